This is an optimization exercise on Yosys and OpenROAD, whose aim is small area, a short achievable clock period and few clock cycles per item, not a production implementation.
The RTL was checked by simulation tests, not by an equivalence proof against the original design.
The runs stand in the order in which they began. Some may have run side by side, so a run need not build on the results above it, and the first need not be the original design.
Not every run is shown, and edits may drop behaviour that the tests do not exercise.
Power and IR drop assume default switching activity.

**flow/run.sh**
```bash
#!/bin/bash
# synth_recipe.tcl (not shown) runs the flow's synth.tcl, then flattens the netlist and writes it again
# the make line also repeats each setting of config.mk as NAME=value (left out here)
make -C /OpenROAD-flow-scripts/flow DESIGN_CONFIG=/design/flow/config.mk WORK_HOME=/design/flow/orfs CLKGATE_MAP_FILE= SYNTH_SCRIPT=/design/flow/synth_recipe.tcl finish
```
**flow/config.mk**
```make
export PLATFORM = sky130hd
export DESIGN_NAME = rv_core
export DESIGN_NICKNAME = rv_core
export VERILOG_FILES = /design/flow/design.v
export SDC_FILE = /design/flow/constraint.sdc
export NUM_CORES = 4
export LEC_CHECK = 0
export CAP_MARGIN = 20
export CORE_MARGIN = 2
export CORE_UTILIZATION = 40
export SLEW_MARGIN = 20
```
**flow/constraint.sdc**
```tcl
create_clock -name core_clock -period 5.0 [get_ports {g_clk}]
set_input_delay 1.0000 -clock core_clock [delete_from_list [all_inputs] [get_ports {g_clk}]]
set_output_delay 1.0000 -clock core_clock [all_outputs]
set_load 0.01 [all_outputs]
```
**flow/design.v**
```verilog
package rv_pkg;
    localparam int XLEN       = 32;             
    localparam int REG_ADDR_W = 5;              
    localparam int ALU_OP_W   = 4;              
    localparam logic [ALU_OP_W-1:0] ALU_ADD  = 4'd0;
    localparam logic [ALU_OP_W-1:0] ALU_SUB  = 4'd1;
    localparam logic [ALU_OP_W-1:0] ALU_SLL  = 4'd2;
    localparam logic [ALU_OP_W-1:0] ALU_SLT  = 4'd3;   
    localparam logic [ALU_OP_W-1:0] ALU_SLTU = 4'd4;   
    localparam logic [ALU_OP_W-1:0] ALU_XOR  = 4'd5;
    localparam logic [ALU_OP_W-1:0] ALU_SRL  = 4'd6;
    localparam logic [ALU_OP_W-1:0] ALU_SRA  = 4'd7;   
    localparam logic [ALU_OP_W-1:0] ALU_OR   = 4'd8;
    localparam logic [ALU_OP_W-1:0] ALU_AND  = 4'd9;
    localparam logic [6:0] OPC_OP     = 7'b0110011;   
    localparam logic [6:0] OPC_OP_IMM = 7'b0010011;   
    typedef struct packed {
        logic [6:0]            funct7;
        logic [REG_ADDR_W-1:0] rs2;
        logic [REG_ADDR_W-1:0] rs1;
        logic [2:0]            funct3;
        logic [REG_ADDR_W-1:0] rd;
        logic [6:0]            opcode;
    } r_fmt_t;
    typedef struct packed {
        logic [11:0]           imm12;          
        logic [REG_ADDR_W-1:0] rs1;
        logic [2:0]            funct3;
        logic [REG_ADDR_W-1:0] rd;
        logic [6:0]            opcode;
    } i_fmt_t;
    typedef union packed {
        r_fmt_t r_fmt;
        i_fmt_t i_fmt;
    } instr_u;
    typedef struct packed {
        logic [ALU_OP_W-1:0]   alu_op;         
        logic [XLEN-1:0]       opa;            
        logic [XLEN-1:0]       opb;            
        logic [REG_ADDR_W-1:0] rd;             
        logic                  rd_wen;         
        logic                  illegal;        
        logic [XLEN-1:0]       instr;          
        logic [XLEN-1:0]       pc;             
    } dec_op_t;
    typedef struct packed {
        logic [XLEN-1:0]       pc;             
        logic [XLEN-1:0]       instr;          
        logic [REG_ADDR_W-1:0] rd;             
        logic [XLEN-1:0]       result;         
        logic                  rd_wen;         
        logic                  trap;           
    } ret_t;
endpackage
import rv_pkg::*;
module rv_regfile (
    input  logic                  g_clk,
    input  logic                  i_rst,         
    input  logic [REG_ADDR_W-1:0] i_rs1_addr,
    input  logic [REG_ADDR_W-1:0] i_rs2_addr,
    output logic [XLEN-1:0]       o_rs1_data,
    output logic [XLEN-1:0]       o_rs2_data,
    input  logic                  i_rd_wen,      
    input  logic [REG_ADDR_W-1:0] i_rd_addr,
    input  logic [XLEN-1:0]       i_rd_wdata
);
    localparam int NREG = 2 ** REG_ADDR_W;
    logic [XLEN-1:0] regs [1:NREG-1];            
    always_ff @(posedge g_clk) begin
        if (i_rst) begin
            for (int r = 1; r < NREG; r++) begin
                regs[r] <= '0;
            end
        end else if (i_rd_wen && i_rd_addr != '0) begin
            regs[i_rd_addr] <= i_rd_wdata;       
        end
    end
    assign o_rs1_data = (i_rs1_addr == '0) ? '0 : regs[i_rs1_addr];
    assign o_rs2_data = (i_rs2_addr == '0) ? '0 : regs[i_rs2_addr];
endmodule
import rv_pkg::*;
module rv_decode (
    input  logic [XLEN-1:0]       i_instr_w,     
    input  logic [XLEN-1:0]       i_pc,          
    input  logic [XLEN-1:0]       i_rs1_data,    
    input  logic [XLEN-1:0]       i_rs2_data,
    input  logic                  i_ex_valid,    
    input  rv_pkg::dec_op_t               i_ex_op,       
    input  logic [XLEN-1:0]       i_ex_result,   
    input  logic                  i_ret_valid,   
    input  rv_pkg::ret_t                  i_ret,         
    output logic [REG_ADDR_W-1:0] o_rs1_addr,
    output logic [REG_ADDR_W-1:0] o_rs2_addr,
    output rv_pkg::dec_op_t               o_op           
);
    logic            is_op;                      
    logic            is_imm;                     
    logic            is_shift;                   
    logic            alt;                        
    logic            f7_ok;                      
    logic            illegal;                    
    logic [2:0]      funct3;
    logic [6:0]      funct7;                     
    logic [XLEN-1:0] rs1_val;                    
    logic [XLEN-1:0] rs2_val;
    logic [XLEN-1:0] imm_val;                    
    rv_pkg::instr_u          i_instr;                    
    assign i_instr = i_instr_w;
    assign funct3   = i_instr.r_fmt.funct3;
    assign funct7   = i_instr.r_fmt.funct7;
    assign is_op    = i_instr.r_fmt.opcode == OPC_OP;
    assign is_imm   = i_instr.i_fmt.opcode == OPC_OP_IMM;
    assign is_shift = funct3 == 3'b001 || funct3 == 3'b101;
    assign alt      = funct7 == 7'b0100000;
    assign f7_ok = (is_imm && !is_shift) || funct7 == 7'b0000000 ||
                   (alt && (funct3 == 3'b101 || (is_op && funct3 == 3'b000)));
    always_comb begin
        case (funct3)
            3'b000:  o_op.alu_op = (is_op && alt) ? ALU_SUB : ALU_ADD;
            3'b001:  o_op.alu_op = ALU_SLL;
            3'b010:  o_op.alu_op = ALU_SLT;
            3'b011:  o_op.alu_op = ALU_SLTU;
            3'b100:  o_op.alu_op = ALU_XOR;
            3'b101:  o_op.alu_op = alt ? ALU_SRA : ALU_SRL;
            3'b110:  o_op.alu_op = ALU_OR;
            default: o_op.alu_op = ALU_AND;
        endcase
    end
    assign o_rs1_addr = i_instr.r_fmt.rs1;
    assign o_rs2_addr = i_instr.r_fmt.rs2;       
    assign rs1_val = (i_ex_valid && i_ex_op.rd_wen && i_ex_op.rd != '0 &&
                      i_ex_op.rd == o_rs1_addr)             ? i_ex_result :
                     (i_ret_valid && i_ret.rd_wen && i_ret.rd != '0 &&
                      i_ret.rd == o_rs1_addr)               ? i_ret.result : i_rs1_data;
    assign rs2_val = (i_ex_valid && i_ex_op.rd_wen && i_ex_op.rd != '0 &&
                      i_ex_op.rd == o_rs2_addr)             ? i_ex_result :
                     (i_ret_valid && i_ret.rd_wen && i_ret.rd != '0 &&
                      i_ret.rd == o_rs2_addr)               ? i_ret.result : i_rs2_data;
    assign imm_val = is_shift ? {{(XLEN-5){1'b0}}, i_instr.i_fmt.imm12[4:0]} :
                     {{(XLEN-12){i_instr.i_fmt.imm12[11]}}, i_instr.i_fmt.imm12};
    assign illegal      = !((is_op || is_imm) && f7_ok);
    assign o_op.opa     = rs1_val;
    assign o_op.opb     = is_imm ? imm_val : rs2_val;
    assign o_op.rd      = i_instr.r_fmt.rd;
    assign o_op.illegal = illegal;
    assign o_op.rd_wen  = !illegal;               
    assign o_op.instr   = i_instr_w;
    assign o_op.pc      = i_pc;
endmodule
import rv_pkg::*;
module rv_exec_stage (
    input  logic            g_clk,
    input  logic            i_rst,           
    input  logic            i_ex_load,       
    input  logic            i_ret_load,      
    input  rv_pkg::dec_op_t         i_op,            
    output rv_pkg::dec_op_t         o_ex_op,         
    output logic [XLEN-1:0] o_ex_result,     
    output rv_pkg::ret_t            o_ret            
);
    rv_pkg::dec_op_t         ex_q;                   
    rv_pkg::ret_t            ret_q;                  
    logic [XLEN-1:0] alu_res;                
    logic [4:0]      shamt;                  
    logic            lt_s;                   
    logic            lt_u;                   
    always_ff @(posedge g_clk) begin
        if (i_rst) begin
            ex_q <= '0;
        end else if (i_ex_load) begin
            ex_q <= i_op;
        end
    end
    assign shamt = ex_q.opb[4:0];
    assign lt_s  = $signed(ex_q.opa) < $signed(ex_q.opb);
    assign lt_u  = ex_q.opa < ex_q.opb;
    always_comb begin
        case (ex_q.alu_op)
            ALU_ADD:  alu_res = ex_q.opa + ex_q.opb;
            ALU_SUB:  alu_res = ex_q.opa - ex_q.opb;
            ALU_SLL:  alu_res = ex_q.opa << shamt;
            ALU_SLT:  alu_res = {{(XLEN-1){1'b0}}, lt_s};
            ALU_SLTU: alu_res = {{(XLEN-1){1'b0}}, lt_u};
            ALU_XOR:  alu_res = ex_q.opa ^ ex_q.opb;
            ALU_SRL:  alu_res = ex_q.opa >> shamt;
            ALU_SRA:  alu_res = $unsigned($signed(ex_q.opa) >>> shamt);
            ALU_OR:   alu_res = ex_q.opa | ex_q.opb;
            ALU_AND:  alu_res = ex_q.opa & ex_q.opb;
            default:  alu_res = '0;
        endcase
    end
    assign o_ex_result = ex_q.illegal ? '0 : alu_res;
    always_ff @(posedge g_clk) begin
        if (i_rst) begin
            ret_q <= '0;
        end else if (i_ret_load) begin
            ret_q.pc     <= ex_q.pc;
            ret_q.instr  <= ex_q.instr;
            ret_q.rd     <= ex_q.rd;
            ret_q.result <= o_ex_result;
            ret_q.rd_wen <= ex_q.rd_wen;
            ret_q.trap   <= ex_q.illegal;    
        end
    end
    assign o_ex_op = ex_q;
    assign o_ret   = ret_q;
endmodule
import rv_pkg::*;
module rv_pipe_ctrl #(
    parameter logic [XLEN-1:0] PC_RESET_ADDR = 32'h1000_0000   
) (
    input  logic            g_clk,
    input  logic            i_rst,           
    input  logic            i_instr_valid,   
    output logic            o_instr_ready,   
    input  logic            i_ret_ready,     
    output logic            o_ret_valid,     
    output logic            o_ex_valid,      
    output logic            o_ex_load,       
    output logic            o_ret_load,      
    output logic [XLEN-1:0] o_pc,            
    input  logic            i_ret_wen,       
    output logic            o_rd_wen         
);
    logic            ex_valid_q;             
    logic            ret_valid_q;            
    logic            ret_xfer;               
    logic [XLEN-1:0] pc_q;
    assign ret_xfer      = ret_valid_q && i_ret_ready;
    assign o_ret_load    = ex_valid_q && (!ret_valid_q || i_ret_ready);
    assign o_instr_ready = !ex_valid_q || o_ret_load;    
    assign o_ex_load     = i_instr_valid && o_instr_ready;
    always_ff @(posedge g_clk) begin
        if (i_rst) begin
            ex_valid_q  <= 1'b0;
            ret_valid_q <= 1'b0;
        end else begin
            if (o_ex_load) begin
                ex_valid_q <= 1'b1;              
            end else if (o_ret_load) begin
                ex_valid_q <= 1'b0;              
            end
            if (o_ret_load) begin
                ret_valid_q <= 1'b1;
            end else if (ret_xfer) begin
                ret_valid_q <= 1'b0;
            end
        end
    end
    always_ff @(posedge g_clk) begin
        if (i_rst) begin
            pc_q <= PC_RESET_ADDR;
        end else if (o_ex_load) begin
            pc_q <= pc_q + 32'd4;
        end
    end
    assign o_pc        = pc_q;
    assign o_ex_valid  = ex_valid_q;
    assign o_ret_valid = ret_valid_q;
    assign o_rd_wen    = ret_xfer && i_ret_wen;    
endmodule
import rv_pkg::*;
module rv_core_top #(
    parameter logic [XLEN-1:0] PC_RESET_ADDR = 32'h1000_0000   
) (
    input  logic            g_clk,
    input  logic            i_rst,           
    input  logic            i_instr_valid,   
    input  logic [XLEN-1:0] i_instr,
    output logic            o_instr_ready,
    output logic            o_ret_valid,     
    output rv_pkg::ret_t            o_ret,
    input  logic            i_ret_ready
);
    logic                  ex_valid;         
    logic                  ex_load;          
    logic                  ret_load;         
    logic                  rd_wen;           
    logic [XLEN-1:0]       pc;               
    logic [REG_ADDR_W-1:0] rs1_addr;
    logic [REG_ADDR_W-1:0] rs2_addr;
    logic [XLEN-1:0]       rs1_data;         
    logic [XLEN-1:0]       rs2_data;
    rv_pkg::dec_op_t               dec_op;           
    rv_pkg::dec_op_t               ex_op;            
    logic [XLEN-1:0]       ex_result;
    rv_pipe_ctrl #(
        .PC_RESET_ADDR (PC_RESET_ADDR)
    ) rv_pipe_ctrl_i (
        .g_clk         (g_clk),
        .i_rst         (i_rst),
        .i_instr_valid (i_instr_valid),
        .o_instr_ready (o_instr_ready),
        .i_ret_ready   (i_ret_ready),
        .o_ret_valid   (o_ret_valid),
        .o_ex_valid    (ex_valid),
        .o_ex_load     (ex_load),
        .o_ret_load    (ret_load),
        .o_pc          (pc),
        .i_ret_wen     (o_ret.rd_wen),
        .o_rd_wen      (rd_wen)
    );
    rv_decode rv_decode_i (
        .i_instr_w   (i_instr),              
        .i_pc        (pc),
        .i_rs1_data  (rs1_data),
        .i_rs2_data  (rs2_data),
        .i_ex_valid  (ex_valid),
        .i_ex_op     (ex_op),
        .i_ex_result (ex_result),
        .i_ret_valid (o_ret_valid),
        .i_ret       (o_ret),
        .o_rs1_addr  (rs1_addr),
        .o_rs2_addr  (rs2_addr),
        .o_op        (dec_op)
    );
    rv_exec_stage rv_exec_stage_i (
        .g_clk       (g_clk),
        .i_rst       (i_rst),
        .i_ex_load   (ex_load),
        .i_ret_load  (ret_load),
        .i_op        (dec_op),
        .o_ex_op     (ex_op),
        .o_ex_result (ex_result),
        .o_ret       (o_ret)
    );
    rv_regfile rv_regfile_i (
        .g_clk      (g_clk),
        .i_rst      (i_rst),
        .i_rs1_addr (rs1_addr),
        .i_rs2_addr (rs2_addr),
        .o_rs1_data (rs1_data),
        .o_rs2_data (rs2_data),
        .i_rd_wen   (rd_wen),
        .i_rd_addr  (o_ret.rd),
        .i_rd_wdata (o_ret.result)
    );
endmodule
import rv_pkg::*;
module rv_core (
    input  logic                  g_clk,
    input  logic                  i_rst,           
    input  logic                  i_instr_valid,   
    input  logic [XLEN-1:0]       i_instr,
    output logic                  o_instr_ready,
    output logic                  o_ret_valid,     
    output logic [XLEN-1:0]       o_ret_pc,
    output logic [XLEN-1:0]       o_ret_instr,
    output logic [REG_ADDR_W-1:0] o_ret_rd,
    output logic [XLEN-1:0]       o_ret_result,
    output logic                  o_ret_rd_wen,
    output logic                  o_ret_trap,
    input  logic                  i_ret_ready
);
    rv_pkg::ret_t ret;
    rv_core_top #(
        .PC_RESET_ADDR (32'h1000_0000)
    ) rv_core_top_i (
        .g_clk         (g_clk),
        .i_rst         (i_rst),
        .i_instr_valid (i_instr_valid),
        .i_instr       (i_instr),
        .o_instr_ready (o_instr_ready),
        .o_ret_valid   (o_ret_valid),
        .o_ret         (ret),
        .i_ret_ready   (i_ret_ready)
    );
    assign o_ret_pc     = ret.pc;
    assign o_ret_instr  = ret.instr;
    assign o_ret_rd     = ret.rd;
    assign o_ret_result = ret.result;
    assign o_ret_rd_wen = ret.rd_wen;
    assign o_ret_trap   = ret.trap;
endmodule
```
==> flow_metrics.tcl, run 1 <==
set metrics [dict create \
    status "timing/DRC/antenna clean" \
    htree_levels 4 \
    io_pins 141 \
    syn_to_final_growth_pct 14.00 \
    hold_start "rv_core_top_i.rv_exec_stage_i.ex_q[35]" \
    grt_setup_unrepaired "false" \
    dieArea_sq_mm 0.1898 \
    nFillCells 16690 \
    layout.cells.most_common "edfxtp_1" \
    drc 0 \
    fp-row-count 158 \
    fin_crit_ns 4.593 \
    critPathKind "reg2reg" \
    multiInputGateArea_sq_mm 0.03620 \
    async_flop_share 0 \
    power_density_mw_per_mm2 326.7 \
    wirelength_microns 296700 \
    worstMarginPinSlew_ns 1.291 \
    synth_top_area_cell "edfxtp_1" \
    track_usage 0.3067 \
    final_layout_size_suffix_gt1_frac 0.2085 \
    start_kind "register" \
    slew_headroom 0.1394 \
    path_clk_slew_ns 0.06 \
    grt_pass1_vias 55630 \
    cts_tree "done" \
    end_kind "register" \
    dr.pass1.iters 6 \
    die_w_microns 435.6 \
    clockRootBuffer "clkbuf_16" \
    report.final.hold_viol_count 0 \
    post_drt_wl_per_cell_microns 33.55 \
    fmax_ghz 0.2177 \
    synth_cells 6210 \
    layout.area.seq_sq_mm 0.03597 \
    crit_arrival_ns 5.24 \
    cts_resized 0 \
    antenna_found_initial 18 \
    drt_iter0_drc 8275 \
    r2r_setup_slack_ns 0.41 \
    finalNonFillerCells 8846 \
    cts_sinks 1284 \
    clk_latency_ns 0.83 \
    yosys-top-cells-area "edfxtp_1 (41%), mux4_2 (17%), and2_1 (8.4%)" \
    die_y_microns 435.6 \
    synth_flop_cell "edfxtp_1" \
    grt_max_degree 93 \
    ys_seq_elements 1284 \
    grt_pass1_wl_microns 419900 \
    hold_depth 2 \
    num_vias 56890 \
    hpwl_microns 201100 \
    rr_worst_depth 10 \
    yosys_warnings 11 \
    numPortBuffers 138 \
    drv_slew 0 \
    start_util 0.4023 \
    min_to "rv_core_top_i.rv_exec_stage_i.ret_q[42]" \
    synth-edff-count 1024 \
    synth_area_per_cell_sq_um 12.00 \
    setup_violations 0 \
    path_max_fanout 27 \
    syn_area_sq_mm 0.07453 \
    gp_congestion 0.9930 \
    leakage_nw 30.19 \
    dp.cells 8580 \
    drv_cap 0 \
    period_share 0.9186 \
    yosysUniqueCellTypes 96 \
    final_cell_mix "edfxtp_1 (1,024), and2_1 (996), mux4_2 (548), nand2_1 (491), a21oi_1 (413)" \
    r2r_end "rv_core_top_i.rv_exec_stage_i.ex_q[80]" \
    core_sq_mm 0.1852 \
    fin_nets 6387 \
    clock-skew-final_ns 0.04563 \
    hp-class "reg2reg" \
    synthDominantCellAreaShare 0.4126 \
    cts_setup_buffers 0 \
    final.setup.tns_ns 0 \
    hold_buffers 0 \
    ys_seq_area_frac 0.4824 \
    cts_buffer_depth 3 \
    ant_nets 0 \
    peakVddDrop_mv 0.3097 \
    cp.required_ns 5.65 \
    vias_per_cell 6.431 \
    r2r-start "rv_core_top_i.rv_exec_stage_i.ex_q[71]" \
    numCtsBuffers 144 \
    grt_overflow_total 0 \
]
## cells in the mapped netlist (56+ instances only)
cell type  count
mux2_2        75
o22ai_1       56
mux2i_1      217
ha_1         101
o21ai_0      187
inv_1        101
nor2_1       230
o211ai_1      64
buf_2         80
nand2_1      495
mux4_2       548
nand3_1       64
edfxtp_1    1024
dfxtp_1      260
clkbuf_1     454
a21oi_1      414
a221oi_1      72
and2_1       998
## how the worst max path moves through the flow
stage | from | to | slack (ns) | cells past startpoint
after detailed placement | i_instr[16] | rv_core_top_i.rv_exec_stage_i.ex_q[106] | 0.35 | 9
after floorplan | i_rst | rv_core_top_i.rv_regfile_i.regs[28][0] | 0.28 | 4
after global routing | rv_core_top_i.rv_exec_stage_i.ex_q[71] | rv_core_top_i.rv_exec_stage_i.ex_q[80] | 0.37 | 10
after CTS | rv_core_top_i.rv_exec_stage_i.ex_q[71] | rv_core_top_i.rv_exec_stage_i.ex_q[80] | 0.55 | 10
final | rv_core_top_i.rv_exec_stage_i.ex_q[71] | rv_core_top_i.rv_exec_stage_i.ex_q[80] | 0.41 | 10
after global placement | i_instr[16] | rv_core_top_i.rv_exec_stage_i.ex_q[106] | 0.34 | 9
## cells by family after synthesis
kind of cell    count (synthesis)  synth area share
flops                        1284            0.4824
compound gates               1188            0.1034
xor+xnor                       44          0.005171
fa+ha+maj                     103           0.01749
buf+inv                       739           0.04140
simple gates                 2011            0.1439
mux                           840            0.2061
other cells                     1        0.00005032
## sequential cells by signal, summed over array words and instances (netlist names)
name / flops
rv_core_top_i.rv_exec_stage_i.ret_q: 96
rv_core_top_i.rv_pipe_ctrl_i.ret_valid_q: 1
rv_core_top_i.rv_regfile_i.regs: 1024
rv_core_top_i.rv_pipe_ctrl_i.ex_valid_q: 1
rv_core_top_i.rv_pipe_ctrl_i.pc_q: 30
rv_core_top_i.rv_exec_stage_i.ex_q: 132
## layout make-up
cell class | instances | area share
Timing Repair Buffer | 490 | 0.05312
Antenna cell | 3 | 0.00008837
Multi-Input combinational cell | 4220 | 0.4261
Tap cell | 2480 | 0.03652
Sequential cell | 1284 | 0.4233
Clock buffer | 177 | 0.04520
Inverter | 108 | 0.004801
Clock inverter | 84 | 0.01085
## critical path, stage by stage (launching register included)
cell,delay (ns)
dfxtp_4,0.63
buf_4,0.46
mux4_2,0.64
mux4_2,0.47
a22oi_1,0.38
o221ai_1,0.22
a21oi_1,0.19
buf_4,0.15
nor2_1,0.14
o21ai_0,0.90
o22ai_1,0.18
## where the power goes
part / switching (mW) / internal [mW] / leakage, nW
Combinational: 3.01 / 1.68 / 15.2
Sequential: 0.296 / 11.9 / 12.7
Clock: 4.69 / 6.20 / 2.34
Total: 8.00 / 19.8 / 30.2
## metrics by stage
stage               setup WS [ns]  total power [mW]  hold slack, ns  cell area, sq um  utilization
floorplan                  0.2825             15.00          0.4321             74650            -
global placement           0.3367             16.89          0.4365             80020       0.4320
detailed placement         0.3467             16.92          0.4456             80150       0.4327
CTS                        0.5469             27.68          0.4538             84910       0.4584
global route               0.3711             28.40          0.4668             84950       0.4586
finish                     0.4068             27.76          0.4524             84960       0.4586
## layer usage
layer | GRT usage | wire, microns | up-vias
met2 | 0.4765 | 134900 | 3658
met1 | 0.3995 | 113000 | 29010
met3 | 0.06651 | 29980 | 795
met5 | 0 | 58 | -
met4 | 0.1686 | 18800 | 8
li1 | - | - | 23420
Testbench counts, summed over its fixed seeds: cycles 4,816, items 4,800.
==> run 2: changes to the inputs <==
==> flow/design.v (replaced) <==
package rv_pkg;
    localparam int XLEN       = 32;             
    localparam int REG_ADDR_W = 5;              
    localparam logic [6:0] OPC_OP     = 7'b0110011;   
    localparam logic [6:0] OPC_OP_IMM = 7'b0010011;   
    localparam int SEL_ADD  = 0;                
    localparam int SEL_SLT  = 1;
    localparam int SEL_SLTU = 2;
    localparam int SEL_XOR  = 3;
    localparam int SEL_OR   = 4;
    localparam int SEL_AND  = 5;
    localparam int SEL_SLL  = 6;
    localparam int SEL_SR   = 7;                
    localparam int SEL_W    = 8;
endpackage
import rv_pkg::*;
module rv_regfile (
    input  logic                  g_clk,
    input  logic                  i_rst,
    input  logic [REG_ADDR_W-1:0] i_rs1_addr,
    input  logic [REG_ADDR_W-1:0] i_rs2_addr,
    output logic [XLEN-1:0]       o_rs1_data,
    output logic [XLEN-1:0]       o_rs2_data,
    input  logic                  i_rd_wen,
    input  logic [REG_ADDR_W-1:0] i_rd_addr,
    input  logic [XLEN-1:0]       i_rd_wdata
);
    localparam int NREG = 2 ** REG_ADDR_W;
    logic [XLEN-1:0] regs [0:NREG-1];
    logic [XLEN-1:0] wdata;
    assign wdata   = i_rst ? '0 : i_rd_wdata;
    assign regs[0] = '0;
    for (genvar r = 1; r < NREG; r++) begin : g_reg
        always_ff @(posedge g_clk) begin
            if (i_rst || (i_rd_wen && i_rd_addr == r)) begin
                regs[r] <= wdata;
            end
        end
    end
    assign o_rs1_data = regs[i_rs1_addr];
    assign o_rs2_data = regs[i_rs2_addr];
endmodule
import rv_pkg::*;
module rv_decode (
    input  logic [XLEN-1:0]   i_instr,
    output logic              o_is_imm,      
    output logic              o_illegal,
    output logic [SEL_W-1:0]  o_sel,         
    output logic              o_sub,         
    output logic              o_sra,         
    output logic [XLEN-1:0]   o_imm
);
    logic       is_op, is_imm, alt, zero7, legal;
    logic [2:0] f3;
    logic [6:0] f7;
    assign f3     = i_instr[14:12];
    assign f7     = i_instr[31:25];
    assign is_op  = i_instr[6:0] == OPC_OP;
    assign is_imm = i_instr[6:0] == OPC_OP_IMM;
    assign zero7  = f7 == 7'b0000000;
    assign alt    = f7 == 7'b0100000;
    always_comb begin
        if (is_op)
            legal = zero7 || (alt && (f3 == 3'b000 || f3 == 3'b101));
        else if (is_imm)
            legal = (f3 == 3'b001) ? zero7 :
                    (f3 == 3'b101) ? (zero7 || alt) : 1'b1;
        else
            legal = 1'b0;
    end
    always_comb begin
        o_sel = '0;
        case (f3)
            3'b000:  o_sel[SEL_ADD]  = legal;
            3'b001:  o_sel[SEL_SLL]  = legal;
            3'b010:  o_sel[SEL_SLT]  = legal;
            3'b011:  o_sel[SEL_SLTU] = legal;
            3'b100:  o_sel[SEL_XOR]  = legal;
            3'b101:  o_sel[SEL_SR]   = legal;
            3'b110:  o_sel[SEL_OR]   = legal;
            default: o_sel[SEL_AND]  = legal;
        endcase
    end
    assign o_imm     = {{(XLEN-12){i_instr[31]}}, i_instr[31:20]};
    assign o_is_imm  = is_imm;
    assign o_illegal = !legal;
    assign o_sub     = (f3 == 3'b000 && is_op && i_instr[30]) ||
                       f3 == 3'b010 || f3 == 3'b011;
    assign o_sra     = i_instr[30];
endmodule
import rv_pkg::*;
module rv_exec_stage (
    input  logic [XLEN-1:0]  i_a,
    input  logic [XLEN-1:0]  i_b,
    input  logic [SEL_W-1:0] i_sel,          
    input  logic             i_sub,
    input  logic             i_sra,
    output logic [XLEN-1:0]  o_res
);
    logic [XLEN:0]   sum;                    
    logic [XLEN-1:0] bx, sll, sr;
    logic [4:0]      sh;
    logic            lt_s, lt_u;
    assign bx  = i_b ^ {XLEN{i_sub}};
    assign sum = {1'b0, i_a} + {1'b0, bx} + {{XLEN{1'b0}}, i_sub};
    assign lt_u = !sum[XLEN];
    assign lt_s = (i_a[XLEN-1] ^ i_b[XLEN-1]) ? i_a[XLEN-1] : sum[XLEN-1];
    assign sh  = i_b[4:0];
    assign sll = i_a << sh;
    assign sr  = $unsigned($signed({i_sra & i_a[XLEN-1], i_a}) >>> sh);
    assign o_res = ({XLEN{i_sel[SEL_ADD]}} & sum[XLEN-1:0]) |
                   ({XLEN{i_sel[SEL_XOR]}} & (i_a ^ i_b))   |
                   ({XLEN{i_sel[SEL_OR]}}  & (i_a | i_b))   |
                   ({XLEN{i_sel[SEL_AND]}} & (i_a & i_b))   |
                   ({XLEN{i_sel[SEL_SLL]}} & sll)           |
                   ({XLEN{i_sel[SEL_SR]}}  & sr)            |
                   {{(XLEN-1){1'b0}}, (i_sel[SEL_SLT] & lt_s) | (i_sel[SEL_SLTU] & lt_u)};
endmodule
import rv_pkg::*;
module rv_pipe_ctrl #(
    parameter logic [XLEN-1:0] PC_RESET_ADDR = 32'h1000_0000
) (
    input  logic            g_clk,
    input  logic            i_rst,
    input  logic            i_instr_valid,
    output logic            o_instr_ready,
    input  logic            i_ret_ready,
    output logic            o_ret_valid,
    output logic            o_ex_valid,
    output logic            o_ex_en,         
    output logic            o_ret_en,        
    output logic [XLEN-1:0] o_pc
);
    logic            ex_valid_q, ret_valid_q;
    logic [XLEN-3:0] pc_q;                   
    assign o_ret_en      = !ret_valid_q || i_ret_ready;
    assign o_instr_ready = !ex_valid_q || o_ret_en;
    assign o_ex_en       = o_instr_ready;
    always_ff @(posedge g_clk) begin
        if (i_rst) begin
            ex_valid_q  <= 1'b0;
            ret_valid_q <= 1'b0;
        end else begin
            if (o_ex_en)  ex_valid_q  <= i_instr_valid;
            if (o_ret_en) ret_valid_q <= ex_valid_q;
        end
    end
    always_ff @(posedge g_clk) begin
        if (i_rst) begin
            pc_q <= PC_RESET_ADDR[XLEN-1:2];
        end else if (ret_valid_q && i_ret_ready) begin
            pc_q <= pc_q + 1'b1;
        end
    end
    assign o_pc        = {pc_q, 2'b00};
    assign o_ex_valid  = ex_valid_q;
    assign o_ret_valid = ret_valid_q;
endmodule
import rv_pkg::*;
module rv_core_top #(
    parameter logic [XLEN-1:0] PC_RESET_ADDR = 32'h1000_0000
) (
    input  logic            g_clk,
    input  logic            i_rst,
    input  logic            i_instr_valid,
    input  logic [XLEN-1:0] i_instr,
    output logic            o_instr_ready,
    output logic            o_ret_valid,
    output logic [XLEN-1:0] o_ret_pc,
    output logic [XLEN-1:0] o_ret_instr,
    output logic [XLEN-1:0] o_ret_result,
    output logic            o_ret_rd_wen,
    output logic            o_ret_trap,
    input  logic            i_ret_ready
);
    logic ex_valid, ex_en, ret_en;
    logic              d_is_imm, d_illegal, d_sub, d_sra;
    logic [SEL_W-1:0]  d_sel;
    logic [XLEN-1:0]   d_imm, rf_a, rf_b, d_a, d_b;
    logic [4:0]        rs1, rs2;
    logic              fwd_ex_a, fwd_ex_b, fwd_wb_a, fwd_wb_b;
    logic [XLEN-1:0]   ex_a_q, ex_b_q, ex_instr_q;
    logic [SEL_W-1:0]  ex_sel_q;
    logic              ex_sub_q, ex_sra_q, ex_illegal_q, ex_wr_q;
    logic [XLEN-1:0]   ex_res;
    logic [XLEN-1:0]   ret_instr_q, ret_result_q;
    logic              ret_trap_q, ret_wen_q, wb_pend_q;
    rv_pipe_ctrl #(
        .PC_RESET_ADDR (PC_RESET_ADDR)
    ) rv_pipe_ctrl_i (
        .g_clk         (g_clk),
        .i_rst         (i_rst),
        .i_instr_valid (i_instr_valid),
        .o_instr_ready (o_instr_ready),
        .i_ret_ready   (i_ret_ready),
        .o_ret_valid   (o_ret_valid),
        .o_ex_valid    (ex_valid),
        .o_ex_en       (ex_en),
        .o_ret_en      (ret_en),
        .o_pc          (o_ret_pc)
    );
    rv_decode rv_decode_i (
        .i_instr   (i_instr),
        .o_is_imm  (d_is_imm),
        .o_illegal (d_illegal),
        .o_sel     (d_sel),
        .o_sub     (d_sub),
        .o_sra     (d_sra),
        .o_imm     (d_imm)
    );
    assign rs1 = i_instr[19:15];
    assign rs2 = i_instr[24:20];
    rv_regfile rv_regfile_i (
        .g_clk      (g_clk),
        .i_rst      (i_rst),
        .i_rs1_addr (rs1),
        .i_rs2_addr (rs2),
        .o_rs1_data (rf_a),
        .o_rs2_data (rf_b),
        .i_rd_wen   (wb_pend_q),
        .i_rd_addr  (ret_instr_q[11:7]),
        .i_rd_wdata (ret_result_q)
    );
    assign fwd_ex_a = ex_valid && ex_wr_q && ex_instr_q[11:7] == rs1;
    assign fwd_ex_b = ex_valid && ex_wr_q && ex_instr_q[11:7] == rs2 && !d_is_imm;
    assign fwd_wb_a = wb_pend_q && ret_instr_q[11:7] == rs1;
    assign fwd_wb_b = wb_pend_q && ret_instr_q[11:7] == rs2;
    assign d_a = fwd_ex_a ? ex_res : fwd_wb_a ? ret_result_q : rf_a;
    assign d_b = fwd_ex_b ? ex_res : d_is_imm ? d_imm : fwd_wb_b ? ret_result_q : rf_b;
    always_ff @(posedge g_clk) begin
        if (ex_en) begin
            ex_a_q       <= d_a;
            ex_b_q       <= d_b;
            ex_instr_q   <= i_instr;
            ex_sel_q     <= d_sel;
            ex_sub_q     <= d_sub;
            ex_sra_q     <= d_sra;
            ex_illegal_q <= d_illegal;
            ex_wr_q      <= !d_illegal && i_instr[11:7] != 5'd0;
        end
    end
    rv_exec_stage rv_exec_stage_i (
        .i_a   (ex_a_q),
        .i_b   (ex_b_q),
        .i_sel (ex_sel_q),
        .i_sub (ex_sub_q),
        .i_sra (ex_sra_q),
        .o_res (ex_res)
    );
    always_ff @(posedge g_clk) begin
        if (ret_en) begin
            ret_instr_q  <= ex_instr_q;
            ret_result_q <= ex_res;
            ret_trap_q   <= ex_illegal_q;
            ret_wen_q    <= !ex_illegal_q;
        end
    end
    always_ff @(posedge g_clk) begin
        if (i_rst) wb_pend_q <= 1'b0;
        else       wb_pend_q <= ret_en && ex_valid && ex_wr_q;
    end
    assign o_ret_instr  = ret_instr_q;
    assign o_ret_result = ret_result_q;
    assign o_ret_rd_wen = ret_wen_q;
    assign o_ret_trap   = ret_trap_q;
endmodule
import rv_pkg::*;
module rv_core (
    input  logic                  g_clk,
    input  logic                  i_rst,           
    input  logic                  i_instr_valid,   
    input  logic [XLEN-1:0]       i_instr,
    output logic                  o_instr_ready,
    output logic                  o_ret_valid,     
    output logic [XLEN-1:0]       o_ret_pc,
    output logic [XLEN-1:0]       o_ret_instr,
    output logic [REG_ADDR_W-1:0] o_ret_rd,
    output logic [XLEN-1:0]       o_ret_result,
    output logic                  o_ret_rd_wen,
    output logic                  o_ret_trap,
    input  logic                  i_ret_ready
);
    rv_core_top #(
        .PC_RESET_ADDR (32'h1000_0000)
    ) rv_core_top_i (
        .g_clk         (g_clk),
        .i_rst         (i_rst),
        .i_instr_valid (i_instr_valid),
        .i_instr       (i_instr),
        .o_instr_ready (o_instr_ready),
        .o_ret_valid   (o_ret_valid),
        .o_ret_pc      (o_ret_pc),
        .o_ret_instr   (o_ret_instr),
        .o_ret_result  (o_ret_result),
        .o_ret_rd_wen  (o_ret_rd_wen),
        .o_ret_trap    (o_ret_trap),
        .i_ret_ready   (i_ret_ready)
    );
    assign o_ret_rd = o_ret_instr[11:7];
endmodule
==> flow_metrics.tcl, run 2 <==
set metrics [dict create \
    post-route-cell-area_sq_mm 0.06844 \
    numCtsBuffers 133 \
    status "timing/DRC/antenna clean" \
    grt_setup_unrepaired "false" \
    synth_cells 4628 \
    start_kind "register" \
    fp-row-count 139 \
    htree_levels 4 \
    clockRootBuffer "clkbuf_16" \
    p_sw_mw 8.120 \
    cp_top_family "compound AO/OA/AOI/OAI gates" \
    drt_iter0_drc 11050 \
    path_cells "buf_4, xor2_1, ha_1, or3_1, nand4b_1, a2111oi_4, o21bai_2, a31oi_1, mux2i_1, a21oi_1, o22ai_1" \
    wirelength_microns 302500 \
    largest_register_ffs 992 \
    slowest_delay_ns 0.96 \
    timing.final.ws_setup_ns 0.4257 \
    dp.cells 6629 \
    die_w_microns 384.6 \
    yosysMostFrequentCell "edfxtp_1" \
    fmax_ghz 0.2186 \
    power_density_mw_per_mm2 401.5 \
    start_util 0.4034 \
    ys_seq_elements 1198 \
    cp.required_ns 5.49 \
    synth_commonest_cells "edfxtp_1 (1,165), a22oi_1 (879), nand2_1 (422), clkbuf_1 (244), a21oi_1 (190)" \
    final_layout_size_suffix_gt1_frac 0.1465 \
    async_flop_share 0 \
    drv_slew 0 \
    final_cell_mix "edfxtp_1 (1,165), a22oi_1 (879), nand2_1 (421), buf_4 (258), a21oi_1 (189)" \
    synth-edff-count 1165 \
    die_y_microns 384.6 \
    gp_congestion 1.047 \
    dp_slack_ns 0.09359 \
    grt_pass1_wl_microns 402500 \
    crit_arrival_ns 5.06 \
    syn_area_sq_mm 0.05795 \
    yosys_warnings 5 \
    cts_setup_buffers 0 \
    report.final.hold_viol_count 0 \
    yosys-top-cells-area "edfxtp_1 (60%), a22oi_1 (11%), nand2_1 (2.7%)" \
    antenna_found_initial 19 \
    hold_buffers 0 \
    synth_flop_cell "edfxtp_1" \
    period_share 0.9149 \
    fin_crit_ns 4.574 \
    cp_slowest_cell "a21oi_1" \
    power.total_mw 27.47 \
    syn_to_final_growth_pct 18.09 \
    fin_nets 5006 \
    drc 0 \
    setup_violations 0 \
    grt_pass1_vias 47010 \
    grt_max_degree 88 \
    hpwl_microns 189200 \
    cts_tree "done" \
    cts_resized 0 \
    critPathKind "reg2reg" \
    path_clk_slew_ns 0.06 \
    io_pins 141 \
    placed_cell_area_sq_mm 0.06382 \
    drv_cap 0 \
    layout.cells.most_common "edfxtp_1" \
    synth_area_per_cell_sq_um 12.52 \
    clock-skew-final_ns 0.04931 \
    finalNonFillerCells 6885 \
    peakVddDrop_mv 0.2226 \
    ys_seq_area_frac 0.6151 \
    end_kind "register" \
    dr.pass1.iters 19 \
    vias_per_cell 7.390 \
    p_sw_frac 0.2955 \
    r2r_setup_slack_ns 0.43 \
    share_comb_of_total_power 0.164 \
    p_seq_frac 0.461 \
    slew_headroom 0.1721 \
    core_sq_mm 0.1437 \
    whs_ns 0.4164 \
    largest-register "rv_core_top_i.rv_regfile_i.regs" \
    ant_nets 0 \
    path_max_fanout 11 \
    clk_latency_ns 0.81 \
    hp-class "reg2reg" \
    post_drt_wl_per_cell_microns 43.94 \
    cts_buffer_depth 3 \
    p_clk_frac 0.375 \
    num_vias 50880 \
    grt_overflow_total 0 \
    yosysUniqueCellTypes 87 \
    leakage_nw 25.25 \
    p_int_mw 19.35 \
    synthDominantCellAreaShare 0.6037 \
    track_usage 0.3992 \
    fin_util 0.4764 \
    numPortBuffers 138 \
    worstMarginPinSlew_ns 1.238 \
    synth_top_area_cell "edfxtp_1" \
    final.setup.tns_ns 0 \
    path_buf_inv 1 \
    dieArea_sq_mm 0.1479 \
    cts_sinks 1198 \
]
run 2: changes by cell type in the layout (fill, tap and decap cells not counted), moves of 50 or more:
| cell | previous run | this run |
|---|---|---|
| and2_1 | 996 | 5 |
| a22oi_1 | 22 | 879 |
| mux4_2 | 548 | 37 |
| a21oi_1 | 413 | 189 |
| dfxtp_1 | 255 | 33 |
| edfxtp_1 | 1024 | 1165 |
| mux2i_1 | 217 | 87 |
| nand2_1 | 491 | 421 |
| nand4_1 | 16 | 86 |
| buf_4 | 319 | 258 |
| a222oi_1 | 0 | 52 |
| nor2_1 | 197 | 147 |
| o221ai_1 | 55 | 5 |
run 2: layout make-up:
| class | count | area, sq um |
|---|---|---|
| fill | 12800 | 75220 |
| sequential | 1198 | 35640 |
| multi-input combinational | 2968 | 21060 |
| timing repair buffer | 450 | 4384 |
| clock buffer | 157 | 3587 |
| tap | 1903 | 2381 |
| clock inverter | 84 | 919.6 |
| inverter | 113 | 425.4 |
| antenna | 12 | 30.03 |
run 2: metal layers:
metal,up-vias,wire length (microns),track usage
met5,-,444,0.005198
li1,19060,-,-
met4,25,27850,0.2736
met3,1582,48280,0.1843
met2,5361,123900,0.5703
met1,24850,102100,0.4774
run 2: final timing paths:
| kind | start | to | cells past startpoint |
|---|---|---|---|
| setup / recovery | rv_core_top_i.ex_sub_q | rv_core_top_i.ex_b_q[25] | 11 |
| hold / removal | rv_core_top_i.ex_instr_q[6] | rv_core_top_i.ret_instr_q[6] | 0 |
| hold reg to reg | rv_core_top_i.ex_instr_q[6] | rv_core_top_i.ret_instr_q[6] | 0 |
| setup reg to reg | rv_core_top_i.ex_sub_q | rv_core_top_i.ex_b_q[25] | 11 |
run 2: worst register-to-register path: stages (launching register included):
cell and delay (ns):
edfxtp_1 0.79, buf_4 0.25, xor2_1 0.23, ha_1 0.26, or3_1 0.15, nand4b_1 0.18, a2111oi_4 0.63, o21bai_2 0.21
a31oi_1 0.28, mux2i_1 0.11, a21oi_1 0.96, o22ai_1 0.22
run 2: power groups by stage:
stage / combinational [mW] / clock [mW] / sequential, mW
after global routing: 4.63 / 10.7 / 12.7
after floorplan: 2.43 / 0 / 12.4
after detailed placement: 4.28 / 0 / 12.8
after CTS: 4.30 / 10.3 / 12.6
final: 4.50 / 10.3 / 12.7
after global placement: 4.28 / 0 / 12.8
run 2: cells by family after synthesis:
group / share of synthesized area
simple gates: 0.08921
flops: 0.6151
buf+inv: 0.03223
other cells: 0.00006471
fa+ha+maj: 0.02301
xor+xnor: 0.01421
compound gates: 0.1884
mux: 0.03783
Testbench counts for the RTL of run 2, summed over its fixed seeds: cycles 4,816, items 4,800.
==> run 3: changes to the inputs <==
--- a/flow/design.v
+++ b/flow/design.v
@@ -17,8 +17,8 @@
 module rv_regfile (
     input  logic                  g_clk,
     input  logic                  i_rst,
-    input  logic [REG_ADDR_W-1:0] i_rs1_addr,
-    input  logic [REG_ADDR_W-1:0] i_rs2_addr,
+    input  logic [31:1]           i_rs1_oh,
+    input  logic [31:1]           i_rs2_oh,
     output logic [XLEN-1:0]       o_rs1_data,
     output logic [XLEN-1:0]       o_rs2_data,
     input  logic                  i_rd_wen,
@@ -26,10 +26,9 @@
     input  logic [XLEN-1:0]       i_rd_wdata
 );
     localparam int NREG = 2 ** REG_ADDR_W;
-    logic [XLEN-1:0] regs [0:NREG-1];
+    logic [XLEN-1:0] regs [1:NREG-1];
     logic [XLEN-1:0] wdata;
-    assign wdata   = i_rst ? '0 : i_rd_wdata;
-    assign regs[0] = '0;
+    assign wdata = i_rst ? '0 : i_rd_wdata;
     for (genvar r = 1; r < NREG; r++) begin : g_reg
         always_ff @(posedge g_clk) begin
             if (i_rst || (i_rd_wen && i_rd_addr == r)) begin
@@ -37,8 +36,14 @@
             end
         end
     end
-    assign o_rs1_data = regs[i_rs1_addr];
-    assign o_rs2_data = regs[i_rs2_addr];
+    always_comb begin
+        o_rs1_data = '0;
+        o_rs2_data = '0;
+        for (int r = 1; r < NREG; r++) begin
+            o_rs1_data = o_rs1_data | ({XLEN{i_rs1_oh[r]}} & regs[r]);
+            o_rs2_data = o_rs2_data | ({XLEN{i_rs2_oh[r]}} & regs[r]);
+        end
+    end
 endmodule
 import rv_pkg::*;
 module rv_decode (
@@ -91,20 +96,21 @@
 import rv_pkg::*;
 module rv_exec_stage (
     input  logic [XLEN-1:0]  i_a,
-    input  logic [XLEN-1:0]  i_b,
+    input  logic [XLEN-1:0]  i_b,            
     input  logic [SEL_W-1:0] i_sel,          
     input  logic             i_sub,
     input  logic             i_sra,
     output logic [XLEN-1:0]  o_res
 );
     logic [XLEN:0]   sum;                    
-    logic [XLEN-1:0] bx, sll, sr;
+    logic [XLEN-1:0] sll, sr;
     logic [4:0]      sh;
     logic            lt_s, lt_u;
-    assign bx  = i_b ^ {XLEN{i_sub}};
-    assign sum = {1'b0, i_a} + {1'b0, bx} + {{XLEN{1'b0}}, i_sub};
+    logic [XLEN+1:0] sum_c;
+    assign sum_c = {1'b0, i_a, 1'b1} + {1'b0, i_b, i_sub};
+    assign sum   = sum_c[XLEN+1:1];
     assign lt_u = !sum[XLEN];
-    assign lt_s = (i_a[XLEN-1] ^ i_b[XLEN-1]) ? i_a[XLEN-1] : sum[XLEN-1];
+    assign lt_s = (i_a[XLEN-1] == i_b[XLEN-1]) ? i_a[XLEN-1] : sum[XLEN-1];
     assign sh  = i_b[4:0];
     assign sll = i_a << sh;
     assign sr  = $unsigned($signed({i_sra & i_a[XLEN-1], i_a}) >>> sh);
@@ -126,22 +132,27 @@
     output logic            o_instr_ready,
     input  logic            i_ret_ready,
     output logic            o_ret_valid,
+    output logic            o_ir_valid,
     output logic            o_ex_valid,
+    output logic            o_ir_en,         
     output logic            o_ex_en,         
     output logic            o_ret_en,        
     output logic [XLEN-1:0] o_pc
 );
-    logic            ex_valid_q, ret_valid_q;
+    logic            ir_valid_q, ex_valid_q, ret_valid_q;
     logic [XLEN-3:0] pc_q;                   
     assign o_ret_en      = !ret_valid_q || i_ret_ready;
-    assign o_instr_ready = !ex_valid_q || o_ret_en;
-    assign o_ex_en       = o_instr_ready;
+    assign o_ex_en       = !ex_valid_q || o_ret_en;
+    assign o_ir_en       = !ir_valid_q || o_ex_en;
+    assign o_instr_ready = o_ir_en;
     always_ff @(posedge g_clk) begin
         if (i_rst) begin
+            ir_valid_q  <= 1'b0;
             ex_valid_q  <= 1'b0;
             ret_valid_q <= 1'b0;
         end else begin
-            if (o_ex_en)  ex_valid_q  <= i_instr_valid;
+            if (o_ir_en)  ir_valid_q  <= i_instr_valid;
+            if (o_ex_en)  ex_valid_q  <= ir_valid_q;
             if (o_ret_en) ret_valid_q <= ex_valid_q;
         end
     end
@@ -153,6 +164,7 @@
         end
     end
     assign o_pc        = {pc_q, 2'b00};
+    assign o_ir_valid  = ir_valid_q;
     assign o_ex_valid  = ex_valid_q;
     assign o_ret_valid = ret_valid_q;
 endmodule
@@ -173,7 +185,9 @@
     output logic            o_ret_trap,
     input  logic            i_ret_ready
 );
-    logic ex_valid, ex_en, ret_en;
+    logic ir_valid, ex_valid, ir_en, ex_en, ret_en;
+    logic [XLEN-1:0]   ir_instr_q;
+    logic [31:1]       ir_rs1_oh_q, ir_rs2_oh_q;
     logic              d_is_imm, d_illegal, d_sub, d_sra;
     logic [SEL_W-1:0]  d_sel;
     logic [XLEN-1:0]   d_imm, rf_a, rf_b, d_a, d_b;
@@ -194,13 +208,24 @@
         .o_instr_ready (o_instr_ready),
         .i_ret_ready   (i_ret_ready),
         .o_ret_valid   (o_ret_valid),
+        .o_ir_valid    (ir_valid),
         .o_ex_valid    (ex_valid),
+        .o_ir_en       (ir_en),
         .o_ex_en       (ex_en),
         .o_ret_en      (ret_en),
         .o_pc          (o_ret_pc)
     );
+    always_ff @(posedge g_clk) begin
+        if (ir_en) begin
+            ir_instr_q <= i_instr;
+            for (int r = 1; r < 32; r++) begin
+                ir_rs1_oh_q[r] <= i_instr[19:15] == r;
+                ir_rs2_oh_q[r] <= i_instr[24:20] == r;
+            end
+        end
+    end
     rv_decode rv_decode_i (
-        .i_instr   (i_instr),
+        .i_instr   (ir_instr_q),
         .o_is_imm  (d_is_imm),
         .o_illegal (d_illegal),
         .o_sel     (d_sel),
@@ -208,13 +233,13 @@
         .o_sra     (d_sra),
         .o_imm     (d_imm)
     );
-    assign rs1 = i_instr[19:15];
-    assign rs2 = i_instr[24:20];
+    assign rs1 = ir_instr_q[19:15];
+    assign rs2 = ir_instr_q[24:20];
     rv_regfile rv_regfile_i (
         .g_clk      (g_clk),
         .i_rst      (i_rst),
-        .i_rs1_addr (rs1),
-        .i_rs2_addr (rs2),
+        .i_rs1_oh   (ir_rs1_oh_q),
+        .i_rs2_oh   (ir_rs2_oh_q),
         .o_rs1_data (rf_a),
         .o_rs2_data (rf_b),
         .i_rd_wen   (wb_pend_q),
@@ -226,17 +251,18 @@
     assign fwd_wb_a = wb_pend_q && ret_instr_q[11:7] == rs1;
     assign fwd_wb_b = wb_pend_q && ret_instr_q[11:7] == rs2;
     assign d_a = fwd_ex_a ? ex_res : fwd_wb_a ? ret_result_q : rf_a;
-    assign d_b = fwd_ex_b ? ex_res : d_is_imm ? d_imm : fwd_wb_b ? ret_result_q : rf_b;
+    assign d_b = fwd_ex_b ? (ex_res ^ {XLEN{d_sub}}) :
+                 ((d_is_imm ? d_imm : fwd_wb_b ? ret_result_q : rf_b) ^ {XLEN{d_sub}});
     always_ff @(posedge g_clk) begin
         if (ex_en) begin
             ex_a_q       <= d_a;
             ex_b_q       <= d_b;
-            ex_instr_q   <= i_instr;
+            ex_instr_q   <= ir_instr_q;
             ex_sel_q     <= d_sel;
             ex_sub_q     <= d_sub;
             ex_sra_q     <= d_sra;
             ex_illegal_q <= d_illegal;
-            ex_wr_q      <= !d_illegal && i_instr[11:7] != 5'd0;
+            ex_wr_q      <= !d_illegal && ir_instr_q[11:7] != 5'd0;
         end
     end
     rv_exec_stage rv_exec_stage_i (
--- a/flow/config.mk
+++ b/flow/config.mk
@@ -8,4 +8,6 @@
 export CAP_MARGIN = 20
 export CORE_MARGIN = 2
 export CORE_UTILIZATION = 40
+export SETUP_SLACK_MARGIN = 2.5
 export SLEW_MARGIN = 20
+export TNS_END_PERCENT = 5
==> flow_metrics.tcl, run 3 <==
set metrics [dict create \
    slowest_delay_ns 0.48 \
    path_max_fanout 4 \
    fin_nets 4910 \
    synthXorXnorAreaFrac 0.01304 \
    r2r-start "rv_core_top_i.ex_b_q[2]" \
    antenna_found_initial 25 \
    wirelength_microns 288200 \
    cts_tree "done" \
    hp-class "reg2reg" \
    path_buf_inv 1 \
    synth-edff-count 1259 \
    status "timing/DRC/antenna clean" \
    yosysUniqueCellTypes 89 \
    layout.cells.most_common "edfxtp_1" \
    layout.area.seq_sq_mm 0.03849 \
    multiInputGateArea_sq_mm 0.02106 \
    track_usage 0.3655 \
    numCtsBuffers 134 \
    leakage_nw 25.80 \
    rr_worst_depth 12 \
    post-route-cell-area_sq_mm 0.07235 \
    period_share 0.6811 \
    dieArea_sq_mm 0.1525 \
    placed_cell_area_sq_mm 0.06464 \
    async_flop_share 0 \
    drv_cap 0 \
    grt_overflow_total 0 \
    final_layout_size_suffix_gt1_frac 0.1975 \
    numPortBuffers 138 \
    hold_buffers 0 \
    drt_iter0_drc 12650 \
    path_cells "bufinv_16, ha_4, and2_4, a221oi_4, a21oi_4, or3b_4, and3_4, o31ai_4, mux2i_1, a21o_1, mux2_4, nand3_2" \
    nFillCells 12630 \
    final_cell_mix "edfxtp_1 (1,259), buf_4 (378), a22oi_1 (360), a221oi_1 (273), a22o_1 (270)" \
    drc 0 \
    synth_cells 4412 \
    path_clk_slew_ns 0.07 \
    htree_levels 4 \
    slew_headroom 0.1629 \
    largest-register "rv_core_top_i.rv_regfile_i.regs" \
    synthSimpleGateAreaFrac 0.07458 \
    drv_slew 0 \
    cp.required_ns 5.64 \
    setup_violations 0 \
    post_drt_wl_per_cell_microns 42.05 \
    report.final.hold_viol_count 0 \
    end_kind "register" \
    start_util 0.4038 \
    grt_setup_unrepaired "true" \
    io_pins 141 \
    die_w_microns 390.6 \
    die_y_microns 390.6 \
    gp_congestion 0.9910 \
    syn_to_final_growth_pct 21.04 \
    hold_start "rv_core_top_i.ex_instr_q[13]" \
    synth_comb_area_leader "compound AO/OA/AOI/OAI gates" \
    yosys_warnings 5 \
    cts_sinks 1293 \
    crit_arrival_ns 4.04 \
    clk_latency_ns 0.82 \
    yosys-top-cells-area "edfxtp_1 (63%), a22oi_1 (4.5%), a221oi_1 (4.1%)" \
    r2r_setup_slack_ns 1.59 \
    syn_area_sq_mm 0.05977 \
    critPathKind "reg2reg" \
    cts_buffer_depth 3 \
    fmax_ghz 0.2937 \
    start_kind "register" \
    yosysMostFrequentCell "edfxtp_1" \
    hold_depth 0 \
    synth_fa_ha_area_frac 0.01415 \
    synth_compound_area_frac 0.1917 \
    worstMarginPinSlew_ns 1.250 \
    cp_top_family "simple AND/OR/NAND/NOR gates" \
    hpwl_microns 170900 \
    power_density_mw_per_mm2 396.4 \
    power.total_mw 28.68 \
    largest_register_ffs 992 \
    peakVddDrop_mv 0.4005 \
    ant_nets 0 \
    num_vias 51340 \
    fin_crit_ns 3.405 \
    critPathLaunch "rv_core_top_i.ex_b_q[2]" \
    synthDominantCellAreaShare 0.6325 \
    clock-skew-final_ns 0.05669 \
    fp-row-count 141 \
    synthMuxAreaShare 0.03378 \
    grt_pass1_vias 47630 \
    min_to "rv_core_top_i.ret_instr_q[13]" \
    vias_per_cell 7.490 \
    grt_pass1_wl_microns 387000 \
    grt_max_degree 79 \
    ys_seq_area_frac 0.6439 \
    core_sq_mm 0.1480 \
    synth_area_per_cell_sq_um 13.55 \
    synth_top_area_cell "edfxtp_1" \
    ys_seq_elements 1293 \
    r2r_end "rv_core_top_i.ex_b_q[24]" \
    final.setup.tns_ns 0 \
    synth_flop_cell "edfxtp_1" \
    cp_slowest_cell "edfxtp_1" \
    clockRootBuffer "clkbuf_16" \
    dr.pass1.iters 17 \
    synth_commonest_cells "edfxtp_1 (1,259), a22oi_1 (361), a221oi_1 (279), a22o_1 (270), clkbuf_1 (261)" \
]
==> run 3: logic make-up (layout without fill, tap and decap cells) <==
family,Yosys count,after routing
AO/OA/AOI/OAI,1489,1489
multiplexers,132,132
buffers and inverters,431,925
flip-flops,1293,1293
other,1,15
AND/OR/NAND/NOR,910,914
XOR/XNOR,89,89
adder cells (fa/ha/maj),67,67
==> run 3: worst max-delay path by stage <==
| stage | endpoint | cells past startpoint |
|---|---|---|
| final | rv_core_top_i.ex_b_q[24] | 12 |
| after global routing | rv_core_top_i.ex_b_q[10] | 13 |
| after global placement | rv_core_top_i.ex_b_q[25] | 8 |
| after CTS | rv_core_top_i.ex_b_q[29] | 11 |
| after detailed placement | rv_core_top_i.ex_b_q[17] | 12 |
| after floorplan | rv_core_top_i.ex_b_q[24] | 14 |
==> run 3: cell type report <==
cell class                      instances  area share
Antenna cell                           13   0.0004496
Clock buffer                          160     0.04877
Clock inverter                         80     0.01057
Inverter                               93    0.005395
Multi-Input combinational cell       2693      0.2910
Sequential cell                      1293      0.5319
Tap cell                             1930     0.03338
Timing Repair Buffer                  590     0.07823
Timing Repair inverter                  2   0.0002421
==> run 3: power breakdown <==
group          total (mW)  switching (mW)  internal [mW]  leakage (nW)
registers            13.1           0.505           12.6          13.5
clock network        10.0            4.47           5.55          2.08
logic                5.54            3.49           2.05          10.2
==> run 3: routing by layer <==
metal / global-route usage / up-vias / part of all wire
met5: 0.01180 / - / 0.0012
met4: 0.2628 / 30 / 0.098
met3: 0.1694 / 1801 / 0.18
met2: 0.5132 / 5667 / 0.40
met1: 0.4390 / 24770 / 0.32
li1: - / 19070 / -
==> run 3: timing repair <==
action	4_1_cts	5_1_grt
setup endpoints to repair	932	1283
gates resized for setup	193	94
setup buffers	159	38
hold endpoints to repair	0	0
cloned	12	4
pin swaps	60	65
==> run 3: through the flow <==
stage | hold WS [ns] | utilization | instances | setup WS, ns
2_1_floorplan | 0.4003 | - | 4413 | 1.811
3_3_place_gp | 0.4010 | 0.4359 | 6382 | 1.074
3_5_place_dp | 0.4045 | 0.4367 | 6386 | 1.134
4_1_cts | 0.4169 | 0.4827 | 6797 | 1.705
5_1_grt | 0.4275 | 0.4887 | 6846 | 1.572
6_report | 0.4128 | 0.4888 | 6854 | 1.595
Testbench counts for the RTL of run 3, summed over its fixed seeds: cycles 4,824, items 4,800.
==> run 4: changes to the inputs <==
--- a/flow/config.mk
+++ b/flow/config.mk
@@ -8,6 +8,8 @@
 export CAP_MARGIN = 20
 export CORE_MARGIN = 2
 export CORE_UTILIZATION = 40
-export SETUP_SLACK_MARGIN = 2.5
+export CTS_CLUSTER_DIAMETER = 60
+export CTS_CLUSTER_SIZE = 30
+export SETUP_SLACK_MARGIN = 3.0
 export SLEW_MARGIN = 20
-export TNS_END_PERCENT = 5
+export TNS_END_PERCENT = 3
==> flow_metrics.tcl, run 4 <==
set metrics [dict create \
    status "timing/DRC/antenna clean" \
    final_layout_size_suffix_gt1_frac 0.1916 \
    clock-skew-final_ns 0.06955 \
    path_max_fanout 8 \
    largest-register "rv_core_top_i.rv_regfile_i.regs" \
    synth_area_per_cell_sq_um 13.55 \
    path_cells "buf_4, a22o_1, a221oi_1, nand4_1, nor3_1, buf_4, a211oi_1, nor2_1, a21oi_1, o31ai_2, xnor2_1" \
    nFillCells 12680 \
    hold_buffers 0 \
    final.setup.tns_ns 0 \
    power_density_mw_per_mm2 383.4 \
    numPortBuffers 138 \
    post-route-cell-area_sq_mm 0.07133 \
    fmax_ghz 0.2891 \
    leakage_nw 25.36 \
    die_y_microns 390.6 \
    post_drt_wl_per_cell_microns 42.67 \
    num_vias 51160 \
    critPathLaunch "rv_core_top_i.ir_rs2_oh_q[9]" \
    peakVddDrop_mv 0.3985 \
    clockRootBuffer "clkbuf_16" \
    track_usage 0.3639 \
    critical_path.endpoint "rv_core_top_i.ex_b_q[28]" \
    cp_top_family "compound AO/OA/AOI/OAI gates" \
    setup_violations 0 \
    syn_to_final_growth_pct 19.33 \
    start_util 0.4038 \
    rr_worst_depth 11 \
    placed_cell_area_sq_mm 0.06482 \
    drt_iter0_drc 11570 \
    crit_top_cell "buf_4" \
    wl_met2_microns 117800 \
    hpwl_microns 173700 \
    fp-row-count 141 \
    path_depth 11 \
    cts_sinks 1293 \
    yosysUniqueCellTypes 89 \
    largest_register_ffs 992 \
    grt_max_degree 82 \
    ant_nets 0 \
    synth_commonest_cells "edfxtp_1 (1,259), a22oi_1 (361), a221oi_1 (279), a22o_1 (270), clkbuf_1 (261)" \
    io_pins 141 \
    wl_met1_microns 96040 \
    end_kind "register" \
    syn_area_sq_mm 0.05977 \
    drc 0 \
    synth_cells 4412 \
    htree_levels 3 \
    yosys-top-cells-area "edfxtp_1 (63%), a22oi_1 (4.5%), a221oi_1 (4.1%)" \
    worstMarginPinSlew_ns 1.311 \
    grt_pass1_vias 46670 \
    ys_seq_area_frac 0.6439 \
    layout.cells.most_common "edfxtp_1" \
    grt_setup_unrepaired "true" \
    yosysMostFrequentCell "edfxtp_1" \
    final_cell_mix "edfxtp_1 (1,259), buf_4 (366), a22oi_1 (360), a221oi_1 (275), a22o_1 (270)" \
    numCtsBuffers 99 \
    grt_overflow_total 0 \
    start_kind "register" \
    critPathKind "reg2reg" \
    core_sq_mm 0.1480 \
    dr.pass1.iters 13 \
    drv_cap 0 \
    r2r-start "rv_core_top_i.ir_rs2_oh_q[9]" \
    hold_depth 0 \
    report.final.hold_viol_count 0 \
    die_w_microns 390.6 \
    layout.area.seq_sq_mm 0.03849 \
    async_flop_share 0 \
    drv_slew 0 \
    r2r_setup_slack_ns 1.54 \
    synth_flop_cell "edfxtp_1" \
    fin_crit_ns 3.460 \
    synthDominantCellAreaShare 0.6325 \
    grt_pass1_wl_microns 385700 \
    dr_wl_met3_microns 49950 \
    slowest_delay_ns 0.96 \
    dieArea_sq_mm 0.1525 \
    synth_top_area_cell "edfxtp_1" \
    cp.required_ns 5.48 \
    yosys_warnings 5 \
    gp_congestion 1.016 \
    crit_arrival_ns 3.94 \
    ys_seq_elements 1293 \
    clk_latency_ns 0.78 \
    vias_per_cell 7.535 \
    cts_buffer_depth 3 \
    hp-class "reg2reg" \
    multiInputGateArea_sq_mm 0.02084 \
    topRoutingLayerUsed "met5" \
    path_clk_slew_ns 0.10 \
    synth-edff-count 1259 \
    antenna_found_initial 17 \
    cts_tree "done" \
    fin_nets 4857 \
    wirelength_microns 289700 \
    slew_headroom 0.1257 \
    period_share 0.6919 \
    cp_slowest_cell "edfxtp_1" \
    path_buf_inv 2 \
    r2r_end "rv_core_top_i.ex_b_q[28]" \
]
## run 4: cell count changes in the layout (fill, tap and decap cells not counted), moves of 8 or more
cell       delta
inv_16        +8
clkbuf_1     -17
inv_6         +9
diode_2       +8
buf_4        -12
clkinv_1     -29
clkbuf_16    -36
clkinv_8     +13
clkinv_2     -15
inv_8        +10
inv_12        +8
## run 4: worst min-delay path by stage
stage / startpoint / endpoint / slack (ns)
2_1_floorplan: rv_core_top_i.ex_instr_q[0] / rv_core_top_i.ret_instr_q[0] / 0.40
3_3_place_gp: rv_core_top_i.ex_instr_q[31] / rv_core_top_i.ret_instr_q[31] / 0.40
3_5_place_dp: rv_core_top_i.ex_instr_q[15] / rv_core_top_i.ret_instr_q[15] / 0.40
4_1_cts: rv_core_top_i.ex_instr_q[15] / rv_core_top_i.ret_instr_q[15] / 0.42
5_1_grt: rv_core_top_i.ex_instr_q[24] / rv_core_top_i.ret_instr_q[24] / 0.43
6_report: rv_core_top_i.ex_instr_q[16] / rv_core_top_i.ret_instr_q[16] / 0.42
## run 4: layout make-up
cell class              count  area share
clock buffers             103     0.03494
repair inverters            2   0.0002456
diodes                     21   0.0007367
well taps                1930     0.03385
flip-flops and latches   1293      0.5396
inverters                  93    0.005490
clock inverters            83     0.01587
multi-input cells        2692      0.2921
repair buffers            573     0.07711
## run 4: repair_timing
item | CTS | global route
gates resized for setup | 180 | 66
setup buffers | 124 | 40
endpoints found under the setup margin | 1934 | 1904
cloned | 11 | 6
pin swaps | 52 | 32
## run 4: logic make-up (layout without fill, tap and decap cells)
family                     Yosys count  in the layout  share of synthesized area
and+or+nand+nor                    910            912                    0.07458
adders and majority gates           67             67                    0.01415
buffers and inverters              431            854                    0.02880
AOI/OAI and AO/OA                 1489           1490                     0.1917
xor gates and xnor gates            89             89                    0.01304
muxes                              132            132                    0.03378
DFF                               1293           1293                     0.6439
other                                1             23                 0.00006274
## run 4: stage by stage
| stage | instances | util | setup slack (ns) | hold WS [ns] | total power [mW] |
|---|---|---|---|---|---|
| after detailed placement | 6402 | 0.4379 | 1.145 | 0.4045 | 17.62 |
| after CTS | 6723 | 0.4763 | 1.626 | 0.4245 | 26.84 |
| after floorplan | 4413 | - | 1.811 | 0.4003 | 15.73 |
| final | 6790 | 0.4819 | 1.540 | 0.4237 | 27.35 |
| after global placement | 6397 | 0.4371 | 1.193 | 0.4020 | 17.62 |
| after global routing | 6769 | 0.4816 | 1.533 | 0.4253 | 27.89 |
## run 4: power breakdown
group | leakage (nW) | switching, mW | total, mW | internal, mW
clock network | 1.74 | 4.74 | 8.86 | 4.12
logic | 10.1 | 3.41 | 5.35 | 1.94
registers | 13.5 | 0.542 | 13.1 | 12.6
total | 25.4 | 8.69 | 27.3 | 18.7
## run 4: layer usage
layer  global-route usage  up-vias
met4               0.2333       12
met1               0.4428    24710
met3               0.1692     1708
met5                    0        -
li1                     -    18970
met2               0.5180     5758
==> run 5: changes to the inputs <==
--- a/flow/design.v
+++ b/flow/design.v
@@ -132,39 +132,50 @@
     output logic            o_instr_ready,
     input  logic            i_ret_ready,
     output logic            o_ret_valid,
-    output logic            o_ir_valid,
     output logic            o_ex_valid,
     output logic            o_ir_en,         
-    output logic            o_ex_en,         
     output logic            o_ret_en,        
+    output logic            o_ret_from_sk,   
+    output logic            o_sk_load,       
     output logic [XLEN-1:0] o_pc
 );
-    logic            ir_valid_q, ex_valid_q, ret_valid_q;
+    logic            ir_valid_q, ex_valid_q, ret_valid_q, sk_valid_q;
+    logic            xfer, ex_load;
     logic [XLEN-3:0] pc_q;                   
-    assign o_ret_en      = !ret_valid_q || i_ret_ready;
-    assign o_ex_en       = !ex_valid_q || o_ret_en;
-    assign o_ir_en       = !ir_valid_q || o_ex_en;
+    assign xfer     = ret_valid_q && i_ret_ready;
+    assign o_ret_en = !ret_valid_q || i_ret_ready;
+    always_comb begin
+        case ({ret_valid_q, sk_valid_q, ex_valid_q})
+            3'b000, 3'b001, 3'b010, 3'b100: ex_load = ir_valid_q;
+            3'b011, 3'b101, 3'b110:         ex_load = ir_valid_q && xfer;
+            default:                        ex_load = 1'b0;
+        endcase
+    end
+    assign o_ir_en       = !ir_valid_q || ex_load;
     assign o_instr_ready = o_ir_en;
+    assign o_ret_from_sk = sk_valid_q;
+    assign o_sk_load     = ex_valid_q && !(o_ret_en && !sk_valid_q);
     always_ff @(posedge g_clk) begin
         if (i_rst) begin
             ir_valid_q  <= 1'b0;
             ex_valid_q  <= 1'b0;
             ret_valid_q <= 1'b0;
+            sk_valid_q  <= 1'b0;
         end else begin
-            if (o_ir_en)  ir_valid_q  <= i_instr_valid;
-            if (o_ex_en)  ex_valid_q  <= ir_valid_q;
-            if (o_ret_en) ret_valid_q <= ex_valid_q;
+            if (o_ir_en) ir_valid_q <= i_instr_valid;
+            ex_valid_q <= ex_load;
+            if (o_ret_en) ret_valid_q <= sk_valid_q || ex_valid_q;
+            sk_valid_q <= o_sk_load || (sk_valid_q && !o_ret_en);
         end
     end
     always_ff @(posedge g_clk) begin
         if (i_rst) begin
             pc_q <= PC_RESET_ADDR[XLEN-1:2];
-        end else if (ret_valid_q && i_ret_ready) begin
+        end else if (xfer) begin
             pc_q <= pc_q + 1'b1;
         end
     end
     assign o_pc        = {pc_q, 2'b00};
-    assign o_ir_valid  = ir_valid_q;
     assign o_ex_valid  = ex_valid_q;
     assign o_ret_valid = ret_valid_q;
 endmodule
@@ -185,7 +196,7 @@
     output logic            o_ret_trap,
     input  logic            i_ret_ready
 );
-    logic ir_valid, ex_valid, ir_en, ex_en, ret_en;
+    logic ex_valid, ir_en, ret_en, ret_from_sk, sk_load;
     logic [XLEN-1:0]   ir_instr_q;
     logic [31:1]       ir_rs1_oh_q, ir_rs2_oh_q;
     logic              d_is_imm, d_illegal, d_sub, d_sra;
@@ -197,8 +208,11 @@
     logic [SEL_W-1:0]  ex_sel_q;
     logic              ex_sub_q, ex_sra_q, ex_illegal_q, ex_wr_q;
     logic [XLEN-1:0]   ex_res;
-    logic [XLEN-1:0]   ret_instr_q, ret_result_q;
-    logic              ret_trap_q, ret_wen_q, wb_pend_q;
+    logic [XLEN-1:0]   ret_instr_q, ret_result_q, sk_instr_q, sk_result_q;
+    logic              ret_trap_q, ret_wen_q, sk_trap_q;
+    logic [XLEN-1:0]   wb_data_q;
+    logic [4:0]        wb_rd_q;
+    logic              wb_pend_q;
     rv_pipe_ctrl #(
         .PC_RESET_ADDR (PC_RESET_ADDR)
     ) rv_pipe_ctrl_i (
@@ -208,20 +222,20 @@
         .o_instr_ready (o_instr_ready),
         .i_ret_ready   (i_ret_ready),
         .o_ret_valid   (o_ret_valid),
-        .o_ir_valid    (ir_valid),
         .o_ex_valid    (ex_valid),
         .o_ir_en       (ir_en),
-        .o_ex_en       (ex_en),
         .o_ret_en      (ret_en),
+        .o_ret_from_sk (ret_from_sk),
+        .o_sk_load     (sk_load),
         .o_pc          (o_ret_pc)
     );
+    logic [XLEN-1:0] ir_next;
+    assign ir_next = ir_en ? i_instr : ir_instr_q;
     always_ff @(posedge g_clk) begin
-        if (ir_en) begin
-            ir_instr_q <= i_instr;
-            for (int r = 1; r < 32; r++) begin
-                ir_rs1_oh_q[r] <= i_instr[19:15] == r;
-                ir_rs2_oh_q[r] <= i_instr[24:20] == r;
-            end
+        ir_instr_q <= ir_next;
+        for (int r = 1; r < 32; r++) begin
+            ir_rs1_oh_q[r] <= ir_next[19:15] == r;
+            ir_rs2_oh_q[r] <= ir_next[24:20] == r;
         end
     end
     rv_decode rv_decode_i (
@@ -243,27 +257,25 @@
         .o_rs1_data (rf_a),
         .o_rs2_data (rf_b),
         .i_rd_wen   (wb_pend_q),
-        .i_rd_addr  (ret_instr_q[11:7]),
-        .i_rd_wdata (ret_result_q)
+        .i_rd_addr  (wb_rd_q),
+        .i_rd_wdata (wb_data_q)
     );
     assign fwd_ex_a = ex_valid && ex_wr_q && ex_instr_q[11:7] == rs1;
     assign fwd_ex_b = ex_valid && ex_wr_q && ex_instr_q[11:7] == rs2 && !d_is_imm;
-    assign fwd_wb_a = wb_pend_q && ret_instr_q[11:7] == rs1;
-    assign fwd_wb_b = wb_pend_q && ret_instr_q[11:7] == rs2;
-    assign d_a = fwd_ex_a ? ex_res : fwd_wb_a ? ret_result_q : rf_a;
+    assign fwd_wb_a = wb_pend_q && wb_rd_q == rs1;
+    assign fwd_wb_b = wb_pend_q && wb_rd_q == rs2;
+    assign d_a = fwd_ex_a ? ex_res : fwd_wb_a ? wb_data_q : rf_a;
     assign d_b = fwd_ex_b ? (ex_res ^ {XLEN{d_sub}}) :
-                 ((d_is_imm ? d_imm : fwd_wb_b ? ret_result_q : rf_b) ^ {XLEN{d_sub}});
+                 ((d_is_imm ? d_imm : fwd_wb_b ? wb_data_q : rf_b) ^ {XLEN{d_sub}});
     always_ff @(posedge g_clk) begin
-        if (ex_en) begin
-            ex_a_q       <= d_a;
-            ex_b_q       <= d_b;
-            ex_instr_q   <= ir_instr_q;
-            ex_sel_q     <= d_sel;
-            ex_sub_q     <= d_sub;
-            ex_sra_q     <= d_sra;
-            ex_illegal_q <= d_illegal;
-            ex_wr_q      <= !d_illegal && ir_instr_q[11:7] != 5'd0;
-        end
+        ex_a_q       <= d_a;
+        ex_b_q       <= d_b;
+        ex_instr_q   <= ir_instr_q;
+        ex_sel_q     <= d_sel;
+        ex_sub_q     <= d_sub;
+        ex_sra_q     <= d_sra;
+        ex_illegal_q <= d_illegal;
+        ex_wr_q      <= !d_illegal && ir_instr_q[11:7] != 5'd0;
     end
     rv_exec_stage rv_exec_stage_i (
         .i_a   (ex_a_q),
@@ -275,15 +287,33 @@
     );
     always_ff @(posedge g_clk) begin
         if (ret_en) begin
-            ret_instr_q  <= ex_instr_q;
-            ret_result_q <= ex_res;
-            ret_trap_q   <= ex_illegal_q;
-            ret_wen_q    <= !ex_illegal_q;
+            if (ret_from_sk) begin
+                ret_instr_q  <= sk_instr_q;
+                ret_result_q <= sk_result_q;
+                ret_trap_q   <= sk_trap_q;
+                ret_wen_q    <= !sk_trap_q;
+            end else begin
+                ret_instr_q  <= ex_instr_q;
+                ret_result_q <= ex_res;
+                ret_trap_q   <= ex_illegal_q;
+                ret_wen_q    <= !ex_illegal_q;
+            end
         end
     end
     always_ff @(posedge g_clk) begin
+        if (sk_load) begin
+            sk_instr_q  <= ex_instr_q;
+            sk_result_q <= ex_res;
+            sk_trap_q   <= ex_illegal_q;
+        end
+    end
+    always_ff @(posedge g_clk) begin
+        wb_data_q <= ex_res;
+        wb_rd_q   <= ex_instr_q[11:7];
+    end
+    always_ff @(posedge g_clk) begin
         if (i_rst) wb_pend_q <= 1'b0;
-        else       wb_pend_q <= ret_en && ex_valid && ex_wr_q;
+        else       wb_pend_q <= ex_valid && ex_wr_q;
     end
     assign o_ret_instr  = ret_instr_q;
     assign o_ret_result = ret_result_q;
--- a/flow/config.mk
+++ b/flow/config.mk
@@ -8,8 +8,6 @@
 export CAP_MARGIN = 20
 export CORE_MARGIN = 2
 export CORE_UTILIZATION = 40
-export CTS_CLUSTER_DIAMETER = 60
-export CTS_CLUSTER_SIZE = 30
-export SETUP_SLACK_MARGIN = 3.0
+export SETUP_SLACK_MARGIN = 2.5
 export SLEW_MARGIN = 20
-export TNS_END_PERCENT = 3
+export TNS_END_PERCENT = 5
==> flow_metrics.tcl, run 5 <==
set metrics [dict create \
    start_kind "register" \
    critPathKind "reg2reg" \
    synth_commonest_cells "edfxtp_1 (1,145), a22oi_1 (376), a221oi_1 (267), a22o_1 (262), clkbuf_1 (255)" \
    final_layout_size_suffix_gt1_frac 0.2312 \
    track_usage 0.3594 \
    ant_nets 0 \
    grt_max_degree 65 \
    numPortBuffers 138 \
    hpwl_microns 173800 \
    power.total_mw 29.68 \
    start_util 0.4021 \
    drv_cap 0 \
    leakage_nw 26.40 \
    cp.required_ns 5.70 \
    cts_sinks 1396 \
    synth_compound_area_frac 0.1815 \
    yosysMostFrequentCell "edfxtp_1" \
    grt_pass1_vias 48250 \
    die_w_microns 397.0 \
    hold_buffers 0 \
    synthMuxAreaShare 0.05589 \
    syn_to_final_growth_pct 21.10 \
    syn_area_sq_mm 0.06179 \
    clock-skew-final_ns 0.04257 \
    slew_headroom 0.1660 \
    synth-edff-count 1145 \
    clockRootBuffer "clkbuf_16" \
    gp_congestion 1.027 \
    hp-class "reg2reg" \
    synth_fa_ha_area_frac 0.01385 \
    dr.pass1.iters 15 \
    synthXorXnorAreaFrac 0.01162 \
    synth_area_per_cell_sq_um 13.55 \
    vias_per_cell 7.311 \
    fp-row-count 144 \
    fmax_ghz 0.2984 \
    async_flop_share 0 \
    synthDominantCellAreaShare 0.5564 \
    report.final.hold_viol_count 0 \
    largest_register_ffs 992 \
    synth_comb_area_leader "compound AO/OA/AOI/OAI gates" \
    period_share 0.6702 \
    ys_seq_area_frac 0.6378 \
    grt_setup_unrepaired "true" \
    yosysUniqueCellTypes 78 \
    crit_arrival_ns 4.05 \
    power_density_mw_per_mm2 396.6 \
    die_y_microns 397.0 \
    largest-register "rv_core_top_i.rv_regfile_i.regs" \
    drc 0 \
    grt_overflow_total 0 \
    layout.cells.most_common "edfxtp_1" \
    setup_violations 0 \
    ys_seq_elements 1396 \
    dieArea_sq_mm 0.1576 \
    antenna_found_initial 9 \
    io_pins 141 \
    fin_crit_ns 3.351 \
    wirelength_microns 293700 \
    final.setup.tns_ns 0 \
    cts_buffer_depth 3 \
    numCtsBuffers 148 \
    synth_flop_cell "edfxtp_1" \
    cts_tree "done" \
    synth_top_area_cell "edfxtp_1" \
    end_kind "register" \
    synth_cells 4559 \
    grt_pass1_wl_microns 394100 \
    htree_levels 4 \
    num_vias 51630 \
    status "timing/DRC/antenna clean" \
    final_cell_mix "edfxtp_1 (1,145), a22oi_1 (376), buf_4 (325), a221oi_1 (264), a22o_1 (262)" \
    drt_iter0_drc 11020 \
    yosys_warnings 5 \
    worstMarginPinSlew_ns 1.251 \
    synthSimpleGateAreaFrac 0.07014 \
    drv_slew 0 \
    clk_latency_ns 0.82 \
    fin_nets 4991 \
    path_clk_slew_ns 0.06 \
    core_sq_mm 0.1537 \
    path_max_fanout 16 \
    yosys-top-cells-area "edfxtp_1 (56%), dfxtp_1 (8.1%), a22oi_1 (4.6%)" \
    post_drt_wl_per_cell_microns 41.59 \
    peakVddDrop_mv 0.3868 \
]
==> run 5: changes by cell type after synthesis, sizes merged, moves of 15 or more <==
cell	change
dfxtp	+217
edfxtp	-114
mux2	+64
mux4	+26
nand2	-25
nand3	+21
o21ai	-20
a21oi	-18
a221oi	-15
a22oi	+15
==> run 5: cell families after synthesis <==
family,after synthesis
AOI/OAI and AO/OA,1454
DFF,1396
and+or+nand+nor,886
buffers and inverters,438
muxes,234
xor gates and xnor gates,82
adders and majority gates,68
other,1
==> run 5: layout make-up <==
type / count / area (sq um)
diodes: 5 / 12.51
flip-flops and latches: 1396 / 39630
multi-input cells: 2729 / 22480
well taps: 2044 / 2557
inverters: 103 / 416.7
fillers: 13150 / 78860
clock inverters: 88 / 1114
repair buffers: 510 / 4651
clock buffers: 186 / 3971
==> run 5: timing repair <==
item,4_1_cts,5_1_grt
setup buffers,93,67
endpoints found under the setup margin,1032,1257
gates resized for setup,258,122
pin swaps,48,54
cloned,3,3
==> run 5: path summary, 6_finish.rpt <==
path                                  from  cells after the start  slack, ns                          end
max reg2reg  rv_core_top_i.ir_rs2_oh_q[19]                      9       1.65      rv_core_top_i.ex_b_q[9]
max          rv_core_top_i.ir_rs2_oh_q[19]                      9       1.65      rv_core_top_i.ex_b_q[9]
min reg2reg    rv_core_top_i.ir_instr_q[4]                      0       0.36  rv_core_top_i.ex_instr_q[4]
min            rv_core_top_i.ir_instr_q[4]                      0       0.36  rv_core_top_i.ex_instr_q[4]
==> run 5: critical path, stage by stage, from the launching register on <==
cell	delay, ns
dfxtp_2	0.67
buf_4	0.41
a22o_1	0.27
a221oi_1	0.25
nand4_1	0.14
nor3_1	0.86
nand2_1	0.15
o211ai_1	0.16
a31oi_1	0.14
xnor2_1	0.16
==> run 5: report_power, final <==
group          switching (mW)  internal [mW]  leakage [nW]
registers               0.545           13.1          13.9
clock network            4.97           6.52          2.45
logic                    2.79           1.79          10.1
total                    8.31           21.4          26.4
==> run 5: layer usage <==
metal / up-vias / GRT usage / share of wire
met2: 5484 / 0.5195 / 0.41
met4: 14 / 0.2634 / 0.10
met1: 25040 / 0.4254 / 0.32
met3: 1729 / 0.1550 / 0.16
met5: - / 0.001211 / 0.00080
li1: 19360 / - / -
==> run 5: through the flow <==
stage	hold WS (ns)	cells	worst slack (ns)	area (sq um)	util
after global placement	0.3541	6613	0.9870	66550	0.4330
after global routing	0.3801	7056	1.734	74820	0.4868
final	0.3646	7061	1.649	74830	0.4869
after CTS	0.3647	6986	1.777	73640	0.4791
after floorplan	0.3396	4560	1.907	62230	-
after detailed placement	0.3516	6616	0.9968	66650	0.4336
Testbench counts for the RTL of run 5, summed over its fixed seeds: cycles 4,824, items 4,800.
==> run 6: changes to the inputs <==
--- a/flow/design.v
+++ b/flow/design.v
@@ -114,10 +114,12 @@
     assign sh  = i_b[4:0];
     assign sll = i_a << sh;
     assign sr  = $unsigned($signed({i_sra & i_a[XLEN-1], i_a}) >>> sh);
+    logic t_ab, t_x;
+    assign t_ab = i_sel[SEL_AND] | i_sel[SEL_OR];
+    assign t_x  = i_sel[SEL_XOR] | i_sel[SEL_OR];
     assign o_res = ({XLEN{i_sel[SEL_ADD]}} & sum[XLEN-1:0]) |
-                   ({XLEN{i_sel[SEL_XOR]}} & (i_a ^ i_b))   |
-                   ({XLEN{i_sel[SEL_OR]}}  & (i_a | i_b))   |
-                   ({XLEN{i_sel[SEL_AND]}} & (i_a & i_b))   |
+                   ({XLEN{t_ab}}           & (i_a & i_b))   |
+                   ({XLEN{t_x}}            & (i_a ^ i_b))   |
                    ({XLEN{i_sel[SEL_SLL]}} & sll)           |
                    ({XLEN{i_sel[SEL_SR]}}  & sr)            |
                    {{(XLEN-1){1'b0}}, (i_sel[SEL_SLT] & lt_s) | (i_sel[SEL_SLTU] & lt_u)};
@@ -133,39 +135,47 @@
     input  logic            i_ret_ready,
     output logic            o_ret_valid,
     output logic            o_ex_valid,
-    output logic            o_ir_en,         
-    output logic            o_ret_en,        
-    output logic            o_ret_from_sk,   
-    output logic            o_sk_load,       
+    output logic            o_ex_load,       
+    output logic            o_head,          
+    output logic [1:0]      o_q_load,        
     output logic [XLEN-1:0] o_pc
 );
-    logic            ir_valid_q, ex_valid_q, ret_valid_q, sk_valid_q;
-    logic            xfer, ex_load;
+    logic            ex_valid_q, head_q, tail_q;
+    logic            nonempty_q, full_q;     
+    logic            free_q;                 
+    logic            xfer, room, ex_load;
+    logic            nonempty_d, full_d;
     logic [XLEN-3:0] pc_q;                   
-    assign xfer     = ret_valid_q && i_ret_ready;
-    assign o_ret_en = !ret_valid_q || i_ret_ready;
+    assign xfer = nonempty_q && i_ret_ready;
+    assign room          = free_q || i_ret_ready;
+    assign ex_load       = i_instr_valid && room;
+    assign o_instr_ready = room;
+    assign o_ex_load     = ex_load;
+    assign o_q_load      = {ex_valid_q && tail_q, ex_valid_q && !tail_q};
+    assign o_head        = head_q;
+    assign o_ret_valid   = nonempty_q;
     always_comb begin
-        case ({ret_valid_q, sk_valid_q, ex_valid_q})
-            3'b000, 3'b001, 3'b010, 3'b100: ex_load = ir_valid_q;
-            3'b011, 3'b101, 3'b110:         ex_load = ir_valid_q && xfer;
-            default:                        ex_load = 1'b0;
+        case ({ex_valid_q, xfer})
+            2'b10:   begin nonempty_d = 1'b1;       full_d = nonempty_q; end
+            2'b01:   begin nonempty_d = full_q;     full_d = 1'b0;       end
+            default: begin nonempty_d = nonempty_q; full_d = full_q;     end
         endcase
     end
-    assign o_ir_en       = !ir_valid_q || ex_load;
-    assign o_instr_ready = o_ir_en;
-    assign o_ret_from_sk = sk_valid_q;
-    assign o_sk_load     = ex_valid_q && !(o_ret_en && !sk_valid_q);
     always_ff @(posedge g_clk) begin
         if (i_rst) begin
-            ir_valid_q  <= 1'b0;
-            ex_valid_q  <= 1'b0;
-            ret_valid_q <= 1'b0;
-            sk_valid_q  <= 1'b0;
+            ex_valid_q <= 1'b0;
+            nonempty_q <= 1'b0;
+            full_q     <= 1'b0;
+            free_q     <= 1'b1;
+            head_q     <= 1'b0;
+            tail_q     <= 1'b0;
         end else begin
-            if (o_ir_en) ir_valid_q <= i_instr_valid;
             ex_valid_q <= ex_load;
-            if (o_ret_en) ret_valid_q <= sk_valid_q || ex_valid_q;
-            sk_valid_q <= o_sk_load || (sk_valid_q && !o_ret_en);
+            nonempty_q <= nonempty_d;
+            full_q     <= full_d;
+            free_q     <= !nonempty_d || (!full_d && !ex_load);
+            if (xfer)       head_q <= !head_q;
+            if (ex_valid_q) tail_q <= !tail_q;
         end
     end
     always_ff @(posedge g_clk) begin
@@ -175,9 +185,8 @@
             pc_q <= pc_q + 1'b1;
         end
     end
-    assign o_pc        = {pc_q, 2'b00};
-    assign o_ex_valid  = ex_valid_q;
-    assign o_ret_valid = ret_valid_q;
+    assign o_pc       = {pc_q, 2'b00};
+    assign o_ex_valid = ex_valid_q;
 endmodule
 import rv_pkg::*;
 module rv_core_top #(
@@ -196,9 +205,9 @@
     output logic            o_ret_trap,
     input  logic            i_ret_ready
 );
-    logic ex_valid, ir_en, ret_en, ret_from_sk, sk_load;
-    logic [XLEN-1:0]   ir_instr_q;
-    logic [31:1]       ir_rs1_oh_q, ir_rs2_oh_q;
+    logic ex_valid, ex_load, head;
+    logic [1:0] q_load;
+    logic [31:1]       rs1_oh, rs2_oh;
     logic              d_is_imm, d_illegal, d_sub, d_sra;
     logic [SEL_W-1:0]  d_sel;
     logic [XLEN-1:0]   d_imm, rf_a, rf_b, d_a, d_b;
@@ -208,8 +217,10 @@
     logic [SEL_W-1:0]  ex_sel_q;
     logic              ex_sub_q, ex_sra_q, ex_illegal_q, ex_wr_q;
     logic [XLEN-1:0]   ex_res;
-    logic [XLEN-1:0]   ret_instr_q, ret_result_q, sk_instr_q, sk_result_q;
-    logic              ret_trap_q, ret_wen_q, sk_trap_q;
+    logic [XLEN-1:0]   q_instr_q [2];
+    logic [XLEN-1:0]   q_result_q [2];
+    logic              q_trap_q [2];
+    logic              q_wen_q [2];
     logic [XLEN-1:0]   wb_data_q;
     logic [4:0]        wb_rd_q;
     logic              wb_pend_q;
@@ -223,23 +234,13 @@
         .i_ret_ready   (i_ret_ready),
         .o_ret_valid   (o_ret_valid),
         .o_ex_valid    (ex_valid),
-        .o_ir_en       (ir_en),
-        .o_ret_en      (ret_en),
-        .o_ret_from_sk (ret_from_sk),
-        .o_sk_load     (sk_load),
+        .o_ex_load     (ex_load),
+        .o_head        (head),
+        .o_q_load      (q_load),
         .o_pc          (o_ret_pc)
     );
-    logic [XLEN-1:0] ir_next;
-    assign ir_next = ir_en ? i_instr : ir_instr_q;
-    always_ff @(posedge g_clk) begin
-        ir_instr_q <= ir_next;
-        for (int r = 1; r < 32; r++) begin
-            ir_rs1_oh_q[r] <= ir_next[19:15] == r;
-            ir_rs2_oh_q[r] <= ir_next[24:20] == r;
-        end
-    end
     rv_decode rv_decode_i (
-        .i_instr   (ir_instr_q),
+        .i_instr   (i_instr),
         .o_is_imm  (d_is_imm),
         .o_illegal (d_illegal),
         .o_sel     (d_sel),
@@ -247,13 +248,19 @@
         .o_sra     (d_sra),
         .o_imm     (d_imm)
     );
-    assign rs1 = ir_instr_q[19:15];
-    assign rs2 = ir_instr_q[24:20];
+    assign rs1 = i_instr[19:15];
+    assign rs2 = i_instr[24:20];
+    always_comb begin
+        for (int r = 1; r < 32; r++) begin
+            rs1_oh[r] = rs1 == r;
+            rs2_oh[r] = rs2 == r;
+        end
+    end
     rv_regfile rv_regfile_i (
         .g_clk      (g_clk),
         .i_rst      (i_rst),
-        .i_rs1_oh   (ir_rs1_oh_q),
-        .i_rs2_oh   (ir_rs2_oh_q),
+        .i_rs1_oh   (rs1_oh),
+        .i_rs2_oh   (rs2_oh),
         .o_rs1_data (rf_a),
         .o_rs2_data (rf_b),
         .i_rd_wen   (wb_pend_q),
@@ -270,12 +277,12 @@
     always_ff @(posedge g_clk) begin
         ex_a_q       <= d_a;
         ex_b_q       <= d_b;
-        ex_instr_q   <= ir_instr_q;
+        ex_instr_q   <= i_instr;
         ex_sel_q     <= d_sel;
         ex_sub_q     <= d_sub;
         ex_sra_q     <= d_sra;
         ex_illegal_q <= d_illegal;
-        ex_wr_q      <= !d_illegal && ir_instr_q[11:7] != 5'd0;
+        ex_wr_q      <= !d_illegal && i_instr[11:7] != 5'd0;
     end
     rv_exec_stage rv_exec_stage_i (
         .i_a   (ex_a_q),
@@ -285,29 +292,17 @@
         .i_sra (ex_sra_q),
         .o_res (ex_res)
     );
-    always_ff @(posedge g_clk) begin
-        if (ret_en) begin
-            if (ret_from_sk) begin
-                ret_instr_q  <= sk_instr_q;
-                ret_result_q <= sk_result_q;
-                ret_trap_q   <= sk_trap_q;
-                ret_wen_q    <= !sk_trap_q;
-            end else begin
-                ret_instr_q  <= ex_instr_q;
-                ret_result_q <= ex_res;
-                ret_trap_q   <= ex_illegal_q;
-                ret_wen_q    <= !ex_illegal_q;
+    for (genvar i = 0; i < 2; i++) begin : g_q
+        always_ff @(posedge g_clk) begin
+            if (q_load[i]) begin
+                q_instr_q[i]  <= ex_instr_q;
+                q_result_q[i] <= ex_res;
+                q_trap_q[i]   <= ex_illegal_q;
+                q_wen_q[i]    <= !ex_illegal_q;
             end
         end
     end
     always_ff @(posedge g_clk) begin
-        if (sk_load) begin
-            sk_instr_q  <= ex_instr_q;
-            sk_result_q <= ex_res;
-            sk_trap_q   <= ex_illegal_q;
-        end
-    end
-    always_ff @(posedge g_clk) begin
         wb_data_q <= ex_res;
         wb_rd_q   <= ex_instr_q[11:7];
     end
@@ -315,10 +310,10 @@
         if (i_rst) wb_pend_q <= 1'b0;
         else       wb_pend_q <= ex_valid && ex_wr_q;
     end
-    assign o_ret_instr  = ret_instr_q;
-    assign o_ret_result = ret_result_q;
-    assign o_ret_rd_wen = ret_wen_q;
-    assign o_ret_trap   = ret_trap_q;
+    assign o_ret_instr  = head ? q_instr_q[1]  : q_instr_q[0];
+    assign o_ret_result = head ? q_result_q[1] : q_result_q[0];
+    assign o_ret_rd_wen = head ? q_wen_q[1]    : q_wen_q[0];
+    assign o_ret_trap   = head ? q_trap_q[1]   : q_trap_q[0];
 endmodule
 import rv_pkg::*;
 module rv_core (
--- a/flow/config.mk
+++ b/flow/config.mk
@@ -7,7 +7,7 @@
 export LEC_CHECK = 0
 export CAP_MARGIN = 20
 export CORE_MARGIN = 2
-export CORE_UTILIZATION = 40
-export SETUP_SLACK_MARGIN = 2.5
+export CORE_UTILIZATION = 35
+export SETUP_SLACK_MARGIN = 3.0
 export SLEW_MARGIN = 20
-export TNS_END_PERCENT = 5
+export TNS_END_PERCENT = 0
==> flow_metrics.tcl, run 6 <==
set metrics [dict create \
    status "timing/DRC/antenna clean" \
    layout.cells.most_common "edfxtp_1" \
    power.total_mw 28.25 \
    numPortBuffers 138 \
    nFillCells 15280 \
    die_w_microns 416.1 \
    hpwl_microns 184500 \
    track_usage 0.3317 \
    htree_levels 4 \
    dieArea_sq_mm 0.1731 \
    path_cells "clkbuf_4, buf_4, and2_4, and2_2, buf_12, a22o_1, a221oi_1, nand4_1, nor3_4, buf_4, a211o_1, a31oi_1, xnor2_1" \
    p_sw_frac 0.2939 \
    slowest_delay_ns 0.49 \
    end_kind "register" \
    fin_util 0.4312 \
    period_share 0.6566 \
    clock-skew-final_ns 0.04276 \
    grt_use_met1 0.3948 \
    leakage_nw 26.68 \
    num_vias 52090 \
    fin_nets 5082 \
    share_comb_of_total_power 0.165 \
    fin_crit_ns 3.283 \
    final_layout_size_suffix_gt1_frac 0.2171 \
    synth_cells 4639 \
    path_depth 13 \
    hold_start "rv_core_top_i.ex_instr_q[19]" \
    critPathLaunch "i_instr[20]" \
    final_cell_mix "edfxtp_1 (1,124), a22oi_1 (792), nand2_1 (365), buf_4 (326), nor2_1 (227)" \
    async_flop_share 0 \
    gp_congestion 1.035 \
    largest-register "rv_core_top_i.rv_regfile_i.regs" \
    gr-usage-met2 0.4748 \
    cts_sinks 1305 \
    setup_violations 0 \
    top_usage_layer "met2" \
    slew_headroom 0.1736 \
    drv_slew 0 \
    grt_pass1_vias 47810 \
    grt_setup_unrepaired "true" \
    grt_max_degree 77 \
    syn_to_final_growth_pct 22.68 \
    synth_top_area_cell "edfxtp_1" \
    cp.required_ns 5.67 \
    path_buf_inv 4 \
    synthDominantCellAreaShare 0.5679 \
    reg.largest.list "rv_core_top_i.rv_regfile_i.regs: 992 flops, rv_core_top_i.q_instr_q: 64 flops, rv_core_top_i.q_result_q: 64 flops" \
    synth_area_per_cell_sq_um 12.81 \
    finalNonFillerCells 7360 \
    drt_iter0_drc 12800 \
    cp_slowest_cell "nor3_4" \
    power_density_mw_per_mm2 387.4 \
    cts_tree "done" \
    worstMarginPinSlew_ns 1.240 \
    start_util 0.3515 \
    hp-class "reg2reg" \
    crit_arrival_ns 3.95 \
    p_clk_frac 0.367 \
    yosys_warnings 9 \
    ys_seq_elements 1305 \
    io_pins 141 \
    clockRootBuffer "clkbuf_16" \
    timing.final.ws_setup_ns 1.717 \
    ys_seq_area_frac 0.6289 \
    grt_overflow_total 0 \
    wirelength_microns 299300 \
    syn_area_sq_mm 0.05943 \
    peakVddDrop_mv 0.3858 \
    dp_slack_ns 0.03556 \
    antenna_found_initial 16 \
    ant_nets 0 \
    final.setup.tns_ns 0 \
    cts_buffer_depth 3 \
    p_seq_frac 0.468 \
    synth_commonest_cells "edfxtp_1 (1,124), a22oi_1 (792), nand2_1 (368), nor2_1 (264), clkbuf_1 (243)" \
    drv_cap 0 \
    start_kind "input pin" \
    clk_latency_ns 0.81 \
    fmax_ghz 0.3046 \
    path_clk_slew_ns 0.06 \
    path_max_fanout 24 \
    report.final.hold_viol_count 0 \
    numCtsBuffers 139 \
    core_sq_mm 0.1691 \
    largest_register_ffs 992 \
    use_met3 0.1503 \
    grt_pass1_wl_microns 399600 \
    p_sw_mw 8.303 \
    synth-edff-count 1124 \
    vias_per_cell 7.077 \
    p_int_mw 19.95 \
    yosysMostFrequentCell "edfxtp_1" \
    r2r-start "rv_core_top_i.wb_rd_q[4]" \
    critPathKind "in2reg" \
    dr.pass1.iters 13 \
    crit_top_cell "buf_4" \
    yosys-top-cells-area "edfxtp_1 (57%), a22oi_1 (10%), dfxtp_1 (6.1%)" \
    rr_worst_depth 3 \
    yosysUniqueCellTypes 85 \
    fp-row-count 151 \
    die_y_microns 416.1 \
    hold_depth 0 \
    dp.cells 6961 \
    post_drt_wl_per_cell_microns 40.67 \
    cp_top_family "simple AND/OR/NAND/NOR gates" \
    synth_flop_cell "edfxtp_1" \
    drc 0 \
]
run 6: final timing paths:
check,slack [ns],end
setup / recovery,1.72,rv_core_top_i.ex_b_q[15]
hold / removal,0.42,rv_core_top_i.q_instr_q[0][19]
setup reg to reg,1.78,rv_core_top_i.rv_regfile_i.regs[21][15]
hold reg to reg,0.42,rv_core_top_i.q_instr_q[0][19]
run 6: metal layers:
layer	wire (microns)	vias up	share of wire
li1	-	19470	-
met1	98850	25040	0.33
met2	121400	5775	0.41
met3	50380	1779	0.17
met4	28430	16	0.095
met5	216	-	0.00072
run 6: logic make-up (layout without fill, tap and decap cells):
kind of cell    after synthesis  after routing  synth area share
compound gates             1424           1424            0.1786
xor+xnor                     83             83           0.01223
fa+ha+maj                    37             37          0.007915
buf+inv                     388            871           0.02644
flops                      1305           1305            0.6289
mux                         193            193           0.04829
other cells                   1             18        0.00006309
simple gates               1208           1211           0.09757
run 6: layout make-up:
type                    count  area [sq um]  area share
clock inverters            82         863.3     0.01184
inverters                  37         146.4    0.002008
multi-input cells        2950         22010      0.3019
repair buffers            576          5938     0.08144
diodes                     16         40.04   0.0005491
well taps                2218          2775     0.03806
clock buffers             176          3717     0.05098
flip-flops and latches   1305         37420      0.5133
run 6: timing repair:
| item | in CTS | in global routing |
|---|---|---|
| hold buffers | 0 | 0 |
| cloned | 6 | 4 |
| endpoints found under the setup margin | 2091 | 2132 |
| gates resized for setup | 316 | 132 |
| setup buffers | 67 | 48 |
| pin swaps | 29 | 31 |
run 6: power groups by stage:
| stage | combinational (mW) | clock [mW] | sequential [mW] |
|---|---|---|---|
| after detailed placement | 3.96 | 0 | 13.4 |
| final | 4.66 | 10.4 | 13.2 |
| after CTS | 4.18 | 10.4 | 13.1 |
| after floorplan | 2.41 | 0 | 13.0 |
| after global routing | 4.75 | 10.8 | 13.2 |
| after global placement | 3.95 | 0 | 13.4 |
run 6: through the flow:
step | hold slack [ns] | area (sq um)
after global placement | 0.4046 | 66030
after detailed placement | 0.4128 | 66070
after CTS | 0.4263 | 71940
after global routing | 0.4360 | 72870
after floorplan | 0.3911 | 59930
final | 0.4249 | 72910
Testbench counts for the RTL of run 6, summed over its fixed seeds: cycles 4,816, items 4,800.
==> run 7: changes to the inputs <==
--- a/flow/design.v
+++ b/flow/design.v
@@ -100,29 +100,51 @@
     input  logic [SEL_W-1:0] i_sel,          
     input  logic             i_sub,
     input  logic             i_sra,
-    output logic [XLEN-1:0]  o_res
+    input  logic             i_xinv,         
+    output logic [XLEN-1:0]  o_res,          
+    output logic [XLEN-1:0]  o_sum,          
+    output logic [XLEN-1:0]  o_sum_x,        
+    output logic [XLEN-1:0]  o_other         
 );
-    logic [XLEN:0]   sum;                    
     logic [XLEN-1:0] sll, sr;
     logic [4:0]      sh;
     logic            lt_s, lt_u;
-    logic [XLEN+1:0] sum_c;
-    assign sum_c = {1'b0, i_a, 1'b1} + {1'b0, i_b, i_sub};
-    assign sum   = sum_c[XLEN+1:1];
-    assign lt_u = !sum[XLEN];
-    assign lt_s = (i_a[XLEN-1] == i_b[XLEN-1]) ? i_a[XLEN-1] : sum[XLEN-1];
+    logic [XLEN-1:0] g [0:5];
+    logic [XLEN-1:0] p [0:5];
+    logic [XLEN:0]   carry;
+    assign g[0] = i_a & i_b;
+    assign p[0] = i_a ^ i_b;
+    for (genvar l = 0; l < 5; l++) begin : g_ks
+        for (genvar i = 0; i < XLEN; i++) begin : g_bit
+            if (i >= (1 << l)) begin : g_op
+                assign g[l+1][i] = g[l][i] | (p[l][i] & g[l][i-(1<<l)]);
+                assign p[l+1][i] = p[l][i] & p[l][i-(1<<l)];
+            end else begin : g_pass
+                assign g[l+1][i] = g[l][i];
+                assign p[l+1][i] = p[l][i];
+            end
+        end
+    end
+    assign carry[0] = i_sub;
+    for (genvar i = 0; i < XLEN; i++) begin : g_carry
+        assign carry[i+1] = g[5][i] | (p[5][i] & i_sub);
+    end
+    assign o_sum   = p[0] ^ carry[XLEN-1:0];
+    assign o_sum_x = (p[0] ^ {XLEN{i_xinv}}) ^ carry[XLEN-1:0];
+    assign lt_u = !carry[XLEN];
+    assign lt_s = (i_a[XLEN-1] == i_b[XLEN-1]) ? i_a[XLEN-1] : o_sum[XLEN-1];
     assign sh  = i_b[4:0];
     assign sll = i_a << sh;
     assign sr  = $unsigned($signed({i_sra & i_a[XLEN-1], i_a}) >>> sh);
     logic t_ab, t_x;
     assign t_ab = i_sel[SEL_AND] | i_sel[SEL_OR];
     assign t_x  = i_sel[SEL_XOR] | i_sel[SEL_OR];
-    assign o_res = ({XLEN{i_sel[SEL_ADD]}} & sum[XLEN-1:0]) |
-                   ({XLEN{t_ab}}           & (i_a & i_b))   |
-                   ({XLEN{t_x}}            & (i_a ^ i_b))   |
-                   ({XLEN{i_sel[SEL_SLL]}} & sll)           |
-                   ({XLEN{i_sel[SEL_SR]}}  & sr)            |
-                   {{(XLEN-1){1'b0}}, (i_sel[SEL_SLT] & lt_s) | (i_sel[SEL_SLTU] & lt_u)};
+    assign o_other = ({XLEN{t_ab}}           & (i_a & i_b))   |
+                     ({XLEN{t_x}}            & p[0])          |
+                     ({XLEN{i_sel[SEL_SLL]}} & sll)           |
+                     ({XLEN{i_sel[SEL_SR]}}  & sr)            |
+                     {{(XLEN-1){1'b0}}, (i_sel[SEL_SLT] & lt_s) | (i_sel[SEL_SLTU] & lt_u)};
+    assign o_res = ({XLEN{i_sel[SEL_ADD]}} & o_sum) | o_other;
 endmodule
 import rv_pkg::*;
 module rv_pipe_ctrl #(
@@ -216,7 +238,8 @@
     logic [XLEN-1:0]   ex_a_q, ex_b_q, ex_instr_q;
     logic [SEL_W-1:0]  ex_sel_q;
     logic              ex_sub_q, ex_sra_q, ex_illegal_q, ex_wr_q;
-    logic [XLEN-1:0]   ex_res;
+    logic [XLEN-1:0]   ex_res, ex_sum, ex_sum_x, ex_other, nf_a, nf_b;
+    logic              fs_a, fs_b;
     logic [XLEN-1:0]   q_instr_q [2];
     logic [XLEN-1:0]   q_result_q [2];
     logic              q_trap_q [2];
@@ -271,9 +294,16 @@
     assign fwd_ex_b = ex_valid && ex_wr_q && ex_instr_q[11:7] == rs2 && !d_is_imm;
     assign fwd_wb_a = wb_pend_q && wb_rd_q == rs1;
     assign fwd_wb_b = wb_pend_q && wb_rd_q == rs2;
-    assign d_a = fwd_ex_a ? ex_res : fwd_wb_a ? wb_data_q : rf_a;
-    assign d_b = fwd_ex_b ? (ex_res ^ {XLEN{d_sub}}) :
-                 ((d_is_imm ? d_imm : fwd_wb_b ? wb_data_q : rf_b) ^ {XLEN{d_sub}});
+    assign nf_a = fwd_wb_a ? wb_data_q : rf_a;
+    assign nf_b = (d_is_imm ? d_imm : fwd_wb_b ? wb_data_q : rf_b) ^ {XLEN{d_sub}};
+    assign fs_a = fwd_ex_a && ex_sel_q[SEL_ADD];
+    assign fs_b = fwd_ex_b && ex_sel_q[SEL_ADD];
+    assign d_a = ({XLEN{fs_a}}      & ex_sum)                      |
+                 ({XLEN{fwd_ex_a}}  & ex_other)                    |
+                 ({XLEN{!fwd_ex_a}} & nf_a);
+    assign d_b = ({XLEN{fs_b}}      & ex_sum_x)                    |
+                 ({XLEN{fwd_ex_b && !ex_sel_q[SEL_ADD]}} & (ex_other ^ {XLEN{d_sub}})) |
+                 ({XLEN{!fwd_ex_b}} & nf_b);
     always_ff @(posedge g_clk) begin
         ex_a_q       <= d_a;
         ex_b_q       <= d_b;
@@ -290,7 +320,11 @@
         .i_sel (ex_sel_q),
         .i_sub (ex_sub_q),
         .i_sra (ex_sra_q),
-        .o_res (ex_res)
+        .i_xinv  (d_sub),
+        .o_res   (ex_res),
+        .o_sum   (ex_sum),
+        .o_sum_x (ex_sum_x),
+        .o_other (ex_other)
     );
     for (genvar i = 0; i < 2; i++) begin : g_q
         always_ff @(posedge g_clk) begin
==> flow_metrics.tcl, run 7 <==
set metrics [dict create \
    r2r_end "rv_core_top_i.ex_a_q[12]" \
    ys_seq_area_frac 0.6302 \
    rr_worst_depth 7 \
    yosys_warnings 12 \
    cp.required_ns 5.71 \
    die_w_microns 415.6 \
    synth_top_area_cell "edfxtp_1" \
    whs_ns 0.4257 \
    cts_sinks 1305 \
    slew_headroom 0.1429 \
    drv_slew 0 \
    ys_seq_elements 1305 \
    synth_compound_area_frac 0.1772 \
    r2r_setup_slack_ns 1.61 \
    fin_crit_ns 3.394 \
    synth_fa_ha_area_frac 0.007932 \
    htree_levels 4 \
    start_kind "register" \
    fin_util 0.4297 \
    clk_latency_ns 0.81 \
    drt_iter0_drc 11930 \
    numPortBuffers 138 \
    die_y_microns 415.6 \
    dr.pass1.iters 10 \
    layout.cells.most_common "edfxtp_1" \
    ant_nets 0 \
    synth_cells 4599 \
    synthXorXnorAreaFrac 0.01521 \
    core_sq_mm 0.1689 \
    track_usage 0.3381 \
    start_util 0.3511 \
    slowest_delay_ns 0.61 \
    hp-class "reg2reg" \
    multiInputGateArea_sq_mm 0.02157 \
    path_clk_slew_ns 0.06 \
    antenna_found_initial 14 \
    min_to "rv_core_top_i.q_instr_q[1][17]" \
    grt_overflow_total 0 \
    final_cell_mix "edfxtp_1 (1,124), a22oi_1 (858), nand2_1 (329), buf_4 (304), nor2_1 (199)" \
    path_cells "buf_8, mux4_2, mux4_2, a222oi_1, o21ai_2, a21o_4, mux2_2" \
    synthDominantCellAreaShare 0.5691 \
    num_vias 51210 \
    drv_cap 0 \
    fin_nets 5028 \
    nFillCells 15360 \
    peakVddDrop_mv 0.2943 \
    crit_top_cell "mux4_2" \
    leakage_nw 26.25 \
    fp-row-count 151 \
    synth_comb_area_leader "compound AO/OA/AOI/OAI gates" \
    critPathKind "reg2reg" \
    cp_top_family "multiplexers" \
    synthSimpleGateAreaFrac 0.09228 \
    async_flop_share 0 \
    status "timing/DRC/antenna clean" \
    drc 0 \
    report.final.hold_viol_count 0 \
    synth-edff-count 1124 \
    yosys-top-cells-area "edfxtp_1 (57%), a22oi_1 (11%), dfxtp_1 (6.1%)" \
    grt_setup_unrepaired "true" \
    reg.largest.list "rv_core_top_i.rv_regfile_i.regs: 992 flops, rv_core_top_i.q_instr_q: 64 flops, rv_core_top_i.q_result_q: 64 flops" \
    placed_cell_area_sq_mm 0.06597 \
    yosysMostFrequentCell "edfxtp_1" \
    synth_area_per_cell_sq_um 12.90 \
    grt_pass1_vias 47900 \
    clockRootBuffer "clkbuf_16" \
    syn_to_final_growth_pct 22.38 \
    layout.area.seq_sq_mm 0.03743 \
    hold_depth 0 \
    end_kind "register" \
    post-route-cell-area_sq_mm 0.07258 \
    largest-register "rv_core_top_i.rv_regfile_i.regs" \
    synth_flop_cell "edfxtp_1" \
    wirelength_microns 302900 \
    hold_buffers 0 \
    cp_slowest_cell "a222oi_1" \
    post_drt_wl_per_cell_microns 41.49 \
    cts_buffer_depth 3 \
    grt_pass1_wl_microns 404700 \
    syn_area_sq_mm 0.05931 \
    path_buf_inv 1 \
    yosysUniqueCellTypes 83 \
    io_pins 141 \
    largest_register_ffs 992 \
    period_share 0.6787 \
    numCtsBuffers 144 \
    hold_start "rv_core_top_i.ex_instr_q[17]" \
    cts_tree "done" \
    path_max_fanout 7 \
    gp_congestion 1.017 \
    final.setup.tns_ns 0 \
    crit_arrival_ns 4.10 \
    fmax_ghz 0.2947 \
    hpwl_microns 186400 \
    power.total_mw 27.91 \
    synthMuxAreaShare 0.05027 \
    worstMarginPinSlew_ns 1.286 \
    vias_per_cell 7.017 \
    setup_violations 0 \
    dieArea_sq_mm 0.1728 \
    final_layout_size_suffix_gt1_frac 0.2090 \
    r2r-start "rv_core_top_i.ex_b_q[0]" \
    synth_commonest_cells "edfxtp_1 (1,124), a22oi_1 (860), nand2_1 (334), nor2_1 (261), clkbuf_1 (218)" \
    power_density_mw_per_mm2 384.5 \
    grt_max_degree 68 \
    clock-skew-final_ns 0.03080 \
]
==> run 7: cell families (layout without fill, tap and decap cells) <==
family	Yosys count	count (layout)
other	1	7
and+or+nand+nor	1142	1142
adders and majority gates	37	37
muxes	213	213
buffers and inverters	376	852
xor gates and xnor gates	103	103
AOI/OAI and AO/OA	1422	1422
DFF	1305	1305
==> run 7: layout make-up <==
type / count / area share
clock buffer: 177 / 0.05265
multi-input combinational: 2919 / 0.2972
inverter: 34 / 0.001793
antenna: 5 / 0.0001724
timing repair buffer: 551 / 0.07818
tap: 2218 / 0.03824
clock inverter: 90 / 0.01607
sequential: 1305 / 0.5157
==> run 7: report_power, final <==
part / leakage, nW / switching [mW] / internal [mW] / total [mW]
Sequential: 13.0 / 0.483 / 12.2 / 12.7
Clock: 2.42 / 4.77 / 6.44 / 11.2
Combinational: 10.9 / 2.59 / 1.37 / 3.96
==> run 7: worst register-to-register path: cells and delay by family (launching register included) <==
family,cells,cell delay (ns)
AO/OA/AOI/OAI,3,1.17
buffers and inverters,1,0.19
flip-flops,1,0.50
multiplexers,3,1.42
==> run 7: per-stage QoR <==
step                cells  setup WS, ns
floorplan            4600         2.108
global placement     6925        0.2004
detailed placement   6927        0.2506
CTS                  7284         1.811
global route         7294         1.715
finish               7299         1.606
==> run 7: worst max-delay path by stage <==
stage,start,to,slack [ns],depth (start not counted)
floorplan,i_instr[22],rv_core_top_i.ex_b_q[7],2.11,10
global placement,i_instr[18],rv_core_top_i.ex_a_q[4],0.20,9
detailed placement,i_instr[23],rv_core_top_i.ex_b_q[4],0.25,13
CTS,rv_core_top_i.rv_pipe_ctrl_i.head_q,o_ret_instr[31],1.81,6
global route,i_instr[20],rv_core_top_i.ex_b_q[2],1.72,13
finish,rv_core_top_i.ex_b_q[0],rv_core_top_i.ex_a_q[12],1.61,7
==> run 7: per-layer routing <==
metal / wire length [microns] / track usage / vias up / share of wire
met5: 151 / 0 / - / 0.00050
li1: - / - / 19310 / -
met3: 50000 / 0.1551 / 1497 / 0.17
met2: 124200 / 0.4855 / 5253 / 0.41
met4: 24610 / 0.2110 / 19 / 0.081
met1: 103900 / 0.4109 / 25130 / 0.34
==> run 7: what timing repair did <==
item,CTS,global route
setup buffers,87,9
cloned,3,0
setup endpoints to repair,1392,1636
gates resized for setup,303,43
pin swaps,30,2
hold endpoints to repair,0,0
Testbench counts for the RTL of run 7, summed over its fixed seeds: cycles 4,816, items 4,800.
==> run 8: changes to the inputs <==
--- a/flow/design.v
+++ b/flow/design.v
@@ -21,8 +21,7 @@
     input  logic [31:1]           i_rs2_oh,
     output logic [XLEN-1:0]       o_rs1_data,
     output logic [XLEN-1:0]       o_rs2_data,
-    input  logic                  i_rd_wen,
-    input  logic [REG_ADDR_W-1:0] i_rd_addr,
+    input  logic [31:1]           i_we_oh,       
     input  logic [XLEN-1:0]       i_rd_wdata
 );
     localparam int NREG = 2 ** REG_ADDR_W;
@@ -31,7 +30,7 @@
     assign wdata = i_rst ? '0 : i_rd_wdata;
     for (genvar r = 1; r < NREG; r++) begin : g_reg
         always_ff @(posedge g_clk) begin
-            if (i_rst || (i_rd_wen && i_rd_addr == r)) begin
+            if (i_rst || i_we_oh[r]) begin
                 regs[r] <= wdata;
             end
         end
@@ -159,10 +158,12 @@
     output logic            o_ex_valid,
     output logic            o_ex_load,       
     output logic            o_head,          
+    output logic            o_head_n,        
+    output logic [1:0]      o_qi_load,       
     output logic [1:0]      o_q_load,        
     output logic [XLEN-1:0] o_pc
 );
-    logic            ex_valid_q, head_q, tail_q;
+    logic            ex_valid_q, head_q, head_n_q, tail_q;
     logic            nonempty_q, full_q;     
     logic            free_q;                 
     logic            xfer, room, ex_load;
@@ -173,8 +174,10 @@
     assign ex_load       = i_instr_valid && room;
     assign o_instr_ready = room;
     assign o_ex_load     = ex_load;
+    assign o_qi_load     = {ex_load && (tail_q ^ ex_valid_q), ex_load && !(tail_q ^ ex_valid_q)};
     assign o_q_load      = {ex_valid_q && tail_q, ex_valid_q && !tail_q};
     assign o_head        = head_q;
+    assign o_head_n      = head_n_q;
     assign o_ret_valid   = nonempty_q;
     always_comb begin
         case ({ex_valid_q, xfer})
@@ -190,13 +193,17 @@
             full_q     <= 1'b0;
             free_q     <= 1'b1;
             head_q     <= 1'b0;
+            head_n_q   <= 1'b1;
             tail_q     <= 1'b0;
         end else begin
             ex_valid_q <= ex_load;
             nonempty_q <= nonempty_d;
             full_q     <= full_d;
             free_q     <= !nonempty_d || (!full_d && !ex_load);
-            if (xfer)       head_q <= !head_q;
+            if (xfer) begin
+                head_q   <= !head_q;
+                head_n_q <= head_q;
+            end
             if (ex_valid_q) tail_q <= !tail_q;
         end
     end
@@ -227,17 +234,18 @@
     output logic            o_ret_trap,
     input  logic            i_ret_ready
 );
-    logic ex_valid, ex_load, head;
-    logic [1:0] q_load;
+    logic ex_valid, ex_load, head, head_n;
+    logic [1:0] qi_load, q_load;
     logic [31:1]       rs1_oh, rs2_oh;
     logic              d_is_imm, d_illegal, d_sub, d_sra;
     logic [SEL_W-1:0]  d_sel;
     logic [XLEN-1:0]   d_imm, rf_a, rf_b, d_a, d_b;
     logic [4:0]        rs1, rs2;
     logic              fwd_ex_a, fwd_ex_b, fwd_wb_a, fwd_wb_b;
-    logic [XLEN-1:0]   ex_a_q, ex_b_q, ex_instr_q;
+    logic [XLEN-1:0]   ex_a_q, ex_b_q;
+    logic [4:0]        ex_rd_q;
     logic [SEL_W-1:0]  ex_sel_q;
-    logic              ex_sub_q, ex_sra_q, ex_illegal_q, ex_wr_q;
+    logic              ex_sub_q, ex_sra_q, ex_wr_q;
     logic [XLEN-1:0]   ex_res, ex_sum, ex_sum_x, ex_other, nf_a, nf_b;
     logic              fs_a, fs_b;
     logic [XLEN-1:0]   q_instr_q [2];
@@ -247,6 +255,7 @@
     logic [XLEN-1:0]   wb_data_q;
     logic [4:0]        wb_rd_q;
     logic              wb_pend_q;
+    logic [31:1]       wb_we_q;          
     rv_pipe_ctrl #(
         .PC_RESET_ADDR (PC_RESET_ADDR)
     ) rv_pipe_ctrl_i (
@@ -259,6 +268,8 @@
         .o_ex_valid    (ex_valid),
         .o_ex_load     (ex_load),
         .o_head        (head),
+        .o_head_n      (head_n),
+        .o_qi_load     (qi_load),
         .o_q_load      (q_load),
         .o_pc          (o_ret_pc)
     );
@@ -286,12 +297,11 @@
         .i_rs2_oh   (rs2_oh),
         .o_rs1_data (rf_a),
         .o_rs2_data (rf_b),
-        .i_rd_wen   (wb_pend_q),
-        .i_rd_addr  (wb_rd_q),
+        .i_we_oh    (wb_we_q),
         .i_rd_wdata (wb_data_q)
     );
-    assign fwd_ex_a = ex_valid && ex_wr_q && ex_instr_q[11:7] == rs1;
-    assign fwd_ex_b = ex_valid && ex_wr_q && ex_instr_q[11:7] == rs2 && !d_is_imm;
+    assign fwd_ex_a = ex_valid && ex_wr_q && ex_rd_q == rs1;
+    assign fwd_ex_b = ex_valid && ex_wr_q && ex_rd_q == rs2 && !d_is_imm;
     assign fwd_wb_a = wb_pend_q && wb_rd_q == rs1;
     assign fwd_wb_b = wb_pend_q && wb_rd_q == rs2;
     assign nf_a = fwd_wb_a ? wb_data_q : rf_a;
@@ -307,11 +317,10 @@
     always_ff @(posedge g_clk) begin
         ex_a_q       <= d_a;
         ex_b_q       <= d_b;
-        ex_instr_q   <= i_instr;
+        ex_rd_q      <= i_instr[11:7];
         ex_sel_q     <= d_sel;
         ex_sub_q     <= d_sub;
         ex_sra_q     <= d_sra;
-        ex_illegal_q <= d_illegal;
         ex_wr_q      <= !d_illegal && i_instr[11:7] != 5'd0;
     end
     rv_exec_stage rv_exec_stage_i (
@@ -328,24 +337,33 @@
     );
     for (genvar i = 0; i < 2; i++) begin : g_q
         always_ff @(posedge g_clk) begin
+            if (qi_load[i]) begin
+                q_instr_q[i]  <= i_instr;
+                q_trap_q[i]   <= d_illegal;
+                q_wen_q[i]    <= !d_illegal;
+            end
             if (q_load[i]) begin
-                q_instr_q[i]  <= ex_instr_q;
                 q_result_q[i] <= ex_res;
-                q_trap_q[i]   <= ex_illegal_q;
-                q_wen_q[i]    <= !ex_illegal_q;
             end
         end
     end
     always_ff @(posedge g_clk) begin
         wb_data_q <= ex_res;
-        wb_rd_q   <= ex_instr_q[11:7];
+        wb_rd_q   <= ex_rd_q;
     end
     always_ff @(posedge g_clk) begin
-        if (i_rst) wb_pend_q <= 1'b0;
-        else       wb_pend_q <= ex_valid && ex_wr_q;
+        if (i_rst) begin
+            wb_pend_q <= 1'b0;
+            wb_we_q   <= '0;
+        end else begin
+            wb_pend_q <= ex_valid && ex_wr_q;
+            for (int r = 1; r < 32; r++) begin
+                wb_we_q[r] <= ex_valid && ex_wr_q && ex_rd_q == r;
+            end
+        end
     end
     assign o_ret_instr  = head ? q_instr_q[1]  : q_instr_q[0];
-    assign o_ret_result = head ? q_result_q[1] : q_result_q[0];
+    assign o_ret_result = head_n ? q_result_q[0] : q_result_q[1];
     assign o_ret_rd_wen = head ? q_wen_q[1]    : q_wen_q[0];
     assign o_ret_trap   = head ? q_trap_q[1]   : q_trap_q[0];
 endmodule
==> flow_metrics.tcl, run 8 <==
set metrics [dict create \
    status "timing/DRC/antenna clean" \
    start_kind "input pin" \
    syn_area_sq_mm 0.05997 \
    hpwl_microns 212000 \
    synthDominantCellAreaShare 0.5628 \
    largest_register_ffs 992 \
    htree_levels 4 \
    yosys-top-cells-area "edfxtp_1 (56%), a22oi_1 (10%), dfxtp_1 (6.2%)" \
    drt_iter0_drc 11210 \
    clock-skew-final_ns 0.05900 \
    dp_slack_ns -0.2272 \
    drv_cap 0 \
    start_util 0.3531 \
    vias_per_cell 7.036 \
    synth-edff-count 1124 \
    timing.final.ws_setup_ns 1.827 \
    cts_sinks 1310 \
    grt_pass1_wl_microns 433600 \
    drv_slew 0 \
    syn_to_final_growth_pct 23.50 \
    report.final.hold_viol_count 0 \
    ys_seq_elements 1310 \
    path_clk_slew_ns 0.06 \
    clockRootBuffer "clkbuf_16" \
    yosysUniqueCellTypes 92 \
    cts_buffer_depth 3 \
    fmax_ghz 0.3151 \
    crit_arrival_ns 3.91 \
    end_kind "register" \
    dr.pass1.iters 12 \
    ant_nets 0 \
    yosys_warnings 12 \
    async_flop_share 0 \
    cp.required_ns 5.74 \
    wirelength_microns 327700 \
    die_y_microns 417.9 \
    yosysMostFrequentCell "edfxtp_1" \
    slew_headroom 0.1697 \
    leakage_nw 26.69 \
    final_layout_size_suffix_gt1_frac 0.2348 \
    synth_commonest_cells "edfxtp_1 (1,124), a22oi_1 (835), nand2_1 (364), nor2_1 (276), dfxtp_1 (186)" \
    hold_buffers 0 \
    dieArea_sq_mm 0.1747 \
    fp-row-count 151 \
    synth_area_per_cell_sq_um 12.75 \
    largest-register "rv_core_top_i.rv_regfile_i.regs" \
    drc 0 \
    die_w_microns 417.9 \
    grt_overflow_total 0 \
    grt_max_degree 88 \
    synth_flop_cell "edfxtp_1" \
    setup_violations 0 \
    grt_pass1_vias 49810 \
    ys_seq_area_frac 0.6249 \
    numCtsBuffers 144 \
    cts_tree "done" \
    final_cell_mix "edfxtp_1 (1,124), a22oi_1 (834), buf_4 (396), nand2_1 (358), nor2_1 (209)" \
    power.total_mw 28.14 \
    core_sq_mm 0.1698 \
    peakVddDrop_mv 0.2828 \
    layout.cells.most_common "edfxtp_1" \
    grt_setup_unrepaired "true" \
    track_usage 0.3633 \
    worstMarginPinSlew_ns 1.245 \
    period_share 0.6347 \
    io_pins 141 \
    path_max_fanout 16 \
    synth_cells 4703 \
    clk_latency_ns 0.85 \
    synth_top_area_cell "edfxtp_1" \
    gp_congestion 1.052 \
    numPortBuffers 138 \
    fin_util 0.4360 \
    hp-class "reg2reg" \
    critPathKind "in2reg" \
    num_vias 52800 \
    power_density_mw_per_mm2 379.9 \
    fin_nets 5239 \
    post_drt_wl_per_cell_microns 43.67 \
    antenna_found_initial 15 \
    reg.largest.list "rv_core_top_i.rv_regfile_i.regs: 992 flops, rv_core_top_i.q_instr_q: 64 flops, rv_core_top_i.q_result_q: 64 flops" \
    fin_crit_ns 3.173 \
]
run 8: changes by cell type after synthesis, sizes merged, moves of 16 or more:
cell | before | now
a21oi | 86 | 117
a221oi | 29 | 45
a22o | 24 | 43
a22oi | 860 | 835
and3 | 46 | 22
buf | 124 | 179
clkbuf | 218 | 169
mux2i | 44 | 75
mux4 | 53 | 35
nand2 | 334 | 364
nand3 | 127 | 105
o21bai | 21 | 5
or2 | 14 | 40
run 8: path summary, 6_finish.rpt:
kind / startpoint / end / slack (ns) / depth (start not counted)
max reg2reg: rv_core_top_i.ex_b_q[1] / rv_core_top_i.ex_b_q[0] / 1.84 / 11
min reg2reg: rv_core_top_i.ex_rd_q[4] / rv_core_top_i.wb_rd_q[4] / 0.48 / 0
min: rv_core_top_i.ex_rd_q[4] / rv_core_top_i.wb_rd_q[4] / 0.48 / 0
max: i_instr[15] / rv_core_top_i.ex_a_q[4] / 1.83 / 13
run 8: cell families (layout without fill, tap and decap cells):
family	count (synthesis)	in the layout	share of synthesized area
fa+ha+maj	39	39	0.008262
simple gates	1211	1212	0.09754
other cells	1	6	0.00006253
buf+inv	381	958	0.02952
flops	1310	1310	0.6249
xor+xnor	104	104	0.01519
mux	220	220	0.04692
compound gates	1437	1437	0.1776
run 8: per-layer routing:
layer | track usage | wire length [microns] | up-vias
met5 | 0.003334 | 147 | -
met4 | 0.2624 | 31210 | 12
met3 | 0.1469 | 50180 | 1653
met2 | 0.5267 | 134900 | 5440
met1 | 0.4351 | 111300 | 25840
li1 | - | - | 19860
run 8: cell type report:
type | count | area [sq um]
antenna | 4 | 10.01
clock buffer | 185 | 3951
clock inverter | 79 | 817.0
fill | 15410 | 95790
inverter | 33 | 140.1
multi-input combinational | 3014 | 22250
sequential | 1310 | 37540
tap | 2218 | 2775
timing repair buffer | 661 | 6580
run 8: worst max-delay path: stages:
cell and delay, ns:
clkdlybuf4s50_1 0.44, buf_6 0.17, or2_4 0.33, buf_4 0.16, nor2_4 0.46, buf_12 0.32
a22oi_1 0.13, nand2_1 0.10, nor4_2 0.05, and3_1 0.18, nand3_1 0.18, o21ai_2 0.15
a21oi_1 0.18
run 8: metrics by stage:
stage	std cells	instance area (sq um)	hold slack, ns	TNS, ns
floorplan	4704	60110	0.3613	0
global placement	7074	66470	0.4717	-0.9827
detailed placement	7077	66530	0.4632	-0.5040
CTS	7474	73170	0.4674	0
global route	7501	74050	0.4854	0
finish	7504	74060	0.4760	0
run 8: repair_timing:
action                                  4_1_cts  5_1_grt
cloned                                        4        1
pin swaps                                    49       42
gates resized for setup                     384      173
endpoints found under the setup margin     1796     1126
setup buffers                               129       23
run 8: power breakdown:
part	leakage (nW)	switching (mW)	internal (mW)
clock network	2.31	4.82	5.96
logic	11.4	2.90	1.58
registers	13.0	0.541	12.3
Testbench counts for the RTL of run 8, summed over its fixed seeds: cycles 4,816, items 4,800.
==> run 9: changes to the inputs <==
--- a/flow/design.v
+++ b/flow/design.v
@@ -99,51 +99,29 @@
     input  logic [SEL_W-1:0] i_sel,          
     input  logic             i_sub,
     input  logic             i_sra,
-    input  logic             i_xinv,         
-    output logic [XLEN-1:0]  o_res,          
-    output logic [XLEN-1:0]  o_sum,          
-    output logic [XLEN-1:0]  o_sum_x,        
-    output logic [XLEN-1:0]  o_other         
+    output logic [XLEN-1:0]  o_res
 );
+    logic [XLEN:0]   sum;                    
     logic [XLEN-1:0] sll, sr;
     logic [4:0]      sh;
     logic            lt_s, lt_u;
-    logic [XLEN-1:0] g [0:5];
-    logic [XLEN-1:0] p [0:5];
-    logic [XLEN:0]   carry;
-    assign g[0] = i_a & i_b;
-    assign p[0] = i_a ^ i_b;
-    for (genvar l = 0; l < 5; l++) begin : g_ks
-        for (genvar i = 0; i < XLEN; i++) begin : g_bit
-            if (i >= (1 << l)) begin : g_op
-                assign g[l+1][i] = g[l][i] | (p[l][i] & g[l][i-(1<<l)]);
-                assign p[l+1][i] = p[l][i] & p[l][i-(1<<l)];
-            end else begin : g_pass
-                assign g[l+1][i] = g[l][i];
-                assign p[l+1][i] = p[l][i];
-            end
-        end
-    end
-    assign carry[0] = i_sub;
-    for (genvar i = 0; i < XLEN; i++) begin : g_carry
-        assign carry[i+1] = g[5][i] | (p[5][i] & i_sub);
-    end
-    assign o_sum   = p[0] ^ carry[XLEN-1:0];
-    assign o_sum_x = (p[0] ^ {XLEN{i_xinv}}) ^ carry[XLEN-1:0];
-    assign lt_u = !carry[XLEN];
-    assign lt_s = (i_a[XLEN-1] == i_b[XLEN-1]) ? i_a[XLEN-1] : o_sum[XLEN-1];
+    logic [XLEN+1:0] sum_c;
+    assign sum_c = {1'b0, i_a, 1'b1} + {1'b0, i_b, i_sub};
+    assign sum   = sum_c[XLEN+1:1];
+    assign lt_u = !sum[XLEN];
+    assign lt_s = (i_a[XLEN-1] == i_b[XLEN-1]) ? i_a[XLEN-1] : sum[XLEN-1];
     assign sh  = i_b[4:0];
     assign sll = i_a << sh;
     assign sr  = $unsigned($signed({i_sra & i_a[XLEN-1], i_a}) >>> sh);
     logic t_ab, t_x;
     assign t_ab = i_sel[SEL_AND] | i_sel[SEL_OR];
     assign t_x  = i_sel[SEL_XOR] | i_sel[SEL_OR];
-    assign o_other = ({XLEN{t_ab}}           & (i_a & i_b))   |
-                     ({XLEN{t_x}}            & p[0])          |
-                     ({XLEN{i_sel[SEL_SLL]}} & sll)           |
-                     ({XLEN{i_sel[SEL_SR]}}  & sr)            |
-                     {{(XLEN-1){1'b0}}, (i_sel[SEL_SLT] & lt_s) | (i_sel[SEL_SLTU] & lt_u)};
-    assign o_res = ({XLEN{i_sel[SEL_ADD]}} & o_sum) | o_other;
+    assign o_res = ({XLEN{i_sel[SEL_ADD]}} & sum[XLEN-1:0]) |
+                   ({XLEN{t_ab}}           & (i_a & i_b))   |
+                   ({XLEN{t_x}}            & (i_a ^ i_b))   |
+                   ({XLEN{i_sel[SEL_SLL]}} & sll)           |
+                   ({XLEN{i_sel[SEL_SR]}}  & sr)            |
+                   {{(XLEN-1){1'b0}}, (i_sel[SEL_SLT] & lt_s) | (i_sel[SEL_SLTU] & lt_u)};
 endmodule
 import rv_pkg::*;
 module rv_pipe_ctrl #(
@@ -246,8 +224,7 @@
     logic [4:0]        ex_rd_q;
     logic [SEL_W-1:0]  ex_sel_q;
     logic              ex_sub_q, ex_sra_q, ex_wr_q;
-    logic [XLEN-1:0]   ex_res, ex_sum, ex_sum_x, ex_other, nf_a, nf_b;
-    logic              fs_a, fs_b;
+    logic [XLEN-1:0]   ex_res;
     logic [XLEN-1:0]   q_instr_q [2];
     logic [XLEN-1:0]   q_result_q [2];
     logic              q_trap_q [2];
@@ -304,16 +281,9 @@
     assign fwd_ex_b = ex_valid && ex_wr_q && ex_rd_q == rs2 && !d_is_imm;
     assign fwd_wb_a = wb_pend_q && wb_rd_q == rs1;
     assign fwd_wb_b = wb_pend_q && wb_rd_q == rs2;
-    assign nf_a = fwd_wb_a ? wb_data_q : rf_a;
-    assign nf_b = (d_is_imm ? d_imm : fwd_wb_b ? wb_data_q : rf_b) ^ {XLEN{d_sub}};
-    assign fs_a = fwd_ex_a && ex_sel_q[SEL_ADD];
-    assign fs_b = fwd_ex_b && ex_sel_q[SEL_ADD];
-    assign d_a = ({XLEN{fs_a}}      & ex_sum)                      |
-                 ({XLEN{fwd_ex_a}}  & ex_other)                    |
-                 ({XLEN{!fwd_ex_a}} & nf_a);
-    assign d_b = ({XLEN{fs_b}}      & ex_sum_x)                    |
-                 ({XLEN{fwd_ex_b && !ex_sel_q[SEL_ADD]}} & (ex_other ^ {XLEN{d_sub}})) |
-                 ({XLEN{!fwd_ex_b}} & nf_b);
+    assign d_a = fwd_ex_a ? ex_res : fwd_wb_a ? wb_data_q : rf_a;
+    assign d_b = fwd_ex_b ? (ex_res ^ {XLEN{d_sub}}) :
+                 ((d_is_imm ? d_imm : fwd_wb_b ? wb_data_q : rf_b) ^ {XLEN{d_sub}});
     always_ff @(posedge g_clk) begin
         ex_a_q       <= d_a;
         ex_b_q       <= d_b;
@@ -329,11 +299,7 @@
         .i_sel (ex_sel_q),
         .i_sub (ex_sub_q),
         .i_sra (ex_sra_q),
-        .i_xinv  (d_sub),
-        .o_res   (ex_res),
-        .o_sum   (ex_sum),
-        .o_sum_x (ex_sum_x),
-        .o_other (ex_other)
+        .o_res (ex_res)
     );
     for (genvar i = 0; i < 2; i++) begin : g_q
         always_ff @(posedge g_clk) begin
==> flow_metrics.tcl, run 9 <==
set metrics [dict create \
    status "timing/DRC/antenna clean" \
    fin_nets 5208 \
    fin_crit_ns 3.207 \
    synth_flop_cell "edfxtp_1" \
    ys_seq_elements 1310 \
    start_util 0.3513 \
    ant_nets 0 \
    core_sq_mm 0.1712 \
    hold_start "rv_core_top_i.ex_rd_q[4]" \
    peakVddDrop_mv 0.3192 \
    grt_overflow_total 0 \
    htree_levels 4 \
    r2r_setup_slack_ns 1.79 \
    grt_pass1_vias 48390 \
    post-route-cell-area_sq_mm 0.07372 \
    rr_worst_depth 9 \
    power_density_mw_per_mm2 395.6 \
    cts_tree "done" \
    cts_sinks 1310 \
    start_kind "register" \
    drv_cap 0 \
    slew_headroom 0.1633 \
    hold_buffers 0 \
    layout.area.seq_sq_mm 0.03753 \
    yosys_warnings 9 \
    hpwl_microns 182400 \
    crit_arrival_ns 3.75 \
    fin_util 0.4307 \
    drt_iter0_drc 11150 \
    final_cell_mix "edfxtp_1 (1,124), a22oi_1 (806), nand2_1 (416), buf_4 (350), nor2_1 (217)" \
    grt_setup_unrepaired "true" \
    hold_depth 0 \
    cts_buffer_depth 3 \
    vias_per_cell 6.950 \
    numCtsBuffers 143 \
    fp-row-count 152 \
    yosysMostFrequentCell "edfxtp_1" \
    largest_register_ffs 992 \
    post_drt_wl_per_cell_microns 40.59 \
    final_layout_size_suffix_gt1_frac 0.2233 \
    track_usage 0.3345 \
    nFillCells 15670 \
    die_y_microns 418.5 \
    clockRootBuffer "clkbuf_16" \
    yosys-top-cells-area "edfxtp_1 (56%), a22oi_1 (10%), dfxtp_1 (6.2%)" \
    ys_seq_area_frac 0.6232 \
    r2r_end "rv_core_top_i.q_result_q[1][21]" \
    yosysUniqueCellTypes 95 \
    synthDominantCellAreaShare 0.5613 \
    synth_top_area_cell "edfxtp_1" \
    r2r-start "rv_core_top_i.ex_b_q[0]" \
    die_w_microns 418.5 \
    synth_area_per_cell_sq_um 12.71 \
    gp_congestion 1.004 \
    grt_max_degree 67 \
    multiInputGateArea_sq_mm 0.02233 \
    drv_slew 0 \
    setup_violations 0 \
    clock-skew-final_ns 0.05733 \
    synth_commonest_cells "edfxtp_1 (1,124), a22oi_1 (806), nand2_1 (422), nor2_1 (258), clkbuf_1 (232)" \
    io_pins 141 \
    num_vias 51990 \
    wirelength_microns 303700 \
    critPathKind "reg2reg" \
    numPortBuffers 138 \
    clk_latency_ns 0.83 \
    path_clk_slew_ns 0.06 \
    syn_to_final_growth_pct 22.59 \
    dieArea_sq_mm 0.1751 \
    placed_cell_area_sq_mm 0.06617 \
    dr.pass1.iters 14 \
    drc 0 \
    end_kind "register" \
    leakage_nw 26.87 \
    layout.cells.most_common "edfxtp_1" \
    antenna_found_initial 8 \
    min_to "rv_core_top_i.wb_rd_q[4]" \
    synth-edff-count 1124 \
    cp.required_ns 5.54 \
    syn_area_sq_mm 0.06013 \
    path_max_fanout 9 \
    fmax_ghz 0.3118 \
    reg.largest.list "rv_core_top_i.rv_regfile_i.regs: 992 flops, rv_core_top_i.q_instr_q: 64 flops, rv_core_top_i.q_result_q: 64 flops" \
    whs_ns 0.4648 \
    synth_cells 4733 \
    grt_pass1_wl_microns 404000 \
    hp-class "reg2reg" \
    async_flop_share 0 \
    period_share 0.6414 \
    largest-register "rv_core_top_i.rv_regfile_i.regs" \
    report.final.hold_viol_count 0 \
    worstMarginPinSlew_ns 1.255 \
]
run 9: changes by cell type in the layout (fill, tap and decap cells not counted), moves of 26 or more:
| cell | previous run | this run |
|---|---|---|
| nand2_1 | 358 | 416 |
| nor4_1 | 22 | 56 |
| nor2_4 | 66 | 40 |
| mux4_2 | 35 | 66 |
| a22oi_1 | 834 | 806 |
| nand3_1 | 93 | 134 |
| and3_1 | 20 | 76 |
| nand4_1 | 118 | 55 |
| buf_4 | 396 | 350 |
run 9: worst max-delay path by stage:
stage | from | end | slack (ns)
floorplan | i_instr[23] | rv_core_top_i.ex_b_q[30] | 1.87
global placement | i_instr[24] | rv_core_top_i.ex_b_q[26] | -0.39
detailed placement | i_instr[24] | rv_core_top_i.ex_b_q[26] | -0.19
CTS | rv_core_top_i.ex_b_q[0] | rv_core_top_i.ex_a_q[24] | 1.78
global route | rv_core_top_i.ex_b_q[1] | rv_core_top_i.ex_b_q[2] | 1.79
finish | rv_core_top_i.ex_b_q[0] | rv_core_top_i.q_result_q[1][21] | 1.79
run 9: cell families after synthesis:
logic type | count (synthesis) | synth area share
mux | 222 | 0.05349
compound gates | 1400 | 0.1720
flops | 1310 | 0.6232
other cells | 1 | 0.00006236
buf+inv | 397 | 0.02819
xor+xnor | 79 | 0.01151
fa+ha+maj | 39 | 0.008240
simple gates | 1285 | 0.1033
run 9: routing by layer:
layer | vias to the layer above | global-route usage | part of all wire
met1 | 25290 | 0.4081 | 0.34
met5 | - | 0 | 0.00043
met3 | 1549 | 0.1311 | 0.15
li1 | 19760 | - | -
met4 | 10 | 0.2346 | 0.089
met2 | 5384 | 0.4830 | 0.41
run 9: area by class of cell:
cell class              count  area share
flip-flops and latches   1310      0.5091
multi-input cells        3029      0.3029
repair buffers            605     0.08177
clock buffers             174     0.05178
well taps                2233     0.03790
clock inverters            81     0.01392
inverters                  44    0.002512
diodes                      5   0.0001697
run 9: worst max-delay path: stages (launching register included):
cell and delay [ns]:
dfxtp_4 0.46, buf_6 0.17, clkbuf_16 0.17, mux4_2 0.51, mux2_2 0.29, and2_0 0.15, o21ai_0 0.37, o2111ai_1 0.30
a31oi_4 0.35, inv_1 0.16
run 9: timing repair:
action / CTS / global route
pin swaps: 32 / 42
setup endpoints to repair: 1232 / 1324
endpoints found under the hold margin: 0 / 0
gates resized for setup: 284 / 171
setup buffers: 98 / 53
gates cloned: 3 / 5
run 9: metrics by stage:
step / setup TNS (ns) / power [mW] / std cells / setup WS [ns]
6_report: 0 / 29.17 / 7481 / 1.793
5_1_grt: 0 / 29.78 / 7476 / 1.788
4_1_cts: 0 / 28.67 / 7416 / 1.784
3_5_place_dp: -0.1926 / 17.61 / 7060 / -0.1926
3_3_place_gp: -0.3851 / 17.61 / 7060 / -0.3851
2_1_floorplan: 0 / 15.62 / 4734 / 1.870
run 9: power by group:
group | internal (mW) | switching [mW] | total, mW
clock | 6.24 | 4.70 | 10.9
sequential | 12.7 | 0.709 | 13.4
combinational | 1.77 | 3.04 | 4.81
total | 20.7 | 8.45 | 29.2
Testbench counts for the RTL of run 9, summed over its fixed seeds: cycles 4,816, items 4,800.
==> run 10: changes to the inputs <==
==> flow/design.v: back to that of run 8 <==
--- a/flow/config.mk
+++ b/flow/config.mk
@@ -8,6 +8,8 @@
 export CAP_MARGIN = 20
 export CORE_MARGIN = 2
 export CORE_UTILIZATION = 35
+export CTS_CLUSTER_DIAMETER = 60
+export CTS_CLUSTER_SIZE = 30
 export SETUP_SLACK_MARGIN = 3.0
 export SLEW_MARGIN = 20
 export TNS_END_PERCENT = 0
==> flow_metrics.tcl, run 10 <==
set metrics [dict create \
    largest_register_ffs 992 \
    final_layout_size_suffix_gt1_frac 0.2393 \
    r2r_setup_slack_ns 1.86 \
    leakage_nw 26.55 \
    path_cells "clkdlybuf4s50_1, buf_6, or2_4, buf_12, nor2_4, buf_12, buf_4, a22oi_1, nand2_1, nor3_2, nand3_1, o211ai_1, o21ai_1" \
    gp_congestion 1.052 \
    crit_arrival_ns 3.85 \
    vias_per_cell 7.038 \
    cts_buffer_depth 3 \
    synthDominantCellAreaShare 0.5628 \
    drc 0 \
    start_util 0.3531 \
    worstMarginPinSlew_ns 1.266 \
    yosys_warnings 12 \
    grt_max_degree 88 \
    final_cell_mix "edfxtp_1 (1,124), a22oi_1 (831), buf_4 (414), nand2_1 (357), nor2_1 (209)" \
    clockRootBuffer "clkbuf_16" \
    crit_top_cell "buf_12" \
    synth_cells 4703 \
    ant_nets 0 \
    numPortBuffers 138 \
    drt_iter0_drc 11740 \
    num_vias 52680 \
    die_w_microns 417.9 \
    path_buf_inv 5 \
    rr_worst_depth 10 \
    hold_start "rv_core_top_i.ex_rd_q[4]" \
    grt_pass1_wl_microns 432900 \
    fmax_ghz 0.3146 \
    final.setup.tns_ns 0 \
    cp_top_family "buffers and inverters" \
    post-route-cell-area_sq_mm 0.07373 \
    clock-skew-final_ns 0.07495 \
    ys_seq_area_frac 0.6249 \
    grt_overflow_total 0 \
    end_kind "register" \
    peakVddDrop_mv 0.2830 \
    synth_area_per_cell_sq_um 12.75 \
    track_usage 0.3623 \
    status "timing/DRC/antenna clean" \
    nFillCells 15390 \
    layout.area.seq_sq_mm 0.03754 \
    clk_latency_ns 0.82 \
    fin_crit_ns 3.179 \
    multiInputGateArea_sq_mm 0.02222 \
    dr.pass1.iters 10 \
    layout.cells.most_common "edfxtp_1" \
    wirelength_microns 327200 \
    synth_top_area_cell "edfxtp_1" \
    report.final.hold_viol_count 0 \
    drv_cap 0 \
    cp_slowest_cell "clkdlybuf4s50_1" \
    power_density_mw_per_mm2 366.9 \
    start_kind "input pin" \
    fin_util 0.4341 \
    hp-class "reg2reg" \
    async_flop_share 0 \
    synth_commonest_cells "edfxtp_1 (1,124), a22oi_1 (835), nand2_1 (364), nor2_1 (276), dfxtp_1 (186)" \
    drv_slew 0 \
    synth_flop_cell "edfxtp_1" \
    io_pins 141 \
    hold_depth 0 \
    slew_headroom 0.1558 \
    power.total_mw 27.05 \
    yosys-top-cells-area "edfxtp_1 (56%), a22oi_1 (10%), dfxtp_1 (6.2%)" \
    cts_tree "done" \
    syn_area_sq_mm 0.05997 \
    fp-row-count 151 \
    placed_cell_area_sq_mm 0.06653 \
    cts_sinks 1310 \
    synth-edff-count 1124 \
    min_to "rv_core_top_i.wb_rd_q[4]" \
    yosysUniqueCellTypes 92 \
    grt_pass1_vias 49390 \
    cp.required_ns 5.67 \
    critPathKind "in2reg" \
    syn_to_final_growth_pct 22.95 \
    yosysMostFrequentCell "edfxtp_1" \
    slowest_delay_ns 0.45 \
    grt_setup_unrepaired "true" \
    hpwl_microns 212000 \
    hold_buffers 0 \
    period_share 0.6358 \
    reg.largest.list "rv_core_top_i.rv_regfile_i.regs: 992 flops, rv_core_top_i.q_instr_q: 64 flops, rv_core_top_i.q_result_q: 64 flops" \
    whs_ns 0.4871 \
    path_clk_slew_ns 0.08 \
    setup_violations 0 \
    htree_levels 3 \
    antenna_found_initial 21 \
    die_y_microns 417.9 \
    largest-register "rv_core_top_i.rv_regfile_i.regs" \
    core_sq_mm 0.1698 \
    r2r-start "rv_core_top_i.ex_b_q[1]" \
    dieArea_sq_mm 0.1747 \
    r2r_end "rv_core_top_i.ex_b_q[8]" \
    post_drt_wl_per_cell_microns 43.72 \
    path_max_fanout 16 \
    fin_nets 5233 \
    ys_seq_elements 1310 \
    numCtsBuffers 107 \
]
## run 10: changes by cell type in the layout (fill, tap and decap cells not counted), moves of 25 or more
cell / change
a22oi_1: +25
nand2_1: -59
and3_1: -56
clkbuf_16: -40
nor2_4: +25
nand4_1: +63
buf_4: +64
nand3_1: -42
mux4_2: -31
nor4_1: -33
## run 10: how the worst max path moves through the flow
stage	slack [ns]	cells past startpoint	start	endpoint
after floorplan	2.07	14	rv_core_top_i.ex_b_q[0]	rv_core_top_i.q_result_q[0][27]
after global placement	-0.35	13	i_instr[23]	rv_core_top_i.ex_b_q[17]
after detailed placement	-0.23	12	i_instr[23]	rv_core_top_i.ex_b_q[31]
after CTS	1.90	5	rv_core_top_i.rv_pipe_ctrl_i.head_n_q	o_ret_result[18]
after global routing	1.85	12	i_instr[3]	rv_core_top_i.ex_b_q[22]
final	1.82	13	i_instr[15]	rv_core_top_i.ex_a_q[7]
## run 10: cell type report
cell class,count,share of cell area
diodes,14,0.0004752
clock buffers,111,0.03681
clock inverters,93,0.01841
inverters,33,0.001901
multi-input cells,3013,0.3014
flip-flops and latches,1310,0.5091
well taps,2218,0.03764
repair buffers,693,0.09427
## run 10: metrics by stage
step	setup WS, ns	std cells
finish	1.821	7485
global route	1.853	7473
CTS	1.899	7437
detailed placement	-0.2272	7077
global placement	-0.3525	7074
floorplan	2.074	4704
## run 10: where the power goes
group	switching, mW	internal [mW]	total (mW)
sequential	0.528	12.3	12.8
clock	4.95	4.75	9.70
combinational	2.91	1.60	4.51
total	8.39	18.7	27.1
## run 10: what timing repair did
item | 4_1_cts | 5_1_grt
pin swaps | 54 | 38
setup buffers | 152 | 31
endpoints found under the setup margin | 1857 | 1282
resized for setup | 428 | 123
gates cloned | 4 | 1
## run 10: per-layer routing
layer	global-route usage	up-vias	wire length [microns]
met5	0.005835	-	223
met4	0.2653	17	30610
met1	0.4389	25800	112200
met3	0.1389	1595	49070
met2	0.5235	5445	135200
li1	-	19830	-
## run 10: cell families after synthesis
logic type,share of synthesized area
AO/OA/AOI/OAI,0.1776
XOR/XNOR,0.01519
adder cells (fa/ha/maj),0.008262
buffers and inverters,0.02952
flip-flops,0.6249
multiplexers,0.04692
other,0.00006253
AND/OR/NAND/NOR,0.09754
## run 10: worst register-to-register path: stages (launching register included)
cell and delay (ns):
dfxtp_4 0.43, buf_4 0.22, mux2_2 0.40, nor2_1 0.13, a21oi_2 0.10, a222oi_1 0.42
a21boi_1 0.34, o311ai_2 0.29, a211oi_2 0.50, a31oi_1 0.10, xor2_1 0.17
Testbench counts for the RTL of run 10, summed over its fixed seeds: cycles 4,816, items 4,800.
==> run 11: changes to the inputs <==
--- a/flow/config.mk
+++ b/flow/config.mk
@@ -10,6 +10,7 @@
 export CORE_UTILIZATION = 35
 export CTS_CLUSTER_DIAMETER = 60
 export CTS_CLUSTER_SIZE = 30
+export PLACE_DENSITY = 0.7
 export SETUP_SLACK_MARGIN = 3.0
 export SLEW_MARGIN = 20
 export TNS_END_PERCENT = 0
==> flow_metrics.tcl, run 11 <==
set metrics [dict create \
    fin_nets 5284 \
    largest-register "rv_core_top_i.rv_regfile_i.regs" \
    rr_worst_depth 12 \
    reg.largest.list "rv_core_top_i.rv_regfile_i.regs: 992 flops, rv_core_top_i.q_instr_q: 64 flops, rv_core_top_i.q_result_q: 64 flops" \
    grt_pass1_wl_microns 434300 \
    numCtsBuffers 106 \
    grt_pass1_vias 50530 \
    htree_levels 3 \
    worstMarginPinSlew_ns 1.313 \
    ant_nets 0 \
    synthDominantCellAreaShare 0.5628 \
    p_int_mw 18.51 \
    hpwl_microns 209600 \
    timing.final.ws_setup_ns 1.770 \
    synth_top_area_cell "edfxtp_1" \
    cts_buffer_depth 3 \
    yosysUniqueCellTypes 92 \
    leakage_nw 26.75 \
    die_w_microns 417.9 \
    dp.cells 7099 \
    start_util 0.3531 \
    start_kind "input pin" \
    clk_latency_ns 0.80 \
    yosysMostFrequentCell "edfxtp_1" \
    core_sq_mm 0.1698 \
    async_flop_share 0 \
    critPathKind "in2reg" \
    peakVddDrop_mv 0.3852 \
    hp-class "reg2reg" \
    slowest_delay_ns 0.46 \
    dp_slack_ns -0.2244 \
    path_buf_inv 2 \
    fp-row-count 151 \
    grt_overflow_total 0 \
    report.final.hold_viol_count 0 \
    synth_cells 4703 \
    clockRootBuffer "clkbuf_16" \
    largest_register_ffs 992 \
    hold_start "rv_core_top_i.ex_rd_q[4]" \
    yosys_warnings 12 \
    p_clk_frac 0.349 \
    synth_commonest_cells "edfxtp_1 (1,124), a22oi_1 (835), nand2_1 (364), nor2_1 (276), dfxtp_1 (186)" \
    ys_seq_area_frac 0.6249 \
    cp_slowest_cell "clkdlybuf4s50_1" \
    fmax_ghz 0.3096 \
    share_comb_of_total_power 0.176 \
    drc 0 \
    r2r_end "rv_core_top_i.ex_b_q[20]" \
    post_drt_wl_per_cell_microns 43.60 \
    slew_headroom 0.1245 \
    fin_crit_ns 3.230 \
    io_pins 141 \
    fin_util 0.4366 \
    antenna_found_initial 18 \
    yosys-top-cells-area "edfxtp_1 (56%), a22oi_1 (10%), dfxtp_1 (6.2%)" \
    p_seq_frac 0.475 \
    num_vias 54150 \
    final_cell_mix "edfxtp_1 (1,124), a22oi_1 (833), buf_4 (477), nand2_1 (352), nor2_1 (208)" \
    p_sw_mw 8.499 \
    cts_tree "done" \
    ys_seq_elements 1310 \
    numPortBuffers 138 \
    hold_buffers 0 \
    crit_arrival_ns 3.94 \
    min_to "rv_core_top_i.wb_rd_q[4]" \
    synth_flop_cell "edfxtp_1" \
    status "timing/DRC/antenna clean" \
    cp.required_ns 5.71 \
    clock-skew-final_ns 0.07620 \
    synth-edff-count 1124 \
    period_share 0.6461 \
    layout.cells.most_common "edfxtp_1" \
    drv_slew 0 \
    vias_per_cell 7.184 \
    path_clk_slew_ns 0.09 \
    track_usage 0.3629 \
    setup_violations 0 \
    p_sw_frac 0.3147 \
    r2r_setup_slack_ns 1.82 \
    path_max_fanout 7 \
    grt_max_degree 88 \
    dr.pass1.iters 17 \
    drt_iter0_drc 11310 \
    dieArea_sq_mm 0.1747 \
    power_density_mw_per_mm2 364.1 \
    final_layout_size_suffix_gt1_frac 0.2521 \
    wirelength_microns 328600 \
    cts_sinks 1310 \
    gp_congestion 1.035 \
    r2r-start "rv_core_top_i.ex_b_q[1]" \
    die_y_microns 417.9 \
    path_cells "clkdlybuf4s50_1, nor4b_2, and3_2, nand2b_2, nand2_2, buf_4, a21oi_1, o22ai_1, o21ba_2, xor2_1" \
    synth_area_per_cell_sq_um 12.75 \
    syn_to_final_growth_pct 23.67 \
    hold_depth 0 \
    drv_cap 0 \
    finalNonFillerCells 7537 \
    end_kind "register" \
    final.setup.tns_ns 0 \
    cp_top_family "simple AND/OR/NAND/NOR gates" \
    grt_setup_unrepaired "true" \
    syn_area_sq_mm 0.05997 \
]
-- run 11: cell counts after synthesis --
No cell type changed its count.
-- run 11: worst max-delay path by stage --
stage                                           from                               to  depth (start not counted)
5_1_grt                                  i_instr[19]         rv_core_top_i.ex_a_q[13]                         13
3_3_place_gp                             i_instr[19]         rv_core_top_i.ex_a_q[21]                          9
4_1_cts        rv_core_top_i.rv_pipe_ctrl_i.head_n_q                  o_ret_result[1]                          4
2_1_floorplan                rv_core_top_i.ex_b_q[0]  rv_core_top_i.q_result_q[0][27]                         14
6_report                                  i_instr[4]         rv_core_top_i.ex_b_q[20]                         10
3_5_place_dp                             i_instr[19]         rv_core_top_i.ex_a_q[21]                         10
-- run 11: stage by stage --
stage / hold slack (ns) / instance area [sq um] / total power, mW
after CTS: 0.4587 / 73500 / 26.51
after floorplan: 0.3613 / 60110 / 15.04
after detailed placement: 0.4501 / 66600 / 16.88
final: 0.4678 / 74160 / 27.01
after global routing: 0.4664 / 74130 / 27.41
after global placement: 0.4440 / 66570 / 16.91
-- run 11: logic make-up after synthesis --
group           share of synthesized area
compound gates                     0.1776
xor+xnor                          0.01519
fa+ha+maj                        0.008262
buf+inv                           0.02952
flops                              0.6249
mux                               0.04692
other cells                    0.00006253
simple gates                      0.09754
-- run 11: final cells by class --
type	instances	area, sq um
Antenna cell	16	40.04
Clock buffer	112	2700
Clock inverter	90	1202
Fill cell	15310	95690
Inverter	33	137.6
Multi-Input combinational cell	3017	22500
Sequential cell	1310	37550
Tap cell	2218	2775
Timing Repair Buffer	741	7252
-- run 11: routing by layer --
layer / global-route usage / wire length, microns / up-vias
met1: 0.4176 / 106100 / 26140
met5: 0.001111 / 276 / -
met4: 0.2930 / 35390 / 26
li1: - / - / 19940
met3: 0.1698 / 54250 / 2012
met2: 0.5148 / 132600 / 6036
-- run 11: power by group through the flow --
| stage | Combinational, mW | Clock (mW) | Sequential [mW] |
|---|---|---|---|
| finish | 4.75 | 9.44 | 12.8 |
| global route | 4.80 | 9.80 | 12.8 |
| detailed placement | 3.87 | 0 | 13.0 |
| CTS | 4.35 | 9.39 | 12.8 |
| floorplan | 2.31 | 0 | 12.7 |
| global placement | 3.89 | 0 | 13.0 |
-- run 11: timing repair --
| action | in CTS | in global routing |
|---|---|---|
| pin swaps | 77 | 34 |
| setup buffers | 178 | 26 |
| gates resized for setup | 551 | 85 |
| gates cloned | 12 | 1 |
| endpoints found under the setup margin | 1841 | 1823 |

==> static timing again, ports no longer ideal <==
The results above use ideal ports. As a check the final layouts listed here were re-extracted and re-timed, cells and wires unchanged. Step 1 (the two cells are an assumption about what drives the block):
set clk [get_ports {g_clk}]
set_driving_cell -lib_cell sky130_fd_sc_hd__clkbuf_16 $clk
set_driving_cell -lib_cell sky130_fd_sc_hd__buf_2 [delete_from_list [all_inputs] $clk]
Step 2 also shifts input and output timing later by t, the mid clock arrival at the registers, as if the neighbouring blocks saw the same clock. Slacks: ideal ports / drivers / drivers and shift; pairs: ideal ports / drivers.
run	shift t [ns]	slack for setup (ns)	worst data-port slew with drivers (ns)
run 1	0.894	0.407 / 0.407 / 0.012	0.08
run 2	0.866	0.426 / 0.426 / -0.207	0.05
run 3	0.870	1.595 / 1.595 / 1.346	0.09
run 4	0.825	1.540 / 1.540 / 1.518	0.08
run 5	0.885	1.649 / 1.649 / 1.279	0.10
run 6	0.873	1.717 / 1.753 / 0.900	0.08
run 7	0.892	1.606 / 1.606 / 0.836	0.09
run 8	0.906	1.827 / 1.828 / 0.985	0.07
run 9	0.883	1.793 / 1.793 / 0.998	0.10
run 10	0.867	1.821 / 1.856 / 1.021	0.06
run 11	0.845	1.770 / 1.821 / 0.976	0.11
Met with ideal ports but missed after step 2: setup timing in run 2. The setup slack of run 8, which loses most, moves by +0.001 ns with the drivers and by -0.842 ns with both steps.
